What follows belongs to an exercise in optimizing a design on an open flow for small area and a short achievable clock period; a production flow would make more cautious choices. Where RTL was checked, it was by simulation tests only, not by an equivalence proof against the original. Runs are listed by start time; runs that overlapped did not see each other's results, and the first one shown may already differ from the original design. The series may have gaps, and a smaller design here may also do less where the tests do not look. Only the layout flow was run in runs 1 to 8, 14, 20 and 21; the RTL was not checked for function there.

`flow/run.sh`:
```
#!/bin/bash
# synth_recipe.tcl (not shown) runs the flow's synth.tcl, then flattens the netlist and writes it again
# the make line also repeats each setting of config.mk as NAME=value (left out here)
make -C /OpenROAD-flow-scripts/flow DESIGN_CONFIG=/design/flow/config.mk WORK_HOME=/design/flow/orfs CLKGATE_MAP_FILE= SYNTH_SCRIPT=/design/flow/synth_recipe.tcl finish
```
`flow/config.mk`:
```
export PLATFORM = sky130hd
export DESIGN_NAME = retire_trace_buffer
export DESIGN_NICKNAME = retire_trace_buffer
export VERILOG_FILES = /design/flow/design.v
export SDC_FILE = /design/flow/constraint.sdc
export NUM_CORES = 4
export LEC_CHECK = 0
export CAP_MARGIN = 20
export CORE_MARGIN = 2
export CORE_UTILIZATION = 40
export SLEW_MARGIN = 20
```
`flow/constraint.sdc`:
```
create_clock -name core_clock -period 5.5 [get_ports {clk}]
set_input_delay 1.1000 -clock core_clock [delete_from_list [all_inputs] [get_ports {clk}]]
set_output_delay 1.1000 -clock core_clock [all_outputs]
set_load 0.01 [all_outputs]
```
`flow/design.v`:
```
module retire_trace_buffer #(
    parameter int DEPTH = 16
) (
    input  logic                   clk,
    input  logic                   reset,
    input  logic                   trace_en,
    input  logic [31:0]            pc,
    input  logic [31:0]            inst,
    input  logic                   rf_we,
    input  logic [4:0]             rf_waddr,
    input  logic [31:0]            rf_wdata,
    output logic                   overflow,
    output logic [15:0]            drop_count,
    input  logic                   clr_ovf,
    output logic [$clog2(DEPTH):0] level,
    output logic [31:0]            out_data,
    output logic                   out_valid,
    input  logic                   out_ready
);
    localparam int IDX_W = $clog2(DEPTH);
    localparam int LVL_W = IDX_W + 1;
    logic        armed_q;
    logic [31:0] pc_q;
    logic [31:0] inst_q;
    logic        wv_q;
    logic [4:0]  waddr_q;
    logic [31:0] wdata_q;
    logic [IDX_W-1:0] wr_q, rd_q;
    logic [LVL_W-1:0] level_q;
    logic [1:0]       wc_q;
    logic             valid_q;
    logic [31:0]      out_q;
    logic             overflow_q;
    logic [15:0]      drop_count_q;
    logic [31:0] pc_mem    [DEPTH];
    logic [31:0] inst_mem  [DEPTH];
    logic [4:0]  waddr_mem [DEPTH];
    logic [31:0] wdata_mem [DEPTH];
    logic        retire_s, wr_hit_s;
    logic [4:0]  ent_waddr_s;
    logic [31:0] ent_wdata_s;
    logic        full_s, one_s, accept_s, last_s, pop_s;
    logic        push_req_s, push_s, drop_s, wr_free_s;
    logic [LVL_W-1:0] level_d;
    logic        valid_d;
    logic [IDX_W-1:0] rd1_s;
    logic [31:0] next_pc_s, next_word_s, out_d;
    logic [4:0]  head_waddr_s;
    always_comb begin
        retire_s    = armed_q && (pc != pc_q);
        wr_hit_s    = rf_we && (rf_waddr != 5'd0);
        ent_waddr_s = wr_hit_s ? rf_waddr : (wv_q ? waddr_q : 5'd0);
        ent_wdata_s = wr_hit_s ? rf_wdata : (wv_q ? wdata_q : 32'd0);
        full_s     = level_q[IDX_W];
        one_s      = (level_q == LVL_W'(1));
        accept_s   = valid_q && out_ready;
        last_s     = (wc_q == 2'd3);
        pop_s      = accept_s && last_s;
        push_req_s = retire_s && trace_en;
        push_s     = push_req_s && (!full_s || pop_s);
        drop_s     = push_req_s && full_s && !pop_s;
        wr_free_s  = !full_s || pop_s;
        level_d = level_q;
        if (push_s && !pop_s)      level_d = level_q + LVL_W'(1);
        else if (pop_s && !push_s) level_d = level_q - LVL_W'(1);
        valid_d = push_s || (valid_q && !(pop_s && one_s));
        rd1_s        = rd_q + IDX_W'(1);
        next_pc_s    = pc_mem[rd1_s];
        head_waddr_s = waddr_mem[rd_q];
        case (wc_q)
            2'd0:    next_word_s = inst_mem[rd_q];
            2'd1:    next_word_s = {(head_waddr_s != 5'd0), 26'd0, head_waddr_s};
            default: next_word_s = wdata_mem[rd_q];
        endcase
        if (push_s && (!valid_q || (pop_s && one_s)))
            out_d = pc_q;                  
        else if (pop_s && !one_s)
            out_d = next_pc_s;             
        else if (accept_s && !last_s)
            out_d = next_word_s;           
        else if (valid_q && !accept_s)
            out_d = out_q;
        else
            out_d = 32'd0;
    end
    always_ff @(posedge clk or negedge reset) begin
        if (!reset) begin
            armed_q      <= 1'b0;
            wv_q         <= 1'b0;
            wr_q         <= '0;
            rd_q         <= '0;
            level_q      <= '0;
            wc_q         <= 2'd0;
            valid_q      <= 1'b0;
            out_q        <= 32'd0;
            overflow_q   <= 1'b0;
            drop_count_q <= 16'd0;
        end else begin
            armed_q <= 1'b1;
            wv_q    <= !retire_s && (wv_q || wr_hit_s);
            if (push_s) wr_q <= wr_q + IDX_W'(1);
            if (pop_s)  rd_q <= rd1_s;
            level_q <= level_d;
            if (pop_s)         wc_q <= 2'd0;
            else if (accept_s) wc_q <= wc_q + 2'd1;
            valid_q <= valid_d;
            out_q   <= out_d;
            if (clr_ovf) begin
                overflow_q   <= 1'b0;
                drop_count_q <= 16'd0;
            end else if (drop_s) begin
                overflow_q   <= 1'b1;
                if (drop_count_q != 16'hFFFF) drop_count_q <= drop_count_q + 16'd1;
            end
        end
    end
    always_ff @(posedge clk) begin
        pc_q <= pc;
        if (!armed_q || retire_s) inst_q <= inst;
        if (wr_hit_s) begin
            waddr_q <= rf_waddr;
            wdata_q <= rf_wdata;
        end
    end
    always_ff @(posedge clk) begin
        if (wr_free_s) begin
            pc_mem[wr_q]    <= pc_q;
            inst_mem[wr_q]  <= inst_q;
            waddr_mem[wr_q] <= ent_waddr_s;
            wdata_mem[wr_q] <= ent_wdata_s;
        end
    end
    assign out_valid  = valid_q;
    assign out_data   = out_q;
    assign overflow   = overflow_q;
    assign drop_count = drop_count_q;
    assign level      = level_q;
endmodule
```
==> out/metrics.csv, run 1 <==
metric;value;unit
ios;162;
cts.path.max_buffers;3;
post_cts_buffers;0;
grt_pass1_vias;32600;
drt-pass1-iter-count;5;
synth_edf_count;1685;
rsz0062_at_grt;false;
dp_hpwl;89300;µm
hold_ws;0.288;ns
ys_warn_count;1;
placed_cells;5357;
startpoint_type;primary input;
numCtsBuffers;178;
syn_avg_cell_area;22.4;µm²
die_w;417;µm
synthFlopType;edfxtp_1;
grt_pass1_wl;239000;µm
setup-violations-final;0;
cts_sinks;1784;
synth_area_leader_cell;edfxtp_1;
drc_errors;0;
stdcell_area;0.0788;mm²
ys_seq_area_frac;0.776;
area_delta_synth_final;15.7;%
antenna_left;0;
antenna_found_initial;4;
yosys_register_bits;1784;
hold_path.class;in -> async;
outcome;complete, no violations;
grt_max_degree;90;
die_height;417;µm
cts_root_buffer;clkbuf_16;
drive_gt1_frac;0.245;
path_class;in -> reg;
post-route-min-period;3.73;ns
wl_per_cell;29.3;µm
grt_use_total;0.193;
max_freq;268;MHz
stdcell_count;5692;
coreArea;0.169;mm²
async_flop_share;0.0376;
layout_common_cells;edfxtp_1 (1685), mux4_2 (461), nand2_1 (185);
cap_violations;0;
ys_types;53;
path_max_fanout;6;
cp.arrival;4.48;ns
place_congestion;0.763;
skew;0.0302;ns
num_rows;151;
cts_resized;0;
synth_top_area_frac;0.742;
fin_crit_sh;0.678;
path_clk_slew;0.06;ns
insertion_delay;0.83;ns
worst_slew_pin_slew;0.971;ns
io_buffers;161;
worst_ep_required_time;6.25;ns
synth_cells;3045;
cts_tree;done;
wl;167000;µm
n_fill_cell;13900;
drtIter0Drc;2969;
synth_area;0.0682;mm²
h-tree-depth;4;
final_util;0.466;
overflow;0;
hold_viol;0;
final_common_cell;edfxtp_1;
place_area;0.0731;mm²
num_vias;31800;
dieArea;0.174;mm²
slew_headroom;0.353;
nNetsFinal;3439;
slew_violations;0;
critPathCaptureType;register;
start_util;0.403;
vias_per_cell;5.59;
synthTopCellsByArea;edfxtp_1 (74%), mux4_2 (15%), dfrtp_1 (2.5%), mux2i_1 (1.1%), nand2_1 (1.0%);
cts_hold_buf;0;
-- stage by stage --
stage / setup TNS (ns) / setup WS [ns]
floorplan: -1354.45 / -0.943
global placement: 0 / 0.873
detailed placement: 0 / 0.876
CTS: 0 / 1.75
global route: 0 / 1.59
finish: 0 / 1.77
-- sequential cells by signal, indices dropped and copies added (netlist names) --
| name | flops |
|---|---|
| inst_q | 32 |
| pc_mem | 512 |
| wc_q | 2 |
| valid_q | 1 |
| waddr_q | 5 |
| rd_q | 4 |
| out_q | 32 |
| pc_q | 32 |
| waddr_mem | 80 |
| level_q | 5 |
| wdata_q | 32 |
| inst_mem | 512 |
| overflow_q | 1 |
| armed_q | 1 |
| wr_q | 4 |
| drop_count_q | 16 |
| wv_q | 1 |
| wdata_mem | 512 |
-- final timing paths --
check / startpoint / to / slack, ns / depth (start not counted)
max: pc[2] / level_q[3] / 1.77 / 11
min: reset / rd_q[3] / 0.29 / 1
max reg2reg: pc_q[7] / level_q[3] / 1.81 / 10
min reg2reg: overflow_q / overflow_q / 0.52 / 2
max in group asynchronous: reset / out_q[11] / 4.10 / 2
min in group core_clock: overflow_q / overflow_q / 0.52 / 2
-- cell usage after synthesis (all sizes together), types with 2 or more instances --
master,n
mux2,5
and3,3
and2,4
mux4,464
or3,5
xor2,6
edfxtp,1685
nand2b,6
or2,3
mux2i,73
nor4,4
a21oi,12
a22o,3
o31ai,4
buf,71
clkbuf,82
nand4,15
ha,13
inv,16
nor2b,10
xnor2,47
nand3b,3
a22oi,37
and4,2
a221oi,3
dfxtp,32
o22ai,2
nand2,185
nand3,78
dfrtp,67
nor3,7
or4,5
nor2,39
a32oi,26
a2111o,2
a32o,3
o21ai,15
-- layer usage --
layer,track usage,wire (µm)
met1,0.263,69900
met2,0.322,83900
met3,0.0322,9210
met4,0.0499,3600
met5,0,35
-- worst max-delay path: stages --
cell             delay (ns)
clkdlybuf4s50_1        0.60
xnor2_1                0.49
nand4_1                0.18
nor4_2                 0.42
buf_4                  0.24
a2111o_1               0.27
inv_1                  0.14
ha_1                   0.28
or4_1                  0.41
a21oi_1                0.18
xor2_1                 0.15
-- area by class of cell --
cell class              count  area [µm²]  share of cell area
clock buffers             231        4790              0.0608
repair buffers            247        2670              0.0338
diodes                      3        7.51           0.0000952
clock inverters           101         953              0.0121
multi-input cells        1092       14700               0.186
flip-flops and latches   1784       52900               0.671
inverters                  16        65.1            0.000825
well taps                2218        2780              0.0352
-- cells by family (layout without fill, tap and decap cells) --
group / after synthesis / count (layout) / synth area share
other: 1 / 4 / 0.0000550
buffers and inverters: 169 / 595 / 0.0122
XOR/XNOR: 53 / 53 / 0.00692
AO/OA/AOI/OAI: 114 / 114 / 0.0125
flip-flops: 1784 / 1784 / 0.776
multiplexers: 542 / 542 / 0.165
adder cells (fa/ha/maj): 13 / 13 / 0.00239
AND/OR/NAND/NOR: 369 / 369 / 0.0245
Power of run 1 is not shown: the default activity estimate is doubtful for this run.
==> run 2, diff against run 1 <==
--- a/flow/config.mk
+++ b/flow/config.mk
@@ -8,4 +8,5 @@
 export CAP_MARGIN = 20
 export CORE_MARGIN = 2
 export CORE_UTILIZATION = 40
+export SETUP_SLACK_MARGIN = 3.0
 export SLEW_MARGIN = 20
==> out/metrics.csv, run 2 <==
metric;value;unit;change
outcome;complete, no violations;;
rrSetupSlack;2.54;ns;+0.73 ns
antenna_found_initial;6;;+2
ys_warn_count;1;;unchanged
async_flop_share;0.0376;;unchanged
critPathCaptureType;register;;
synth_cells;3045;;unchanged
placed_cells;5344;;-0.24%
slew_headroom;0.289;;-0.0633
crit_end;out_q[23];;
cts_sinks;1784;;unchanged
cap_violations;0;;unchanged
drt-pass1-iter-count;5;;unchanged
stdcell_count;5920;;+4.0%
ys_seq_area_frac;0.776;;unchanged
path_max_fanout;8;;+2
grt_pass1_vias;34000;;+4.4%
area_delta_synth_final;22.2;%;
dieArea;0.174;mm²;unchanged
yosys_register_bits;1784;;unchanged
die_w;417;µm;unchanged
synth_top_area_frac;0.742;;unchanged
r2r_start;rd_q[0];;
final_common_cell;edfxtp_1;;
critPathSlowestCell;dfrtp_4;;
worst_slew_pin_slew;1.06;ns;+0.0938 ns
rsz0062_at_grt;true;;
fin_crit_sh;0.538;;-0.140
cts_tree;done;;
overflow;0;;unchanged
drive_gt1_frac;0.363;;+0.118
synthFlopType;edfxtp_1;;
hold_path.class;in -> async;;
path_class;reg -> reg;;
synth.most_common_cell;edfxtp_1;;
tns;0;ns;unchanged
path_clk_slew;0.06;ns;about the same
synth_area;0.0682;mm²;unchanged
post-route-min-period;2.96;ns;-0.769 ns
worst_ep_required_time;6.19;ns;-0.06 ns
slew_violations;0;;unchanged
drtIter0Drc;4108;;+38%
hold_viol;0;;unchanged
hold_ws;0.142;ns;-0.146 ns
setup-violations-final;0;;unchanged
syn_avg_cell_area;22.4;µm²;unchanged
critPathMaxStageDelay;0.50;ns;-0.10 ns
vias_per_cell;5.74;;+2.7%
synthTopCellsByArea;edfxtp_1 (74%), mux4_2 (15%), dfrtp_1 (2.5%), mux2i_1 (1.1%), nand2_1 (1.0%);;
path_cells;buf_12 > buf_6 > buf_12 > ha_4 > buf_6 > buf_6 > buf_12 > buf_16 > buf_4 > mux4_2 > mux2i_1 > nand2_1 > a32oi_2 > nand3_1;;
num_rows;151;;unchanged
max_freq;338;MHz;+26%
start_util;0.403;;unchanged
r2r-end;out_q[23];;
startpoint_type;register;;
grt_use_total;0.209;;+0.0162
wl_per_cell;31.3;µm;+6.9%
die_height;417;µm;unchanged
insertion_delay;0.82;ns;about the same
numCtsBuffers;176;;-1.1%
coreArea;0.169;mm²;unchanged
ios;162;;unchanged
place_area;0.0731;mm²;about the same
antenna_left;0;;unchanged
cp-startpoint;rd_q[0];;
reg.largest.list;inst_mem (512), pc_mem (512), wdata_mem (512);;
yosys-top-cells-count;edfxtp_1 (1685), mux4_2 (461), nand2_1 (185);;
ys_types;53;;unchanged
synth_edf_count;1685;;unchanged
layout_common_cells;edfxtp_1 (1685), mux4_2 (462), clkbuf_16 (191);;
h-tree-depth;4;;unchanged
wl;185000;µm;+11%
dp_hpwl;86300;µm;-3.4%
synth_area_leader_cell;edfxtp_1;;
io_buffers;161;;unchanged
cp.arrival;3.65;ns;-0.83 ns
num_vias;34000;;+6.9%
nNetsFinal;3672;;+6.8%
place_congestion;0.749;;-1.8%
drc_errors;0;;unchanged
stdcell_area;0.0833;mm²;+5.6%
grt_max_degree;102;;+13%
r2r_cells;14;;+4
grt_pass1_wl;257000;µm;+7.5%
cts_root_buffer;clkbuf_16;;
skew;0.0227;ns;-0.00750 ns
cts.path.max_buffers;3;;unchanged
-- run 2: cell counts after synthesis --
No cell type changed its count.
-- run 2: worst max-delay path: cells and delay by family (launching register included) --
| kind | cells | cell delay, ns |
|---|---|---|
| AO/OA/AOI/OAI | 1 | 0.29 |
| AND/OR/NAND/NOR | 2 | 0.21 |
| buffers and inverters | 8 | 1.05 |
| adder cells (fa/ha/maj) | 1 | 0.28 |
| multiplexers | 2 | 0.50 |
| flip-flops | 1 | 0.50 |
-- run 2: logic make-up (layout without fill, tap and decap cells) --
logic type                 Yosys count  in the layout  synth area share
other                                1              3         0.0000550
adders and majority gates           13             13           0.00239
buffers and inverters              169            810            0.0122
muxes                              542            542             0.165
DFF                               1784           1784             0.776
xor gates and xnor gates            53             53           0.00692
AOI/OAI and AO/OA                  114            114            0.0125
and+or+nand+nor                    369            383            0.0245
-- run 2: final cells by class --
cell class / instances / area, µm²
Sequential cell: 1784 / 53100
Multi-Input combinational cell: 1106 / 15700
Inverter: 16 / 80.1
Tap cell: 2218 / 2780
Timing Repair inverter: 1 / 6.26
Clock inverter: 89 / 788
Fill cell: 13500 / 86000
Antenna cell: 2 / 5.00
Clock buffer: 237 / 4810
Timing Repair Buffer: 467 / 6000
-- run 2: per-stage QoR --
step           setup WS, ns   util
3_3_place_gp          0.908  0.432
4_1_cts                2.58  0.485
3_5_place_dp          0.872  0.432
5_1_grt                2.50  0.492
6_report               2.54  0.492
2_1_floorplan          1.17      -
-- run 2: how the worst min path moves through the flow --
| stage | startpoint | end | slack, ns | depth (start not counted) |
|---|---|---|---|---|
| after floorplan | wc_q[1] | wc_q[1] | 0.51 | 1 |
| after global placement | overflow_q | overflow_q | 0.52 | 2 |
| after detailed placement | overflow_q | overflow_q | 0.52 | 2 |
| after CTS | reset | level_q[3] | 0.09 | 1 |
| after global routing | reset | drop_count_q[13] | 0.11 | 1 |
| final | reset | drop_count_q[13] | 0.14 | 1 |
-- run 2: what timing repair did --
item | in CTS | in global routing
setup endpoints to repair | 2276 | 1092
cloned | 36 | 24
pin swaps | 75 | 83
hold endpoints to repair | 0 | 0
setup buffers | 157 | 31
hold buffers | 0 | 0
gates resized for setup | 634 | 131
-- run 2: metal layers --
| metal | global-route usage | routed length, µm | up-vias |
|---|---|---|---|
| li1 | - | - | 13900 |
| met1 | 0.286 | 75000 | 18500 |
| met2 | 0.347 | 92000 | 1390 |
| met3 | 0.0356 | 13200 | 253 |
| met4 | 0.0561 | 5190 | 0 |
| met5 | 0 | 0 | - |
Power of run 2 is not shown: the default activity estimate is doubtful for this run.
==> run 3, diff against run 2 <==
--- a/flow/config.mk
+++ b/flow/config.mk
@@ -5,6 +5,7 @@
 export SDC_FILE = /design/flow/constraint.sdc
 export NUM_CORES = 4
 export LEC_CHECK = 0
+export ABC_AREA = 1
 export CAP_MARGIN = 20
 export CORE_MARGIN = 2
 export CORE_UTILIZATION = 40
==> out/metrics.csv, run 3 <==
metric;value;unit;change
grt_use_total;0.235;;+0.0266
vias_per_cell;5.73;;-0.19%
num_rows;154;;+2.0%
synth_edf_count;1685;;unchanged
critPathCaptureType;output port;;
crit_family;flip-flops;;
fin_crit_sh;0.465;;-0.0734
path_cells;buf_6;;
cts.path.max_buffers;3;;unchanged
synth_area_leader_cell;edfxtp_1;;
cap_violations;0;;unchanged
synth_top_area_frac;0.712;;-0.0300
cts_sinks;1784;;unchanged
drt-pass1-iter-count;7;;+2
max_freq;391;MHz;+16%
die_height;425;µm;+2.1%
outcome;complete, no violations;;
numCtsBuffers;180;;+2.3%
grt_util_met2;0.378;;+0.0303
io_buffers;161;;unchanged
cp.arrival;1.46;ns;-2.19 ns
die_w;425;µm;+2.1%
slew_violations;0;;unchanged
rsz0062_at_grt;true;;
path_clk_slew;0.07;ns;about the same
h-tree-depth;4;;unchanged
antenna_found_initial;11;;+5
cts_hold_buf;0;;unchanged
slew_headroom;0.281;;-0.00810
synthFlopType;edfxtp_1;;
n_fill_cell;15100;;+11%
dp_hpwl;99000;µm;+15%
hold_path.class;in -> async;;
dieArea;0.181;mm²;+4.2%
synth.most_common_cell;edfxtp_1;;
post-route-min-period;2.56;ns;-0.404 ns
worst_slew_pin_slew;1.08;ns;+0.0133 ns
drtIter0Drc;6901;;+68%
area_delta_synth_final;20.3;%;
async_flop_share;0.0376;;unchanged
startpoint_type;register;;
worst_ep_required_time;4.40;ns;-1.79 ns
critPathSlowestCell;dfrtp_2;;
ys_types;33;;-38%
met3_usage;0.0407;;+0.00501
cts_tree;done;;
top_usage_layer;met2;;
drive_gt1_frac;0.141;;-0.222
ys_warn_count;1;;unchanged
start_util;0.403;;about the same
setup-violations-final;0;;unchanged
layout_common_cells;edfxtp_1 (1685), nand2_1 (1118), nand3_1 (723);;
ios;162;;unchanged
path_max_fanout;2;;-6
critPathMaxStageDelay;0.47;ns;-0.03 ns
skew;0.0325;ns;+0.00982 ns
path_class;reg -> out;;
synthTopCellsByArea;edfxtp_1 (71%), nand2_1 (6.3%), nand3_1 (5.3%), nor2_1 (3.7%), o21ai_0 (3.2%);;
final_common_cell;edfxtp_1;;
grtUsageMet1;0.322;;+0.0365
register_area;0.0530;mm²;-0.13%
overflow;0;;unchanged
wl;231000;µm;+25%
antenna_left;0;;unchanged
place_congestion;0.789;;+5.3%
synth_cells;5746;;+89%
hold_ws;0.345;ns;+0.203 ns
grt_max_degree;101;;-0.98%
synth_area;0.0710;mm²;+4.2%
grt_pass1_vias;45000;;+32%
wl_per_cell;27.2;µm;-13%
insertion_delay;0.83;ns;about the same
grt_pass1_wl;312000;µm;+22%
reg.largest.list;inst_mem (512), pc_mem (512), wdata_mem (512);;
syn_avg_cell_area;12.4;µm²;-45%
hold_viol;0;;unchanged
drc_errors;0;;unchanged
yosys-top-cells-count;edfxtp_1 (1685), nand2_1 (1185), nand3_1 (747);;
num_vias;48800;;+43%
tns;0;ns;unchanged
cts_root_buffer;clkbuf_16;;
ys_seq_area_frac;0.745;;-0.0313
multi_input_area;0.0171;mm²;+9.1%
coreArea;0.176;mm²;+4.1%
nNetsFinal;6143;;+67%
cp_num_buf_inv;1;;-7
yosys_register_bits;1784;;unchanged
==> run 3: cell count changes after synthesis, sizes merged, moves of 73 or more <==
cell,before,now
o211ai,0,127
nand2,185,1185
mux2i,73,0
o21ai,15,490
nand3,78,747
nor2,39,691
o22ai,2,79
clkbuf,82,161
a21oi,12,89
mux4,464,0
buf,71,210
==> run 3: final cells by class <==
cell class                 instances  share of cell area
sequential                      1784               0.620
multi-input combinational       3532               0.200
timing repair buffer             457              0.0747
clock buffer                     223              0.0552
tap                             2340              0.0343
clock inverter                   100             0.00990
inverter                          60             0.00394
timing repair inverter             8            0.000996
antenna                            6            0.000176
==> run 3: worst paths after layout <==
check | slack, ns | endpoint | start | depth (start not counted)
setup / recovery | 2.94 | out_data[14] | out_q[14] | 1
hold / removal | 0.34 | out_q[18] | reset | 1
setup reg to reg | 2.99 | out_q[14] | rd_q[1] | 12
hold reg to reg | 0.51 | overflow_q | overflow_q | 1
max in group asynchronous | 4.07 | rd_q[0] | reset | 2
min in group core_clock | 0.43 | pc_q[4] | pc[4] | 1
==> run 3: repair_timing <==
| item | in CTS | in global routing |
|---|---|---|
| setup buffers | 82 | 55 |
| pin swaps | 22 | 91 |
| endpoints found under the setup margin | 1837 | 1215 |
| gates cloned | 36 | 45 |
| gates resized for setup | 463 | 277 |
==> run 3: stage by stage <==
step / worst slack [ns] / cells / util / instance area (µm²)
after floorplan: 1.95 / 5746 / - / 71300
after global placement: 1.43 / 7963 / 0.427 / 75300
after detailed placement: 1.39 / 7963 / 0.427 / 75300
after CTS: 2.91 / 8404 / 0.472 / 83200
after global routing: 2.91 / 8504 / 0.485 / 85400
final: 2.94 / 8510 / 0.485 / 85500
==> run 3: routing by layer <==
layer  share of wire  routed length (µm)  vias up
li1                -                   -    21200
met1            0.40               91500    24400
met2            0.46              107000     2665
met3            0.10               23700      471
met4           0.039                8950        6
met5         0.00013                  31        -
==> run 3: cell families after synthesis <==
kind of cell | after synthesis | synth area share
AO/OA/AOI/OAI | 832 | 0.0662
AND/OR/NAND/NOR | 2638 | 0.153
flip-flops | 1784 | 0.745
buffers and inverters | 431 | 0.0276
other | 1 | 0.0000528
adder cells (fa/ha/maj) | 13 | 0.00229
XOR/XNOR | 47 | 0.00580
Power of run 3 is not shown: the default activity estimate is doubtful for this run.
==> run 4, diff against run 3 <==
--- a/flow/design.v
+++ b/flow/design.v
@@ -25,7 +25,8 @@
     logic        wv_q;
     logic [4:0]  waddr_q;
     logic [31:0] wdata_q;
-    logic [IDX_W-1:0] wr_q, rd_q;
+    logic [IDX_W-1:0] wr_q;
+    logic [DEPTH-1:0] rd_oh_q;     
     logic [LVL_W-1:0] level_q;
     logic [1:0]       wc_q;
     logic             valid_q;
@@ -43,9 +44,11 @@
     logic        push_req_s, push_s, drop_s, wr_free_s;
     logic [LVL_W-1:0] level_d;
     logic        valid_d;
-    logic [IDX_W-1:0] rd1_s;
     logic [31:0] next_pc_s, next_word_s, out_d;
     logic [4:0]  head_waddr_s;
+    logic [31:0] head_inst_s, head_wdata_s;
+    logic [DEPTH-1:0] rd_sel_s;
+    assign rd_sel_s = rd_oh_q;
     always_comb begin
         retire_s    = armed_q && (pc != pc_q);
         wr_hit_s    = rf_we && (rf_waddr != 5'd0);
@@ -64,13 +67,20 @@
         if (push_s && !pop_s)      level_d = level_q + LVL_W'(1);
         else if (pop_s && !push_s) level_d = level_q - LVL_W'(1);
         valid_d = push_s || (valid_q && !(pop_s && one_s));
-        rd1_s        = rd_q + IDX_W'(1);
-        next_pc_s    = pc_mem[rd1_s];
-        head_waddr_s = waddr_mem[rd_q];
+        next_pc_s    = 32'd0;
+        head_inst_s  = 32'd0;
+        head_waddr_s = 5'd0;
+        head_wdata_s = 32'd0;
+        for (int i = 0; i < DEPTH; i++) begin
+            next_pc_s    = next_pc_s    | (pc_mem[i]    & {32{rd_sel_s[(i+DEPTH-1)%DEPTH]}});
+            head_inst_s  = head_inst_s  | (inst_mem[i]  & {32{rd_sel_s[i]}});
+            head_waddr_s = head_waddr_s | (waddr_mem[i] & {5{rd_sel_s[i]}});
+            head_wdata_s = head_wdata_s | (wdata_mem[i] & {32{rd_sel_s[i]}});
+        end
         case (wc_q)
-            2'd0:    next_word_s = inst_mem[rd_q];
+            2'd0:    next_word_s = head_inst_s;
             2'd1:    next_word_s = {(head_waddr_s != 5'd0), 26'd0, head_waddr_s};
-            default: next_word_s = wdata_mem[rd_q];
+            default: next_word_s = head_wdata_s;
         endcase
         if (push_s && (!valid_q || (pop_s && one_s)))
             out_d = pc_q;                  
@@ -88,7 +98,7 @@
             armed_q      <= 1'b0;
             wv_q         <= 1'b0;
             wr_q         <= '0;
-            rd_q         <= '0;
+            rd_oh_q      <= DEPTH'(1);
             level_q      <= '0;
             wc_q         <= 2'd0;
             valid_q      <= 1'b0;
@@ -99,7 +109,7 @@
             armed_q <= 1'b1;
             wv_q    <= !retire_s && (wv_q || wr_hit_s);
             if (push_s) wr_q <= wr_q + IDX_W'(1);
-            if (pop_s)  rd_q <= rd1_s;
+            if (pop_s)  rd_oh_q <= {rd_oh_q[DEPTH-2:0], rd_oh_q[DEPTH-1]};
             level_q <= level_d;
             if (pop_s)         wc_q <= 2'd0;
             else if (accept_s) wc_q <= wc_q + 2'd1;
--- a/flow/config.mk
+++ b/flow/config.mk
@@ -5,7 +5,6 @@
 export SDC_FILE = /design/flow/constraint.sdc
 export NUM_CORES = 4
 export LEC_CHECK = 0
-export ABC_AREA = 1
 export CAP_MARGIN = 20
 export CORE_MARGIN = 2
 export CORE_UTILIZATION = 40
==> out/metrics.csv, run 4 <==
metric;value;unit;change
outcome;complete, no violations;;
wl;225000;µm;-2.9%
max_freq;363;MHz;-7.3%
vias_per_cell;6.29;;+9.8%
slew_violations;0;;unchanged
yosys_register_bits;1796;;+0.67%
pre_cts_ws;1.01;ns;-0.383 ns
path_clk_slew;0.06;ns;about the same
tns;0;ns;unchanged
final_util;0.504;;+0.0189
path_max_fanout;3;;+1
dieArea;0.165;mm²;-8.6%
setup-violations-final;0;;unchanged
final_common_cell;edfxtp_1;;
die_w;407;µm;-4.4%
start_util;0.404;;+0.000802
num_rows;147;;-4.5%
critPathCaptureType;register;;
synthFlopType;edfxtp_1;;
grt_pass1_vias;37700;;-16%
io_buffers;161;;unchanged
cts_sinks;1796;;+0.67%
synth_area;0.0649;mm²;-8.6%
synth_top_area_frac;0.780;;+0.0674
coreArea;0.161;mm²;-8.8%
crit_family;simple AND/OR/NAND/NOR gates;;
fin_crit_sh;0.501;;+0.0364
post-route-min-period;2.76;ns;+0.200 ns
hold_path.class;in -> async;;
hold_ws;0.231;ns;-0.113 ns
critPathMaxStageDelay;0.44;ns;-0.03 ns
synth_area_leader_cell;edfxtp_1;;
cts_root_buffer;clkbuf_16;;
drc_errors;0;;unchanged
syn_avg_cell_area;18.4;µm²;+49%
overflow;0;;unchanged
num_vias;39900;;-18%
worst_ep_required_time;6.26;ns;+1.86 ns
synth_edf_count;1685;;unchanged
grt_pass1_wl;306000;µm;-2.0%
setup_slack;2.74;ns;-0.200 ns
reg.largest.list;inst_mem (512), pc_mem (512), wdata_mem (512);;
drt-pass1-iter-count;8;;+1
critPathSlowestCell;nor4_4;;
antenna_left;0;;unchanged
async_flop_share;0.0440;;+0.00643
cp_num_buf_inv;2;;+1
hold_viol;0;;unchanged
startpoint_type;primary input;;
antenna_found_initial;8;;-3
grt_use_total;0.267;;+0.0317
cts.path.max_buffers;3;;unchanged
rsz0062_at_grt;true;;
area_delta_synth_final;24.8;%;
h-tree-depth;4;;unchanged
yosys-top-cells-count;edfxtp_1 (1685), a22oi_1 (338), a221oi_1 (190);;
drive_gt1_frac;0.244;;+0.102
ios;162;;unchanged
insertion_delay;0.85;ns;+0.02 ns
synth.most_common_cell;edfxtp_1;;
grt_max_degree;66;;-35%
synthTopCellsByArea;edfxtp_1 (78%), a22oi_1 (3.9%), dfrtp_1 (3.0%), a221oi_1 (2.6%), a22o_1 (2.5%);;
cap_violations;0;;unchanged
numCtsBuffers;183;;+1.7%
worst_slew_pin_slew;0.861;ns;-0.217 ns
wl_per_cell;35.4;µm;+30%
path_cells;clkdlybuf4s15_2 > xor2_2 > nor4_4 > nand4_1 > o211ai_4 > buf_12 > nor2_4 > ha_4 > or4_4 > a21oi_2 > xor2_1;;
drtIter0Drc;6513;;-5.6%
synth_cells;3533;;-39%
skew;0.0477;ns;+0.0152 ns
ys_types;56;;+70%
ys_seq_area_frac;0.820;;+0.0751
path_class;in -> reg;;
ys_warn_count;1;;unchanged
slew_headroom;0.426;;+0.145
place_congestion;0.798;;+1.1%
dp_hpwl;108000;µm;+8.9%
layout_common_cells;edfxtp_1 (1685), a22oi_1 (338), buf_4 (202);;
die_height;407;µm;-4.4%
cp.arrival;3.51;ns;+2.05 ns
nNetsFinal;4148;;-32%
cts_tree;done;;
## run 4: changes by cell type in the layout (fill, tap and decap cells not counted), sizes merged, moves of 78 or more
cell    before  now
o21ai      490  107
o22ai       79    1
a22o         0  183
nand4        8   94
nand2     1185  152
a22oi        0  338
nand3      747  125
o211ai     127    1
nor2       692   51
buf        311  405
a221oi      11  190
## run 4: cell type report
type	instances	area [µm²]
antenna	1	2.50
clock buffer	254	5060
clock inverter	88	931
fill	12900	79800
inverter	13	76.3
multi-input combinational	1522	12600
sequential	1796	53400
tap	2160	2700
timing repair buffer	511	6130
timing repair inverter	2	22.5
## run 4: cells by family after synthesis
family	after synthesis	synth area share
simple gates	488	0.0378
other cells	1	0.0000578
mux	19	0.00326
xor+xnor	42	0.00567
flops	1796	0.820
buf+inv	229	0.0153
fa+ha+maj	12	0.00231
compound gates	946	0.115
## run 4: path summary, 6_finish.rpt
check	startpoint	endpoint	slack, ns	depth (start not counted)
max	pc[10]	level_q[3]	2.74	11
min	reset	drop_count_q[3]	0.23	1
max reg2reg	rd_oh_q[2]	out_q[4]	2.80	7
min reg2reg	pc_q[21]	pc_mem[1][21]	0.48	0
max in group asynchronous	reset	out_q[11]	3.91	2
min in group core_clock	pc[12]	pc_q[12]	0.39	1
## run 4: layer usage
layer / global-route usage / share of wire / routed length, µm
met5: 0 / 0.00032 / 71
met4: 0.0915 / 0.038 / 8590
met3: 0.0581 / 0.12 / 26200
met2: 0.411 / 0.46 / 102000
met1: 0.377 / 0.39 / 87400
## run 4: per-stage QoR
stage | area, µm² | cells
detailed placement | 70600 | 5758
global placement | 70600 | 5756
floorplan | 65700 | 3533
CTS | 80300 | 6305
global route | 81000 | 6346
finish | 81000 | 6347
## run 4: repair_timing
item | CTS | global route
gates resized for setup | 645 | 112
hold buffers | 0 | 0
setup buffers | 171 | 32
pin swaps | 61 | 59
gates cloned | 34 | 8
setup endpoints to repair | 2392 | 822
hold endpoints to repair | 0 | 0
Power of run 4 is not shown: the default activity estimate is doubtful for this run.
==> run 5, diff against run 4 <==
--- a/flow/config.mk
+++ b/flow/config.mk
@@ -5,8 +5,9 @@
 export SDC_FILE = /design/flow/constraint.sdc
 export NUM_CORES = 4
 export LEC_CHECK = 0
+export ABC_AREA = 1
 export CAP_MARGIN = 20
 export CORE_MARGIN = 2
-export CORE_UTILIZATION = 40
+export CORE_UTILIZATION = 60
 export SETUP_SLACK_MARGIN = 3.0
 export SLEW_MARGIN = 20
==> out/metrics.csv, run 5 <==
metric;value;unit;change
stdcell_count;7021;;+11%
synth_area_leader_cell;edfxtp_1;;
async_flop_share;0.0440;;unchanged
synth-xor-area-share;0.00581;;+0.000146
start_util;0.603;;+0.200
slew_headroom;0.479;;+0.0527
outcome;complete, no violations;;
drt-pass1-iter-count;8;;unchanged
path_cells;inv_1 > ha_4 > buf_4 > nand2_1 > a21oi_1 > nor2_1 > nand3_1;;
placed_cells;6512;;+13%
ios;162;;unchanged
critPathSlowestCell;a21oi_1;;
ys_warn_count;1;;unchanged
cap_violations;0;;unchanged
fin_crit_sh;0.471;;-0.0303
hold_path.class;in -> async;;
worst_slew_pin_slew;0.779;ns;-0.0820 ns
numCtsBuffers;178;;-2.7%
place_congestion;0.839;;+5.2%
reg.largest.list;inst_mem (512), pc_mem (512), wdata_mem (512);;
drtIter0Drc;6406;;-1.6%
cts.path.max_buffers;3;;unchanged
synth.most_common_cell;nand2_1;;
cts_sinks;1796;;unchanged
cts_tree;done;;
synth_compound_area_frac;0.0334;;-0.0821
drive_gt1_frac;0.146;;-0.0980
dp_hpwl;107000;µm;-0.71%
yosys_register_bits;1796;;unchanged
die_w;340;µm;-16%
grt_max_degree;56;;-15%
diodes;0;;-1
worst_ep_required_time;6.23;ns;-0.03 ns
overflow;0;;unchanged
grt_pass1_wl;310000;µm;+1.2%
rsz0062_at_grt;true;;
max_freq;386;MHz;+6.4%
slew_violations;0;;unchanged
antenna_found_initial;4;;-4
syn_avg_cell_area;13.6;µm²;-26%
wl;223000;µm;-0.77%
area_delta_synth_final;18.5;%;
synth_edf_count;1685;;unchanged
hold_viol;0;;unchanged
cts_root_buffer;clkbuf_16;;
synth_top_area_frac;0.747;;-0.0333
grt_use_total;0.385;;+0.118
yosys-top-cells-count;nand2_1 (1828), edfxtp_1 (1685), nor2_1 (234);;
synth_cells;4970;;+41%
synth_comb_area_leader;simple AND/OR/NAND/NOR gates;;
path_class;reg -> reg;;
wl_per_cell;31.7;µm;-10%
synthMuxAreaShare;0;;-0.00326
coreArea;0.112;mm²;-30%
io_buffers;161;;unchanged
path_max_fanout;21;;+18
synthTopCellsByArea;edfxtp_1 (75%), nand2_1 (10%), dfrtp_1 (2.9%), nand3_1 (1.4%), nand4_1 (1.4%);;
num_rows;123;;-16%
layout_common_cells;nand2_1 (1774), edfxtp_1 (1685), nor2_1 (209);;
synth_fa_ha_area_frac;0.00222;;-0.0000988
cp.arrival;3.32;ns;-0.19 ns
nNetsFinal;5497;;+33%
final_common_cell;nand2_1;;
dieArea;0.116;mm²;-30%
ys_types;41;;-27%
insertion_delay;0.80;ns;-0.05 ns
vias_per_cell;6.30;;+0.18%
ys_seq_area_frac;0.785;;-0.0350
final_util;0.715;;+0.211
setup-violations-final;0;;unchanged
h-tree-depth;4;;unchanged
synthFlopType;edfxtp_1;;
hold_ws;0.379;ns;+0.148 ns
startpoint_type;register;;
num_vias;44200;;+11%
tns;0;ns;unchanged
antenna_left;0;;unchanged
crit_family;buffers and inverters;;
die_height;340;µm;-16%
critPathMaxStageDelay;0.55;ns;+0.11 ns
path_clk_slew;0.07;ns;about the same
grt_pass1_vias;41300;;+9.6%
critPathCaptureType;register;;
synthSimpleGateAreaFrac;0.153;;+0.115
cp_num_buf_inv;2;;unchanged
synth_area;0.0678;mm²;+4.5%
skew;0.0262;ns;-0.0215 ns
post-route-min-period;2.59;ns;-0.167 ns
drc_errors;0;;unchanged
## run 5: per-layer routing
metal	track usage	up-vias	part of all wire
met5	0	-	0.00010
met4	0.170	4	0.048
met3	0.0775	499	0.12
met2	0.586	3064	0.45
met1	0.547	22100	0.37
li1	-	18600	-
## run 5: kinds of logic (layout without fill, tap and decap cells)
family / Yosys count / in the layout
flip-flops: 1796 / 1796
adder cells (fa/ha/maj): 12 / 12
XOR/XNOR: 45 / 45
AO/OA/AOI/OAI: 301 / 302
other: 1 / 1
buffers and inverters: 302 / 851
AND/OR/NAND/NOR: 2513 / 2514
## run 5: path summary, 6_finish.rpt
kind	from	end	slack (ns)	cells after the start
worst max register to register	wc_q[1]	out_q[28]	2.91	7
min in group core_clock	pc[25]	pc_q[25]	0.47	1
worst min register to register	overflow_q	overflow_q	0.54	2
max in group asynchronous	reset	out_q[13]	4.01	2
worst min-delay path	reset	drop_count_q[15]	0.38	1
worst max-delay path	wc_q[1]	out_q[28]	2.91	7
## run 5: stage by stage
| stage | setup WS, ns | cell area [µm²] |
|---|---|---|
| final | 2.91 | 80300 |
| after global routing | 2.95 | 80300 |
| after CTS | 2.94 | 79700 |
| after detailed placement | 1.34 | 71800 |
| after global placement | 1.35 | 71800 |
| after floorplan | 1.94 | 68000 |
## run 5: final cells by class
cell class,instances,area [µm²]
Clock inverter,85,666
Sequential cell,1796,53400
Clock buffer,238,4780
Inverter,83,334
Tap cell,1500,1880
Fill cell,7420,32100
Timing Repair Buffer,445,5430
Multi-Input combinational cell,2874,13800
## run 5: what timing repair did
item                       4_1_cts  5_1_grt
gates cloned                    22        3
setup buffers                  138       22
pin swaps                       33       25
hold buffers                     0        0
gates resized for setup        389      106
setup endpoints to repair     2285      526
Power of run 5 is not shown: the default activity estimate is doubtful for this run.
==> run 6, diff against run 5 <==
--- a/flow/design.v
+++ b/flow/design.v
@@ -28,7 +28,7 @@
     logic [IDX_W-1:0] wr_q;
     logic [DEPTH-1:0] rd_oh_q;     
     logic [LVL_W-1:0] level_q;
-    logic [1:0]       wc_q;
+    logic [3:0]       wc_q;         
     logic             valid_q;
     logic [31:0]      out_q;
     logic             overflow_q;
@@ -42,7 +42,7 @@
     logic [31:0] ent_wdata_s;
     logic        full_s, one_s, accept_s, last_s, pop_s;
     logic        push_req_s, push_s, drop_s, wr_free_s;
-    logic [LVL_W-1:0] level_d;
+    logic [LVL_W-1:0] level_d, level_inc_s, level_dec_s;
     logic        valid_d;
     logic [31:0] next_pc_s, next_word_s, out_d;
     logic [4:0]  head_waddr_s;
@@ -57,15 +57,17 @@
         full_s     = level_q[IDX_W];
         one_s      = (level_q == LVL_W'(1));
         accept_s   = valid_q && out_ready;
-        last_s     = (wc_q == 2'd3);
+        last_s     = wc_q[3];
         pop_s      = accept_s && last_s;
         push_req_s = retire_s && trace_en;
         push_s     = push_req_s && (!full_s || pop_s);
         drop_s     = push_req_s && full_s && !pop_s;
-        wr_free_s  = !full_s || pop_s;
+        wr_free_s  = !full_s || last_s;
+        level_inc_s = level_q + LVL_W'(1);
+        level_dec_s = level_q - LVL_W'(1);
         level_d = level_q;
-        if (push_s && !pop_s)      level_d = level_q + LVL_W'(1);
-        else if (pop_s && !push_s) level_d = level_q - LVL_W'(1);
+        if (push_s && !pop_s)      level_d = level_inc_s;
+        else if (pop_s && !push_s) level_d = level_dec_s;
         valid_d = push_s || (valid_q && !(pop_s && one_s));
         next_pc_s    = 32'd0;
         head_inst_s  = 32'd0;
@@ -77,11 +79,9 @@
             head_waddr_s = head_waddr_s | (waddr_mem[i] & {5{rd_sel_s[i]}});
             head_wdata_s = head_wdata_s | (wdata_mem[i] & {32{rd_sel_s[i]}});
         end
-        case (wc_q)
-            2'd0:    next_word_s = head_inst_s;
-            2'd1:    next_word_s = {(head_waddr_s != 5'd0), 26'd0, head_waddr_s};
-            default: next_word_s = head_wdata_s;
-        endcase
+        if (wc_q[0])      next_word_s = head_inst_s;
+        else if (wc_q[1]) next_word_s = {(head_waddr_s != 5'd0), 26'd0, head_waddr_s};
+        else              next_word_s = head_wdata_s;
         if (push_s && (!valid_q || (pop_s && one_s)))
             out_d = pc_q;                  
         else if (pop_s && !one_s)
@@ -100,7 +100,7 @@
             wr_q         <= '0;
             rd_oh_q      <= DEPTH'(1);
             level_q      <= '0;
-            wc_q         <= 2'd0;
+            wc_q         <= 4'b0001;
             valid_q      <= 1'b0;
             out_q        <= 32'd0;
             overflow_q   <= 1'b0;
@@ -111,8 +111,7 @@
             if (push_s) wr_q <= wr_q + IDX_W'(1);
             if (pop_s)  rd_oh_q <= {rd_oh_q[DEPTH-2:0], rd_oh_q[DEPTH-1]};
             level_q <= level_d;
-            if (pop_s)         wc_q <= 2'd0;
-            else if (accept_s) wc_q <= wc_q + 2'd1;
+            if (accept_s) wc_q <= {wc_q[2:0], wc_q[3]};
             valid_q <= valid_d;
             out_q   <= out_d;
             if (clr_ovf) begin
--- a/flow/config.mk
+++ b/flow/config.mk
@@ -5,7 +5,6 @@
 export SDC_FILE = /design/flow/constraint.sdc
 export NUM_CORES = 4
 export LEC_CHECK = 0
-export ABC_AREA = 1
 export CAP_MARGIN = 20
 export CORE_MARGIN = 2
 export CORE_UTILIZATION = 60
==> out/metrics.csv, run 6 <==
metric;value;unit;change
outcome;complete, no violations;;
ys_types;54;;+32%
layout_common_cells;edfxtp_1 (1685), a221oi_1 (303), a22o_1 (296);;
dieArea;0.111;mm²;-4.3%
yosys-top-cells-count;edfxtp_1 (1685), a221oi_1 (308), a22o_1 (296);;
diodes;0;;unchanged
rsz0062_at_grt;true;;
slew_violations;0;;unchanged
hold_path.class;in -> reg;;
synthSimpleGateAreaFrac;0.0364;;-0.117
start_util;0.605;;+0.00202
stdcell_count;5397;;-23%
yosys_register_bits;1798;;+0.11%
final_common_cell;edfxtp_1;;
hold_viol;0;;unchanged
cts.path.max_buffers;3;;unchanged
reg.largest.list;inst_mem (512), pc_mem (512), wdata_mem (512);;
synthMuxAreaShare;0.00398;;+0.00398
startpoint_type;primary input;;
grt_use_total;0.374;;-0.0112
async_flop_share;0.0451;;+0.00106
critPathSlowestCell;or4_4;;
ys_warn_count;1;;unchanged
syn_avg_cell_area;18.6;µm²;+36%
r2r_cells;11;;+4
slew_headroom;0.255;;-0.224
antenna_left;0;;unchanged
worst_ep_required_time;6.20;ns;-0.03 ns
grt_pass1_vias;37700;;-8.8%
ios;162;;unchanged
post-route-min-period;2.82;ns;+0.231 ns
rrSetupSlack;2.72;ns;-0.19 ns
area_delta_synth_final;18.9;%;
synth-xor-area-share;0.00581;;about the same
synth_edf_count;1685;;unchanged
die_w;333;µm;-2.2%
r2r_start;pc_q[0];;
path_cells;buf_8 > xnor2_4 > nand4_1 > nor4_2 > buf_4 > a21o_4 > a21oi_4 > ha_4 > buf_6 > or4_4 > a21oi_2 > xor2_1;;
r2r-end;level_q[3];;
h-tree-depth;4;;unchanged
wl;210000;µm;-5.9%
max_freq;354;MHz;-8.2%
path_class;in -> reg;;
cts_hold_buf;0;;unchanged
insertion_delay;0.79;ns;about the same
synthFlopType;edfxtp_1;;
cts_tree;done;;
drt-pass1-iter-count;7;;-1
cp.arrival;3.52;ns;+0.20 ns
ys_seq_area_frac;0.822;;+0.0369
drtIter0Drc;6141;;-4.1%
num_vias;39300;;-11%
wl_per_cell;38.9;µm;+22%
synth_top_area_frac;0.781;;+0.0343
path_clk_slew;0.06;ns;about the same
setup-violations-final;0;;unchanged
critPathMaxStageDelay;0.41;ns;-0.14 ns
die_height;333;µm;-2.2%
synth_fa_ha_area_frac;0.00174;;-0.000477
coreArea;0.107;mm²;-4.7%
cp-startpoint;pc[0];;
num_rows;120;;-2.4%
worst_slew_pin_slew;1.12;ns;+0.338 ns
nNetsFinal;3963;;-28%
fin_crit_sh;0.513;;+0.0421
io_buffers;161;;unchanged
synth.most_common_cell;edfxtp_1;;
tns;0;ns;unchanged
skew;0.0282;ns;+0.00203 ns
synthTopCellsByArea;edfxtp_1 (78%), a221oi_1 (4.2%), a22o_1 (4.0%), dfrtp_1 (3.1%), a22oi_1 (1.8%);;
cts_sinks;1798;;+0.11%
cts_root_buffer;clkbuf_16;;
dp_hpwl;89100;µm;-17%
place_congestion;0.797;;-5.0%
n_fill_cell;6504;;-12%
hold_ws;0.435;ns;+0.0556 ns
antenna_found_initial;3;;-1
overflow;0;;unchanged
synth_comb_area_leader;compound AO/OA/AOI/OAI gates;;
path_max_fanout;2;;-90%
grt_max_degree;102;;+82%
numCtsBuffers;173;;-2.8%
cap_violations;0;;unchanged
critPathCaptureType;register;;
vias_per_cell;7.29;;+16%
synth_area;0.0648;mm²;-4.4%
synth_area_leader_cell;edfxtp_1;;
drive_gt1_frac;0.204;;+0.0584
drc_errors;0;;unchanged
synth_cells;3483;;-30%
placed_cells;4904;;-25%
grt_pass1_wl;287000;µm;-7.2%
crit_end;level_q[3];;
synth_compound_area_frac;0.116;;+0.0830
[run 6: changes by cell type after synthesis, sizes merged, moves of 27 or more]
cell,change
clkbuf,+95
a21oi,-37
a22oi,+155
inv,-73
nand3,-129
buf,-94
nand2,-1656
nor2,-202
a221oi,+212
nor3,-43
a22o,+200
and3,+27
a222oi,+39
nand4,-62
[run 6: repair_timing]
action                     4_1_cts  5_1_grt
cloned                          22       18
setup endpoints to repair     1023     1058
setup buffers                  113       18
pin swaps                       66       42
gates resized for setup        570       82
[run 6: cell type report]
cell class                      count  area [µm²]  share of cell area
Clock buffer                      244        4910              0.0637
Sequential cell                  1798       53400               0.693
Timing Repair inverter              1        5.00           0.0000649
Clock inverter                     78         649             0.00843
Multi-Input combinational cell   1474       11900               0.154
Tap cell                         1403        1760              0.0228
Timing Repair Buffer              390        4410              0.0572
Inverter                            9        50.0            0.000649
[run 6: cells by family (layout without fill, tap and decap cells)]
| family | Yosys count | count (layout) |
|---|---|---|
| adder cells (fa/ha/maj) | 9 | 9 |
| AND/OR/NAND/NOR | 477 | 495 |
| multiplexers | 23 | 23 |
| other | 1 | 1 |
| XOR/XNOR | 43 | 43 |
| AO/OA/AOI/OAI | 903 | 903 |
| buffers and inverters | 229 | 722 |
| flip-flops | 1798 | 1798 |
[run 6: routing by layer]
layer	routed length (µm)	global-route usage	part of all wire	vias up
li1	-	-	-	15500
met1	78400	0.530	0.37	20500
met2	99500	0.602	0.47	2951
met3	25100	0.0648	0.12	406
met4	6770	0.115	0.032	2
met5	13	0	0.000062	-
[run 6: per-stage QoR]
stage / utilization / instance area (µm²) / worst slack (ns)
finish: 0.720 / 77100 / 2.68
global route: 0.720 / 77100 / 2.66
CTS: 0.713 / 76300 / 2.75
detailed placement: 0.641 / 68600 / 0.541
global placement: 0.641 / 68600 / 0.534
floorplan: - / 65000 / 1.85
[run 6: worst min-delay path by stage]
stage          depth (start not counted)       start         end
2_1_floorplan                          1     armed_q        wv_q
3_3_place_gp                           1     wc_q[2]     wc_q[2]
3_5_place_dp                           2  overflow_q  overflow_q
4_1_cts                                1       pc[1]     pc_q[1]
5_1_grt                                1       pc[1]     pc_q[1]
6_report                               1       pc[1]     pc_q[1]
[run 6: critical path, delay by kind of cell]
kind / cells / cell delay [ns]
AND/OR/NAND/NOR: 3 / 1.08
buffers and inverters: 3 / 0.39
AO/OA/AOI/OAI: 3 / 0.39
XOR/XNOR: 2 / 0.37
adder cells (fa/ha/maj): 1 / 0.17
Power of run 6 is not shown: the default activity estimate is doubtful for this run.
==> run 7, diff against run 6 <==
--- a/flow/config.mk
+++ b/flow/config.mk
@@ -8,5 +8,7 @@
 export CAP_MARGIN = 20
 export CORE_MARGIN = 2
 export CORE_UTILIZATION = 60
+export CTS_BUF_LIST = sky130_fd_sc_hd__clkbuf_8
+export CTS_CLUSTER_SIZE = 30
 export SETUP_SLACK_MARGIN = 3.0
 export SLEW_MARGIN = 20
==> out/metrics.csv, run 7 <==
metric;value;unit;change
cts_sinks;1798;;unchanged
grt_pass1_wl;290000;µm;+0.78%
path_class;in -> reg;;
drt-pass1-iter-count;6;;-1
dp_hpwl;89100;µm;unchanged
fin_crit_sh;0.499;;-0.0143
overflow;0;;unchanged
drc_errors;0;;unchanged
rsz0062_at_grt;true;;
numCtsBuffers;299;;+73%
synthFlopType;edfxtp_1;;
critPathCaptureType;register;;
dieArea;0.111;mm²;unchanged
syn_avg_cell_area;18.6;µm²;unchanged
antenna_left;0;;unchanged
reg.largest.list;inst_mem (512), pc_mem (512), wdata_mem (512);;
synth_area;0.0648;mm²;unchanged
synthTopCellsByArea;edfxtp_1 (78%), a221oi_1 (4.2%), a22o_1 (4.0%), dfrtp_1 (3.1%), a22oi_1 (1.8%);;
layout_common_cells;edfxtp_1 (1685), clkbuf_8 (307), a22o_1 (296);;
yosys_register_bits;1798;;unchanged
path_clk_slew;0.07;ns;about the same
die_w;333;µm;unchanged
post-route-min-period;2.74;ns;-0.0785 ns
hold_viol;0;;unchanged
skew;0.0611;ns;+0.0329 ns
synth.most_common_cell;edfxtp_1;;
insertion_delay;0.96;ns;+0.17 ns
wl_per_cell;37.9;µm;-2.5%
wl;212000;µm;+1.3%
setup-violations-final;0;;unchanged
startpoint_type;primary input;;
synth_area_leader_cell;edfxtp_1;;
area_delta_synth_final;19.0;%;about the same
coreArea;0.107;mm²;unchanged
num_rows;120;;unchanged
hold_path.class;in -> async;;
cp-startpoint;pc[21];;
worst_slew_pin_slew;1.18;ns;+0.0586 ns
nNetsFinal;4112;;+3.8%
slew_violations;0;;unchanged
die_height;333;µm;unchanged
drtIter0Drc;6055;;-1.4%
outcome;complete, no violations;;
ys_seq_area_frac;0.822;;unchanged
cap_violations;0;;unchanged
grt_use_total;0.376;;+0.00220
grt_max_degree;102;;unchanged
synth_cells;3483;;unchanged
vias_per_cell;7.13;;-2.2%
place_congestion;0.797;;unchanged
async_flop_share;0.0451;;unchanged
grt_pass1_vias;38700;;+2.5%
tns;0;ns;unchanged
io_buffers;161;;unchanged
slew_headroom;0.217;;-0.0383
cts.path.max_buffers;4;;+1
ys_types;54;;unchanged
start_util;0.605;;unchanged
final_common_cell;edfxtp_1;;
path_max_fanout;2;;unchanged
drive_gt1_frac;0.219;;+0.0150
cts_tree;done;;
ios;162;;unchanged
yosys-top-cells-count;edfxtp_1 (1685), a221oi_1 (308), a22o_1 (296);;
max_freq;365;MHz;+2.9%
synth_top_area_frac;0.781;;unchanged
r2r_start;pc_q[0];;
worst_ep_required_time;6.34;ns;+0.14 ns
antenna_found_initial;3;;unchanged
hold_ws;0.266;ns;-0.169 ns
cp.arrival;3.58;ns;+0.06 ns
n_fill_cell;6567;;+0.97%
ys_warn_count;1;;unchanged
num_vias;39900;;+1.5%
synth_edf_count;1685;;unchanged
h-tree-depth;5;;+1
cts_root_buffer;clkbuf_8;;
[run 7: cell counts after synthesis]
No cell type changed its count.
[run 7: metal layers]
layer	GRT usage	vias to the layer above	part of all wire
met5	0	-	0.000056
met4	0.127	2	0.040
met3	0.0696	503	0.12
met2	0.600	3025	0.47
met1	0.529	20600	0.37
li1	-	15800	-
[run 7: path summary, 6_finish.rpt]
path / to / slack, ns / cells past startpoint
setup / recovery: level_q[4] / 2.76 / 11
hold / removal: wc_q[1] / 0.27 / 1
setup reg to reg: level_q[4] / 2.77 / 10
hold reg to reg: pc_mem[6][26] / 0.50 / 0
max in group asynchronous: rd_oh_q[10] / 4.07 / 2
min in group core_clock: pc_q[13] / 0.33 / 1
[run 7: worst max-delay path: stages]
cell and delay [ns]:
clkdlybuf4s15_1 0.23, xnor2_2 0.20, nand4_1 0.30, nor4_2 0.34, buf_4 0.17, a21o_4 0.17
a21oi_4 0.05, ha_4 0.17, or4b_4 0.53, a21oi_4 0.18, xor2_1 0.15
[run 7: layout make-up]
class / instances / area (µm²) / share of cell area
clock inverter: 194 / 803 / 0.0104
multi-input combinational: 1458 / 11900 / 0.154
sequential: 1798 / 53500 / 0.693
timing repair inverter: 1 / 5.00 / 0.0000649
tap: 1403 / 1760 / 0.0228
clock buffer: 307 / 4230 / 0.0548
timing repair buffer: 429 / 4920 / 0.0638
antenna: 3 / 7.51 / 0.0000974
inverter: 9 / 45.0 / 0.000584
[run 7: logic make-up after synthesis]
group / synth area share
fa+ha+maj: 0.00174
xor+xnor: 0.00581
buf+inv: 0.0136
other cells: 0.0000579
mux: 0.00398
compound gates: 0.116
simple gates: 0.0364
flops: 0.822
[run 7: metrics by stage]
stage / instances / cell area, µm² / worst slack [ns] / utilization
after global placement: 4903 / 68600 / 0.534 / 0.641
final: 5602 / 77100 / 2.76 / 0.720
after global routing: 5600 / 77100 / 2.68 / 0.720
after floorplan: 3483 / 65000 / 1.85 / -
after CTS: 5540 / 75800 / 2.75 / 0.708
after detailed placement: 4904 / 68600 / 0.541 / 0.641
[run 7: repair_timing]
item                       4_1_cts  5_1_grt
setup buffers                  123       47
gates cloned                    12       12
hold endpoints to repair         0        0
hold buffers                     0        0
pin swaps                       54       54
gates resized for setup        485      161
setup endpoints to repair      977      841
Power of run 7 is not shown: the default activity estimate is doubtful for this run.
==> run 8, diff against run 7 <==
--- a/flow/config.mk
+++ b/flow/config.mk
@@ -8,7 +8,7 @@
 export CAP_MARGIN = 20
 export CORE_MARGIN = 2
 export CORE_UTILIZATION = 60
-export CTS_BUF_LIST = sky130_fd_sc_hd__clkbuf_8
+export CTS_CLUSTER_DIAMETER = 100
 export CTS_CLUSTER_SIZE = 30
 export SETUP_SLACK_MARGIN = 3.0
 export SLEW_MARGIN = 20
==> out/metrics.csv, run 8 <==
metric;value;unit;change
coreArea;0.107;mm²;unchanged
critPathSlowestCell;or4b_4;;
synth_fa_ha_area_frac;0.00174;;unchanged
synth-xor-area-share;0.00581;;unchanged
wl;206000;µm;-3.1%
grt_use_total;0.368;;-0.00744
overflow;0;;unchanged
antenna_found_initial;10;;+7
place_congestion;0.797;;unchanged
setup-violations-final;0;;unchanged
place_area;0.0686;mm²;unchanged
worst_ep_required_time;6.11;ns;-0.23 ns
cts.path.max_buffers;3;;-1
path_common_cell;a21oi_4;;
vias_per_cell;7.33;;+2.9%
dp_hpwl;89100;µm;unchanged
io_buffers;161;;unchanged
ys_warn_count;1;;unchanged
placed_cells;4904;;unchanged
skew;0.0265;ns;-0.0346 ns
yosys-top-cells-count;edfxtp_1 (1685), a221oi_1 (308), a22o_1 (296);;
start_util;0.605;;unchanged
synth_comb_area_leader;compound AO/OA/AOI/OAI gates;;
worst_slew_pin_slew;1.23;ns;+0.0554 ns
slew_violations;0;;unchanged
cp.arrival;3.55;ns;-0.03 ns
layout_common_cells;edfxtp_1 (1685), a221oi_1 (306), a22o_1 (296);;
slew_headroom;0.180;;-0.0369
drive_gt1_frac;0.176;;-0.0429
die_w;333;µm;unchanged
hold_path.class;in -> async;;
cts_root_buffer;clkbuf_16;;
wl_per_cell;39.6;µm;+4.3%
num_vias;38200;;-4.4%
synth_edf_count;1685;;unchanged
hold_viol;0;;unchanged
setup_slack;2.56;ns;-0.196 ns
fin_crit_sh;0.534;;+0.0357
critPathCaptureType;register;;
synth_area_leader_cell;edfxtp_1;;
path_cells;buf_8 > xnor2_4 > nand4_1 > nor4_2 > buf_4 > a21o_4 > a21oi_4 > ha_4 > or4b_4 > a21oi_4 > xor2_1;;
critPathMaxStageDelay;0.53;ns;about the same
synthSimpleGateAreaFrac;0.0364;;unchanged
max_freq;340;MHz;-6.7%
reg.largest.list;inst_mem (512), pc_mem (512), wdata_mem (512);;
stdcell_count;5204;;-7.1%
final_common_cell;edfxtp_1;;
pre_cts_ws;0.541;ns;unchanged
ys_types;54;;unchanged
syn_avg_cell_area;18.6;µm²;unchanged
insertion_delay;0.71;ns;-0.25 ns
async_flop_share;0.0451;;unchanged
register_area;0.0534;mm²;about the same
cp_num_buf_inv;2;;unchanged
die_height;333;µm;unchanged
n_fill_cell;6799;;+3.5%
drtIter0Drc;5842;;-3.5%
nNetsFinal;3878;;-5.7%
post-route-min-period;2.94;ns;+0.196 ns
synthFlopType;edfxtp_1;;
num_rows;120;;unchanged
synthMuxAreaShare;0.00398;;unchanged
outcome;complete, no violations;;
rsz0062_at_grt;true;;
drc_errors;0;;unchanged
stdcell_area;0.0740;mm²;-4.0%
synth.most_common_cell;edfxtp_1;;
synth_compound_area_frac;0.116;;unchanged
dieArea;0.111;mm²;unchanged
ios;162;;unchanged
numCtsBuffers;70;;-77%
area_delta_synth_final;14.2;%;
path_max_fanout;2;;unchanged
ys_seq_area_frac;0.822;;unchanged
cap_violations;0;;unchanged
rrSetupSlack;2.67;ns;-0.10 ns
synth_area;0.0648;mm²;unchanged
synth_top_area_frac;0.781;;unchanged
tns;0;ns;unchanged
cts_sinks;1798;;unchanged
grt_max_degree;102;;unchanged
multi_input_area;0.0122;mm²;+2.3%
grt_pass1_vias;36800;;-4.9%
synthTopCellsByArea;edfxtp_1 (78%), a221oi_1 (4.2%), a22o_1 (4.0%), dfrtp_1 (3.1%), a22oi_1 (1.8%);;
path_clk_slew;0.13;ns;+0.06 ns
path_class;in -> reg;;
synth_cells;3483;;unchanged
h-tree-depth;3;;-2
startpoint_type;primary input;;
yosys_register_bits;1798;;unchanged
crit_family;simple AND/OR/NAND/NOR gates;;
cts_tree;done;;
grt_pass1_wl;282000;µm;-2.5%
antenna_left;0;;unchanged
drt-pass1-iter-count;8;;+2
[run 8: cell count changes in the layout (fill, tap and decap cells not counted), moves of 16 or more]
| cell | change |
|---|---|
| buf_6 | -22 |
| clkbuf_1 | +29 |
| clkbuf_16 | +68 |
| clkbuf_8 | -307 |
| clkdlybuf4s15_1 | +26 |
| clkinv_1 | -47 |
| dfxtp_2 | +16 |
| dfxtp_4 | -16 |
| inv_1 | -125 |
| nand2_1 | -23 |
| nand2_4 | +30 |
| nand3_1 | -22 |
[run 8: area by class of cell]
cell class | instances | area share
diodes | 2 | 0.0000676
clock buffers | 103 | 0.0265
clock inverters | 6 | 0.000964
inverters | 9 | 0.000676
multi-input cells | 1474 | 0.164
flip-flops and latches | 1798 | 0.722
well taps | 1403 | 0.0237
repair buffers | 408 | 0.0617
repair inverters | 1 | 0.0000676
[run 8: stage by stage]
step / hold slack, ns / util
2_1_floorplan: 0.439 / -
3_3_place_gp: 0.495 / 0.641
3_5_place_dp: 0.500 / 0.641
4_1_cts: 0.491 / 0.688
5_1_grt: 0.488 / 0.691
6_report: 0.502 / 0.691
[run 8: timing repair]
| item | 4_1_cts | 5_1_grt |
|---|---|---|
| gates cloned | 30 | 5 |
| gates resized for setup | 552 | 72 |
| hold endpoints to repair | 0 | 0 |
| setup buffers | 140 | 13 |
| pin swaps | 89 | 25 |
| endpoints found under the setup margin | 1024 | 633 |
| hold buffers | 0 | 0 |
[run 8: per-layer routing]
layer  vias to the layer above  wire, µm  GRT usage
li1                      15200         -          -
met1                     19900     75600      0.507
met2                      2736     97300      0.589
met3                       371     25700     0.0917
met4                        12      7110      0.111
met5                         -        80          0
[run 8: worst paths after layout]
kind / startpoint / end / cells past startpoint
worst max-delay path: pc[0] / level_q[4] / 11
worst min-delay path: reset / wr_q[1] / 1
worst max register to register: pc_q[21] / drop_count_q[15] / 10
worst min register to register: wc_q[2] / wc_q[3] / 1
max in group asynchronous: reset / drop_count_q[7] / 2
min in group core_clock: pc[1] / pc_q[1] / 1
[run 8: logic make-up (layout without fill, tap and decap cells)]
logic type | Yosys count | in the layout
DFF | 1798 | 1798
AOI/OAI and AO/OA | 903 | 903
and+or+nand+nor | 477 | 495
buffers and inverters | 229 | 527
xor gates and xnor gates | 43 | 43
muxes | 23 | 23
adders and majority gates | 9 | 9
other | 1 | 3
Power of run 8 is not shown: the default activity estimate is doubtful for this run.
==> run 9, diff against run 8 <==
==> flow/design.v (replaced) <==
module retire_trace_buffer #(
    parameter int DEPTH = 16
) (
    input  logic                   clk,
    input  logic                   reset,
    input  logic                   trace_en,
    input  logic [31:0]            pc,
    input  logic [31:0]            inst,
    input  logic                   rf_we,
    input  logic [4:0]             rf_waddr,
    input  logic [31:0]            rf_wdata,
    output logic                   overflow,
    output logic [15:0]            drop_count,
    input  logic                   clr_ovf,
    output logic [$clog2(DEPTH):0] level,
    output logic [31:0]            out_data,
    output logic                   out_valid,
    input  logic                   out_ready
);
    localparam int IDX_W = $clog2(DEPTH);
    localparam int LVL_W = IDX_W + 1;
    logic        armed_q;
    logic [31:0] pc_q;
    logic [31:0] inst_q;
    logic        wv_q;
    logic [4:0]  waddr_q;
    logic [31:0] wdata_q;
    logic [IDX_W-1:0] wr_q;
    logic [DEPTH-1:0] rd_q;          
    logic [LVL_W-1:0] level_q;
    logic [3:0]       wc_q;          
    logic             valid_q;
    logic [31:0]      out_q;
    logic             overflow_q;
    logic [15:0]      drop_count_q;
    logic [31:0] pc_mem    [DEPTH];
    logic [31:0] inst_mem  [DEPTH];
    logic [4:0]  waddr_mem [DEPTH];
    logic [31:0] wdata_mem [DEPTH];
    logic        pc_chg_s, retire_s, push_req_s, wr_hit_s;
    logic [4:0]  ent_waddr_s;
    logic [31:0] ent_wdata_s;
    logic        full_s, one_s, accept_s, last_s, pop_s, wr_free_s;
    logic [31:0] next_pc_s, head_inst_s, head_wdata_s, next_word_s;
    logic [4:0]  head_waddr_s;
    logic [15:0] drop_inc_s;
    logic [LVL_W-1:0] level_n0, level_n1;
    logic             valid_n0, valid_n1;
    logic [31:0]      out_n0, out_n1;
    logic             wr_adv_n1;
    logic             ovf_n1;
    logic [15:0]      drop_n1;
    always_comb begin
        pc_chg_s    = (pc != pc_q);
        retire_s    = armed_q && pc_chg_s;
        push_req_s  = retire_s && trace_en;
        wr_hit_s    = rf_we && (rf_waddr != 5'd0);
        ent_waddr_s = wr_hit_s ? rf_waddr : (wv_q ? waddr_q : 5'd0);
        ent_wdata_s = wr_hit_s ? rf_wdata : (wv_q ? wdata_q : 32'd0);
        full_s    = level_q[IDX_W];
        one_s     = (level_q == LVL_W'(1));
        last_s    = wc_q[3];
        accept_s  = valid_q && out_ready;
        pop_s     = accept_s && last_s;
        wr_free_s = !full_s || last_s;
        next_pc_s    = 32'd0;
        head_inst_s  = 32'd0;
        head_waddr_s = 5'd0;
        head_wdata_s = 32'd0;
        for (int i = 0; i < DEPTH; i++) begin
            next_pc_s    = next_pc_s    | (pc_mem[i]    & {32{rd_q[(i+DEPTH-1)%DEPTH]}});
            head_inst_s  = head_inst_s  | (inst_mem[i]  & {32{rd_q[i]}});
            head_waddr_s = head_waddr_s | (waddr_mem[i] & {5{rd_q[i]}});
            head_wdata_s = head_wdata_s | (wdata_mem[i] & {32{rd_q[i]}});
        end
        if (wc_q[0])      next_word_s = head_inst_s;
        else if (wc_q[1]) next_word_s = {(head_waddr_s != 5'd0), 26'd0, head_waddr_s};
        else              next_word_s = head_wdata_s;
        level_n0 = pop_s ? level_q - LVL_W'(1) : level_q;
        valid_n0 = valid_q && !(pop_s && one_s);
        if (!valid_q)                out_n0 = 32'd0;
        else if (!out_ready)         out_n0 = out_q;
        else if (!last_s)            out_n0 = next_word_s;
        else if (!one_s)             out_n0 = next_pc_s;
        else                         out_n0 = 32'd0;
        wr_adv_n1 = !full_s || pop_s;
        level_n1  = (full_s || pop_s) ? level_q : level_q + LVL_W'(1);
        valid_n1  = 1'b1;
        if (!valid_q || (pop_s && one_s)) out_n1 = pc_q;    
        else                              out_n1 = out_n0;
        ovf_n1    = overflow_q || !wr_adv_n1;
        drop_inc_s = (drop_count_q == 16'hFFFF) ? drop_count_q : drop_count_q + 16'd1;
        drop_n1   = wr_adv_n1 ? drop_count_q : drop_inc_s;
    end
    always_ff @(posedge clk or negedge reset) begin
        if (!reset) begin
            armed_q      <= 1'b0;
            wv_q         <= 1'b0;
            wr_q         <= '0;
            rd_q         <= DEPTH'(1);
            level_q      <= '0;
            wc_q         <= 4'b0001;
            valid_q      <= 1'b0;
            out_q        <= 32'd0;
            overflow_q   <= 1'b0;
            drop_count_q <= 16'd0;
        end else begin
            armed_q <= 1'b1;
            wv_q    <= !retire_s && (wv_q || wr_hit_s);
            if (push_req_s && wr_adv_n1) wr_q <= wr_q + IDX_W'(1);
            if (pop_s)    rd_q <= {rd_q[DEPTH-2:0], rd_q[DEPTH-1]};
            if (accept_s) wc_q <= {wc_q[2:0], wc_q[3]};
            level_q <= push_req_s ? level_n1 : level_n0;
            valid_q <= push_req_s ? valid_n1 : valid_n0;
            out_q   <= push_req_s ? out_n1   : out_n0;
            if (clr_ovf) begin
                overflow_q   <= 1'b0;
                drop_count_q <= 16'd0;
            end else if (push_req_s) begin
                overflow_q   <= ovf_n1;
                drop_count_q <= drop_n1;
            end
        end
    end
    always_ff @(posedge clk) begin
        pc_q <= pc;
        if (!armed_q || pc_chg_s) inst_q <= inst;
        if (wr_hit_s) begin
            waddr_q <= rf_waddr;
            wdata_q <= rf_wdata;
        end
    end
    always_ff @(posedge clk) begin
        if (wr_free_s) begin
            pc_mem[wr_q]    <= pc_q;
            inst_mem[wr_q]  <= inst_q;
            waddr_mem[wr_q] <= ent_waddr_s;
            wdata_mem[wr_q] <= ent_wdata_s;
        end
    end
    assign out_valid  = valid_q;
    assign out_data   = out_q;
    assign overflow   = overflow_q;
    assign drop_count = drop_count_q;
    assign level      = level_q;
endmodule
--- a/flow/config.mk
+++ b/flow/config.mk
@@ -8,7 +8,7 @@
 export CAP_MARGIN = 20
 export CORE_MARGIN = 2
 export CORE_UTILIZATION = 60
-export CTS_CLUSTER_DIAMETER = 100
-export CTS_CLUSTER_SIZE = 30
+export CTS_CLUSTER_DIAMETER = 80
+export CTS_CLUSTER_SIZE = 25
 export SETUP_SLACK_MARGIN = 3.0
 export SLEW_MARGIN = 20
==> out/metrics.csv, run 9 <==
metric;value;unit;change
hold_viol;0;;unchanged
grt_max_degree;102;;unchanged
antenna_found_initial;11;;+1
setup-violations-final;0;;unchanged
dp_hpwl;101000;µm;+13%
ios;162;;unchanged
r2r_cells;5;;-5
cp_num_buf_inv;3;;+1
crit_family;buffers and inverters;;
final_common_cell;edfxtp_1;;
cts_hold_buf;0;;unchanged
num_vias;39700;;+4.0%
skew;0.0329;ns;+0.00638 ns
synth_area;0.0651;mm²;+0.39%
path_class;reg -> reg;;
startpoint_type;register;;
grt_use_total;0.379;;+0.0105
ys_warn_count;1;;unchanged
synth_area_leader_cell;edfxtp_1;;
path_common_cell;inv_1;;
critPathMaxStageDelay;0.65;ns;+0.12 ns
io_buffers;161;;unchanged
post-route-min-period;2.65;ns;-0.290 ns
place_congestion;0.805;;+1.0%
num_rows;120;;unchanged
start_util;0.606;;+0.000684
cts_root_buffer;clkbuf_16;;
cap_violations;0;;unchanged
layout_common_cells;edfxtp_1 (1685), a22oi_1 (374), a22o_1 (176);;
coreArea;0.107;mm²;+0.28%
synth.most_common_cell;edfxtp_1;;
h-tree-depth;3;;unchanged
synthFlopType;edfxtp_1;;
outcome;complete, no violations;;
wl;214000;µm;+4.0%
ys_seq_area_frac;0.819;;-0.00322
wl_per_cell;39.7;µm;+0.40%
synth_edf_count;1685;;unchanged
worst_ep_required_time;5.85;ns;-0.26 ns
drt-pass1-iter-count;7;;-1
multi_input_area;0.0121;mm²;-0.82%
worst_slew_pin_slew;1.04;ns;-0.189 ns
grt_pass1_vias;37500;;+1.9%
hold_path.class;in -> async;;
path_clk_slew;0.10;ns;-0.03 ns
area_delta_synth_final;14.9;%;
max_freq;377;MHz;+11%
place_area;0.0689;mm²;+0.45%
overflow;0;;unchanged
async_flop_share;0.0451;;unchanged
n_fill_cell;6768;;-0.46%
die_w;333;µm;+0.20%
synth_cells;3632;;+4.3%
rsz0062_at_grt;true;;
cts_sinks;1798;;unchanged
grt_pass1_wl;292000;µm;+3.4%
dieArea;0.111;mm²;+0.39%
yosys_register_bits;1798;;unchanged
vias_per_cell;7.37;;+0.47%
stdcell_area;0.0747;mm²;+0.99%
die_height;333;µm;+0.20%
path_cells;inv_1 > ha_1 > inv_1 > nor3_4 > buf_12;;
register_area;0.0534;mm²;about the same
cts_tree;done;;
synthTopCellsByArea;edfxtp_1 (78%), a22oi_1 (4.4%), dfrtp_1 (3.0%), a221oi_1 (2.4%), a22o_1 (2.4%);;
path_depth;5;;-6
yosys-top-cells-count;edfxtp_1 (1685), a22oi_1 (379), nand2_1 (207);;
drc_errors;0;;unchanged
drive_gt1_frac;0.179;;+0.00262
cts.path.max_buffers;3;;unchanged
path_max_fanout;56;;+54
slew_headroom;0.305;;+0.126
critPathCaptureType;register;;
synth_top_area_frac;0.778;;-0.00306
tns;0;ns;unchanged
insertion_delay;0.72;ns;about the same
ys_types;55;;+1.9%
drtIter0Drc;6869;;+18%
numCtsBuffers;82;;+17%
critPathSlowestCell;nor3_4;;
reg.largest.list;inst_mem (512), pc_mem (512), wdata_mem (512);;
nNetsFinal;4063;;+4.8%
cp.arrival;3.00;ns;-0.55 ns
antenna_left;0;;unchanged
fin_crit_sh;0.482;;-0.0528
slew_violations;0;;unchanged
syn_avg_cell_area;17.9;µm²;-3.7%
## run 9: cell count changes in the layout (fill, tap and decap cells not counted), sizes merged, moves of 12 or more
cell    previous run  this run
o221ai            18         0
nor2              39        77
a221oi           308       177
buf              272       316
a22oi            155       379
mux2              22         3
clkbuf           114       126
o311a              0        25
o21ai             14       104
nand4             89       105
a22o             296       176
## run 9: final timing paths
| path | startpoint | end | slack (ns) |
|---|---|---|---|
| setup / recovery | wr_q[1] | inst_mem[5][8] | 2.85 |
| setup reg to reg | wr_q[1] | inst_mem[5][8] | 2.85 |
| hold reg to reg | armed_q | wv_q | 0.52 |
| hold / removal | reset | out_q[6] | 0.47 |
| min in group core_clock | pc[31] | pc_q[31] | 0.51 |
| max in group asynchronous | reset | rd_q[9] | 3.95 |
## run 9: area by class of cell
class,count,share of cell area
sequential,1798,0.715
multi-input combinational,1597,0.161
timing repair buffer,454,0.0684
clock buffer,111,0.0295
tap,1403,0.0235
clock inverter,9,0.00129
inverter,13,0.00100
timing repair inverter,2,0.000234
antenna,2,0.0000670
## run 9: layer usage
layer / vias to the layer above / GRT usage / wire (µm)
met1: 20500 / 0.556 / 79300
met5: - / 0 / 69
li1: 15600 / - / -
met2: 3195 / 0.583 / 98900
met3: 388 / 0.0792 / 28700
met4: 10 / 0.111 / 7060
## run 9: cells by family after synthesis
kind of cell,synth area share
flops,0.819
xor+xnor,0.00646
other cells,0.0000576
compound gates,0.116
simple gates,0.0408
fa+ha+maj,0.00154
buf+inv,0.0153
mux,0.000827
## run 9: through the flow
step	util	hold slack, ns	worst slack [ns]	instances
3_3_place_gp	0.642	0.500	1.16	5068
5_1_grt	0.696	0.485	2.81	5388
4_1_cts	0.687	0.463	2.65	5344
6_report	0.696	0.468	2.85	5389
2_1_floorplan	-	0.439	1.88	3632
3_5_place_dp	0.642	0.493	1.08	5068
## run 9: repair_timing
action	in CTS	in global routing
pin swaps	54	58
hold endpoints to repair	0	0
gates resized for setup	455	172
setup buffers	143	33
setup endpoints to repair	1660	971
cloned	13	10
Power of run 9 is not shown: the default activity estimate is doubtful for this run.
==> run 10, diff against run 9 <==
--- a/flow/config.mk
+++ b/flow/config.mk
@@ -8,7 +8,7 @@
 export CAP_MARGIN = 20
 export CORE_MARGIN = 2
 export CORE_UTILIZATION = 60
-export CTS_CLUSTER_DIAMETER = 80
-export CTS_CLUSTER_SIZE = 25
-export SETUP_SLACK_MARGIN = 3.0
+export CTS_CLUSTER_DIAMETER = 100
+export CTS_CLUSTER_SIZE = 30
+export SETUP_SLACK_MARGIN = 2.85
 export SLEW_MARGIN = 20
==> out/metrics.csv, run 10 <==
metric;value;unit;change
cts_sinks;1798;;unchanged
hold_ws;0.484;ns;+0.0161 ns
final_util;0.684;;-0.0116
hold_viol;0;;unchanged
nNetsFinal;4000;;-1.6%
num_rows;120;;unchanged
cts_tree;done;;
synth.most_common_cell;edfxtp_1;;
drive_gt1_frac;0.134;;-0.0449
cap_violations;0;;unchanged
grt_pass1_wl;286000;µm;-2.2%
synth_edf_count;1685;;unchanged
path_clk_slew;0.11;ns;about the same
reg.largest.list;inst_mem (512), pc_mem (512), wdata_mem (512);;
slew_violations;0;;unchanged
path_max_fanout;58;;+3.6%
wl_per_cell;39.2;µm;-1.2%
ys_seq_area_frac;0.819;;unchanged
overflow;0;;unchanged
setup_slack;2.67;ns;-0.181 ns
synth_area_leader_cell;edfxtp_1;;
cts.path.max_buffers;3;;unchanged
wl;209000;µm;-2.4%
setup-violations-final;0;;unchanged
synth_top_area_frac;0.778;;unchanged
startpoint_type;register;;
die_height;333;µm;unchanged
critPathSlowestCell;nor3b_4;;
insertion_delay;0.71;ns;about the same
skew;0.0237;ns;-0.00919 ns
path_class;reg -> reg;;
cp-startpoint;wc_q[3];;
fin_crit_sh;0.515;;+0.0329
synth_cells;3632;;unchanged
place_congestion;0.805;;unchanged
drtIter0Drc;6985;;+1.7%
worst_ep_required_time;5.83;ns;-0.02 ns
syn_avg_cell_area;17.9;µm²;unchanged
synth_area;0.0651;mm²;unchanged
ios;162;;unchanged
antenna_found_initial;10;;-1
area_delta_synth_final;12.9;%;
synthFlopType;edfxtp_1;;
worst_slew_pin_slew;1.13;ns;+0.0915 ns
max_freq;353;MHz;-6.4%
layout_common_cells;edfxtp_1 (1685), a22oi_1 (378), a22o_1 (176);;
pre_cts_ws;1.08;ns;unchanged
grt_max_degree;102;;unchanged
outcome;complete, no violations;;
ys_warn_count;1;;unchanged
cts_root_buffer;clkbuf_16;;
grt_use_total;0.370;;-0.00922
grt_pass1_vias;36600;;-2.3%
yosys-top-cells-count;edfxtp_1 (1685), a22oi_1 (379), nand2_1 (207);;
dieArea;0.111;mm²;unchanged
io_buffers;161;;unchanged
antenna_left;0;;unchanged
post-route-min-period;2.83;ns;+0.181 ns
start_util;0.606;;unchanged
slew_headroom;0.244;;-0.0610
dp_hpwl;101000;µm;unchanged
h-tree-depth;3;;unchanged
drc_errors;0;;unchanged
r2r_start;wc_q[3];;
drt-pass1-iter-count;8;;+1
critPathCaptureType;register;;
synthTopCellsByArea;edfxtp_1 (78%), a22oi_1 (4.4%), dfrtp_1 (3.0%), a221oi_1 (2.4%), a22o_1 (2.4%);;
path_cells;nand2b_4 > nor3b_4 > and2_4 > buf_12;;
ys_types;55;;unchanged
vias_per_cell;7.37;;about the same
numCtsBuffers;69;;-16%
hold_path.class;in -> async;;
final_common_cell;edfxtp_1;;
num_vias;39200;;-1.3%
cp.arrival;3.16;ns;+0.16 ns
tns;0;ns;unchanged
rsz0062_at_grt;true;;
die_w;333;µm;unchanged
cts_hold_buf;0;;unchanged
critPathMaxStageDelay;0.67;ns;+0.02 ns
coreArea;0.107;mm²;unchanged
yosys_register_bits;1798;;unchanged
async_flop_share;0.0451;;unchanged
## run 10: cell counts after synthesis
No cell type changed its count.
## run 10: worst paths after layout
kind / slack [ns] / endpoint / depth (start not counted)
hold / removal: 0.48 / out_q[29] / 1
max in group asynchronous: 3.95 / rd_q[9] / 2
setup reg to reg: 2.67 / wdata_mem[2][23] / 4
setup / recovery: 2.67 / wdata_mem[2][23] / 4
hold reg to reg: 0.52 / wv_q / 1
min in group core_clock: 0.52 / wv_q / 1
## run 10: timing repair
action	4_1_cts	5_1_grt
gates cloned	5	8
setup endpoints to repair	1361	823
gates resized for setup	214	125
hold endpoints to repair	0	0
setup buffers	95	41
pin swaps	30	35
## run 10: through the flow
stage               instances  area, µm²
finish                   5320      73500
global route             5319      73500
CTS                      5269      72500
detailed placement       5068      68900
global placement         5068      68900
floorplan                3632      65200
## run 10: cells by family after synthesis
kind of cell,Yosys count,share of synthesized area
AO/OA/AOI/OAI,970,0.116
XOR/XNOR,48,0.00646
other,1,0.0000576
adder cells (fa/ha/maj),8,0.00154
buffers and inverters,246,0.0153
multiplexers,5,0.000827
AND/OR/NAND/NOR,556,0.0408
flip-flops,1798,0.819
## run 10: layout make-up
cell class,count,area (µm²)
Sequential cell,1798,53400
Fill cell,6878,33900
Multi-Input combinational cell,1594,11700
Timing Repair Buffer,407,4580
Clock buffer,97,1920
Tap cell,1403,1760
Inverter,13,75.1
Clock inverter,4,41.3
Timing Repair inverter,2,17.5
Antenna cell,2,5.00
## run 10: worst max-delay path, delay by kind of cell, from the launching register on
family,cells,cell delay (ns)
AND/OR/NAND/NOR,3,1.42
flip-flops,1,0.44
buffers and inverters,1,0.50
## run 10: layer usage
layer,up-vias,track usage,wire [µm]
met5,-,0,13
met4,2,0.0901,5190
met3,313,0.0691,28200
met2,3105,0.581,97500
met1,20300,0.544,77800
li1,15400,-,-
Power of run 10 is not shown: the default activity estimate is doubtful for this run.
==> run 11, diff against run 10 <==
--- a/flow/config.mk
+++ b/flow/config.mk
@@ -7,8 +7,8 @@
 export LEC_CHECK = 0
 export CAP_MARGIN = 20
 export CORE_MARGIN = 2
-export CORE_UTILIZATION = 60
+export CORE_UTILIZATION = 70
 export CTS_CLUSTER_DIAMETER = 100
 export CTS_CLUSTER_SIZE = 30
-export SETUP_SLACK_MARGIN = 2.85
+export SETUP_SLACK_MARGIN = 3.0
 export SLEW_MARGIN = 20
==> out/metrics.csv, run 11 <==
metric;value;unit;change
outcome;complete, no violations;;
h-tree-depth;3;;unchanged
path_class;in -> reg;;
insertion_delay;0.69;ns;-0.02 ns
async_flop_share;0.0451;;unchanged
slew_violations;0;;unchanged
antenna_found_initial;10;;unchanged
layout_common_cells;edfxtp_1 (1685), a22oi_1 (378), a22o_1 (176);;
cts_hold_buf;0;;unchanged
stdcell_area;0.0749;mm²;+1.9%
die_w;309;µm;-7.3%
ys_warn_count;1;;unchanged
max_freq;367;MHz;+3.8%
grt_pass1_wl;287000;µm;+0.64%
synth_top_area_frac;0.778;;unchanged
vias_per_cell;7.87;;+6.8%
synthFlopType;edfxtp_1;;
wl_per_cell;40.9;µm;+4.3%
grt_pass1_vias;38600;;+5.3%
hold_viol;0;;unchanged
cp.arrival;3.32;ns;+0.16 ns
cts_sinks;1798;;unchanged
place_area;0.0686;mm²;-0.53%
path_clk_slew;0.11;ns;about the same
coreArea;0.0919;mm²;-14%
start_util;0.708;;+0.102
setup-violations-final;0;;unchanged
num_rows;111;;-7.5%
yosys-top-cells-count;edfxtp_1 (1685), a22oi_1 (379), nand2_1 (207);;
slew_headroom;0.234;;-0.0104
dp_hpwl;94200;µm;-6.3%
tns;0;ns;unchanged
synth_area;0.0651;mm²;unchanged
wl;213000;µm;+2.1%
drc_errors;0;;unchanged
synth_cells;3632;;unchanged
path_max_fanout;4;;-93%
fin_crit_sh;0.496;;-0.0190
grt_max_degree;102;;unchanged
num_vias;41000;;+4.6%
syn_avg_cell_area;17.9;µm²;unchanged
synthTopCellsByArea;edfxtp_1 (78%), a22oi_1 (4.4%), dfrtp_1 (3.0%), a221oi_1 (2.4%), a22o_1 (2.4%);;
critPathCaptureType;register;;
numCtsBuffers;69;;unchanged
die_height;309;µm;-7.3%
final_common_cell;edfxtp_1;;
hold_ws;0.475;ns;-0.00959 ns
synth_area_leader_cell;edfxtp_1;;
cts_tree;done;;
yosys_register_bits;1798;;unchanged
reg.largest.list;inst_mem (512), pc_mem (512), wdata_mem (512);;
dieArea;0.0954;mm²;-14%
drtIter0Drc;8301;;+19%
ys_types;55;;unchanged
worst_ep_required_time;6.09;ns;+0.26 ns
antenna_left;0;;unchanged
ys_seq_area_frac;0.819;;unchanged
nNetsFinal;4046;;+1.2%
synth_edf_count;1685;;unchanged
grt_use_total;0.440;;+0.0708
drive_gt1_frac;0.172;;+0.0386
rsz0062_at_grt;true;;
cap_violations;0;;unchanged
cts.path.max_buffers;3;;unchanged
post-route-min-period;2.73;ns;-0.104 ns
area_delta_synth_final;15.1;%;
synth.most_common_cell;edfxtp_1;;
overflow;0;;unchanged
skew;0.0374;ns;+0.0138 ns
startpoint_type;primary input;;
hold_path.class;in -> async;;
ios;162;;unchanged
cts_root_buffer;clkbuf_16;;
io_buffers;161;;unchanged
drt-pass1-iter-count;8;;unchanged
place_congestion;0.826;;+2.7%
worst_slew_pin_slew;1.15;ns;+0.0156 ns
==> run 11: timing repair <==
item                       4_1_cts  5_1_grt
setup endpoints to repair     1447     1342
gates cloned                    36       14
pin swaps                       80       99
gates resized for setup        450      189
setup buffers                  120       38
==> run 11: logic make-up after synthesis <==
logic type / Yosys count / share of synthesized area
other cells: 1 / 0.0000576
mux: 5 / 0.000827
flops: 1798 / 0.819
fa+ha+maj: 8 / 0.00154
simple gates: 556 / 0.0408
xor+xnor: 48 / 0.00646
buf+inv: 246 / 0.0153
compound gates: 970 / 0.116
==> run 11: path summary, 6_finish.rpt <==
kind | startpoint | endpoint | slack (ns) | cells after the start
worst max-delay path | pc[31] | level_q[2] | 2.77 | 11
worst min-delay path | reset | out_q[25] | 0.47 | 1
worst max register to register | pc_q[2] | level_q[2] | 2.83 | 9
worst min register to register | armed_q | wv_q | 0.52 | 1
max in group asynchronous | reset | rd_q[6] | 3.88 | 2
min in group core_clock | armed_q | wv_q | 0.52 | 1
==> run 11: worst max-delay path, cell delays in order <==
cell,delay (ns)
buf_12,0.12
xnor2_4,0.14
buf_6,0.15
nand4_1,0.39
nor4_4,0.40
a21o_4,0.26
buf_6,0.14
buf_6,0.12
nor3_4,0.06
a32oi_1,0.27
xnor2_1,0.15
==> run 11: metal layers <==
layer,GRT usage,routed length [µm]
met5,0,79
met4,0.218,12900
met3,0.132,36600
met2,0.660,95100
met1,0.602,68400
==> run 11: metrics by stage <==
step / util / std cells / worst slack (ns)
finish: 0.814 / 5206 / 2.77
detailed placement: 0.746 / 4895 / 0.855
CTS: 0.799 / 5147 / 2.74
global route: 0.814 / 5199 / 2.76
floorplan: - / 3632 / 1.88
global placement: 0.746 / 4895 / 0.921
==> run 11: final cells by class <==
cell class | count | area [µm²]
Antenna cell | 7 | 17.5
Clock buffer | 94 | 1860
Clock inverter | 2 | 12.5
Fill cell | 4543 | 17100
Inverter | 13 | 56.3
Multi-Input combinational cell | 1617 | 12800
Sequential cell | 1798 | 53400
Tap cell | 1243 | 1560
Timing Repair Buffer | 431 | 5140
Timing Repair inverter | 1 | 6.26
Power of run 11 is not shown: the default activity estimate is doubtful for this run.
==> run 12, diff against run 11 <==
--- a/flow/config.mk
+++ b/flow/config.mk
@@ -7,7 +7,7 @@
 export LEC_CHECK = 0
 export CAP_MARGIN = 20
 export CORE_MARGIN = 2
-export CORE_UTILIZATION = 70
+export CORE_UTILIZATION = 60
 export CTS_CLUSTER_DIAMETER = 100
 export CTS_CLUSTER_SIZE = 30
 export SETUP_SLACK_MARGIN = 3.0
==> out/metrics.csv, run 12 <==
metric;value;unit;change
coreArea;0.107;mm²;+17%
ys_seq_area_frac;0.819;;unchanged
startpoint_type;register;;
cap_violations;0;;unchanged
cp.arrival;3.19;ns;-0.13 ns
synth_cells;3632;;unchanged
ys_types;55;;unchanged
cts_root_buffer;clkbuf_16;;
register_area;0.0534;mm²;about the same
tns;0;ns;unchanged
synthTopCellsByArea;edfxtp_1 (78%), a22oi_1 (4.4%), dfrtp_1 (3.0%), a221oi_1 (2.4%), a22o_1 (2.4%);;
critPathSlowestCell;dfrtp_4;;
nNetsFinal;4059;;+0.32%
synth_area_leader_cell;edfxtp_1;;
r2r_cells;9;;unchanged
grt_pass1_vias;37300;;-3.3%
setup-violations-final;0;;unchanged
syn_avg_cell_area;17.9;µm²;unchanged
path_clk_slew;0.12;ns;about the same
yosys-top-cells-count;edfxtp_1 (1685), a22oi_1 (379), nand2_1 (207);;
r2r_start;rd_q[2];;
rsz0062_at_grt;true;;
dieArea;0.111;mm²;+16%
grt_use_total;0.379;;-0.0611
antenna_left;0;;unchanged
drt-pass1-iter-count;6;;-2
h-tree-depth;3;;unchanged
synth_area;0.0651;mm²;unchanged
skew;0.0239;ns;-0.0135 ns
slew_violations;0;;unchanged
critPathCaptureType;register;;
drc_errors;0;;unchanged
path_class;reg -> reg;;
slew_headroom;0.306;;+0.0722
antenna_found_initial;7;;-3
hold_ws;0.499;ns;+0.0240 ns
cp-startpoint;rd_q[2];;
wl;213000;µm;about the same
insertion_delay;0.71;ns;+0.02 ns
critPathMaxStageDelay;0.53;ns;+0.13 ns
async_flop_share;0.0451;;unchanged
yosys_register_bits;1798;;unchanged
area_delta_synth_final;14.7;%;
ys_warn_count;1;;unchanged
vias_per_cell;7.35;;-6.6%
post-route-min-period;2.60;ns;-0.124 ns
synth_top_area_frac;0.778;;unchanged
drive_gt1_frac;0.177;;+0.00476
start_util;0.606;;-0.102
path_max_fanout;7;;+3
cts.path.max_buffers;3;;unchanged
num_rows;120;;+8.1%
synthFlopType;edfxtp_1;;
worst_slew_pin_slew;1.04;ns;-0.108 ns
numCtsBuffers;69;;unchanged
drtIter0Drc;7185;;-13%
grt_pass1_wl;293000;µm;+1.7%
grt_max_degree;102;;unchanged
outcome;complete, no violations;;
io_buffers;161;;unchanged
synth.most_common_cell;edfxtp_1;;
num_vias;39500;;-3.5%
hold_path.class;in -> async;;
overflow;0;;unchanged
hold_viol;0;;unchanged
cts_tree;done;;
cts_sinks;1798;;unchanged
reg.largest.list;inst_mem (512), pc_mem (512), wdata_mem (512);;
die_height;333;µm;+7.9%
n_fill_cell;6746;;+48%
path_cells;buf_12 > buf_4 > a22o_1 > a221oi_1 > and3_1 > a31oi_1 > nor2_2 > o311a_1 > o21ai_1;;
wl_per_cell;39.6;µm;-3.2%
multi_input_area;0.0122;mm²;-5.2%
layout_common_cells;edfxtp_1 (1685), a22oi_1 (372), a22o_1 (176);;
die_w;333;µm;+7.9%
max_freq;384;MHz;+4.8%
synth_edf_count;1685;;unchanged
dp_hpwl;101000;µm;+6.8%
place_congestion;0.805;;-2.6%
ios;162;;unchanged
final_common_cell;edfxtp_1;;
fin_crit_sh;0.473;;-0.0225
worst_ep_required_time;6.08;ns;about the same
==> run 12: cell counts after synthesis <==
Identical to the previous run, type by type.
==> run 12: cell families (layout without fill, tap and decap cells) <==
logic type | after synthesis | after routing | share of synthesized area
multiplexers | 5 | 5 | 0.000827
adder cells (fa/ha/maj) | 8 | 8 | 0.00154
buffers and inverters | 246 | 579 | 0.0153
flip-flops | 1798 | 1798 | 0.819
XOR/XNOR | 48 | 48 | 0.00646
other | 1 | 2 | 0.0000576
AO/OA/AOI/OAI | 970 | 970 | 0.116
AND/OR/NAND/NOR | 556 | 565 | 0.0408
==> run 12: worst paths after layout <==
kind / endpoint / slack (ns)
setup / recovery: out_q[22] / 2.90
hold / removal: out_q[5] / 0.50
setup reg to reg: out_q[22] / 2.90
hold reg to reg: pc_mem[13][31] / 0.51
max in group asynchronous: rd_q[9] / 3.95
min in group core_clock: pc_mem[13][31] / 0.51
==> run 12: final cells by class <==
type / instances / area share
clock inverter: 4 / 0.000553
sequential: 1798 / 0.716
timing repair buffer: 463 / 0.0705
clock buffer: 97 / 0.0257
tap: 1403 / 0.0235
timing repair inverter: 2 / 0.000235
multi-input combinational: 1597 / 0.163
inverter: 13 / 0.00101
antenna: 1 / 0.0000335
==> run 12: routing by layer <==
| metal | GRT usage | vias to the layer above | wire (µm) |
|---|---|---|---|
| met3 | 0.0807 | 363 | 28500 |
| met4 | 0.111 | 2 | 7190 |
| met2 | 0.585 | 3051 | 98400 |
| met1 | 0.555 | 20500 | 79000 |
| met5 | 0 | - | 18 |
| li1 | - | 15600 | - |
==> run 12: repair_timing <==
item,CTS,global route
cloned,15,8
pin swaps,63,76
gates resized for setup,435,202
endpoints found under the setup margin,1668,908
endpoints found under the hold margin,0,0
setup buffers,162,23
hold buffers,0,0
==> run 12: critical path, delay by kind of cell, from the launching register on <==
kind,cells,cell delay [ns]
AO/OA/AOI/OAI,5,1.03
flip-flops,1,0.53
AND/OR/NAND/NOR,2,0.56
buffers and inverters,2,0.34
==> run 12: per-stage QoR <==
stage               worst slack, ns  std cells  cell area [µm²]   util
floorplan                      1.88       3632            65200      -
global placement               1.16       5068            68900  0.642
detailed placement             1.08       5068            68900  0.642
CTS                            2.83       5346            73800  0.687
global route                   2.89       5378            74600  0.695
finish                         2.90       5378            74600  0.695
Power of run 12 is not shown: the default activity estimate is doubtful for this run.
==> run 13, diff against run 12 <==
==> flow/flow/run.sh (new file) <==
#!/bin/bash
# The standard layout (standard.sh, standard synthesis unchanged) with
# one change: the port buffers that global placement inserts are buf_2 cells
# instead of the delay-cell buffers buffer_ports picks by default.
set -euo pipefail
export BUFFER_PORTS_ARGS="-buffer_cell sky130_fd_sc_hd__buf_2"
bash standard.sh finish > flow_standard.log 2>&1
==> flow/standard.sh (new file) <==
#!/bin/bash
# synth_recipe.tcl (not shown) runs the flow's synth.tcl, then flattens the netlist and writes it again
# the make line also repeats each setting of config.mk as NAME=value (left out here)
make -C /OpenROAD-flow-scripts/flow DESIGN_CONFIG=/design/flow/config.mk WORK_HOME=/design/flow/orfs CLKGATE_MAP_FILE= SYNTH_SCRIPT=/design/flow/synth_recipe.tcl "${@:-finish}"
removed: flow/run.sh
==> out/metrics.csv, run 13 <==
metric;value;unit;change
numCtsBuffers;69;;unchanged
synth_area_leader_cell;edfxtp_1;;
path_cells;buf_8 > xnor2_4 > buf_6 > nand4_1 > nor4_4 > buf_4 > a21o_4 > buf_12 > or2_4 > or4_4 > a21oi_2;;
grt_max_degree;102;;unchanged
final_common_cell;edfxtp_1;;
worst_slew_pin_slew;1.25;ns;+0.206 ns
startpoint_type;primary input;;
die_w;333;µm;unchanged
insertion_delay;0.71;ns;about the same
rsz0062_at_grt;true;;
tns;0;ns;unchanged
ios;162;;unchanged
outcome;complete, no violations;;
coreArea;0.107;mm²;unchanged
wl_per_cell;40.1;µm;+1.0%
stdcell_count;5301;;-1.4%
n_fill_cell;6932;;+2.8%
ys_seq_area_frac;0.819;;unchanged
yosys_register_bits;1798;;unchanged
ys_types;55;;unchanged
overflow;0;;unchanged
synthTopCellsByArea;edfxtp_1 (78%), a22oi_1 (4.4%), dfrtp_1 (3.0%), a221oi_1 (2.4%), a22o_1 (2.4%);;
wl;212000;µm;-0.40%
grt_use_total;0.381;;+0.00150
cts.path.max_buffers;3;;unchanged
antenna_left;0;;unchanged
synth_top_area_frac;0.778;;unchanged
place_congestion;0.817;;+1.5%
num_rows;120;;unchanged
path_clk_slew;0.11;ns;about the same
post-route-min-period;2.75;ns;+0.144 ns
h-tree-depth;3;;unchanged
path_class;in -> reg;;
slew_violations;0;;unchanged
critPathMaxStageDelay;0.48;ns;-0.05 ns
syn_avg_cell_area;17.9;µm²;unchanged
max_freq;364;MHz;-5.2%
synth_edf_count;1685;;unchanged
dp_hpwl;98500;µm;-2.0%
grt_pass1_vias;36900;;-1.1%
synth.most_common_cell;edfxtp_1;;
hold_viol;0;;unchanged
cts_sinks;1798;;unchanged
path_max_fanout;5;;-2
async_flop_share;0.0451;;unchanged
drc_errors;0;;unchanged
reg.largest.list;inst_mem (512), pc_mem (512), wdata_mem (512);;
synth_cells;3632;;unchanged
fin_crit_sh;0.499;;+0.0261
ys_warn_count;1;;unchanged
synth_area;0.0651;mm²;unchanged
nNetsFinal;3983;;-1.9%
start_util;0.606;;unchanged
cp.arrival;3.35;ns;+0.16 ns
yosys-top-cells-count;edfxtp_1 (1685), a22oi_1 (379), nand2_1 (207);;
synthFlopType;edfxtp_1;;
io_buffers;161;;unchanged
hold_ws;0.460;ns;-0.0385 ns
layout_common_cells;edfxtp_1 (1685), a22oi_1 (379), a22o_1 (175);;
hold_path.class;in -> async;;
dieArea;0.111;mm²;unchanged
num_vias;39200;;-0.81%
drive_gt1_frac;0.175;;-0.00175
setup-violations-final;0;;unchanged
grt_pass1_wl;292000;µm;-0.33%
cts_tree;done;;
critPathSlowestCell;or4_4;;
drt-pass1-iter-count;6;;unchanged
vias_per_cell;7.40;;+0.63%
critPathCaptureType;register;;
area_delta_synth_final;11.7;%;
die_height;333;µm;unchanged
slew_headroom;0.169;;-0.137
drtIter0Drc;6866;;-4.4%
placed_cells;5063;;-0.099%
worst_ep_required_time;6.11;ns;+0.03 ns
antenna_found_initial;17;;+10
cts_root_buffer;clkbuf_16;;
cap_violations;0;;unchanged
skew;0.0368;ns;+0.0128 ns
## run 13: cell counts after synthesis
No cell type changed its count.
## run 13: cell type report
class                   instances  area (µm²)  area share
clock buffers                  95        1870      0.0257
clock inverters                 2        12.5    0.000172
flip-flops and latches       1798       53400       0.734
diodes                          4        10.0    0.000138
well taps                    1403        1760      0.0241
inverters                      13        48.8    0.000671
repair buffers                392        3870      0.0532
multi-input cells            1594       11800       0.162
## run 13: logic make-up (layout without fill, tap and decap cells)
logic type                 Yosys count  count (layout)  synth area share
adders and majority gates            8               8           0.00154
other                                1               5         0.0000576
DFF                               1798            1798             0.819
AOI/OAI and AO/OA                  970             970             0.116
buffers and inverters              246             502            0.0153
and+or+nand+nor                    556             562            0.0408
muxes                                5               5          0.000827
xor gates and xnor gates            48              48           0.00646
## run 13: through the flow
| step | worst slack (ns) | cell area, µm² | utilization |
|---|---|---|---|
| floorplan | 1.88 | 65200 | - |
| global placement | 1.51 | 68000 | 0.634 |
| detailed placement | 1.44 | 68000 | 0.634 |
| CTS | 2.75 | 72000 | 0.671 |
| global route | 2.73 | 72700 | 0.677 |
| finish | 2.75 | 72700 | 0.677 |
## run 13: timing repair
item                       4_1_cts  5_1_grt
pin swaps                       27       40
gates cloned                    10        0
gates resized for setup        165      113
setup buffers                  101       26
setup endpoints to repair     1325      727
hold buffers                     0        0
## run 13: path summary, 6_finish.rpt
| check | depth (start not counted) | slack [ns] | startpoint | endpoint |
|---|---|---|---|---|
| max | 11 | 2.75 | pc[31] | drop_count_q[9] |
| min | 1 | 0.46 | reset | out_q[7] |
| max reg2reg | 9 | 2.80 | pc_q[16] | drop_count_q[9] |
| min reg2reg | 2 | 0.53 | overflow_q | overflow_q |
| max in group asynchronous | 2 | 3.82 | reset | level_q[4] |
| min in group core_clock | 1 | 0.52 | pc[9] | pc_q[9] |
## run 13: routing by layer
layer	routed length [µm]	global-route usage	up-vias
li1	-	-	15400
met1	78900	0.549	20400
met2	98000	0.589	3015
met3	28100	0.0831	372
met4	7390	0.122	6
met5	49	0	-
## run 13: critical path, delay by kind of cell
kind / cells / cell delay [ns]
AO/OA/AOI/OAI: 2 / 0.40
XOR/XNOR: 1 / 0.13
buffers and inverters: 4 / 0.55
AND/OR/NAND/NOR: 4 / 1.14
Power of run 13 is not shown: the default activity estimate is doubtful for this run.
==> run 14, diff against run 13 <==
--- a/flow/design.v
+++ b/flow/design.v
@@ -33,6 +33,7 @@
     logic [31:0]      out_q;
     logic             overflow_q;
     logic [15:0]      drop_count_q;
+    logic [DEPTH-1:0] we_q;          
     logic [31:0] pc_mem    [DEPTH];
     logic [31:0] inst_mem  [DEPTH];
     logic [4:0]  waddr_mem [DEPTH];
@@ -40,10 +41,12 @@
     logic        pc_chg_s, retire_s, push_req_s, wr_hit_s;
     logic [4:0]  ent_waddr_s;
     logic [31:0] ent_wdata_s;
-    logic        full_s, one_s, accept_s, last_s, pop_s, wr_free_s;
+    logic        full_s, one_s, accept_s, last_s, pop_s;
     logic [31:0] next_pc_s, head_inst_s, head_wdata_s, next_word_s;
     logic [4:0]  head_waddr_s;
     logic [15:0] drop_inc_s;
+    logic [DEPTH-1:0] wr_dec_s, wr1_dec_s, we_n0, we_n1;
+    logic             last_n_s, free_n0, free_n1;
     logic [LVL_W-1:0] level_n0, level_n1;
     logic             valid_n0, valid_n1;
     logic [31:0]      out_n0, out_n1;
@@ -62,7 +65,6 @@
         last_s    = wc_q[3];
         accept_s  = valid_q && out_ready;
         pop_s     = accept_s && last_s;
-        wr_free_s = !full_s || last_s;
         next_pc_s    = 32'd0;
         head_inst_s  = 32'd0;
         head_waddr_s = 5'd0;
@@ -91,15 +93,22 @@
         ovf_n1    = overflow_q || !wr_adv_n1;
         drop_inc_s = (drop_count_q == 16'hFFFF) ? drop_count_q : drop_count_q + 16'd1;
         drop_n1   = wr_adv_n1 ? drop_count_q : drop_inc_s;
+        for (int i = 0; i < DEPTH; i++) begin
+            wr_dec_s[i]  = (wr_q == IDX_W'(i));
+            wr1_dec_s[i] = (wr_q == IDX_W'(i + DEPTH - 1));
+        end
+        last_n_s = accept_s ? wc_q[2] : wc_q[3];
+        free_n0  = !(full_s && !pop_s) || last_n_s;
+        free_n1  = !(full_s || (level_q == LVL_W'(DEPTH - 1) && !pop_s)) || last_n_s;
+        we_n0    = free_n0 ? wr_dec_s : '0;
+        we_n1    = free_n1 ? (wr_adv_n1 ? wr1_dec_s : wr_dec_s) : '0;
     end
     always_ff @(posedge clk or negedge reset) begin
         if (!reset) begin
             armed_q      <= 1'b0;
             wv_q         <= 1'b0;
             wr_q         <= '0;
-            rd_q         <= DEPTH'(1);
             level_q      <= '0;
-            wc_q         <= 4'b0001;
             valid_q      <= 1'b0;
             out_q        <= 32'd0;
             overflow_q   <= 1'b0;
@@ -108,8 +117,6 @@
             armed_q <= 1'b1;
             wv_q    <= !retire_s && (wv_q || wr_hit_s);
             if (push_req_s && wr_adv_n1) wr_q <= wr_q + IDX_W'(1);
-            if (pop_s)    rd_q <= {rd_q[DEPTH-2:0], rd_q[DEPTH-1]};
-            if (accept_s) wc_q <= {wc_q[2:0], wc_q[3]};
             level_q <= push_req_s ? level_n1 : level_n0;
             valid_q <= push_req_s ? valid_n1 : valid_n0;
             out_q   <= push_req_s ? out_n1   : out_n0;
@@ -124,6 +131,14 @@
     end
     always_ff @(posedge clk) begin
         pc_q <= pc;
+        if (!valid_q) begin
+            rd_q <= wr_dec_s;
+            wc_q <= 4'b0001;
+        end else begin
+            if (pop_s)    rd_q <= {rd_q[DEPTH-2:0], rd_q[DEPTH-1]};
+            if (accept_s) wc_q <= {wc_q[2:0], wc_q[3]};
+        end
+        we_q <= push_req_s ? we_n1 : we_n0;
         if (!armed_q || pc_chg_s) inst_q <= inst;
         if (wr_hit_s) begin
             waddr_q <= rf_waddr;
@@ -131,11 +146,13 @@
         end
     end
     always_ff @(posedge clk) begin
-        if (wr_free_s) begin
-            pc_mem[wr_q]    <= pc_q;
-            inst_mem[wr_q]  <= inst_q;
-            waddr_mem[wr_q] <= ent_waddr_s;
-            wdata_mem[wr_q] <= ent_wdata_s;
+        for (int i = 0; i < DEPTH; i++) begin
+            if (we_q[i]) begin
+                pc_mem[i]    <= pc_q;
+                inst_mem[i]  <= inst_q;
+                waddr_mem[i] <= ent_waddr_s;
+                wdata_mem[i] <= ent_wdata_s;
+            end
         end
     end
     assign out_valid  = valid_q;
==> flow/run.sh (new file) <==
#!/bin/bash
# synth_recipe.tcl (not shown) runs the flow's synth.tcl, then flattens the netlist and writes it again
# the make line also repeats each setting of config.mk as NAME=value (left out here)
make -C /OpenROAD-flow-scripts/flow DESIGN_CONFIG=/design/flow/config.mk WORK_HOME=/design/flow/orfs CLKGATE_MAP_FILE= SYNTH_SCRIPT=/design/flow/synth_recipe.tcl finish
removed: flow/flow/run.sh
removed: flow/standard.sh
==> out/metrics.csv, run 14 <==
metric;value;unit;change
outcome;complete, no violations;;
n_fill_cell;6897;;-0.50%
drc_errors;0;;unchanged
cts_root_buffer;clkbuf_16;;
cap_violations;0;;unchanged
num_rows;121;;+0.83%
slew_headroom;0.218;;+0.0496
synth_area_leader_cell;edfxtp_1;;
synthTopCellsByArea;edfxtp_1 (78%), a221oi_1 (3.1%), a22o_1 (3.1%), a22oi_1 (3.0%), dfrtp_1 (2.3%);;
drt-pass1-iter-count;8;;+2
h-tree-depth;3;;unchanged
synth_cells;3604;;-0.77%
yosys-top-cells-count;edfxtp_1 (1701), a22oi_1 (266), a221oi_1 (233);;
antenna_found_initial;11;;-6
ys_types;57;;+3.6%
area_delta_synth_final;16.2;%;
wl_per_cell;41.0;µm;+2.3%
ys_seq_area_frac;0.817;;-0.00195
slew_violations;0;;unchanged
insertion_delay;0.70;ns;about the same
start_util;0.604;;-0.00183
hold_viol;0;;unchanged
placed_cells;5036;;-0.53%
path_max_fanout;50;;+45
synth.most_common_cell;edfxtp_1;;
grt_pass1_wl;292000;µm;+0.21%
startpoint_type;register;;
stdcell_count;5374;;+1.4%
grt_use_total;0.378;;-0.00329
ys_warn_count;5;;+4
coreArea;0.109;mm²;+1.3%
ios;162;;unchanged
skew;0.0254;ns;-0.0113 ns
antenna_left;0;;unchanged
cts_hold_buf;0;;unchanged
vias_per_cell;7.48;;+1.2%
grt_max_degree;98;;-3.9%
synth_area;0.0657;mm²;+0.95%
synth_top_area_frac;0.778;;about the same
cp.arrival;3.35;ns;about the same
synth_edf_count;1701;;+0.95%
yosys_register_bits;1814;;+0.89%
wl;220000;µm;+3.7%
path_clk_slew;0.12;ns;about the same
worst_ep_required_time;6.10;ns;about the same
critPathCaptureType;register;;
hold_path.class;in -> reg;;
numCtsBuffers;70;;+1.4%
cts_tree;done;;
reg.largest.list;inst_mem (512), pc_mem (512), wdata_mem (512);;
final_util;0.702;;+0.0251
dp_hpwl;94200;µm;-4.4%
nNetsFinal;4038;;+1.4%
die_w;335;µm;+0.47%
die_height;335;µm;+0.47%
max_freq;365;MHz;about the same
post-route-min-period;2.74;ns;-0.00224 ns
worst_slew_pin_slew;1.17;ns;-0.0744 ns
cts.path.max_buffers;3;;unchanged
final_common_cell;edfxtp_1;;
fin_crit_sh;0.499;;about the same
dieArea;0.112;mm²;+0.94%
path_class;reg -> reg;;
syn_avg_cell_area;18.2;µm²;+1.7%
io_buffers;161;;unchanged
place_congestion;0.792;;-3.1%
cts_sinks;1814;;+0.89%
drive_gt1_frac;0.196;;+0.0209
num_vias;40200;;+2.6%
layout_common_cells;edfxtp_1 (1701), a22oi_1 (265), a22o_1 (232);;
rsz0062_at_grt;true;;
overflow;0;;unchanged
tns;0;ns;unchanged
setup-violations-final;0;;unchanged
grt_pass1_vias;37400;;+1.4%
drtIter0Drc;7044;;+2.6%
synthFlopType;edfxtp_1;;
async_flop_share;0.0336;;-0.0114
run 14: per-layer routing:
metal,global-route usage,part of all wire,vias to the layer above
met5,0,0.00010,-
met4,0.156,0.055,4
met3,0.0644,0.13,518
met2,0.600,0.46,3177
met1,0.526,0.36,20800
li1,-,-,15700
run 14: worst paths after layout:
check                      startpoint         to  slack (ns)  depth (start not counted)
max                           rd_q[8]   out_q[5]        2.76                         10
min                             pc[6]    pc_q[6]        0.53                          1
min in group asynchronous       reset  out_q[20]        0.55                          1
max reg2reg                   rd_q[8]   out_q[5]        2.76                         10
min reg2reg                   wc_q[2]    wc_q[2]        0.57                          2
max in group asynchronous       reset    valid_q        4.15                          1
run 14: worst max-delay path, cell delays in order (launching register included):
cell      delay [ns]
edfxtp_1        0.44
buf_4           0.17
buf_12          0.17
buf_6           0.29
a22o_1          0.21
a221oi_1        0.24
and3_1          0.23
a41oi_2         0.23
o21ai_4         0.19
a31oi_1         0.13
a21o_1          0.19
run 14: stage by stage:
step | setup WS (ns) | instance area (µm²) | hold slack, ns
after CTS | 2.83 | 74400 | 0.512
after floorplan | 2.80 | 66200 | 0.505
after global placement | 1.60 | 69700 | 0.492
final | 2.76 | 76300 | 0.534
after global routing | 2.79 | 76300 | 0.505
after detailed placement | 1.57 | 69700 | 0.513
run 14: kinds of logic after synthesis:
logic type	share of synthesized area
AND/OR/NAND/NOR	0.0348
multiplexers	0.00128
other	0.0000571
buffers and inverters	0.0157
flip-flops	0.817
AO/OA/AOI/OAI	0.123
adder cells (fa/ha/maj)	0.00171
XOR/XNOR	0.00653
run 14: repair_timing:
action / 4_1_cts / 5_1_grt
cloned: 34 / 37
resized for setup: 428 / 262
setup endpoints to repair: 765 / 708
pin swaps: 69 / 121
setup buffers: 93 / 64
run 14: layout make-up:
type | count | area (µm²) | area share
clock buffer | 98 | 1920 | 0.0252
multi-input combinational | 1578 | 13400 | 0.176
tap | 1414 | 1770 | 0.0232
timing repair inverter | 2 | 22.5 | 0.000295
antenna | 7 | 17.5 | 0.000229
inverter | 11 | 67.6 | 0.000885
timing repair buffer | 445 | 5290 | 0.0693
sequential | 1814 | 53800 | 0.705
clock inverter | 5 | 51.3 | 0.000672
Power of run 14 is not shown: the default activity estimate is doubtful for this run.
==> run 15, diff against run 14 <==
--- a/flow/design.v
+++ b/flow/design.v
@@ -108,7 +108,9 @@
             armed_q      <= 1'b0;
             wv_q         <= 1'b0;
             wr_q         <= '0;
+            rd_q         <= DEPTH'(1);
             level_q      <= '0;
+            wc_q         <= 4'b0001;
             valid_q      <= 1'b0;
             out_q        <= 32'd0;
             overflow_q   <= 1'b0;
@@ -117,6 +119,8 @@
             armed_q <= 1'b1;
             wv_q    <= !retire_s && (wv_q || wr_hit_s);
             if (push_req_s && wr_adv_n1) wr_q <= wr_q + IDX_W'(1);
+            if (pop_s)    rd_q <= {rd_q[DEPTH-2:0], rd_q[DEPTH-1]};
+            if (accept_s) wc_q <= {wc_q[2:0], wc_q[3]};
             level_q <= push_req_s ? level_n1 : level_n0;
             valid_q <= push_req_s ? valid_n1 : valid_n0;
             out_q   <= push_req_s ? out_n1   : out_n0;
@@ -131,13 +135,6 @@
     end
     always_ff @(posedge clk) begin
         pc_q <= pc;
-        if (!valid_q) begin
-            rd_q <= wr_dec_s;
-            wc_q <= 4'b0001;
-        end else begin
-            if (pop_s)    rd_q <= {rd_q[DEPTH-2:0], rd_q[DEPTH-1]};
-            if (accept_s) wc_q <= {wc_q[2:0], wc_q[3]};
-        end
         we_q <= push_req_s ? we_n1 : we_n0;
         if (!armed_q || pc_chg_s) inst_q <= inst;
         if (wr_hit_s) begin
--- a/flow/config.mk
+++ b/flow/config.mk
@@ -10,5 +10,5 @@
 export CORE_UTILIZATION = 60
 export CTS_CLUSTER_DIAMETER = 100
 export CTS_CLUSTER_SIZE = 30
-export SETUP_SLACK_MARGIN = 3.0
+export SETUP_SLACK_MARGIN = 3.2
 export SLEW_MARGIN = 20
==> out/metrics.csv, run 15 <==
metric;value;unit;change
slew_violations;0;;unchanged
path_cells;buf_12 > xor2_4 > nor4_4 > nand4_1 > buf_6 > buf_6 > o2111a_2 > nand4_4 > buf_6 > or4_1 > a21oi_1;;
final_common_cell;edfxtp_1;;
yosys-top-cells-count;edfxtp_1 (1685), a22oi_1 (411), nand2_1 (182);;
skew;0.0236;ns;-0.00177 ns
drc_errors;0;;unchanged
ios;162;;unchanged
path_common_cell;buf_6;;
num_rows;121;;unchanged
cap_violations;0;;unchanged
antenna_found_initial;5;;-6
critPathSlowestCell;or4_1;;
async_flop_share;0.0447;;+0.0110
slew_headroom;0.188;;-0.0308
hold_path.class;in -> async;;
dieArea;0.112;mm²;about the same
drive_gt1_frac;0.260;;+0.0635
drt-pass1-iter-count;6;;-2
drtIter0Drc;7131;;+1.2%
post-route-min-period;2.50;ns;-0.243 ns
h-tree-depth;3;;unchanged
nNetsFinal;4195;;+3.9%
synth_cells;3662;;+1.6%
cts_sinks;1814;;unchanged
numCtsBuffers;70;;unchanged
outcome;complete, no violations;;
synth.most_common_cell;edfxtp_1;;
area_delta_synth_final;20.7;%;
grt_use_total;0.390;;+0.0122
ys_seq_area_frac;0.816;;about the same
synth_area_leader_cell;edfxtp_1;;
fin_crit_sh;0.455;;-0.0442
start_util;0.604;;about the same
dp_hpwl;95100;µm;+0.99%
cts_tree;done;;
path_class;in -> reg;;
crit_family;simple AND/OR/NAND/NOR gates;;
synthTopCellsByArea;edfxtp_1 (77%), a22oi_1 (4.7%), dfrtp_1 (3.0%), a22o_1 (2.2%), a221oi_1 (2.2%);;
tns;0;ns;unchanged
yosys_register_bits;1814;;unchanged
ys_warn_count;5;;unchanged
insertion_delay;0.71;ns;about the same
met1_length;80900;µm;+3.3%
die_w;335;µm;about the same
cp_num_buf_inv;4;;+1
path_max_fanout;5;;-90%
n_fill_cell;6553;;-5.0%
place_congestion;0.804;;+1.6%
startpoint_type;primary input;;
synthFlopType;edfxtp_1;;
synth_area;0.0657;mm²;about the same
max_freq;400;MHz;+9.7%
synth_top_area_frac;0.771;;-0.00704
path_clk_slew;0.12;ns;about the same
num_vias;41000;;+2.0%
ys_types;63;;+11%
antenna_left;0;;unchanged
die_height;335;µm;about the same
reg.largest.list;inst_mem (512), pc_mem (512), wdata_mem (512);;
wl_per_cell;40.9;µm;about the same
cp.arrival;3.11;ns;-0.24 ns
hold_viol;0;;unchanged
synth_edf_count;1685;;-0.94%
highest_layer;met5;;
wl;227000;µm;+2.9%
dr_wl_met2;106000;µm;+3.5%
overflow;0;;unchanged
met3_length;30500;µm;+10%
final_util;0.729;;+0.0270
vias_per_cell;7.41;;-0.98%
grt_max_degree;102;;+4.1%
grt_pass1_vias;38300;;+2.6%
cts_root_buffer;clkbuf_16;;
worst_ep_required_time;6.11;ns;about the same
syn_avg_cell_area;17.9;µm²;-1.6%
grt_pass1_wl;300000;µm;+2.7%
io_buffers;161;;unchanged
critPathCaptureType;register;;
cts.path.max_buffers;3;;unchanged
rsz0062_at_grt;true;;
worst_slew_pin_slew;1.22;ns;+0.0462 ns
setup-violations-final;0;;unchanged
coreArea;0.109;mm²;unchanged
critPathMaxStageDelay;0.41;ns;-0.03 ns
layout_common_cells;edfxtp_1 (1685), a22oi_1 (408), buf_4 (177);;
==> run 15: cell families after synthesis <==
logic type / synth area share
other: 0.0000571
AOI/OAI and AO/OA: 0.121
DFF: 0.816
and+or+nand+nor: 0.0387
adders and majority gates: 0.00172
xor gates and xnor gates: 0.00614
buffers and inverters: 0.0154
muxes: 0.000972
==> run 15: path summary, 6_finish.rpt <==
check	startpoint	end	slack, ns	depth (start not counted)
max in group asynchronous	reset	out_q[3]	3.84	2
worst max-delay path	pc[3]	drop_count_q[11]	3.00	11
worst min-delay path	reset	drop_count_q[0]	0.40	1
min in group core_clock	pc[25]	pc_q[25]	0.50	1
worst max register to register	rd_q[1]	out_q[31]	3.03	9
worst min register to register	overflow_q	overflow_q	0.52	2
==> run 15: routing by layer <==
layer,global-route usage,up-vias
met5,0,-
met4,0.146,2
met3,0.0657,454
met2,0.610,3344
met1,0.560,21200
li1,-,16000
==> run 15: per-stage QoR <==
stage               area (µm²)  std cells  worst slack (ns)  hold WS, ns
detailed placement       69700       5087              1.16        0.498
CTS                      76600       5435              2.99        0.400
global route             79300       5534              2.97        0.428
finish                   79300       5537              3.00        0.396
global placement         69700       5087              1.18        0.498
floorplan                66400       3662              2.76        0.479
==> run 15: layout make-up <==
cell class	count	area, µm²	share of cell area
diodes	4	10.0	0.000126
clock buffers	110	1970	0.0248
clock inverters	2	20.0	0.000253
inverters	10	67.6	0.000852
multi-input cells	1648	14700	0.186
flip-flops and latches	1814	53900	0.679
well taps	1414	1770	0.0223
repair buffers	533	6790	0.0857
repair inverters	2	40.0	0.000505
==> run 15: timing repair <==
| item | CTS | global route |
|---|---|---|
| resized for setup | 873 | 326 |
| cloned | 27 | 47 |
| endpoints found under the setup margin | 792 | 728 |
| setup buffers | 209 | 51 |
| hold buffers | 0 | 0 |
| pin swaps | 122 | 199 |
Power of run 15 is not shown: the default activity estimate is doubtful for this run.
==> run 16, diff against run 15 <==
==> flow/flow/run.sh (new file) <==
#!/bin/bash
# The standard layout (standard.sh, standard synthesis unchanged) with
# one change: the port buffers that global placement inserts are buf_2 cells
# instead of the delay-cell buffers buffer_ports picks by default.
set -euo pipefail
export BUFFER_PORTS_ARGS="-buffer_cell sky130_fd_sc_hd__buf_2"
bash standard.sh finish > flow_standard.log 2>&1
==> flow/standard.sh (new file) <==
#!/bin/bash
# synth_recipe.tcl (not shown) runs the flow's synth.tcl, then flattens the netlist and writes it again
# the make line also repeats each setting of config.mk as NAME=value (left out here)
make -C /OpenROAD-flow-scripts/flow DESIGN_CONFIG=/design/flow/config.mk WORK_HOME=/design/flow/orfs CLKGATE_MAP_FILE= SYNTH_SCRIPT=/design/flow/synth_recipe.tcl "${@:-finish}"
--- a/flow/config.mk
+++ b/flow/config.mk
@@ -10,5 +10,5 @@
 export CORE_UTILIZATION = 60
 export CTS_CLUSTER_DIAMETER = 100
 export CTS_CLUSTER_SIZE = 30
-export SETUP_SLACK_MARGIN = 3.2
+export SETUP_SLACK_MARGIN = 3.0
 export SLEW_MARGIN = 20
removed: flow/run.sh
==> out/metrics.csv, run 16 <==
metric;value;unit;change
synth_area_leader_cell;edfxtp_1;;
grt_max_degree;102;;unchanged
io_buffers;161;;unchanged
critPathSlowestCell;nor4_4;;
slew_headroom;0.212;;+0.0240
cts_tree;done;;
cp_num_buf_inv;4;;unchanged
die_w;335;µm;unchanged
skew;0.0208;ns;-0.00284 ns
hold_viol;0;;unchanged
r2r-end;out_q[31];;
r2r_cells;8;;-1
tns;0;ns;unchanged
grt_use_total;0.368;;-0.0221
die_height;335;µm;unchanged
cts.path.max_buffers;3;;unchanged
r2r_start;rd_q[6];;
cp.arrival;3.14;ns;+0.03 ns
cts_root_buffer;clkbuf_16;;
wl_per_cell;39.1;µm;-4.3%
slew_violations;0;;unchanged
synthTopCellsByArea;edfxtp_1 (77%), a22oi_1 (4.7%), dfrtp_1 (3.0%), a22o_1 (2.2%), a221oi_1 (2.2%);;
cap_violations;0;;unchanged
async_flop_share;0.0447;;unchanged
drc_errors;0;;unchanged
nNetsFinal;3963;;-5.5%
dp_hpwl;96000;µm;+0.90%
coreArea;0.109;mm²;unchanged
antenna_found_initial;10;;+5
path_clk_slew;0.11;ns;about the same
post-route-min-period;2.54;ns;+0.0440 ns
ys_warn_count;5;;unchanged
path_class;in -> reg;;
synth_area;0.0657;mm²;unchanged
area_delta_synth_final;11.8;%;
crit_family;simple AND/OR/NAND/NOR gates;;
place_congestion;0.809;;+0.63%
h-tree-depth;3;;unchanged
synth_cells;3662;;unchanged
path_cells;buf_8 > xor2_4 > nor4_4 > nand4_1 > buf_6 > o21bai_4 > buf_6 > buf_6 > nand2b_4 > mux2_4;;
setup-violations-final;0;;unchanged
rsz0062_at_grt;true;;
rrSetupSlack;2.96;ns;-0.07 ns
grt_pass1_wl;285000;µm;-4.9%
ios;162;;unchanged
critPathCaptureType;register;;
overflow;0;;unchanged
layout_common_cells;edfxtp_1 (1685), a22oi_1 (408), a22o_1 (168);;
vias_per_cell;7.34;;-0.93%
max_freq;393;MHz;-1.7%
start_util;0.604;;unchanged
outcome;complete, no violations;;
drive_gt1_frac;0.176;;-0.0838
cts_sinks;1814;;unchanged
synth_edf_count;1685;;unchanged
critPathMaxStageDelay;0.44;ns;+0.03 ns
yosys_register_bits;1814;;unchanged
path_max_fanout;4;;-1
worst_ep_required_time;6.09;ns;-0.02 ns
fin_crit_sh;0.463;;+0.00799
num_rows;121;;unchanged
wl;208000;µm;-8.3%
grt_pass1_vias;37600;;-1.9%
reg.largest.list;inst_mem (512), pc_mem (512), wdata_mem (512);;
path_common_cell;buf_6;;
startpoint_type;primary input;;
hold_path.class;in -> async;;
insertion_delay;0.70;ns;about the same
antenna_left;0;;unchanged
num_vias;39000;;-5.0%
worst_slew_pin_slew;1.18;ns;-0.0359 ns
drt-pass1-iter-count;8;;+2
synth_top_area_frac;0.771;;unchanged
yosys-top-cells-count;edfxtp_1 (1685), a22oi_1 (411), nand2_1 (182);;
synth.most_common_cell;edfxtp_1;;
syn_avg_cell_area;17.9;µm²;unchanged
numCtsBuffers;70;;unchanged
drtIter0Drc;6085;;-15%
ys_seq_area_frac;0.816;;unchanged
ys_types;63;;unchanged
final_common_cell;edfxtp_1;;
synthFlopType;edfxtp_1;;
dieArea;0.112;mm²;unchanged
run 16: cell counts after synthesis:
No cell type changed its count.
run 16: cells by family (layout without fill, tap and decap cells):
logic type,count (synthesis),after routing,synth area share
xor gates and xnor gates,46,46,0.00614
other,1,3,0.0000571
AOI/OAI and AO/OA,1037,1037,0.121
and+or+nand+nor,510,511,0.0387
buffers and inverters,239,469,0.0154
DFF,1814,1814,0.816
muxes,6,6,0.000972
adders and majority gates,9,9,0.00172
run 16: repair_timing:
action	CTS	global route
setup buffers	81	15
gates cloned	2	4
gates resized for setup	165	102
hold buffers	0	0
pin swaps	12	32
setup endpoints to repair	457	157
run 16: worst register-to-register path: cells and delay by family (launching register included):
kind            cells  cell delay [ns]
compound gates      4             0.93
buf+inv             1             0.28
flops               1             0.58
simple gates        3             0.63
run 16: worst max path at each step:
| stage | start | to | slack, ns | depth (start not counted) |
|---|---|---|---|---|
| floorplan | rf_waddr[1] | wdata_mem[0][17] | 2.75 | 7 |
| global placement | pc[3] | out_q[31] | 1.56 | 9 |
| detailed placement | pc[3] | out_q[31] | 1.44 | 9 |
| CTS | rd_q[3] | out_q[25] | 2.90 | 8 |
| global route | rd_q[12] | out_q[31] | 2.92 | 8 |
| finish | pc[0] | wr_q[1] | 2.96 | 10 |
run 16: layout make-up:
cell class	instances	area, µm²
clock inverters	5	51.3
inverters	10	42.5
well taps	1414	1770
clock buffers	113	1980
flip-flops and latches	1814	53800
multi-input cells	1610	12300
repair buffers	341	3380
diodes	2	5.00
fillers	7166	35300
run 16: metrics by stage:
step	utilization	hold WS (ns)	area [µm²]	cells	setup WS (ns)
6_report	0.675	0.481	73400	5309	2.96
5_1_grt	0.675	0.496	73400	5309	2.92
4_1_cts	0.669	0.466	72700	5288	2.90
3_5_place_dp	0.634	0.486	68900	5087	1.44
3_3_place_gp	0.634	0.485	68900	5087	1.56
2_1_floorplan	-	0.479	66400	3662	2.75
run 16: routing by layer:
layer,routed length (µm),vias up,share of wire,GRT usage
met5,56,-,0.00027,0
met4,8470,8,0.041,0.137
met3,23700,409,0.11,0.0567
met2,98300,2757,0.47,0.583
met1,77300,20300,0.37,0.525
li1,-,15500,-,-
Power of run 16 is not shown: the default activity estimate is doubtful for this run.
==> run 17, diff against run 16 <==
--- a/flow/config.mk
+++ b/flow/config.mk
@@ -12,3 +12,4 @@
 export CTS_CLUSTER_SIZE = 30
 export SETUP_SLACK_MARGIN = 3.0
 export SLEW_MARGIN = 20
+export TNS_END_PERCENT = 5
==> out/metrics.csv, run 17 <==
metric;value;unit;change
outcome;complete, no violations;;
rrSetupSlack;2.85;ns;-0.11 ns
numCtsBuffers;70;;unchanged
synth_compound_area_frac;0.121;;unchanged
layout_common_cells;edfxtp_1 (1685), a22oi_1 (411), a22o_1 (168);;
path_max_fanout;47;;+43
cp.arrival;3.02;ns;-0.12 ns
coreArea;0.109;mm²;unchanged
register_area;0.0538;mm²;-0.12%
multi_input_area;0.0116;mm²;-6.1%
cts_root_buffer;clkbuf_16;;
place_congestion;0.815;;+0.72%
r2r_start;pc_q[2];;
antenna_left;0;;unchanged
insertion_delay;0.70;ns;about the same
cap_violations;0;;unchanged
dieArea;0.112;mm²;unchanged
synthFlopType;edfxtp_1;;
num_vias;39000;;-0.069%
dp_hpwl;97200;µm;+1.3%
hold_path.class;in -> async;;
io_buffers;161;;unchanged
synth_area_leader_cell;edfxtp_1;;
synth_comb_area_leader;compound AO/OA/AOI/OAI gates;;
nNetsFinal;3952;;-0.28%
antenna_found_initial;12;;+2
synth.most_common_cell;edfxtp_1;;
tns;0;ns;unchanged
synthTopCellsByArea;edfxtp_1 (77%), a22oi_1 (4.7%), dfrtp_1 (3.0%), a22o_1 (2.2%), a221oi_1 (2.2%);;
slew_violations;0;;unchanged
ys_seq_area_frac;0.816;;unchanged
synth_fa_ha_area_frac;0.00172;;unchanged
critPathCaptureType;register;;
post-route-min-period;2.68;ns;+0.139 ns
drt-pass1-iter-count;7;;-1
drive_gt1_frac;0.145;;-0.0313
grt_pass1_vias;37700;;+0.15%
grt_pass1_wl;287000;µm;+0.39%
async_flop_share;0.0447;;unchanged
overflow;0;;unchanged
startpoint_type;primary input;;
ys_warn_count;5;;unchanged
synth-xor-area-share;0.00614;;unchanged
cts.path.max_buffers;3;;unchanged
synth_edf_count;1685;;unchanged
setup-violations-final;0;;unchanged
drtIter0Drc;6029;;-0.92%
vias_per_cell;7.36;;+0.19%
worst_ep_required_time;5.84;ns;-0.25 ns
r2r-end;drop_count_q[13];;
syn_avg_cell_area;17.9;µm²;unchanged
skew;0.0327;ns;+0.0119 ns
yosys_register_bits;1814;;unchanged
n_fill_cell;7245;;+1.1%
synthSimpleGateAreaFrac;0.0387;;unchanged
slew_headroom;0.186;;-0.0260
cp-startpoint;rf_waddr[1];;
synth_cells;3662;;unchanged
grt_use_total;0.369;;+0.00173
cts_hold_buf;0;;unchanged
wl;207000;µm;-0.36%
cts_sinks;1814;;unchanged
synthMuxAreaShare;0.000972;;unchanged
crit_end;wdata_mem[0][19];;
synth_area;0.0657;mm²;unchanged
wl_per_cell;39.1;µm;about the same
num_rows;121;;unchanged
grt_max_degree;102;;unchanged
hold_viol;0;;unchanged
r2r_cells;8;;unchanged
cts_tree;done;;
yosys-top-cells-count;edfxtp_1 (1685), a22oi_1 (411), nand2_1 (182);;
synth_top_area_frac;0.771;;unchanged
drc_errors;0;;unchanged
start_util;0.604;;unchanged
worst_slew_pin_slew;1.22;ns;+0.0390 ns
max_freq;373;MHz;-5.2%
ios;162;;unchanged
final_common_cell;edfxtp_1;;
rsz0062_at_grt;true;;
h-tree-depth;3;;unchanged
path_clk_slew;0.11;ns;about the same
ys_types;63;;unchanged
path_class;in -> reg;;
die_height;335;µm;unchanged
die_w;335;µm;unchanged
fin_crit_sh;0.488;;+0.0253
reg.largest.list;inst_mem (512), pc_mem (512), wdata_mem (512);;
area_delta_synth_final;9.96;%;
-- run 17: cell counts after synthesis --
Identical to the previous run, type by type.
-- run 17: timing repair --
action,4_1_cts,5_1_grt
setup buffers,86,0
pin swaps,16,0
setup endpoints to repair,699,530
gates resized for setup,155,2
cloned,5,0
-- run 17: kinds of logic (layout without fill, tap and decap cells) --
logic type,after synthesis,count (layout)
adders and majority gates,9,9
AOI/OAI and AO/OA,1037,1037
xor gates and xnor gates,46,46
buffers and inverters,239,454
muxes,6,6
and+or+nand+nor,510,510
other,1,5
DFF,1814,1814
-- run 17: final cells by class --
type,instances,area share
Sequential cell,1814,0.745
Multi-Input combinational cell,1609,0.160
Timing Repair Buffer,331,0.0422
Clock buffer,111,0.0273
Tap cell,1414,0.0245
Inverter,10,0.000589
Clock inverter,2,0.000277
Antenna cell,4,0.000139
-- run 17: how the worst min path moves through the flow --
stage                            end       start  depth (start not counted)  slack (ns)
after floorplan              wc_q[2]     wc_q[2]                          1        0.48
after global placement    overflow_q  overflow_q                          2        0.49
after detailed placement  overflow_q  overflow_q                          2        0.49
after CTS                   out_q[0]       reset                          1        0.43
after global routing        out_q[0]       reset                          1        0.46
final                       out_q[0]       reset                          1        0.46
-- run 17: worst max-delay path: stages --
cell      delay (ns)
buf_2           0.12
or4_4           0.54
o21ai_4         0.20
clkinv_4        0.26
buf_8           0.33
nand2_1         0.13
nand2_1         0.29
-- run 17: routing by layer --
| layer | track usage | up-vias | routed length [µm] |
|---|---|---|---|
| li1 | - | 15400 | - |
| met1 | 0.531 | 20400 | 76700 |
| met2 | 0.582 | 2760 | 97600 |
| met3 | 0.0616 | 368 | 24700 |
| met4 | 0.129 | 6 | 8080 |
| met5 | 0 | - | 41 |
-- run 17: metrics by stage --
step	hold slack, ns	setup WS, ns	utilization	cell area [µm²]	std cells
after floorplan	0.479	2.55	-	65800	3662
after global placement	0.495	1.25	0.629	68400	5087
after detailed placement	0.488	1.19	0.629	68400	5087
after CTS	0.432	2.85	0.664	72200	5291
after global routing	0.459	2.66	0.664	72200	5292
final	0.458	2.82	0.664	72200	5295
Power of run 17 is not shown: the default activity estimate is doubtful for this run.
==> run 18, diff against run 17 <==
--- a/flow/config.mk
+++ b/flow/config.mk
@@ -8,8 +8,8 @@
 export CAP_MARGIN = 20
 export CORE_MARGIN = 2
 export CORE_UTILIZATION = 60
+export CTS_BUF_LIST = sky130_fd_sc_hd__clkbuf_8 sky130_fd_sc_hd__clkbuf_16
 export CTS_CLUSTER_DIAMETER = 100
 export CTS_CLUSTER_SIZE = 30
 export SETUP_SLACK_MARGIN = 3.0
 export SLEW_MARGIN = 20
-export TNS_END_PERCENT = 5
==> out/metrics.csv, run 18 <==
metric;value;unit;change
path_class;in -> reg;;
yosys-top-cells-count;edfxtp_1 (1685), a22oi_1 (411), nand2_1 (182);;
antenna_found_initial;10;;-2
area_delta_synth_final;11.9;%;
num_vias;39100;;+0.26%
n_fill_cell;7147;;-1.4%
start_util;0.604;;unchanged
cts_tree;done;;
path_max_fanout;4;;-91%
r2r_cells;9;;+1
startpoint_type;primary input;;
slew_headroom;0.209;;+0.0234
grt_pass1_wl;285000;µm;-0.41%
drive_gt1_frac;0.178;;+0.0329
grt_pass1_vias;37600;;-0.10%
antenna_left;0;;unchanged
die_height;335;µm;unchanged
post-route-min-period;2.54;ns;-0.140 ns
ys_warn_count;5;;unchanged
nNetsFinal;3967;;+0.38%
synthTopCellsByArea;edfxtp_1 (77%), a22oi_1 (4.7%), dfrtp_1 (3.0%), a22o_1 (2.2%), a221oi_1 (2.2%);;
cts_sinks;1814;;unchanged
place_congestion;0.809;;-0.71%
synth.most_common_cell;edfxtp_1;;
syn_avg_cell_area;17.9;µm²;unchanged
io_buffers;161;;unchanged
cts_root_buffer;clkbuf_16;;
numCtsBuffers;70;;unchanged
skew;0.0240;ns;-0.00876 ns
r2r_start;rd_q[0];;
ys_types;63;;unchanged
grt_util_met2;0.584;;+0.00251
layout_common_cells;edfxtp_1 (1685), a22oi_1 (408), a22o_1 (168);;
synthFlopType;edfxtp_1;;
cp.arrival;3.14;ns;+0.12 ns
tns;0;ns;unchanged
critPathCaptureType;register;;
path_clk_slew;0.11;ns;about the same
drt-pass1-iter-count;8;;+1
grtUsageMet1;0.524;;-0.00762
fin_crit_sh;0.462;;-0.0255
cts_hold_buf;0;;unchanged
worst_ep_required_time;6.09;ns;+0.25 ns
drtIter0Drc;5976;;-0.88%
max_freq;393;MHz;+5.5%
cp-startpoint;pc[0];;
synth_edf_count;1685;;unchanged
setup-violations-final;0;;unchanged
rsz0062_at_grt;true;;
async_flop_share;0.0447;;unchanged
met3_usage;0.0580;;-0.00364
hold_viol;0;;unchanged
worst_slew_pin_slew;1.19;ns;-0.0352 ns
cts.path.max_buffers;3;;unchanged
num_rows;121;;unchanged
top_usage_layer;met2;;
yosys_register_bits;1814;;unchanged
final_common_cell;edfxtp_1;;
hold_path.class;in -> async;;
die_w;335;µm;unchanged
dp_hpwl;96000;µm;-1.3%
h-tree-depth;3;;unchanged
vias_per_cell;7.35;;about the same
synth_cells;3662;;unchanged
dieArea;0.112;mm²;unchanged
insertion_delay;0.71;ns;about the same
wl;208000;µm;+0.66%
synth_area;0.0657;mm²;unchanged
coreArea;0.109;mm²;unchanged
overflow;0;;unchanged
slew_violations;0;;unchanged
reg.largest.list;inst_mem (512), pc_mem (512), wdata_mem (512);;
synth_area_leader_cell;edfxtp_1;;
drc_errors;0;;unchanged
grt_use_total;0.368;;-0.00174
ios;162;;unchanged
outcome;complete, no violations;;
cap_violations;0;;unchanged
wl_per_cell;39.2;µm;+0.30%
ys_seq_area_frac;0.816;;unchanged
synth_top_area_frac;0.771;;unchanged
grt_max_degree;102;;unchanged
[run 18: cell counts after synthesis]
Identical to the previous run, type by type.
[run 18: repair_timing]
item | in CTS | in global routing
pin swaps | 13 | 36
gates resized for setup | 166 | 108
setup buffers | 81 | 18
setup endpoints to repair | 457 | 156
cloned | 2 | 5
[run 18: critical path, stage by stage]
cell and delay [ns]:
buf_8 0.11, xor2_4 0.20, nor4_4 0.44, nand4_1 0.18, buf_6 0.19, o21bai_4 0.22, buf_6 0.15, buf_6 0.09
nand2b_4 0.14, mux2_4 0.30
[run 18: per-layer routing]
| layer | up-vias | routed length (µm) |
|---|---|---|
| met5 | - | 30 |
| met4 | 6 | 8420 |
| met3 | 390 | 23600 |
| met2 | 2832 | 99100 |
| met1 | 20400 | 77300 |
| li1 | 15500 | - |
[run 18: final cells by class]
cell class,count,area [µm²],area share
inverters,10,42.5,0.000579
diodes,3,7.51,0.000102
clock inverters,45,201,0.00274
flip-flops and latches,1814,53800,0.733
clock buffers,73,1830,0.0249
well taps,1414,1770,0.0241
repair buffers,345,3440,0.0469
multi-input cells,1610,12400,0.168
[run 18: final timing paths]
path / slack (ns) / endpoint
max in group asynchronous: 3.93 / rd_q[15]
worst max-delay path: 2.96 / wr_q[1]
worst min register to register: 0.51 / overflow_q
worst max register to register: 2.98 / out_q[1]
worst min-delay path: 0.49 / drop_count_q[9]
min in group core_clock: 0.51 / overflow_q
[run 18: cell families after synthesis]
logic type,Yosys count,synth area share
DFF,1814,0.816
AOI/OAI and AO/OA,1037,0.121
and+or+nand+nor,510,0.0387
buffers and inverters,239,0.0154
xor gates and xnor gates,46,0.00614
adders and majority gates,9,0.00172
muxes,6,0.000972
other,1,0.0000571
[run 18: metrics by stage]
step           cells  worst slack (ns)  cell area (µm²)  hold slack, ns  utilization
5_1_grt         5312              2.92            73500           0.495        0.676
3_5_place_dp    5087              1.44            68900           0.486        0.634
2_1_floorplan   3662              2.75            66400           0.479            -
6_report        5314              2.96            73500           0.486        0.676
4_1_cts         5288              2.90            72700           0.466        0.669
3_3_place_gp    5087              1.56            68900           0.485        0.634
Power of run 18 is not shown: the default activity estimate is doubtful for this run.
==> run 19, diff against run 18 <==
--- a/flow/config.mk
+++ b/flow/config.mk
@@ -7,8 +7,7 @@
 export LEC_CHECK = 0
 export CAP_MARGIN = 20
 export CORE_MARGIN = 2
-export CORE_UTILIZATION = 60
-export CTS_BUF_LIST = sky130_fd_sc_hd__clkbuf_8 sky130_fd_sc_hd__clkbuf_16
+export CORE_UTILIZATION = 52
 export CTS_CLUSTER_DIAMETER = 100
 export CTS_CLUSTER_SIZE = 30
 export SETUP_SLACK_MARGIN = 3.0
==> out/metrics.csv, run 19 <==
metric;value;unit;change
outcome;complete, no violations;;
placed_cells;5324;;+4.7%
ios;162;;unchanged
h-tree-depth;3;;unchanged
cts_root_buffer;clkbuf_16;;
worst_ep_required_time;6.09;ns;about the same
worst_slew_pin_slew;1.12;ns;-0.0710 ns
layout_common_cells;edfxtp_1 (1685), a22oi_1 (408), a22o_1 (168);;
synth_top_area_frac;0.771;;unchanged
crit_family;compound AO/OA/AOI/OAI gates;;
io_buffers;161;;unchanged
tns;0;ns;unchanged
vias_per_cell;6.99;;-4.9%
num_rows;130;;+7.4%
drc_errors;0;;unchanged
place_area;0.0692;mm²;+0.39%
cts_hold_buf;0;;unchanged
yosys-top-cells-count;edfxtp_1 (1685), a22oi_1 (411), nand2_1 (182);;
synth_area_leader_cell;edfxtp_1;;
cp.arrival;3.18;ns;+0.04 ns
place_congestion;0.776;;-4.1%
overflow;0;;unchanged
setup-violations-final;0;;unchanged
grt_pass1_vias;35800;;-4.8%
max_freq;387;MHz;-1.6%
start_util;0.524;;-0.0805
dieArea;0.129;mm²;+15%
cts_sinks;1814;;unchanged
synthFlopType;edfxtp_1;;
synth.most_common_cell;edfxtp_1;;
rsz0062_at_grt;true;;
synth_compound_area_frac;0.121;;unchanged
synth_comb_area_leader;compound AO/OA/AOI/OAI gates;;
cap_violations;0;;unchanged
antenna_found_initial;7;;-3
path_cells;buf_4 > buf_12 > a22o_1 > a221oi_1 > and3_1 > a31oi_1 > o21ai_0 > a31oi_1 > a21o_1;;
area_delta_synth_final;12.2;%;
drt-pass1-iter-count;8;;unchanged
syn_avg_cell_area;17.9;µm²;unchanged
final_util;0.587;;-0.0884
wl;210000;µm;+0.79%
critPathCaptureType;register;;
hold_path.class;in -> async;;
ys_types;63;;unchanged
num_vias;38700;;-0.85%
yosys_register_bits;1814;;unchanged
stdcell_area;0.0737;mm²;+0.27%
cts.path.max_buffers;3;;unchanged
synthMuxAreaShare;0.000972;;unchanged
insertion_delay;0.70;ns;about the same
skew;0.0305;ns;+0.00657 ns
post-route-min-period;2.58;ns;+0.0413 ns
grt_use_total;0.316;;-0.0513
synth_edf_count;1685;;unchanged
path_max_fanout;13;;+9
critPathSlowestCell;dfrtp_4;;
synth_area;0.0657;mm²;unchanged
wl_per_cell;37.9;µm;-3.3%
hold_viol;0;;unchanged
drtIter0Drc;6474;;+8.3%
async_flop_share;0.0447;;unchanged
cts_tree;done;;
path_common_cell;a31oi_1;;
drive_gt1_frac;0.178;;+0.000925
synth_fa_ha_area_frac;0.00172;;unchanged
slew_violations;0;;unchanged
antenna_left;0;;unchanged
fin_crit_sh;0.470;;+0.00750
ys_warn_count;5;;unchanged
die_w;359;µm;+7.3%
cp_num_buf_inv;2;;-2
grt_pass1_wl;286000;µm;+0.32%
dp_hpwl;94600;µm;-1.4%
path_class;reg -> reg;;
synthTopCellsByArea;edfxtp_1 (77%), a22oi_1 (4.7%), dfrtp_1 (3.0%), a22o_1 (2.2%), a221oi_1 (2.2%);;
grt_max_degree;102;;unchanged
synthSimpleGateAreaFrac;0.0387;;unchanged
reg.largest.list;inst_mem (512), pc_mem (512), wdata_mem (512);;
die_height;359;µm;+7.3%
coreArea;0.125;mm²;+15%
ys_seq_area_frac;0.816;;unchanged
startpoint_type;register;;
synth-xor-area-share;0.00614;;unchanged
synth_cells;3662;;unchanged
numCtsBuffers;70;;unchanged
stdcell_count;5539;;+4.2%
slew_headroom;0.256;;+0.0473
critPathMaxStageDelay;0.52;ns;+0.08 ns
final_common_cell;edfxtp_1;;
nNetsFinal;3977;;+0.25%
path_clk_slew;0.12;ns;about the same
==> run 19: layer usage <==
layer	routed length, µm	track usage
met1	82600	0.461
met2	97500	0.494
met3	22700	0.0509
met4	7250	0.0978
met5	60	0
==> run 19: final timing paths <==
kind	start	to	slack (ns)	cells past startpoint
min	reset	wv_q	0.49	1
max reg2reg	rd_q[14]	out_q[14]	2.92	9
min in group core_clock	wc_q[2]	wc_q[2]	0.52	1
max	rd_q[14]	out_q[14]	2.92	9
max in group asynchronous	reset	out_q[13]	3.88	2
min reg2reg	wc_q[2]	wc_q[2]	0.52	1
==> run 19: metrics by stage <==
| stage | hold WS (ns) | setup WS, ns |
|---|---|---|
| 3_3_place_gp | 0.497 | 1.26 |
| 3_5_place_dp | 0.491 | 1.22 |
| 5_1_grt | 0.498 | 2.91 |
| 4_1_cts | 0.487 | 2.91 |
| 2_1_floorplan | 0.479 | 2.75 |
| 6_report | 0.490 | 2.92 |
==> run 19: cell families after synthesis <==
group / after synthesis
flip-flops: 1814
XOR/XNOR: 46
multiplexers: 6
AND/OR/NAND/NOR: 510
other: 1
adder cells (fa/ha/maj): 9
AO/OA/AOI/OAI: 1037
buffers and inverters: 239
==> run 19: repair_timing <==
action | 4_1_cts | 5_1_grt
setup buffers | 84 | 21
pin swaps | 13 | 34
setup endpoints to repair | 734 | 234
hold endpoints to repair | 0 | 0
cloned | 5 | 5
resized for setup | 168 | 90
==> run 19: cell type report <==
cell class	count	area, µm²
antenna	1	2.50
multi-input combinational	1611	12300
fill	9296	51700
tap	1650	2060
sequential	1814	53800
timing repair buffer	354	3520
clock inverter	3	43.8
inverter	10	50.0
clock buffer	96	1910
Power of run 19 is not shown: the default activity estimate is doubtful for this run.
==> run 20, diff against run 19 <==
==> flow/design.v (replaced) <==
module rtb_sel #(
    parameter int W = 1
) (
    input  logic         s,
    input  logic [W-1:0] a,
    input  logic [W-1:0] b,
    output logic [W-1:0] y
);
    assign y = s ? a : b;
endmodule
module rtb_neq (
    input  logic [31:0] a,
    input  logic [31:0] b,
    output logic        y
);
    assign y = (a != b);
endmodule
module retire_trace_buffer #(
    parameter int DEPTH = 16
) (
    input  logic                   clk,
    input  logic                   reset,
    input  logic                   trace_en,
    input  logic [31:0]            pc,
    input  logic [31:0]            inst,
    input  logic                   rf_we,
    input  logic [4:0]             rf_waddr,
    input  logic [31:0]            rf_wdata,
    output logic                   overflow,
    output logic [15:0]            drop_count,
    input  logic                   clr_ovf,
    output logic [$clog2(DEPTH):0] level,
    output logic [31:0]            out_data,
    output logic                   out_valid,
    input  logic                   out_ready
);
    localparam int IDX_W = $clog2(DEPTH);
    localparam int LVL_W = IDX_W + 1;
    logic        armed_q;
    logic [31:0] pc_q;
    logic [31:0] inst_q;
    logic        wv_q;
    logic [4:0]  waddr_q;
    logic [31:0] wdata_q;
    logic [IDX_W-1:0] wr_q;
    logic [DEPTH-1:0] rd_q;          
    logic [LVL_W-1:0] level_q;
    logic [3:0]       wc_q;          
    logic             valid_q;
    logic [31:0]      out_q;
    logic             overflow_q;
    logic [15:0]      drop_count_q;
    logic [DEPTH-1:0] we_q;          
    logic [31:0] pc_mem    [DEPTH];
    logic [31:0] inst_mem  [DEPTH];
    logic [4:0]  waddr_mem [DEPTH];
    logic [31:0] wdata_mem [DEPTH];
    logic        pc_chg_s, retire_s, push_req_s, wr_hit_s;
    logic [4:0]  ent_waddr_s;
    logic [31:0] ent_wdata_s;
    logic        full_s, one_s, accept_s, last_s, pop_s, bypass_s;
    logic [DEPTH-1:0] sel_pc_s, sel_inst_s, sel_w2_s, sel_wd_s;
    logic [31:0] cand_s;
    logic [15:0] drop_inc_s;
    logic [DEPTH-1:0] wr_dec_s, wr1_dec_s;
    logic             last_n_s, free_n0, free_n1;
    logic [LVL_W-1:0] level_n0, level_n1, level_d;
    logic             valid_n0, valid_n1, valid_d;
    logic [31:0]      out_n0, out_n1, out_d;
    logic             wr_adv_n1;
    logic [IDX_W-1:0] wr_n1, wr_d;
    logic [16:0]      ovf_drop_n0, ovf_drop_n1, ovf_drop_d;
    logic [DEPTH-1:0] we_n0, we_n1, we_d;
    rtb_neq u_pc_chg (.a(pc), .b(pc_q), .y(pc_chg_s));
    always_comb begin
        retire_s    = armed_q && pc_chg_s;
        push_req_s  = retire_s && trace_en;
        wr_hit_s    = rf_we && (rf_waddr != 5'd0);
        ent_waddr_s = wr_hit_s ? rf_waddr : (wv_q ? waddr_q : 5'd0);
        ent_wdata_s = wr_hit_s ? rf_wdata : (wv_q ? wdata_q : 32'd0);
        full_s   = level_q[IDX_W];
        one_s    = (level_q == LVL_W'(1));
        last_s   = wc_q[3];
        accept_s = valid_q && out_ready;
        pop_s    = accept_s && last_s;
        for (int i = 0; i < DEPTH; i++) begin
            sel_pc_s[i]   = rd_q[(i+DEPTH-1)%DEPTH] && last_s && !one_s;
            sel_inst_s[i] = rd_q[i] && wc_q[0];
            sel_w2_s[i]   = rd_q[i] && wc_q[1];
            sel_wd_s[i]   = rd_q[i] && wc_q[2];
        end
        cand_s = 32'd0;
        for (int i = 0; i < DEPTH; i++) begin
            cand_s = cand_s | (pc_mem[i]    & {32{sel_pc_s[i]}})
                            | (inst_mem[i]  & {32{sel_inst_s[i]}})
                            | ({(waddr_mem[i] != 5'd0), 26'd0, waddr_mem[i]} & {32{sel_w2_s[i]}})
                            | (wdata_mem[i] & {32{sel_wd_s[i]}});
        end
        level_n0 = pop_s ? level_q - LVL_W'(1) : level_q;
        valid_n0 = valid_q && !(pop_s && one_s);
        if (!valid_q)        out_n0 = 32'd0;
        else if (out_ready)  out_n0 = cand_s;
        else                 out_n0 = out_q;
        wr_adv_n1 = !full_s || pop_s;
        wr_n1     = wr_adv_n1 ? wr_q + IDX_W'(1) : wr_q;
        level_n1  = (full_s || pop_s) ? level_q : level_q + LVL_W'(1);
        valid_n1  = 1'b1;
        bypass_s  = !valid_q || (pop_s && one_s);    
        out_n1    = bypass_s ? pc_q : out_n0;
        drop_inc_s  = (drop_count_q == 16'hFFFF) ? drop_count_q : drop_count_q + 16'd1;
        ovf_drop_n0 = clr_ovf ? 17'd0 : {overflow_q, drop_count_q};
        if (clr_ovf)        ovf_drop_n1 = 17'd0;
        else if (wr_adv_n1) ovf_drop_n1 = {overflow_q, drop_count_q};
        else                ovf_drop_n1 = {1'b1, drop_inc_s};
        for (int i = 0; i < DEPTH; i++) begin
            wr_dec_s[i]  = (wr_q == IDX_W'(i));
            wr1_dec_s[i] = (wr_q == IDX_W'(i + DEPTH - 1));
        end
        last_n_s = accept_s ? wc_q[2] : wc_q[3];
        free_n0  = !(full_s && !pop_s) || last_n_s;
        free_n1  = !(full_s || (level_q == LVL_W'(DEPTH - 1) && !pop_s)) || last_n_s;
        we_n0    = free_n0 ? wr_dec_s : '0;
        we_n1    = free_n1 ? (wr_adv_n1 ? wr1_dec_s : wr_dec_s) : '0;
    end
    rtb_sel #(.W(LVL_W)) u_level_d (.s(push_req_s), .a(level_n1),    .b(level_n0),    .y(level_d));
    rtb_sel #(.W(1))     u_valid_d (.s(push_req_s), .a(valid_n1),    .b(valid_n0),    .y(valid_d));
    rtb_sel #(.W(32))    u_out_d   (.s(push_req_s), .a(out_n1),      .b(out_n0),      .y(out_d));
    rtb_sel #(.W(IDX_W)) u_wr_d    (.s(push_req_s), .a(wr_n1),       .b(wr_q),        .y(wr_d));
    rtb_sel #(.W(17))    u_ovf_d   (.s(push_req_s), .a(ovf_drop_n1), .b(ovf_drop_n0), .y(ovf_drop_d));
    rtb_sel #(.W(DEPTH)) u_we_d    (.s(push_req_s), .a(we_n1),       .b(we_n0),       .y(we_d));
    always_ff @(posedge clk or negedge reset) begin
        if (!reset) begin
            armed_q      <= 1'b0;
            wv_q         <= 1'b0;
            wr_q         <= '0;
            rd_q         <= DEPTH'(1);
            level_q      <= '0;
            wc_q         <= 4'b0001;
            valid_q      <= 1'b0;
            out_q        <= 32'd0;
            overflow_q   <= 1'b0;
            drop_count_q <= 16'd0;
        end else begin
            armed_q <= 1'b1;
            wv_q    <= !retire_s && (wv_q || wr_hit_s);
            wr_q    <= wr_d;
            if (pop_s)    rd_q <= {rd_q[DEPTH-2:0], rd_q[DEPTH-1]};
            if (accept_s) wc_q <= {wc_q[2:0], wc_q[3]};
            level_q <= level_d;
            valid_q <= valid_d;
            out_q   <= out_d;
            {overflow_q, drop_count_q} <= ovf_drop_d;
        end
    end
    always_ff @(posedge clk) begin
        pc_q <= pc;
        we_q <= we_d;
        if (!armed_q || pc_chg_s) inst_q <= inst;
        if (wr_hit_s) begin
            waddr_q <= rf_waddr;
            wdata_q <= rf_wdata;
        end
    end
    always_ff @(posedge clk) begin
        for (int i = 0; i < DEPTH; i++) begin
            if (we_q[i]) begin
                pc_mem[i]    <= pc_q;
                inst_mem[i]  <= inst_q;
                waddr_mem[i] <= ent_waddr_s;
                wdata_mem[i] <= ent_wdata_s;
            end
        end
    end
    assign out_valid  = valid_q;
    assign out_data   = out_q;
    assign overflow   = overflow_q;
    assign drop_count = drop_count_q;
    assign level      = level_q;
endmodule
--- a/flow/config.mk
+++ b/flow/config.mk
@@ -7,8 +7,9 @@
 export LEC_CHECK = 0
 export CAP_MARGIN = 20
 export CORE_MARGIN = 2
-export CORE_UTILIZATION = 52
+export CORE_UTILIZATION = 60
 export CTS_CLUSTER_DIAMETER = 100
 export CTS_CLUSTER_SIZE = 30
 export SETUP_SLACK_MARGIN = 3.0
 export SLEW_MARGIN = 20
+export SYNTH_HIERARCHICAL = 1
==> out/metrics.csv, run 20 <==
metric;value;unit;change
outcome;complete, no violations;;
die_w;340;µm;-5.3%
antenna_found_initial;16;;+9
r2r_cells;10;;+1
ys_types;74;;+17%
rsz0062_at_grt;true;;
hold_viol;0;;unchanged
slew_headroom;0.189;;-0.0679
cp.arrival;3.96;ns;+0.78 ns
numCtsBuffers;70;;unchanged
fin_crit_sh;0.610;;+0.140
path_max_fanout;6;;-7
worst_ep_required_time;6.10;ns;about the same
setup-violations-final;0;;unchanged
synthSimpleGateAreaFrac;0.0529;;+0.0141
cp-startpoint;level_q[1];;
final_util;0.692;;+0.105
post-route-min-period;3.36;ns;+0.771 ns
h-tree-depth;3;;unchanged
hold_ws;0.359;ns;-0.131 ns
vias_per_cell;7.64;;+9.3%
skew;0.0240;ns;-0.00651 ns
synth_fa_ha_area_frac;0.00166;;-0.0000547
ys_warn_count;11;;+6
synth-xor-area-share;0.00672;;+0.000579
drc_errors;0;;unchanged
cts.path.max_buffers;3;;unchanged
grt_use_total;0.418;;+0.102
grt_max_degree;102;;unchanged
wl_per_cell;42.3;µm;+11%
grt_pass1_vias;41000;;+14%
ios;162;;unchanged
slew_violations;0;;unchanged
path_class;reg -> reg;;
nNetsFinal;4407;;+11%
cap_violations;0;;unchanged
synth_comb_area_leader;compound AO/OA/AOI/OAI gates;;
async_flop_share;0.0447;;unchanged
drive_gt1_frac;0.243;;+0.0641
syn_avg_cell_area;17.1;µm²;-4.6%
synth_compound_area_frac;0.115;;-0.00566
synthTopCellsByArea;edfxtp_1 (75%), a22oi_1 (4.5%), dfrtp_1 (2.9%), dfxtp_1 (1.4%), a22o_1 (1.3%);;
path_clk_slew;0.12;ns;about the same
synthFlopType;edfxtp_1;;
synth.most_common_cell;edfxtp_1;;
reg.largest.list;inst_mem (512), pc_mem (512), wdata_mem (512);;
overflow;0;;unchanged
cts_sinks;1814;;unchanged
dp_hpwl;130000;µm;+37%
synth_cells;3967;;+8.3%
tns;0;ns;unchanged
synthMuxAreaShare;0.0153;;+0.0143
wl;246000;µm;+17%
synth_area_leader_cell;edfxtp_1;;
synth_area;0.0678;mm²;+3.3%
insertion_delay;0.71;ns;about the same
startpoint_type;register;;
die_height;340;µm;-5.3%
synth_edf_count;1685;;unchanged
synth_top_area_frac;0.746;;-0.0246
hold_path.class;in -> async;;
crit_end;out_q[31];;
cts_tree;done;;
cts_hold_buf;0;;unchanged
start_util;0.604;;+0.0801
r2r_start;level_q[1];;
coreArea;0.112;mm²;-10%
r2r-end;out_q[31];;
cts_root_buffer;clkbuf_16;;
drtIter0Drc;9280;;+43%
num_rows;123;;-5.4%
layout_common_cells;edfxtp_1 (1685), a22oi_1 (384), buf_4 (213);;
drt-pass1-iter-count;8;;unchanged
yosys_register_bits;1814;;unchanged
final_common_cell;edfxtp_1;;
dieArea;0.116;mm²;-10%
max_freq;298;MHz;-23%
yosys-top-cells-count;edfxtp_1 (1685), a22oi_1 (410), nand2_1 (219);;
critPathCaptureType;register;;
place_congestion;0.875;;+13%
io_buffers;161;;unchanged
ys_seq_area_frac;0.790;;-0.0260
grt_pass1_wl;332000;µm;+16%
num_vias;44400;;+15%
rrSetupSlack;2.14;ns;-0.77 ns
worst_slew_pin_slew;1.22;ns;+0.102 ns
area_delta_synth_final;14.6;%;
antenna_left;0;;unchanged
run 20: how the worst min path moves through the flow:
stage | slack [ns] | to | from
2_1_floorplan | 0.48 | wr_q[3] | wr_q[3]
3_3_place_gp | 0.53 | wv_q | armed_q
3_5_place_dp | 0.55 | wv_q | armed_q
4_1_cts | 0.35 | out_q[2] | reset
5_1_grt | 0.36 | out_q[16] | reset
6_report | 0.36 | out_q[21] | reset
run 20: worst max-delay path, cell delays in order (launching register included):
cell and delay [ns]:
dfrtp_2 0.43, inv_2 0.08, ha_4 0.18, or4b_4 0.56, and3_4 0.28, a2111oi_4 0.48, nand4_1 0.36, nor4_4 0.33
buf_6 0.18, o21ai_0 0.09, mux2_2 0.26
run 20: timing repair:
item,CTS,global route
cloned,17,4
endpoints found under the setup margin,483,134
gates resized for setup,309,104
setup buffers,179,46
pin swaps,109,81
hold endpoints to repair,0,0
run 20: stage by stage:
| stage | cell area, µm² | std cells | worst slack (ns) |
|---|---|---|---|
| after floorplan | 69100 | 3968 | 2.50 |
| after detailed placement | 71500 | 5472 | 1.21 |
| after global placement | 71500 | 5469 | 0.532 |
| final | 77700 | 5815 | 2.14 |
| after global routing | 77700 | 5811 | 2.18 |
| after CTS | 76800 | 5760 | 2.26 |
run 20: layout make-up:
| type | instances | area (µm²) |
|---|---|---|
| timing repair buffer | 512 | 4920 |
| tap | 1500 | 1880 |
| inverter | 13 | 75.1 |
| sequential | 1814 | 53800 |
| multi-input combinational | 1880 | 15100 |
| clock inverter | 2 | 16.3 |
| clock buffer | 90 | 1910 |
| antenna | 4 | 10.0 |
| fill | 7203 | 34600 |
run 20: cell families (layout without fill, tap and decap cells):
family	Yosys count	in the layout
DFF	1814	1814
and+or+nand+nor	708	721
AOI/OAI and AO/OA	1021	1021
buffers and inverters	287	617
xor gates and xnor gates	52	52
muxes	75	75
adders and majority gates	9	9
other	1	6
run 20: per-module statistics from Yosys, one instance, submodules excluded, excerpt:
| module | times used | cells inside | cell area (µm²) | flip-flops and latches |
|---|---|---|---|---|
| retire_trace_buffer | 1 | 3841 | 66300 | 1814 |
| rtb_neq | 1 | 43 | 347 | 0 |
run 20: routing by layer:
| layer | vias up | track usage | wire (µm) |
|---|---|---|---|
| met5 | - | 0 | 109 |
| met4 | 18 | 0.188 | 13700 |
| met3 | 704 | 0.130 | 41600 |
| met2 | 4409 | 0.591 | 104000 |
| met1 | 22400 | 0.603 | 86000 |
| li1 | 16900 | - | - |
Power of run 20 is not shown: the default activity estimate is doubtful for this run.
==> run 21, diff against run 20 <==
--- a/flow/config.mk
+++ b/flow/config.mk
@@ -12,4 +12,3 @@
 export CTS_CLUSTER_SIZE = 30
 export SETUP_SLACK_MARGIN = 3.0
 export SLEW_MARGIN = 20
-export SYNTH_HIERARCHICAL = 1
==> out/metrics.csv, run 21 <==
metric;value;unit;change
cp_num_buf_inv;2;;unchanged
critPathCaptureType;register;;
place_area;0.0708;mm²;-0.94%
slew_headroom;0.162;;-0.0267
max_freq;317;MHz;+6.5%
layout_common_cells;edfxtp_1 (1685), nand3_1 (417), a22oi_1 (315);;
ys_warn_count;5;;-6
tns;0;ns;unchanged
cts_root_buffer;clkbuf_16;;
antenna_found_initial;7;;-9
hold_path.class;in -> async;;
cp.arrival;3.76;ns;-0.20 ns
drtIter0Drc;8653;;-6.8%
synth-xor-area-share;0.00494;;-0.00178
final_common_cell;edfxtp_1;;
nNetsFinal;4496;;+2.0%
synth_comb_area_leader;compound AO/OA/AOI/OAI gates;;
path_clk_slew;0.12;ns;about the same
cap_violations;0;;unchanged
path_cells;buf_12 > buf_12 > and2_4 > a222oi_1 > o2111a_1 > nand4_1 > nor3_2 > o31ai_1;;
dieArea;0.115;mm²;-0.63%
place_congestion;0.878;;+0.34%
async_flop_share;0.0447;;unchanged
coreArea;0.111;mm²;-1.2%
path_common_cell;buf_12;;
path_max_fanout;3;;-3
rsz0062_at_grt;true;;
syn_avg_cell_area;16.5;µm²;-3.7%
insertion_delay;0.72;ns;about the same
h-tree-depth;3;;unchanged
wl_per_cell;42.1;µm;-0.31%
drc_errors;0;;unchanged
yosys_register_bits;1814;;unchanged
synth_edf_count;1685;;unchanged
skew;0.0384;ns;+0.0144 ns
wl;249000;µm;+1.5%
grt_max_degree;102;;unchanged
reg.largest.list;inst_mem (512), pc_mem (512), wdata_mem (512);;
synth_cells;4094;;+3.2%
num_rows;122;;-0.81%
synth.most_common_cell;edfxtp_1;;
antenna_left;0;;unchanged
die_height;339;µm;-0.32%
grt_pass1_vias;41900;;+2.2%
io_buffers;161;;unchanged
drive_gt1_frac;0.215;;-0.0276
cts.path.max_buffers;3;;unchanged
synth_compound_area_frac;0.0948;;-0.0204
synthFlopType;edfxtp_1;;
grt_pass1_wl;338000;µm;+2.0%
worst_ep_required_time;6.11;ns;about the same
startpoint_type;register;;
die_w;339;µm;-0.32%
start_util;0.607;;+0.00354
ys_seq_area_frac;0.795;;+0.00511
outcome;complete, no violations;;
cts_sinks;1814;;unchanged
cts_tree;done;;
overflow;0;;unchanged
stdcell_area;0.0770;mm²;-0.97%
synth_area_leader_cell;edfxtp_1;;
critPathSlowestCell;a222oi_1;;
path_class;reg -> reg;;
setup-violations-final;0;;unchanged
vias_per_cell;7.56;;-1.1%
fin_crit_sh;0.573;;-0.0371
area_delta_synth_final;14.3;%;
synth_top_area_frac;0.751;;+0.00482
num_vias;44700;;+0.69%
numCtsBuffers;70;;unchanged
synthMuxAreaShare;0.00176;;-0.0135
synth_area;0.0674;mm²;-0.64%
crit_family;compound AO/OA/AOI/OAI gates;;
post-route-min-period;3.15;ns;-0.204 ns
yosys-top-cells-count;edfxtp_1 (1685), nand3_1 (426), a22oi_1 (336);;
grt_use_total;0.427;;+0.00961
slew_violations;0;;unchanged
cts_hold_buf;0;;unchanged
synth_fa_ha_area_frac;0.00167;;+0.0000107
synthSimpleGateAreaFrac;0.0833;;+0.0305
dp_hpwl;133000;µm;+2.7%
synthTopCellsByArea;edfxtp_1 (75%), a22oi_1 (3.7%), nand3_1 (3.2%), dfrtp_1 (2.9%), nand2_1 (1.5%);;
drt-pass1-iter-count;6;;-2
hold_viol;0;;unchanged
worst_slew_pin_slew;1.26;ns;+0.0400 ns
ios;162;;unchanged
ys_types;72;;-2.7%
critPathMaxStageDelay;0.76;ns;+0.20 ns
[run 21: cell count changes in the layout (fill, tap and decap cells not counted), sizes merged, moves of 42 or more]
cell / delta
nand3: +297
a22oi: -74
mux2: -68
nand4: +58
nand2: +48
a31oi: -45
xnor2: -42
[run 21: repair_timing]
action | in CTS | in global routing
endpoints found under the setup margin | 120 | 306
gates cloned | 14 | 4
pin swaps | 118 | 108
resized for setup | 362 | 134
setup buffers | 141 | 54
hold endpoints to repair | 0 | 0
[run 21: area by class of cell]
class	count	area, µm²
clock inverter	2	23.8
multi-input combinational	1988	14700
antenna	2	5.00
inverter	17	80.1
sequential	1814	53800
clock buffer	118	2000
tap	1488	1860
timing repair buffer	489	4460
fill	7316	34000
[run 21: cell families after synthesis]
group | count (synthesis)
flops | 1814
simple gates | 1098
compound gates | 821
buf+inv | 302
xor+xnor | 38
mux | 11
fa+ha+maj | 9
other cells | 1
[run 21: metal layers]
layer	track usage	part of all wire	vias to the layer above
li1	-	-	17200
met1	0.589	0.34	22600
met2	0.628	0.44	4171
met3	0.113	0.16	772
met4	0.237	0.067	4
met5	0	0.00017	-
[run 21: worst paths after layout]
check                           start          to  slack [ns]  cells after the start
max in group asynchronous       reset     rd_q[4]        3.73                      2
min reg2reg                overflow_q  overflow_q        0.53                      2
max reg2reg                  rd_q[12]   out_q[21]        2.35                      8
min in group core_clock         pc[8]     pc_q[8]        0.50                      1
max                          rd_q[12]   out_q[21]        2.35                      8
min                             reset     wc_q[1]        0.50                      1
[run 21: stage by stage]
stage               setup slack (ns)   util  instances  hold slack [ns]
floorplan                       2.71      -       4094            0.489
global placement                1.46  0.638       5581            0.476
detailed placement              1.41  0.638       5583            0.508
CTS                             2.41  0.684       5858            0.491
global route                    2.37  0.694       5917            0.501
finish                          2.35  0.694       5918            0.502
Power of run 21 is not shown: the default activity estimate is doubtful for this run.
==> run 22, diff against run 21 <==
==> flow/design.v: back to that of run 15 <==
--- a/flow/config.mk
+++ b/flow/config.mk
@@ -10,5 +10,6 @@
 export CORE_UTILIZATION = 60
 export CTS_CLUSTER_DIAMETER = 100
 export CTS_CLUSTER_SIZE = 30
+export GPL_ROUTABILITY_DRIVEN = 0
 export SETUP_SLACK_MARGIN = 3.0
 export SLEW_MARGIN = 20
==> out/metrics.csv, run 22 <==
metric;value;unit;change
overflow;0;;unchanged
syn_avg_cell_area;17.9;µm²;+8.9%
h-tree-depth;3;;unchanged
wl;208000;µm;-17%
antenna_found_initial;10;;+3
cts_root_buffer;clkbuf_16;;
drc_errors;0;;unchanged
synth_cells;3662;;-11%
n_fill_cell;7166;;-2.1%
drive_gt1_frac;0.176;;-0.0390
final_common_cell;edfxtp_1;;
wl_per_cell;39.1;µm;-7.1%
placed_cells;5087;;-8.9%
grt_max_degree;102;;unchanged
hold_ws;0.481;ns;-0.0212 ns
skew;0.0208;ns;-0.0176 ns
cts_tree;done;;
synth_area;0.0657;mm²;-2.6%
synthTopCellsByArea;edfxtp_1 (77%), a22oi_1 (4.7%), dfrtp_1 (3.0%), a22o_1 (2.2%), a221oi_1 (2.2%);;
ys_seq_area_frac;0.816;;+0.0209
io_buffers;161;;unchanged
path_clk_slew;0.11;ns;about the same
hold_viol;0;;unchanged
async_flop_share;0.0447;;unchanged
synth.most_common_cell;edfxtp_1;;
grt_pass1_vias;37600;;-10%
drt-pass1-iter-count;8;;+2
synth_area_leader_cell;edfxtp_1;;
hold_path.class;in -> async;;
path_max_fanout;4;;+1
setup_slack;2.96;ns;+0.607 ns
max_freq;393;MHz;+24%
startpoint_type;primary input;;
stdcell_count;5309;;-10%
grt_pass1_wl;285000;µm;-16%
fin_crit_sh;0.463;;-0.110
area_delta_synth_final;11.8;%;
cts.path.max_buffers;3;;unchanged
die_height;335;µm;-1.3%
dp_hpwl;96000;µm;-28%
cts_hold_buf;0;;unchanged
drtIter0Drc;6085;;-30%
slew_headroom;0.212;;+0.0498
synth_edf_count;1685;;unchanged
post-route-min-period;2.54;ns;-0.607 ns
pre_cts_ws;1.44;ns;+0.0307 ns
cp.arrival;3.14;ns;-0.62 ns
worst_ep_required_time;6.09;ns;-0.02 ns
ios;162;;unchanged
path_class;in -> reg;;
yosys-top-cells-count;edfxtp_1 (1685), a22oi_1 (411), nand2_1 (182);;
dieArea;0.112;mm²;-2.5%
nNetsFinal;3963;;-12%
grt_use_total;0.368;;-0.0599
register_area;0.0538;mm²;about the same
cts_sinks;1814;;unchanged
antenna_left;0;;unchanged
num_rows;121;;-0.82%
tns;0;ns;unchanged
slew_violations;0;;unchanged
die_w;335;µm;-1.3%
multi_input_area;0.0123;mm²;-16%
layout_common_cells;edfxtp_1 (1685), a22oi_1 (408), a22o_1 (168);;
rsz0062_at_grt;true;;
numCtsBuffers;70;;unchanged
insertion_delay;0.70;ns;-0.02 ns
coreArea;0.109;mm²;-2.0%
num_vias;39000;;-13%
ys_warn_count;5;;unchanged
critPathCaptureType;register;;
synthFlopType;edfxtp_1;;
outcome;complete, no violations;;
setup-violations-final;0;;unchanged
ys_types;63;;-13%
start_util;0.604;;-0.00319
rrSetupSlack;2.96;ns;+0.61 ns
vias_per_cell;7.34;;-2.8%
worst_slew_pin_slew;1.18;ns;-0.0746 ns
cap_violations;0;;unchanged
yosys_register_bits;1814;;unchanged
reg.largest.list;inst_mem (512), pc_mem (512), wdata_mem (512);;
synth_top_area_frac;0.771;;+0.0197
==> run 22: worst max-delay path, stage by stage <==
cell and delay, ns:
buf_8 0.11, xor2_4 0.20, nor4_4 0.44, nand4_1 0.18, buf_6 0.19, o21bai_4 0.22
buf_6 0.15, buf_6 0.09, nand2b_4 0.14, mux2_4 0.30
==> run 22: per-stage QoR <==
stage	area, µm²	util
floorplan	66400	-
global placement	68900	0.634
detailed placement	68900	0.634
CTS	72700	0.669
global route	73400	0.675
finish	73400	0.675
==> run 22: worst paths after layout <==
path	startpoint	to	cells after the start
setup / recovery	pc[0]	wr_q[1]	10
min in group core_clock	we_q[7]	inst_mem[7][22]	0
hold / removal	reset	drop_count_q[8]	1
setup reg to reg	rd_q[6]	out_q[31]	8
max in group asynchronous	reset	rd_q[7]	2
hold reg to reg	we_q[7]	inst_mem[7][22]	0
==> run 22: per-layer routing <==
layer | GRT usage | share of wire | vias up
li1 | - | - | 15500
met1 | 0.525 | 0.37 | 20300
met2 | 0.583 | 0.47 | 2757
met3 | 0.0567 | 0.11 | 409
met4 | 0.137 | 0.041 | 8
met5 | 0 | 0.00027 | -
==> run 22: area by class of cell <==
class,instances,share of cell area
Clock inverter,5,0.000699
Tap cell,1414,0.0241
Antenna cell,2,0.0000682
Timing Repair Buffer,341,0.0461
Multi-Input combinational cell,1610,0.168
Sequential cell,1814,0.734
Clock buffer,113,0.0269
Inverter,10,0.000580
==> run 22: cells by family after synthesis <==
logic type,synth area share
compound gates,0.121
flops,0.816
other cells,0.0000571
fa+ha+maj,0.00172
simple gates,0.0387
xor+xnor,0.00614
mux,0.000972
buf+inv,0.0154
==> run 22: what timing repair did <==
item                       4_1_cts  5_1_grt
setup buffers                   81       15
gates cloned                     2        4
gates resized for setup        165      102
pin swaps                       12       32
setup endpoints to repair      457      157
Power of run 22 is not shown: the default activity estimate is doubtful for this run.
==> run 23, diff against run 22 <==
--- a/flow/config.mk
+++ b/flow/config.mk
@@ -8,8 +8,7 @@
 export CAP_MARGIN = 20
 export CORE_MARGIN = 2
 export CORE_UTILIZATION = 60
-export CTS_CLUSTER_DIAMETER = 100
-export CTS_CLUSTER_SIZE = 30
-export GPL_ROUTABILITY_DRIVEN = 0
-export SETUP_SLACK_MARGIN = 3.0
+export CTS_CLUSTER_DIAMETER = 90
+export CTS_CLUSTER_SIZE = 28
+export SETUP_SLACK_MARGIN = 3.05
 export SLEW_MARGIN = 20
==> out/metrics.csv, run 23 <==
metric;value;unit;change
insertion_delay;0.71;ns;about the same
rsz0062_at_grt;true;;
cts_tree;done;;
numCtsBuffers;74;;+5.7%
cts_sinks;1814;;unchanged
critPathCaptureType;register;;
cts_root_buffer;clkbuf_16;;
synth_area_leader_cell;edfxtp_1;;
r2r_start;rd_q[3];;
grt_use_total;0.376;;+0.00820
num_vias;39700;;+2.0%
wl;215000;µm;+3.3%
path_max_fanout;16;;+12
grt_pass1_wl;291000;µm;+1.8%
cts_hold_buf;0;;unchanged
ys_types;63;;unchanged
cp-startpoint;rd_q[3];;
hold_path.class;in -> async;;
post-route-min-period;2.54;ns;-0.00729 ns
tns;0;ns;unchanged
hold_viol;0;;unchanged
overflow;0;;unchanged
ys_seq_area_frac;0.816;;unchanged
dieArea;0.112;mm²;unchanged
final_common_cell;edfxtp_1;;
cp_num_buf_inv;2;;-2
path_class;reg -> reg;;
cts.path.max_buffers;3;;unchanged
crit_end;out_q[31];;
synth_edf_count;1685;;unchanged
antenna_left;0;;unchanged
worst_slew_pin_slew;1.15;ns;-0.0322 ns
path_depth;8;;-2
ys_warn_count;5;;unchanged
synth_comb_area_leader;compound AO/OA/AOI/OAI gates;;
antenna_found_initial;16;;+6
synthSimpleGateAreaFrac;0.0387;;unchanged
fin_crit_sh;0.461;;-0.00133
nNetsFinal;4062;;+2.5%
synth_cells;3662;;unchanged
crit_family;compound AO/OA/AOI/OAI gates;;
max_freq;394;MHz;+0.29%
path_clk_slew;0.11;ns;about the same
start_util;0.604;;unchanged
synthFlopType;edfxtp_1;;
wl_per_cell;39.7;µm;+1.5%
dp_hpwl;98600;µm;+2.7%
skew;0.0386;ns;+0.0178 ns
cap_violations;0;;unchanged
yosys_register_bits;1814;;unchanged
reg.largest.list;inst_mem (512), pc_mem (512), wdata_mem (512);;
r2r-end;out_q[31];;
io_buffers;161;;unchanged
drtIter0Drc;6672;;+9.6%
rrSetupSlack;2.96;ns;about the same
worst_ep_required_time;6.09;ns;about the same
h-tree-depth;3;;unchanged
synth.most_common_cell;edfxtp_1;;
syn_avg_cell_area;17.9;µm²;unchanged
drive_gt1_frac;0.203;;+0.0271
synthTopCellsByArea;edfxtp_1 (77%), a22oi_1 (4.7%), dfrtp_1 (3.0%), a22o_1 (2.2%), a221oi_1 (2.2%);;
synth-xor-area-share;0.00614;;unchanged
async_flop_share;0.0447;;unchanged
outcome;complete, no violations;;
synth_fa_ha_area_frac;0.00172;;unchanged
grt_pass1_vias;37500;;-0.30%
synth_top_area_frac;0.771;;unchanged
drc_errors;0;;unchanged
slew_headroom;0.233;;+0.0214
grt_max_degree;102;;unchanged
path_cells;buf_12 > buf_4 > a221oi_1 > and4_2 > nand4_1 > o21ai_2 > a21oi_1 > nand2b_1;;
drt-pass1-iter-count;8;;unchanged
startpoint_type;register;;
synthMuxAreaShare;0.000972;;unchanged
critPathSlowestCell;dfrtp_4;;
ios;162;;unchanged
setup-violations-final;0;;unchanged
synth_area;0.0657;mm²;unchanged
r2r_cells;8;;unchanged
die_height;335;µm;unchanged
layout_common_cells;edfxtp_1 (1685), a22oi_1 (406), a22o_1 (168);;
slew_violations;0;;unchanged
num_rows;121;;unchanged
coreArea;0.109;mm²;unchanged
die_w;335;µm;unchanged
critPathMaxStageDelay;0.55;ns;+0.11 ns
place_congestion;0.830;;
area_delta_synth_final;13.9;%;
cp.arrival;3.12;ns;-0.02 ns
yosys-top-cells-count;edfxtp_1 (1685), a22oi_1 (411), nand2_1 (182);;
synth_compound_area_frac;0.121;;unchanged
vias_per_cell;7.35;;+0.13%
## run 23: cell count changes in the layout (fill, tap and decap cells not counted), moves of 7 or more
cell	previous run	this run
a221oi_1	156	146
a221oi_2	9	19
buf_4	79	152
buf_6	27	36
buf_8	1	8
clkbuf_16	76	85
dfxtp_2	11	2
dfxtp_4	37	46
## run 23: worst min path at each step
stage | start | to | slack (ns)
4_1_cts | reset | drop_count_q[10] | 0.41
3_3_place_gp | wc_q[2] | wc_q[2] | 0.49
3_5_place_dp | wc_q[2] | wc_q[2] | 0.51
5_1_grt | reset | drop_count_q[6] | 0.45
6_report | reset | drop_count_q[6] | 0.43
2_1_floorplan | wc_q[2] | wc_q[2] | 0.48
## run 23: logic make-up after synthesis
logic type | after synthesis
simple gates | 510
flops | 1814
compound gates | 1037
mux | 6
xor+xnor | 46
other cells | 1
fa+ha+maj | 9
buf+inv | 239
## run 23: metrics by stage
step	cells	worst slack [ns]	hold WS, ns	instance area [µm²]	utilization
floorplan	3662	2.75	0.479	66400	-
global placement	5095	1.30	0.495	68900	0.634
detailed placement	5096	1.41	0.508	68900	0.634
CTS	5343	2.96	0.408	73300	0.675
global route	5402	2.95	0.448	74700	0.688
finish	5406	2.96	0.429	74800	0.688
## run 23: metal layers
layer,track usage,wire length [µm],up-vias
li1,-,-,15700
met1,0.533,77400,20600
met2,0.605,102000,3018
met3,0.0602,26900,433
met4,0.125,8650,12
met5,0,75,-
## run 23: final cells by class
cell class | instances | area [µm²]
Antenna cell | 7 | 17.5
Clock buffer | 112 | 2060
Clock inverter | 3 | 25.0
Fill cell | 6935 | 34000
Inverter | 10 | 40.0
Multi-Input combinational cell | 1611 | 12600
Sequential cell | 1814 | 53800
Tap cell | 1414 | 1770
Timing Repair Buffer | 435 | 4420
## run 23: what timing repair did
| action | CTS | global route |
|---|---|---|
| gates resized for setup | 194 | 170 |
| setup buffers | 124 | 47 |
| endpoints found under the setup margin | 373 | 548 |
| cloned | 8 | 9 |
| pin swaps | 25 | 59 |
Power of run 23 is not shown: the default activity estimate is doubtful for this run.
==> run 24, diff against run 23 <==
==> flow/run.sh (new file) <==
#!/bin/bash
# synth_recipe.tcl (not shown) runs the flow's synth.tcl, then flattens the netlist and writes it again
# the make line also repeats each setting of config.mk as NAME=value (left out here)
make -C /OpenROAD-flow-scripts/flow DESIGN_CONFIG=/design/flow/config.mk WORK_HOME=/design/flow/orfs CLKGATE_MAP_FILE= SYNTH_SCRIPT=/design/flow/synth_recipe.tcl finish
--- a/flow/config.mk
+++ b/flow/config.mk
@@ -8,7 +8,7 @@
 export CAP_MARGIN = 20
 export CORE_MARGIN = 2
 export CORE_UTILIZATION = 60
-export CTS_CLUSTER_DIAMETER = 90
-export CTS_CLUSTER_SIZE = 28
-export SETUP_SLACK_MARGIN = 3.05
+export CTS_CLUSTER_DIAMETER = 100
+export CTS_CLUSTER_SIZE = 30
+export SETUP_SLACK_MARGIN = 3.0
 export SLEW_MARGIN = 20
removed: flow/flow/run.sh
removed: flow/standard.sh
==> out/metrics.csv, run 24 <==
metric;value;unit;change
cts_sinks;1814;;unchanged
skew;0.0364;ns;-0.00222 ns
cp_num_buf_inv;2;;unchanged
num_rows;121;;unchanged
critPathSlowestCell;dfrtp_4;;
yosys_register_bits;1814;;unchanged
cts_tree;done;;
ys_types;63;;unchanged
numCtsBuffers;70;;-5.4%
dieArea;0.112;mm²;unchanged
pre_cts_ws;0.985;ns;-0.427 ns
cap_violations;0;;unchanged
h-tree-depth;3;;unchanged
synth_area;0.0657;mm²;unchanged
overflow;0;;unchanged
ios;162;;unchanged
dp_hpwl;95900;µm;-2.7%
die_height;335;µm;unchanged
ys_warn_count;5;;unchanged
critPathMaxStageDelay;0.59;ns;+0.04 ns
fin_crit_sh;0.467;;+0.00597
wl_per_cell;39.5;µm;-0.51%
hold_ws;0.424;ns;-0.00585 ns
post-route-min-period;2.57;ns;+0.0328 ns
antenna_left;0;;unchanged
tns;0;ns;unchanged
hold_path.class;in -> async;;
placed_cells;5082;;-0.27%
register_area;0.0538;mm²;about the same
worst_ep_required_time;6.09;ns;about the same
path_class;reg -> reg;;
path_max_fanout;12;;-4
cts_hold_buf;0;;unchanged
synthFlopType;edfxtp_1;;
synth_top_area_frac;0.771;;unchanged
io_buffers;161;;unchanged
path_clk_slew;0.11;ns;about the same
synth_area_leader_cell;edfxtp_1;;
multi_input_area;0.0125;mm²;-0.27%
area_delta_synth_final;13.6;%;
synthTopCellsByArea;edfxtp_1 (77%), a22oi_1 (4.7%), dfrtp_1 (3.0%), a22o_1 (2.2%), a221oi_1 (2.2%);;
die_w;335;µm;unchanged
async_flop_share;0.0447;;unchanged
layout_common_cells;edfxtp_1 (1685), a22oi_1 (409), a22o_1 (168);;
drtIter0Drc;6075;;-8.9%
grt_use_total;0.376;;about the same
drive_gt1_frac;0.165;;-0.0382
n_fill_cell;7039;;+1.5%
rrSetupSlack;2.93;ns;-0.03 ns
reg.largest.list;inst_mem (512), pc_mem (512), wdata_mem (512);;
synth.most_common_cell;edfxtp_1;;
start_util;0.604;;unchanged
dr_wl_met2;100000;µm;-1.8%
grt_pass1_wl;291000;µm;+0.11%
crit_family;compound AO/OA/AOI/OAI gates;;
drc_errors;0;;unchanged
grt_max_degree;102;;unchanged
ys_seq_area_frac;0.816;;unchanged
stdcell_count;5360;;-0.85%
insertion_delay;0.72;ns;about the same
place_congestion;0.787;;-5.3%
cp.arrival;3.16;ns;+0.04 ns
coreArea;0.109;mm²;unchanged
antenna_found_initial;2;;-14
highest_layer;met5;;
vias_per_cell;7.40;;+0.58%
critPathCaptureType;register;;
syn_avg_cell_area;17.9;µm²;unchanged
setup-violations-final;0;;unchanged
grt_pass1_vias;38000;;+1.3%
path_cells;buf_4 > buf_12 > a22o_1 > a221oi_1 > a31oi_4 > o21ai_2 > a31oi_1 > a21o_1;;
cts.path.max_buffers;3;;unchanged
slew_headroom;0.155;;-0.0784
drt-pass1-iter-count;8;;unchanged
num_vias;39600;;-0.27%
met3_length;26400;µm;-1.9%
nNetsFinal;4019;;-1.1%
rsz0062_at_grt;true;;
max_freq;389;MHz;-1.3%
outcome;complete, no violations;;
startpoint_type;register;;
slew_violations;0;;unchanged
final_common_cell;edfxtp_1;;
worst_slew_pin_slew;1.27;ns;+0.118 ns
setup_slack;2.93;ns;-0.0328 ns
synth_cells;3662;;unchanged
met1_length;77000;µm;-0.49%
yosys-top-cells-count;edfxtp_1 (1685), a22oi_1 (411), nand2_1 (182);;
hold_viol;0;;unchanged
cts_root_buffer;clkbuf_16;;
wl;212000;µm;-1.4%
synth_edf_count;1685;;unchanged
run 24: cell counts after synthesis:
Identical to the previous run, type by type.
run 24: worst reg2reg max path, stage by stage (launching register included):
cell and delay, ns:
dfrtp_4 0.59, buf_4 0.18, buf_12 0.16, a22o_1 0.24, a221oi_1 0.44, a31oi_4 0.23, o21ai_2 0.32, a31oi_1 0.13
a21o_1 0.18
run 24: repair_timing:
item,in CTS,in global routing
endpoints found under the setup margin,772,706
gates cloned,12,4
resized for setup,449,147
setup buffers,131,16
pin swaps,41,35
run 24: final timing paths:
| kind | from | endpoint | cells after the start |
|---|---|---|---|
| min in group core_clock | pc[0] | pc_q[0] | 1 |
| min | reset | drop_count_q[1] | 1 |
| max reg2reg | rd_q[6] | out_q[14] | 8 |
| max in group asynchronous | reset | out_q[26] | 2 |
| max | rd_q[6] | out_q[14] | 8 |
| min reg2reg | overflow_q | overflow_q | 2 |
run 24: per-layer routing:
metal,track usage,up-vias
li1,-,15600
met1,0.543,20700
met2,0.591,2997
met3,0.0604,398
met4,0.131,2
met5,0,-
run 24: cells by family (layout without fill, tap and decap cells):
family,count (synthesis),in the layout,synth area share
muxes,6,6,0.000972
adders and majority gates,9,9,0.00172
xor gates and xnor gates,46,46,0.00614
and+or+nand+nor,510,515,0.0387
DFF,1814,1814,0.816
other,1,3,0.0000571
AOI/OAI and AO/OA,1037,1037,0.121
buffers and inverters,239,516,0.0154
run 24: layout make-up:
type,instances,share of cell area
Clock inverter,2,0.000252
Antenna cell,2,0.0000671
Inverter,10,0.000855
Sequential cell,1814,0.721
Clock buffer,111,0.0264
Multi-Input combinational cell,1614,0.168
Timing Repair inverter,2,0.000235
Tap cell,1414,0.0237
Timing Repair Buffer,391,0.0590
run 24: stage by stage:
| stage | area (µm²) | util |
|---|---|---|
| final | 74600 | 0.686 |
| after global routing | 74600 | 0.686 |
| after CTS | 74000 | 0.681 |
| after detailed placement | 69700 | 0.641 |
| after global placement | 69700 | 0.641 |
| after floorplan | 66400 | - |
Power of run 24 is not shown: the default activity estimate is doubtful for this run.

re-timing with driven ports:
The flow's constraints put no driver on any port. The routed layouts listed below were extracted and timed again, unchanged, in two steps.
Step 1 (the two cells are an assumption about what drives the block):
set clk [get_ports {clk}]
set_driving_cell -lib_cell sky130_fd_sc_hd__clkbuf_16 $clk
set_driving_cell -lib_cell sky130_fd_sc_hd__buf_2 [delete_from_list [all_inputs] $clk]
Step 2 adds t to the input delays and takes it off the output delays; t is the mean of the earliest and latest rising clock arrival at the registers after step 1. Input paths then give back, and output paths get back, about the clock's delay inside the block.
a / b / c = ideal / step 1 / step 2; a / b = the first two.
| run | t, ns | slack for setup (ns) | hold slack, ns | latest minus earliest clock arrival (ns) | cell pins on the clock port's net |
|---|---|---|---|---|---|
| run 1 | 0.901 | 1.770 / 1.813 / 0.928 | 0.288 / 0.232 / 0.517 | 0.031 / 0.031 | 1 |
| run 2 | 0.884 | 2.539 / 2.539 / 1.886 | 0.142 / 0.105 / 0.539 | 0.030 / 0.030 | 1 |
| run 3 | 0.901 | 2.943 / 2.855 / 2.121 | 0.345 / 0.283 / 0.505 | 0.037 / 0.037 | 1 |
| run 4 | 0.905 | 2.743 / 2.795 / 1.896 | 0.231 / 0.173 / 0.475 | 0.049 / 0.049 | 1 |
| run 5 | 0.861 | 2.910 / 2.891 / 2.188 | 0.379 / 0.329 / 0.543 | 0.035 / 0.035 | 1 |
| run 6 | 0.853 | 2.679 / 2.714 / 1.861 | 0.435 / 0.400 / 0.501 | 0.030 / 0.031 | 1 |
| run 7 | 1.002 | 2.757 / 2.737 / 1.767 | 0.266 / 0.223 / 0.496 | 0.063 / 0.063 | 1 |
| run 8 | 0.765 | 2.561 / 2.582 / 1.817 | 0.502 / 0.458 / 0.533 | 0.026 / 0.026 | 1 |
| run 9 | 0.783 | 2.851 / 2.851 / 2.188 | 0.468 / 0.420 / 0.520 | 0.035 / 0.034 | 1 |
| run 10 | 0.776 | 2.670 / 2.670 / 2.110 | 0.484 / 0.440 / 0.521 | 0.029 / 0.029 | 1 |
| run 11 | 0.751 | 2.774 / 2.802 / 2.051 | 0.475 / 0.425 / 0.517 | 0.038 / 0.038 | 1 |
| run 12 | 0.778 | 2.898 / 2.896 / 2.226 | 0.499 / 0.455 / 0.513 | 0.033 / 0.033 | 1 |
| run 13 | 0.760 | 2.754 / 2.740 / 1.980 | 0.460 / 0.413 / 0.534 | 0.039 / 0.038 | 1 |
| run 14 | 0.764 | 2.757 / 2.757 / 2.251 | 0.534 / 0.488 / 0.575 | 0.027 / 0.027 | 1 |
| run 15 | 0.769 | 3.000 / 2.944 / 2.244 | 0.396 / 0.345 / 0.522 | 0.029 / 0.030 | 1 |
| run 16 | 0.780 | 2.956 / 2.960 / 2.213 | 0.481 / 0.421 / 0.512 | 0.026 / 0.027 | 1 |
| run 17 | 0.768 | 2.817 / 2.854 / 2.111 | 0.458 / 0.455 / 0.514 | 0.039 / 0.038 | 1 |
| run 18 | 0.778 | 2.957 / 2.961 / 2.215 | 0.486 / 0.426 / 0.512 | 0.030 / 0.029 | 1 |
| run 19 | 0.756 | 2.916 / 2.916 / 2.249 | 0.490 / 0.445 / 0.521 | 0.033 / 0.033 | 1 |
| run 20 | 0.774 | 2.145 / 2.145 / 1.993 | 0.359 / 0.305 / 0.617 | 0.026 / 0.025 | 1 |
| run 21 | 0.786 | 2.349 / 2.349 / 2.188 | 0.502 / 0.446 / 0.533 | 0.039 / 0.039 | 1 |
| run 22 | 0.780 | 2.956 / 2.960 / 2.213 | 0.481 / 0.421 / 0.512 | 0.026 / 0.027 | 1 |
| run 23 | 0.764 | 2.963 / 2.945 / 2.249 | 0.429 / 0.383 / 0.521 | 0.044 / 0.044 | 1 |
| run 24 | 0.776 | 2.930 / 2.930 / 2.248 | 0.424 / 0.369 / 0.531 | 0.047 / 0.047 | 1 |
After both steps setup and hold are still met in every run listed. The setup slack of run 7, which loses most, moves by -0.020 ns with the drivers and by -0.990 ns with both steps.
